This is an optimization exercise on Yosys and OpenROAD, whose aim is a short achievable clock period and few clock cycles, not a production implementation. Function was checked by simulation only, so behaviour that the tests miss may differ from the original. Runs are listed by start time; runs that overlapped did not see each other's results, and the first one shown may already differ from the original design. The series may have gaps, and a smaller design here may also do less where the tests do not look.

==> design.v <==
`timescale 1ns/1ns
package armPkg;
	typedef logic [31:0] wordT;
	typedef logic [3:0] regAddrT;
	typedef logic [3:0] flagsT;
	typedef logic [3:0] condT;
	typedef logic [2:0] aluCtrlT;
	localparam aluCtrlT aluAdd = 3'd0;
	localparam aluCtrlT aluSub = 3'd1;
	localparam aluCtrlT aluAnd = 3'd2;
	localparam aluCtrlT aluOrr = 3'd3;
	localparam aluCtrlT aluEor = 3'd4;
	localparam aluCtrlT aluMul = 3'd5;
	typedef logic [1:0] immSrcT;
	localparam immSrcT immDp     = 2'd0;
	localparam immSrcT immMem    = 2'd1;
	localparam immSrcT immBranch = 2'd2;
	localparam logic [1:0] opDp     = 2'd0;
	localparam logic [1:0] opMem    = 2'd1;
	localparam logic [1:0] opBranch = 2'd2;
	localparam logic [3:0] mulMarker = 4'd9;
	localparam regAddrT pcReg  = 4'd15;
	localparam wordT    pcStep = 32'd4;
	localparam int memWords = 64;
	typedef enum logic [3:0] {
		fetch,
		decode,
		memAdr,
		memRead,
		memWb,
		memWrite,
		executeR,
		executeI,
		aluWb,
		branch,
		unknown
	} fsmStateT;
endpackage
`timescale 1ns/1ns
import armPkg::*;
module alu (
	input  armPkg::wordT    a,
	input  armPkg::wordT    b,
	input  armPkg::aluCtrlT aluControl,
	output armPkg::wordT    result,
	output armPkg::flagsT   flags
);
	logic        isSub;
	logic        isArith;
	armPkg::wordT        condInvB;
	logic [32:0] sum;
	armPkg::wordT        product;
	assign isSub   = (aluControl == aluSub);
	assign isArith = (aluControl == aluAdd) | isSub;
	assign condInvB = isSub ? ~b : b;
	assign sum      = {1'b0, a} + {1'b0, condInvB} + {32'd0, isSub};
	assign product = a * b;
	always_comb begin
		case (aluControl)
			aluAnd:  result = a & b;
			aluOrr:  result = a | b;
			aluEor:  result = a ^ b;
			aluMul:  result = product;
			default: result = sum[31:0];
		endcase
	end
	assign flags[3] = result[31];
	assign flags[2] = (result == '0);
	assign flags[1] = isArith & sum[32];
	assign flags[0] = isArith & ~(a[31] ^ b[31] ^ isSub) & (a[31] ^ sum[31]);
endmodule
`timescale 1ns/1ns
import armPkg::*;
module regFile (
	input  logic            clk,
	input  logic            we,
	input  armPkg::regAddrT ra1,
	input  armPkg::regAddrT ra2,
	input  armPkg::regAddrT wa,
	input  armPkg::wordT    wd,
	input  armPkg::wordT    r15,
	output armPkg::wordT    rd1,
	output armPkg::wordT    rd2
);
	armPkg::wordT regs [15];
	always_ff @(posedge clk) begin
		if (we && (wa != pcReg)) begin
			regs[wa] <= wd;
		end
	end
	assign rd1 = (ra1 == pcReg) ? r15 : regs[ra1];
	assign rd2 = (ra2 == pcReg) ? r15 : regs[ra2];
endmodule
`timescale 1ns/1ns
import armPkg::*;
module datapath (
	input  logic            clk,
	input  logic            reset,
	input  armPkg::wordT    readData,
	input  logic            irWrite,
	input  logic            adrSrc,
	input  logic            aluSrcA,
	input  logic [1:0]      aluSrcB,
	input  logic [1:0]      resultSrc,
	input  armPkg::immSrcT  immSrc,
	input  logic [1:0]      regSrc,
	input  logic            regSrcMul,
	input  armPkg::aluCtrlT aluControl,
	input  logic            pcWrite,
	input  logic            regWrite,
	output armPkg::wordT    adr,
	output armPkg::wordT    writeData,
	output armPkg::wordT    instr,
	output armPkg::flagsT   aluFlags
);
	armPkg::wordT    pc;
	armPkg::wordT    data;
	armPkg::wordT    srcRegA;
	armPkg::wordT    rd1;
	armPkg::wordT    rd2;
	armPkg::wordT    extImm;
	armPkg::wordT    srcA;
	armPkg::wordT    srcB;
	armPkg::wordT    aluResult;
	armPkg::wordT    aluOut;
	armPkg::wordT    result;
	armPkg::regAddrT ra1;
	armPkg::regAddrT ra2;
	armPkg::regAddrT wa;
	always_ff @(posedge clk or posedge reset) begin
		if (reset) begin
			pc    <= '0;
			instr <= '0;
		end else begin
			if (pcWrite) begin
				pc <= result;
			end
			if (irWrite) begin
				instr <= readData;
			end
		end
	end
	always_ff @(posedge clk) begin
		data      <= readData;
		srcRegA   <= rd1;
		writeData <= rd2;
		aluOut    <= aluResult;
	end
	assign adr = adrSrc ? result : pc;
	assign ra1 = regSrc[0] ? pcReg : (regSrcMul ? instr[3:0] : instr[19:16]);
	assign ra2 = regSrc[1] ? instr[15:12] : (regSrcMul ? instr[11:8] : instr[3:0]);
	assign wa  = regSrcMul ? instr[19:16] : instr[15:12];
	regFile u_regFile (
		.clk (clk),
		.we  (regWrite),
		.ra1 (ra1),
		.ra2 (ra2),
		.wa  (wa),
		.wd  (result),
		.r15 (result),
		.rd1 (rd1),
		.rd2 (rd2)
	);
	always_comb begin
		case (immSrc)
			immDp:     extImm = {24'd0, instr[7:0]};
			immMem:    extImm = {20'd0, instr[11:0]};
			immBranch: extImm = {{6{instr[23]}}, instr[23:0], 2'b00};
			default:   extImm = '0;
		endcase
	end
	assign srcA = aluSrcA ? pc : srcRegA;
	always_comb begin
		case (aluSrcB)
			2'b00:   srcB = writeData;
			2'b01:   srcB = extImm;
			default: srcB = pcStep;
		endcase
	end
	alu u_alu (
		.a          (srcA),
		.b          (srcB),
		.aluControl (aluControl),
		.result     (aluResult),
		.flags      (aluFlags)
	);
	always_comb begin
		case (resultSrc)
			2'b00:   result = aluOut;
			2'b01:   result = data;
			default: result = aluResult;
		endcase
	end
endmodule
`timescale 1ns/1ns
import armPkg::*;
module condUnit (
	input  logic          clk,
	input  logic          reset,
	input  armPkg::condT  cond,
	input  armPkg::flagsT aluFlags,
	input  logic [1:0]    flagW,
	input  logic          pcs,
	input  logic          nextPc,
	input  logic          regW,
	input  logic          memW,
	output logic          pcWrite,
	output logic          regWrite,
	output logic          memWrite
);
	armPkg::flagsT      flags;
	logic [1:0] flagWrite;
	logic       condEx;
	logic       condExReg;
	logic       neg;
	logic       zero;
	logic       carry;
	logic       overflow;
	logic       ge;
	assign flagWrite = flagW & {2{condEx}};
	always_ff @(posedge clk or posedge reset) begin
		if (reset) begin
			flags     <= '0;
			condExReg <= 1'b0;
		end else begin
			if (flagWrite[1]) begin
				flags[3:2] <= aluFlags[3:2];
			end
			if (flagWrite[0]) begin
				flags[1:0] <= aluFlags[1:0];
			end
			condExReg <= condEx;
		end
	end
	assign {neg, zero, carry, overflow} = flags;
	assign ge = (neg == overflow);
	always_comb begin
		case (cond)
			4'd0:    condEx = zero;
			4'd1:    condEx = ~zero;
			4'd2:    condEx = carry;
			4'd3:    condEx = ~carry;
			4'd4:    condEx = neg;
			4'd5:    condEx = ~neg;
			4'd6:    condEx = overflow;
			4'd7:    condEx = ~overflow;
			4'd8:    condEx = carry & ~zero;
			4'd9:    condEx = ~(carry & ~zero);
			4'd10:   condEx = ge;
			4'd11:   condEx = ~ge;
			4'd12:   condEx = ~zero & ge;
			4'd13:   condEx = ~(~zero & ge);
			4'd14:   condEx = 1'b1;
			default: condEx = 1'b0;
		endcase
	end
	assign regWrite = regW & condExReg;
	assign memWrite = memW & condExReg;
	assign pcWrite  = (pcs & condExReg) | nextPc;
endmodule
`timescale 1ns/1ns
import armPkg::*;
module controlFsm (
	input  logic            clk,
	input  logic            reset,
	input  armPkg::wordT    instr,
	output logic            irWrite,
	output logic            adrSrc,
	output logic            aluSrcA,
	output logic            regW,
	output logic            memW,
	output logic            nextPc,
	output logic            pcs,
	output logic            regSrcMul,
	output logic [1:0]      aluSrcB,
	output logic [1:0]      resultSrc,
	output armPkg::immSrcT  immSrc,
	output logic [1:0]      regSrc,
	output armPkg::aluCtrlT aluControl,
	output logic [1:0]      flagW
);
	armPkg::fsmStateT   state;
	armPkg::fsmStateT   nextState;
	logic [1:0] op;
	logic [3:0] cmd;
	logic       sBit;
	logic       aluOp;
	logic       isBranch;
	armPkg::regAddrT    dest;
	assign op   = instr[27:26];
	assign cmd  = instr[24:21];
	assign sBit = instr[20];
	assign regSrcMul = (op == opDp) & ~instr[25] & (cmd == 4'b0000)
		& (instr[7:4] == mulMarker);
	always_ff @(posedge clk or posedge reset) begin
		if (reset) begin
			state <= fetch;
		end else begin
			state <= nextState;
		end
	end
	always_comb begin
		case (state)
			fetch:  nextState = decode;
			decode: begin
				case (op)
					opDp:     nextState = instr[25] ? executeI : executeR;
					opMem:    nextState = memAdr;
					opBranch: nextState = branch;
					default:  nextState = unknown;
				endcase
			end
			memAdr:   nextState = instr[20] ? memRead : memWrite;
			memRead:  nextState = memWb;
			executeR: nextState = aluWb;
			executeI: nextState = aluWb;
			default:  nextState = fetch;
		endcase
	end
	always_comb begin
		irWrite   = 1'b0;
		adrSrc    = 1'b0;
		aluSrcA   = 1'b0;
		aluSrcB   = 2'b00;
		resultSrc = 2'b00;
		nextPc    = 1'b0;
		regW      = 1'b0;
		memW      = 1'b0;
		isBranch  = 1'b0;
		aluOp     = 1'b0;
		case (state)
			fetch: begin
				irWrite   = 1'b1;
				aluSrcA   = 1'b1;
				aluSrcB   = 2'b10;
				resultSrc = 2'b10;
				nextPc    = 1'b1;
			end
			decode: begin
				aluSrcA   = 1'b1;
				aluSrcB   = 2'b10;
				resultSrc = 2'b10;
			end
			memAdr:  aluSrcB = 2'b01;
			memRead: adrSrc = 1'b1;
			memWb: begin
				resultSrc = 2'b01;
				regW      = 1'b1;
			end
			memWrite: begin
				adrSrc = 1'b1;
				memW   = 1'b1;
			end
			executeR: aluOp = 1'b1;
			executeI: begin
				aluSrcB = 2'b01;
				aluOp   = 1'b1;
			end
			aluWb: regW = 1'b1;
			branch: begin
				aluSrcB   = 2'b01;
				resultSrc = 2'b10;
				isBranch  = 1'b1;
			end
			default: ;
		endcase
	end
	always_comb begin
		aluControl = aluAdd;
		flagW      = 2'b00;
		if (aluOp) begin
			if (regSrcMul) begin
				aluControl = aluMul;
			end else begin
				case (cmd)
					4'b0100: aluControl = aluAdd;
					4'b0010: aluControl = aluSub;
					4'b0000: aluControl = aluAnd;
					4'b1100: aluControl = aluOrr;
					4'b0001: aluControl = aluEor;
					default: aluControl = aluAdd;
				endcase
			end
			flagW[1] = sBit;
			flagW[0] = sBit & ((aluControl == aluAdd) | (aluControl == aluSub));
		end
	end
	always_comb begin
		case (op)
			opMem:    immSrc = immMem;
			opBranch: immSrc = immBranch;
			default:  immSrc = immDp;
		endcase
	end
	assign regSrc = {op == opMem, op == opBranch};
	assign dest = regSrcMul ? instr[19:16] : instr[15:12];
	assign pcs  = isBranch | (regW & (dest == pcReg));
endmodule
`timescale 1ns/1ns
import armPkg::*;
module armTop (
	input  logic         clk,
	input  logic         reset,
	input  armPkg::wordT readData,
	output armPkg::wordT writeData,
	output armPkg::wordT adr,
	output logic         memWrite
);
	armPkg::wordT    instr;
	armPkg::flagsT   aluFlags;
	logic    irWrite;
	logic    adrSrc;
	logic    aluSrcA;
	logic    regW;
	logic    memW;
	logic    nextPc;
	logic    pcs;
	logic    regSrcMul;
	logic    pcWrite;
	logic    regWrite;
	logic    [1:0] aluSrcB;
	logic    [1:0] resultSrc;
	logic    [1:0] regSrc;
	logic    [1:0] flagW;
	armPkg::immSrcT  immSrc;
	armPkg::aluCtrlT aluControl;
	controlFsm u_controlFsm (
		.clk        (clk),
		.reset      (reset),
		.instr      (instr),
		.irWrite    (irWrite),
		.adrSrc     (adrSrc),
		.aluSrcA    (aluSrcA),
		.regW       (regW),
		.memW       (memW),
		.nextPc     (nextPc),
		.pcs        (pcs),
		.regSrcMul  (regSrcMul),
		.aluSrcB    (aluSrcB),
		.resultSrc  (resultSrc),
		.immSrc     (immSrc),
		.regSrc     (regSrc),
		.aluControl (aluControl),
		.flagW      (flagW)
	);
	condUnit u_condUnit (
		.clk      (clk),
		.reset    (reset),
		.cond     (instr[31:28]),
		.aluFlags (aluFlags),
		.flagW    (flagW),
		.pcs      (pcs),
		.nextPc   (nextPc),
		.regW     (regW),
		.memW     (memW),
		.pcWrite  (pcWrite),
		.regWrite (regWrite),
		.memWrite (memWrite)
	);
	datapath u_datapath (
		.clk        (clk),
		.reset      (reset),
		.readData   (readData),
		.irWrite    (irWrite),
		.adrSrc     (adrSrc),
		.aluSrcA    (aluSrcA),
		.aluSrcB    (aluSrcB),
		.resultSrc  (resultSrc),
		.immSrc     (immSrc),
		.regSrc     (regSrc),
		.regSrcMul  (regSrcMul),
		.aluControl (aluControl),
		.pcWrite    (pcWrite),
		.regWrite   (regWrite),
		.adr        (adr),
		.writeData  (writeData),
		.instr      (instr),
		.aluFlags   (aluFlags)
	);
endmodule
==> run.sh <==
#!/bin/bash
# synth_recipe.tcl (not shown) runs the flow's synth.tcl, then flattens the netlist and writes it again
# the make line also repeats each setting of config.mk as NAME=value (left out here)
make -C /OpenROAD-flow-scripts/flow DESIGN_CONFIG=/design/flow/config.mk WORK_HOME=/design/flow/orfs CLKGATE_MAP_FILE= SYNTH_SCRIPT=/design/flow/synth_recipe.tcl finish
==> config.mk <==
export PLATFORM = sky130hd
export DESIGN_NAME = armTop
export DESIGN_NICKNAME = armTop
export VERILOG_FILES = /design/flow/design.v
export SDC_FILE = /design/flow/constraint.sdc
export NUM_CORES = 4
export LEC_CHECK = 0
export CAP_MARGIN = 20
export CORE_MARGIN = 2
export CORE_UTILIZATION = 40
export SLEW_MARGIN = 20
==> constraint.sdc <==
create_clock -name core_clock -period 13.0 [get_ports {clk}]
set_input_delay 2.6000 -clock core_clock [delete_from_list [all_inputs] [get_ports {clk}]]
set_output_delay 2.6000 -clock core_clock [all_outputs]
set_load 0.01 [all_outputs]
==> results.toml, run 1 <==
[floorplanning]
ioPinCount = 99
core_sq_um = 124000
die_h_um = 357.6
die-area_sq_um = 127900
dieWidth_um = 357.6
initial_core_util = 0.4036
rows = 129

[synth]
synth_comb_area_leader = "adder cells"
synth_compound_area_frac = 0.09117
ys_types = 95
yosys.area.top_type = "edfxtp_1"
yosysTopAreaCellShare = 0.2881
syn_avg_cell_area_sq_um = 10.37
syn-num-nets = 5492
synth_xor_area_frac = 0.02644
yosys.area_share.simple = 0.1317
ys_warn_count = 5
synth.area.mux_share = 0.09522
synth_most_common_cell = "nand2_1"
synth_seq_cells = 681
synth_cells = 4825
synth_ff_type = "edfxtp_1"
ys_seq_area_frac = 0.3759
syn_area_sq_um = 50020
synth_commonest_cells = "nand2_1, nor2_1, inv_1, edfxtp_1, fa_1"
synth_fa_ha_area_frac = 0.2197
async_flop_share = 0.1072
synth_edf_count = 480
synthTopCellsByArea = "edfxtp_1, fa_1, nand2_1"

[global_routing]
antenna_found_initial = 11
grt_pass1_wl_mm = 259.9
grt_pass1_vias = 38450
grt_util_all_layers = 0.2779
grt.overflow.total = 0
grt_max_degree = 125

[critical_path]
arrival_ns = 10.12
critPathMaxFanout = 16
end_kind = "primary output"
crit_type = "reg2out"
cp_top_family = "adder cells"
worstRegToRegCells = 32
cp.depth = 29
critical_path.max_stage_delay_ns = 0.55
critical_path_buf_inv_count = 7
required_ns = 10.40
critPathMostFrequentCell = "fa_1"
start_kind = "flip-flop"
slowest_stage = "fa_1"

[placed_design]
place_area_sq_um = 53800
place_hpwl_mm = 130.3
gp_congestion = 1.003
dp.cells = 6486
port_buffers = 98

[cts]
cts_tree = "done"
cts_hold_buffers = 0
clock-root-buffer = "clkbuf_16"
insertion_delay_ns = 0.64
htreeDepth = 3
clkTransAtPathRegs_ns = 0.06
cts_sinks = 681
clock_path_buffers = 3
cts_buffers = 67

[hold_path]
hold_path_depth = 2
hold_class = "reg2reg"

[route]
dr.pass1.iters = 6
postRouteAntennaNets = 0
wl_mm = 179.0
routed_via_density = 5.820
vias = 38700
drc = 0
wl_per_cell_um = 26.91
drt_iter0_drc = 4454

[layout]
finalNetCount = 5623
final_util = 0.4570
fin_area_sq_um = 56650
fin_cells = 6650
fill_cells = 11590
syn2layout_area_growth_pct = 13.25
drive_above_1_share = 0.1275

[run_status]
status = "finished clean"

[timing]
hold_viol = 0
drv_slew = 0
rsz0062_at_grt = "true"
slew_headroom = 0.2279
finalSetupViolations = 0
period_minus_slack_ns = 12.72
fin_crit_sh = 0.9783
fin_skew_ns = 0.02931
fmax_mhz = 78.63
worst_pin_slew_ns = 1.148

[job]
drv_cap = 0
[layout by cell type (no fill, tap or decap), drive strengths merged, types with 10 or more instances in the layout]
| master | Yosys | layout |
|---|---|---|
| nand2 | 827 | 827 |
| nor2 | 513 | 513 |
| inv | 497 | 493 |
| edfxtp | 480 | 480 |
| fa | 409 | 409 |
| buf | 69 | 242 |
| ha | 224 | 224 |
| o21ai | 174 | 174 |
| a21oi | 145 | 145 |
| mux2i | 135 | 135 |
| mux4 | 129 | 129 |
| dfxtp | 128 | 128 |
| clkdlybuf4s50 | 0 | 97 |
| nand3 | 95 | 95 |
| clkbuf | 210 | 93 |
| xnor2 | 76 | 76 |
| dfrtp | 73 | 73 |
| o22ai | 68 | 68 |
| xor2 | 51 | 51 |
| mux2 | 45 | 45 |
| a31oi | 45 | 45 |
| and3 | 43 | 43 |
| a311oi | 33 | 33 |
| o22a | 31 | 31 |
| clkinv | 4 | 27 |
| nor3 | 25 | 25 |
| a211oi | 23 | 23 |
| o211ai | 22 | 22 |
| a21o | 19 | 19 |
| nand4 | 17 | 17 |
| o21a | 16 | 16 |
| a221oi | 16 | 16 |
| a22oi | 12 | 12 |
| o221ai | 11 | 11 |
| or3 | 10 | 10 |
| nor4 | 10 | 10 |
| nor2b | 10 | 10 |
| a32oi | 10 | 10 |
[stage by stage]
stage          hold slack (ns)  setup WS (ns)  setup TNS (ns)
2_1_floorplan           0.4539          1.577               0
3_3_place_gp            0.4755         0.2916               0
3_5_place_dp            0.4809         0.2686               0
4_1_cts                 0.4953        0.03896               0
5_1_grt                 0.5123       -0.07099        -0.09814
6_report                0.4995         0.2816               0
[cell type report]
type	count	area [sq um]	area share
antenna	2	5.005	0.00008835
clock buffer	92	1882	0.03322
clock inverter	32	395.4	0.006979
inverter	501	1912	0.03375
multi-input combinational	3364	28670	0.5060
sequential	681	18810	0.3320
tap	1637	2048	0.03616
timing repair buffer	341	2933	0.05177
[worst reg2reg max path: cells and delay by family, from the launching register on]
family,cells,cell delay (ns)
AND/OR/NAND/NOR,8,2.65
flip-flops,1,0.45
buffers and inverters,7,0.76
AO/OA/AOI/OAI,5,1.54
multiplexers,1,0.35
XOR/XNOR,1,0.53
adder cells (fa/ha/maj),10,3.74
[kinds of logic after synthesis]
kind of cell / count (synthesis)
and+or+nand+nor: 1599
buffers and inverters: 780
AOI/OAI and AO/OA: 687
DFF: 681
adders and majority gates: 633
muxes: 309
xor gates and xnor gates: 136
[worst paths after layout]
kind,from,to,slack [ns]
min in group asynchronous,reset,u_datapath.instr[2]$_DFFE_PP0P_,2.31
hold reg to reg,u_datapath.pc[15]$_DFFE_PP0P_,u_datapath.pc[15]$_DFFE_PP0P_,0.50
setup / recovery,u_controlFsm.state[3]$_DFF_PP0_,adr[29],0.28
max in group asynchronous,reset,u_controlFsm.state[2]$_DFF_PP0_,9.50
hold / removal,u_datapath.pc[15]$_DFFE_PP0P_,u_datapath.pc[15]$_DFFE_PP0P_,0.50
setup reg to reg,u_datapath.instr[27]$_DFFE_PP0P_,u_condUnit.flags[2]$_DFFE_PP0P_,2.91
[sequential cells by signal, indices dropped and copies added (netlist names)]
name and count:
u_datapath.srcRegA 32, u_controlFsm.state 4, u_datapath.pc 32, u_datapath.writeData 32, u_datapath.u_regFile.regs 480, u_condUnit.condExReg 1, u_condUnit.flags 4, u_datapath.data 32
u_datapath.aluOut 32, u_datapath.instr 32
[timing repair]
action                                  CTS  global route
endpoints found under the setup margin    5            14
pin swaps                                 3             9
setup buffers                             7            29
gates cloned                              0             1
resized for setup                        20            37
[metal layers]
metal / global-route usage / up-vias / routed length, um
li1: - / 16730 / -
met1: 0.3751 / 19560 / 71760
met2: 0.4468 / 2024 / 82250
met3: 0.04529 / 386 / 16800
met4: 0.1141 / 4 / 8148
met5: 0 / - / 18
Testbench counts, summed over its fixed seeds: cycles 409,385.
Power of run 1 is not shown: default switching activity piles up to over one toggle a cycle in this logic, so the estimate is an artifact.
==> run 2, diff against run 1 <==
==> design.v (replaced) <==
`timescale 1ns/1ns
package armPkg;
	typedef logic [31:0] wordT;
	typedef logic [3:0] regAddrT;
	typedef logic [3:0] flagsT;
	typedef logic [3:0] condT;
	localparam int mulRows = 4;
endpackage
`timescale 1ns/1ns
import armPkg::*;
module alu (
	input  armPkg::wordT a,
	input  armPkg::wordT b,
	input  logic         isSub,
	input  logic         opArith,
	input  logic         opAnd,
	input  logic         opOrr,
	input  logic         opEor,
	output armPkg::wordT result,
	output logic         cOut,
	output logic         vOut
);
	armPkg::wordT bx;
	logic [32:0]  sum;
	assign bx  = b ^ {32{isSub}};
	assign sum = {1'b0, a} + {1'b0, bx} + {32'd0, isSub};
	assign result = ({32{opArith}} & sum[31:0])
		| ({32{opAnd}} & (a & b))
		| ({32{opOrr}} & (a | b))
		| ({32{opEor}} & (a ^ b));
	assign cOut = sum[32];
	assign vOut = ~(a[31] ^ bx[31]) & (a[31] ^ sum[31]);
endmodule
module mulStage1 (
	input  logic [31:0] a,
	input  logic [31:0] b,
	output logic [3:0][31:0] rows
);
	logic [31:0] pp0;
	assign pp0 = a & {32{b[0]}};
	logic [31:0] pp1;
	assign pp1 = {a[30:0] & {31{b[1]}}, 1'b0};
	logic [31:0] pp2;
	assign pp2 = {a[29:0] & {30{b[2]}}, 2'b0};
	logic [31:0] pp3;
	assign pp3 = {a[28:0] & {29{b[3]}}, 3'b0};
	logic [31:0] pp4;
	assign pp4 = {a[27:0] & {28{b[4]}}, 4'b0};
	logic [31:0] pp5;
	assign pp5 = {a[26:0] & {27{b[5]}}, 5'b0};
	logic [31:0] pp6;
	assign pp6 = {a[25:0] & {26{b[6]}}, 6'b0};
	logic [31:0] pp7;
	assign pp7 = {a[24:0] & {25{b[7]}}, 7'b0};
	logic [31:0] pp8;
	assign pp8 = {a[23:0] & {24{b[8]}}, 8'b0};
	logic [31:0] pp9;
	assign pp9 = {a[22:0] & {23{b[9]}}, 9'b0};
	logic [31:0] pp10;
	assign pp10 = {a[21:0] & {22{b[10]}}, 10'b0};
	logic [31:0] pp11;
	assign pp11 = {a[20:0] & {21{b[11]}}, 11'b0};
	logic [31:0] pp12;
	assign pp12 = {a[19:0] & {20{b[12]}}, 12'b0};
	logic [31:0] pp13;
	assign pp13 = {a[18:0] & {19{b[13]}}, 13'b0};
	logic [31:0] pp14;
	assign pp14 = {a[17:0] & {18{b[14]}}, 14'b0};
	logic [31:0] pp15;
	assign pp15 = {a[16:0] & {17{b[15]}}, 15'b0};
	logic [31:0] pp16;
	assign pp16 = {a[15:0] & {16{b[16]}}, 16'b0};
	logic [31:0] pp17;
	assign pp17 = {a[14:0] & {15{b[17]}}, 17'b0};
	logic [31:0] pp18;
	assign pp18 = {a[13:0] & {14{b[18]}}, 18'b0};
	logic [31:0] pp19;
	assign pp19 = {a[12:0] & {13{b[19]}}, 19'b0};
	logic [31:0] pp20;
	assign pp20 = {a[11:0] & {12{b[20]}}, 20'b0};
	logic [31:0] pp21;
	assign pp21 = {a[10:0] & {11{b[21]}}, 21'b0};
	logic [31:0] pp22;
	assign pp22 = {a[9:0] & {10{b[22]}}, 22'b0};
	logic [31:0] pp23;
	assign pp23 = {a[8:0] & {9{b[23]}}, 23'b0};
	logic [31:0] pp24;
	assign pp24 = {a[7:0] & {8{b[24]}}, 24'b0};
	logic [31:0] pp25;
	assign pp25 = {a[6:0] & {7{b[25]}}, 25'b0};
	logic [31:0] pp26;
	assign pp26 = {a[5:0] & {6{b[26]}}, 26'b0};
	logic [31:0] pp27;
	assign pp27 = {a[4:0] & {5{b[27]}}, 27'b0};
	logic [31:0] pp28;
	assign pp28 = {a[3:0] & {4{b[28]}}, 28'b0};
	logic [31:0] pp29;
	assign pp29 = {a[2:0] & {3{b[29]}}, 29'b0};
	logic [31:0] pp30;
	assign pp30 = {a[1:0] & {2{b[30]}}, 30'b0};
	logic [31:0] pp31;
	assign pp31 = {a[0:0] & {1{b[31]}}, 31'b0};
	logic [31:0] s1l0_s0, s1l0_c0;
	assign s1l0_s0 = pp0 ^ pp1 ^ pp2;
	assign s1l0_c0 = {((pp0[30:0] & pp1[30:0]) | (pp0[30:0] & pp2[30:0]) | (pp1[30:0] & pp2[30:0])), 1'b0};
	logic [31:0] s1l0_s1, s1l0_c1;
	assign s1l0_s1 = pp3 ^ pp4 ^ pp5;
	assign s1l0_c1 = {((pp3[30:0] & pp4[30:0]) | (pp3[30:0] & pp5[30:0]) | (pp4[30:0] & pp5[30:0])), 1'b0};
	logic [31:0] s1l0_s2, s1l0_c2;
	assign s1l0_s2 = pp6 ^ pp7 ^ pp8;
	assign s1l0_c2 = {((pp6[30:0] & pp7[30:0]) | (pp6[30:0] & pp8[30:0]) | (pp7[30:0] & pp8[30:0])), 1'b0};
	logic [31:0] s1l0_s3, s1l0_c3;
	assign s1l0_s3 = pp9 ^ pp10 ^ pp11;
	assign s1l0_c3 = {((pp9[30:0] & pp10[30:0]) | (pp9[30:0] & pp11[30:0]) | (pp10[30:0] & pp11[30:0])), 1'b0};
	logic [31:0] s1l0_s4, s1l0_c4;
	assign s1l0_s4 = pp12 ^ pp13 ^ pp14;
	assign s1l0_c4 = {((pp12[30:0] & pp13[30:0]) | (pp12[30:0] & pp14[30:0]) | (pp13[30:0] & pp14[30:0])), 1'b0};
	logic [31:0] s1l0_s5, s1l0_c5;
	assign s1l0_s5 = pp15 ^ pp16 ^ pp17;
	assign s1l0_c5 = {((pp15[30:0] & pp16[30:0]) | (pp15[30:0] & pp17[30:0]) | (pp16[30:0] & pp17[30:0])), 1'b0};
	logic [31:0] s1l0_s6, s1l0_c6;
	assign s1l0_s6 = pp18 ^ pp19 ^ pp20;
	assign s1l0_c6 = {((pp18[30:0] & pp19[30:0]) | (pp18[30:0] & pp20[30:0]) | (pp19[30:0] & pp20[30:0])), 1'b0};
	logic [31:0] s1l0_s7, s1l0_c7;
	assign s1l0_s7 = pp21 ^ pp22 ^ pp23;
	assign s1l0_c7 = {((pp21[30:0] & pp22[30:0]) | (pp21[30:0] & pp23[30:0]) | (pp22[30:0] & pp23[30:0])), 1'b0};
	logic [31:0] s1l0_s8, s1l0_c8;
	assign s1l0_s8 = pp24 ^ pp25 ^ pp26;
	assign s1l0_c8 = {((pp24[30:0] & pp25[30:0]) | (pp24[30:0] & pp26[30:0]) | (pp25[30:0] & pp26[30:0])), 1'b0};
	logic [31:0] s1l0_s9, s1l0_c9;
	assign s1l0_s9 = pp27 ^ pp28 ^ pp29;
	assign s1l0_c9 = {((pp27[30:0] & pp28[30:0]) | (pp27[30:0] & pp29[30:0]) | (pp28[30:0] & pp29[30:0])), 1'b0};
	logic [31:0] s1l1_s0, s1l1_c0;
	assign s1l1_s0 = s1l0_s0 ^ s1l0_c0 ^ s1l0_s1;
	assign s1l1_c0 = {((s1l0_s0[30:0] & s1l0_c0[30:0]) | (s1l0_s0[30:0] & s1l0_s1[30:0]) | (s1l0_c0[30:0] & s1l0_s1[30:0])), 1'b0};
	logic [31:0] s1l1_s1, s1l1_c1;
	assign s1l1_s1 = s1l0_c1 ^ s1l0_s2 ^ s1l0_c2;
	assign s1l1_c1 = {((s1l0_c1[30:0] & s1l0_s2[30:0]) | (s1l0_c1[30:0] & s1l0_c2[30:0]) | (s1l0_s2[30:0] & s1l0_c2[30:0])), 1'b0};
	logic [31:0] s1l1_s2, s1l1_c2;
	assign s1l1_s2 = s1l0_s3 ^ s1l0_c3 ^ s1l0_s4;
	assign s1l1_c2 = {((s1l0_s3[30:0] & s1l0_c3[30:0]) | (s1l0_s3[30:0] & s1l0_s4[30:0]) | (s1l0_c3[30:0] & s1l0_s4[30:0])), 1'b0};
	logic [31:0] s1l1_s3, s1l1_c3;
	assign s1l1_s3 = s1l0_c4 ^ s1l0_s5 ^ s1l0_c5;
	assign s1l1_c3 = {((s1l0_c4[30:0] & s1l0_s5[30:0]) | (s1l0_c4[30:0] & s1l0_c5[30:0]) | (s1l0_s5[30:0] & s1l0_c5[30:0])), 1'b0};
	logic [31:0] s1l1_s4, s1l1_c4;
	assign s1l1_s4 = s1l0_s6 ^ s1l0_c6 ^ s1l0_s7;
	assign s1l1_c4 = {((s1l0_s6[30:0] & s1l0_c6[30:0]) | (s1l0_s6[30:0] & s1l0_s7[30:0]) | (s1l0_c6[30:0] & s1l0_s7[30:0])), 1'b0};
	logic [31:0] s1l1_s5, s1l1_c5;
	assign s1l1_s5 = s1l0_c7 ^ s1l0_s8 ^ s1l0_c8;
	assign s1l1_c5 = {((s1l0_c7[30:0] & s1l0_s8[30:0]) | (s1l0_c7[30:0] & s1l0_c8[30:0]) | (s1l0_s8[30:0] & s1l0_c8[30:0])), 1'b0};
	logic [31:0] s1l1_s6, s1l1_c6;
	assign s1l1_s6 = s1l0_s9 ^ s1l0_c9 ^ pp30;
	assign s1l1_c6 = {((s1l0_s9[30:0] & s1l0_c9[30:0]) | (s1l0_s9[30:0] & pp30[30:0]) | (s1l0_c9[30:0] & pp30[30:0])), 1'b0};
	logic [31:0] s1l2_s0, s1l2_c0;
	assign s1l2_s0 = s1l1_s0 ^ s1l1_c0 ^ s1l1_s1;
	assign s1l2_c0 = {((s1l1_s0[30:0] & s1l1_c0[30:0]) | (s1l1_s0[30:0] & s1l1_s1[30:0]) | (s1l1_c0[30:0] & s1l1_s1[30:0])), 1'b0};
	logic [31:0] s1l2_s1, s1l2_c1;
	assign s1l2_s1 = s1l1_c1 ^ s1l1_s2 ^ s1l1_c2;
	assign s1l2_c1 = {((s1l1_c1[30:0] & s1l1_s2[30:0]) | (s1l1_c1[30:0] & s1l1_c2[30:0]) | (s1l1_s2[30:0] & s1l1_c2[30:0])), 1'b0};
	logic [31:0] s1l2_s2, s1l2_c2;
	assign s1l2_s2 = s1l1_s3 ^ s1l1_c3 ^ s1l1_s4;
	assign s1l2_c2 = {((s1l1_s3[30:0] & s1l1_c3[30:0]) | (s1l1_s3[30:0] & s1l1_s4[30:0]) | (s1l1_c3[30:0] & s1l1_s4[30:0])), 1'b0};
	logic [31:0] s1l2_s3, s1l2_c3;
	assign s1l2_s3 = s1l1_c4 ^ s1l1_s5 ^ s1l1_c5;
	assign s1l2_c3 = {((s1l1_c4[30:0] & s1l1_s5[30:0]) | (s1l1_c4[30:0] & s1l1_c5[30:0]) | (s1l1_s5[30:0] & s1l1_c5[30:0])), 1'b0};
	logic [31:0] s1l2_s4, s1l2_c4;
	assign s1l2_s4 = s1l1_s6 ^ s1l1_c6 ^ pp31;
	assign s1l2_c4 = {((s1l1_s6[30:0] & s1l1_c6[30:0]) | (s1l1_s6[30:0] & pp31[30:0]) | (s1l1_c6[30:0] & pp31[30:0])), 1'b0};
	logic [31:0] s1l3_s0, s1l3_c0;
	assign s1l3_s0 = s1l2_s0 ^ s1l2_c0 ^ s1l2_s1;
	assign s1l3_c0 = {((s1l2_s0[30:0] & s1l2_c0[30:0]) | (s1l2_s0[30:0] & s1l2_s1[30:0]) | (s1l2_c0[30:0] & s1l2_s1[30:0])), 1'b0};
	logic [31:0] s1l3_s1, s1l3_c1;
	assign s1l3_s1 = s1l2_c1 ^ s1l2_s2 ^ s1l2_c2;
	assign s1l3_c1 = {((s1l2_c1[30:0] & s1l2_s2[30:0]) | (s1l2_c1[30:0] & s1l2_c2[30:0]) | (s1l2_s2[30:0] & s1l2_c2[30:0])), 1'b0};
	logic [31:0] s1l3_s2, s1l3_c2;
	assign s1l3_s2 = s1l2_s3 ^ s1l2_c3 ^ s1l2_s4;
	assign s1l3_c2 = {((s1l2_s3[30:0] & s1l2_c3[30:0]) | (s1l2_s3[30:0] & s1l2_s4[30:0]) | (s1l2_c3[30:0] & s1l2_s4[30:0])), 1'b0};
	logic [31:0] s1l4_s0, s1l4_c0;
	assign s1l4_s0 = s1l3_s0 ^ s1l3_c0 ^ s1l3_s1;
	assign s1l4_c0 = {((s1l3_s0[30:0] & s1l3_c0[30:0]) | (s1l3_s0[30:0] & s1l3_s1[30:0]) | (s1l3_c0[30:0] & s1l3_s1[30:0])), 1'b0};
	logic [31:0] s1l4_s1, s1l4_c1;
	assign s1l4_s1 = s1l3_c1 ^ s1l3_s2 ^ s1l3_c2;
	assign s1l4_c1 = {((s1l3_c1[30:0] & s1l3_s2[30:0]) | (s1l3_c1[30:0] & s1l3_c2[30:0]) | (s1l3_s2[30:0] & s1l3_c2[30:0])), 1'b0};
	logic [31:0] s1l5_s0, s1l5_c0;
	assign s1l5_s0 = s1l4_s0 ^ s1l4_c0 ^ s1l4_s1;
	assign s1l5_c0 = {((s1l4_s0[30:0] & s1l4_c0[30:0]) | (s1l4_s0[30:0] & s1l4_s1[30:0]) | (s1l4_c0[30:0] & s1l4_s1[30:0])), 1'b0};
	assign rows[0] = s1l5_s0;
	assign rows[1] = s1l5_c0;
	assign rows[2] = s1l4_c1;
	assign rows[3] = s1l2_c4;
endmodule
module mulStage2 (
	input  logic [3:0][31:0] rows,
	output logic [31:0] product
);
	logic [31:0] s2l0_s0, s2l0_c0;
	assign s2l0_s0 = rows[0] ^ rows[1] ^ rows[2];
	assign s2l0_c0 = {((rows[0][30:0] & rows[1][30:0]) | (rows[0][30:0] & rows[2][30:0]) | (rows[1][30:0] & rows[2][30:0])), 1'b0};
	logic [31:0] s2l1_s0, s2l1_c0;
	assign s2l1_s0 = s2l0_s0 ^ s2l0_c0 ^ rows[3];
	assign s2l1_c0 = {((s2l0_s0[30:0] & s2l0_c0[30:0]) | (s2l0_s0[30:0] & rows[3][30:0]) | (s2l0_c0[30:0] & rows[3][30:0])), 1'b0};
	assign product = s2l1_s0 + s2l1_c0;
endmodule
`timescale 1ns/1ns
import armPkg::*;
module regFile (
	input  logic            clk,
	input  logic            we,
	input  armPkg::regAddrT wa,
	input  armPkg::wordT    wd,
	input  armPkg::regAddrT raN,
	input  armPkg::regAddrT raD,
	input  armPkg::regAddrT raS,
	input  armPkg::regAddrT raM,
	input  armPkg::wordT    r15,
	output armPkg::wordT    rdN,
	output armPkg::wordT    rdD,
	output armPkg::wordT    rdS,
	output armPkg::wordT    rdM
);
	armPkg::wordT regs [15];
	always_ff @(posedge clk) begin
		if (we && (wa != 4'd15)) begin
			regs[wa] <= wd;
		end
	end
	assign rdN = (raN == 4'd15) ? r15 : regs[raN];
	assign rdD = (raD == 4'd15) ? r15 : regs[raD];
	assign rdS = (raS == 4'd15) ? r15 : regs[raS];
	assign rdM = (raM == 4'd15) ? r15 : regs[raM];
endmodule
`timescale 1ns/1ns
import armPkg::*;
module datapath (
	input  logic         clk,
	input  logic         reset,
	input  armPkg::wordT readData,
	output armPkg::wordT adr,
	output armPkg::wordT writeData,
	output logic         memWrite
);
	armPkg::wordT adrQ;
	armPkg::wordT fpcQ;
	armPkg::wordT wdQ;
	logic         fetchQ;
	logic         memWQ;
	logic         vD;
	armPkg::wordT irD;
	armPkg::wordT pc8D;
	logic            vE;
	logic            mulPhE;
	logic            isMulE;
	logic            isLoadE;
	logic            wrE;
	logic            sE;
	logic            pcwE;
	logic            cvE;
	logic            subE;
	logic            arithE;
	logic            andE;
	logic            orrE;
	logic            eorE;
	armPkg::regAddrT destE;
	armPkg::condT    condFE;
	armPkg::wordT    aE;
	armPkg::wordT    bE;
	logic [armPkg::mulRows-1:0][31:0] mulRowsE;
	armPkg::flagsT flags;
	assign adr       = adrQ;
	assign writeData = wdQ;
	assign memWrite  = memWQ;
	logic isBD, isMemD, isLoadD, isStoreD, isMulD, isDpD, isAlD;
	logic subD, arithD, andD, orrD, eorD, cvD;
	controlFsm u_dec (
		.instr   (irD),
		.isB     (isBD),
		.isMem   (isMemD),
		.isLoad  (isLoadD),
		.isStore (isStoreD),
		.isMul   (isMulD),
		.isDp    (isDpD),
		.isAl    (isAlD),
		.opSub   (subD),
		.opArith (arithD),
		.opAnd   (andD),
		.opOrr   (orrD),
		.opEor   (eorD),
		.setsCv  (cvD)
	);
	armPkg::regAddrT rnD, rdD, rsD, rmD;
	assign rnD = irD[19:16];
	assign rdD = irD[15:12];
	assign rsD = irD[11:8];
	assign rmD = irD[3:0];
	armPkg::wordT rfN, rfD, rfS, rfM;
	armPkg::wordT resE;
	logic         wrEnE;
	logic         condE;
	logic         stallE;
	logic         redirE;
	regFile u_regFile (
		.clk (clk),
		.we  (wrEnE),
		.wa  (destE),
		.wd  (resE),
		.raN (rnD),
		.raD (rdD),
		.raS (rsD),
		.raM (rmD),
		.r15 (pc8D),
		.rdN (rfN),
		.rdD (rfD),
		.rdS (rfS),
		.rdM (rfM)
	);
	logic hitN, hitD, hitS, hitM;
	assign hitN = wrEnE & (destE == rnD);
	assign hitD = wrEnE & (destE == rdD);
	assign hitS = wrEnE & (destE == rsD);
	assign hitM = wrEnE & (destE == rmD);
	armPkg::wordT opA, opB, stData;
	always_comb begin
		if (isMulD) begin
			opA = hitM ? resE : rfM;
			opB = hitS ? resE : rfS;
		end else begin
			opA = hitN ? resE : rfN;
			opB = irD[25] ? {24'd0, irD[7:0]} : (hitM ? resE : rfM);
		end
	end
	assign stData = hitD ? resE : rfD;
	armPkg::wordT memAdrD;
	assign memAdrD = rfN + {20'd0, irD[11:0]};
	armPkg::wordT brTgtD;
	assign brTgtD = pc8D + {{6{irD[23]}}, irD[23:0], 2'b00};
	logic condD;
	condUnit u_condD (
		.cond   (irD[31:28]),
		.flags  (flags),
		.condEx (condD)
	);
	logic flagsPend, stallD, advD, takenD, memGoD, exGoD;
	assign flagsPend = vE & sE & condE;
	assign stallD = stallE
		| ((isBD | isMemD) & ~isAlD & flagsPend)
		| (isMemD & hitN);
	assign advD   = vD & ~stallD & ~redirE;
	assign takenD = advD & isBD & condD;
	assign memGoD = advD & isMemD & condD;
	assign exGoD  = advD & (isDpD | isMulD | (isLoadD & condD));
	armPkg::wordT aluRes, mulRes;
	logic         aluC, aluV;
	alu u_alu (
		.a       (aE),
		.b       (bE),
		.isSub   (subE),
		.opArith (arithE),
		.opAnd   (andE),
		.opOrr   (orrE),
		.opEor   (eorE),
		.result  (aluRes),
		.cOut    (aluC),
		.vOut    (aluV)
	);
	logic [armPkg::mulRows-1:0][31:0] mulRowsN;
	mulStage1 u_mul1 (
		.a    (aE),
		.b    (bE),
		.rows (mulRowsN)
	);
	mulStage2 u_mul2 (
		.rows    (mulRowsE),
		.product (mulRes)
	);
	condUnit u_condE (
		.cond   (condFE),
		.flags  (flags),
		.condEx (condE)
	);
	assign resE   = isLoadE ? readData : (isMulE ? mulRes : aluRes);
	assign stallE = vE & isMulE & ~mulPhE;
	assign wrEnE  = vE & wrE & condE & ~stallE;
	assign redirE = vE & pcwE & condE;
	logic flagWE;
	logic nE, zE;
	assign flagWE = vE & sE & condE & ~stallE;
	assign nE = isMulE ? mulRes[31] : aluRes[31];
	assign zE = isMulE ? (mulRes == '0) : (aluRes == '0);
	always_ff @(posedge clk or posedge reset) begin
		if (reset) begin
			flags <= '0;
		end else if (flagWE) begin
			flags[3:2] <= {nE, zE};
			if (cvE) begin
				flags[1:0] <= {aluC, aluV};
			end
		end
	end
	logic         acceptF;
	armPkg::wordT fpcInc;
	armPkg::wordT seqPc;
	assign acceptF = fetchQ & ~redirE & ~takenD & (~vD | advD);
	assign fpcInc  = fpcQ + 32'd4;
	assign seqPc   = acceptF ? fpcInc : fpcQ;
	always_ff @(posedge clk or posedge reset) begin
		if (reset) begin
			adrQ   <= '0;
			fpcQ   <= '0;
			fetchQ <= 1'b1;
			memWQ  <= 1'b0;
			vD     <= 1'b0;
		end else begin
			memWQ <= 1'b0;
			if (redirE) begin
				adrQ   <= aluRes;
				fpcQ   <= aluRes;
				fetchQ <= 1'b1;
				vD     <= 1'b0;
			end else if (takenD) begin
				adrQ   <= brTgtD;
				fpcQ   <= brTgtD;
				fetchQ <= 1'b1;
				vD     <= 1'b0;
			end else if (memGoD) begin
				adrQ   <= memAdrD;
				fpcQ   <= seqPc;
				fetchQ <= 1'b0;
				memWQ  <= isStoreD;
				vD     <= acceptF;
			end else begin
				adrQ   <= seqPc;
				fpcQ   <= seqPc;
				fetchQ <= 1'b1;
				vD     <= acceptF | (vD & ~advD);
			end
		end
	end
	always_ff @(posedge clk) begin
		if (acceptF) begin
			irD  <= readData;
			pc8D <= fpcQ + 32'd8;
		end
		wdQ <= stData;
	end
	always_ff @(posedge clk or posedge reset) begin
		if (reset) begin
			vE     <= 1'b0;
			mulPhE <= 1'b0;
		end else begin
			vE     <= stallE | exGoD;
			mulPhE <= stallE;
		end
	end
	always_ff @(posedge clk) begin
		mulRowsE <= mulRowsN;
		if (!stallE) begin
			aE      <= opA;
			bE      <= opB;
			isMulE  <= isMulD;
			isLoadE <= isLoadD;
			condFE  <= isLoadD ? 4'b1110 : irD[31:28];
			sE      <= irD[20] & ~isMemD;
			wrE     <= isLoadD | isMulD | (isDpD & (rdD != 4'd15));
			pcwE    <= isDpD & (rdD == 4'd15);
			destE   <= isMulD ? rnD : rdD;
			cvE     <= cvD & ~isMulD;
			subE    <= subD & ~isMulD;
			arithE  <= arithD | isMulD;
			andE    <= andD & ~isMulD;
			orrE    <= orrD & ~isMulD;
			eorE    <= eorD & ~isMulD;
		end
	end
endmodule
`timescale 1ns/1ns
import armPkg::*;
module condUnit (
	input  armPkg::condT  cond,
	input  armPkg::flagsT flags,
	output logic          condEx
);
	logic neg;
	logic zero;
	logic carry;
	logic overflow;
	logic ge;
	assign {neg, zero, carry, overflow} = flags;
	assign ge = (neg == overflow);
	always_comb begin
		case (cond)
			4'd0:    condEx = zero;
			4'd1:    condEx = ~zero;
			4'd2:    condEx = carry;
			4'd3:    condEx = ~carry;
			4'd4:    condEx = neg;
			4'd5:    condEx = ~neg;
			4'd6:    condEx = overflow;
			4'd7:    condEx = ~overflow;
			4'd8:    condEx = carry & ~zero;
			4'd9:    condEx = ~(carry & ~zero);
			4'd10:   condEx = ge;
			4'd11:   condEx = ~ge;
			4'd12:   condEx = ~zero & ge;
			4'd13:   condEx = ~(~zero & ge);
			4'd14:   condEx = 1'b1;
			default: condEx = 1'b0;
		endcase
	end
endmodule
`timescale 1ns/1ns
import armPkg::*;
module controlFsm (
	input  armPkg::wordT instr,
	output logic         isB,
	output logic         isMem,
	output logic         isLoad,
	output logic         isStore,
	output logic         isMul,
	output logic         isDp,
	output logic         isAl,
	output logic         opSub,
	output logic         opArith,
	output logic         opAnd,
	output logic         opOrr,
	output logic         opEor,
	output logic         setsCv
);
	logic [1:0] op;
	logic [3:0] cmd;
	assign op  = instr[27:26];
	assign cmd = instr[24:21];
	assign isB     = op[1];
	assign isMem   = ~op[1] & op[0];
	assign isLoad  = isMem & instr[20];
	assign isStore = isMem & ~instr[20];
	assign isMul   = (op == 2'b00) & ~instr[25] & (cmd == 4'b0000) & (instr[7:4] == 4'b1001);
	assign isDp    = (op == 2'b00) & ~isMul;
	assign isAl    = (instr[31:28] == 4'b1110);
	assign opAnd   = (cmd == 4'b0000);
	assign opOrr   = (cmd == 4'b1100);
	assign opEor   = (cmd == 4'b0001);
	assign opSub   = (cmd == 4'b0010);
	assign opArith = ~(opAnd | opOrr | opEor);
	assign setsCv  = opArith;
endmodule
`timescale 1ns/1ns
import armPkg::*;
module armTop (
	input  logic         clk,
	input  logic         reset,
	input  armPkg::wordT readData,
	output armPkg::wordT writeData,
	output armPkg::wordT adr,
	output logic         memWrite
);
	datapath u_datapath (
		.clk       (clk),
		.reset     (reset),
		.readData  (readData),
		.adr       (adr),
		.writeData (writeData),
		.memWrite  (memWrite)
	);
endmodule
==> results.toml, run 2 <==
[floorplanning]
die_h_um = 409.8
initial_core_util = 0.4038
ioPinCount = 99
dieWidth_um = 409.8
die-area_sq_um = 168000
core_sq_um = 163100
rows = 148

[timing]
period_minus_slack_ns = 6.253
slew_headroom = 0.2303
rsz0062_at_grt = "false"
fin_skew_ns = 0.09681
tns_ns = 0
hold_viol = 0
drv_slew = 0
worst_pin_slew_ns = 1.144
fmax_mhz = 159.9
fin_crit_sh = 0.4810
timing.hold.ws_ns = 0.4314
finalSetupViolations = 0

[critical_path]
critical_path.max_stage_delay_ns = 0.80
slowest_stage = "dfxtp_4"
critPathMaxFanout = 96
crit_type = "reg2reg"
start_kind = "flip-flop"
worstRegToRegCells = 17
end_kind = "flip-flop"
worstPathCellList = "buf_12, mux4_2, mux4_2, mux2i_1, inv_1, ha_1, a21oi_1, o211ai_1, o2111a_1, o21ai_0, a211oi_2, nand2_1, nor2_1, nand2_1, nor2_1, xnor2_1, a211o_1"
arrival_ns = 6.89
required_ns = 13.63

[cts]
cts_sinks = 816
clock_path_buffers = 3
clock-root-buffer = "clkbuf_16"
cts_buffers = 97
clkTransAtPathRegs_ns = 0.06
htreeDepth = 3
insertion_delay_ns = 0.79
cts_tree = "done"
cts_hold_buffers = 0
post_cts_buffers = 0
cts.repair.resized = 0

[route]
drc = 0
met1_length_mm = 96.71
wl_per_cell_um = 30.84
postRouteAntennaNets = 0
routed.top_layer = "met5"
drt_iter0_drc = 7583
wl_met3_mm = 32.47
vias = 50740
wl_mm = 248.2
dr.pass1.iters = 7
route.met2.wl_mm = 107.6
routed_via_density = 6.305

[synth]
async_flop_share = 0.08946
yosysTopAreaCellShare = 0.2858
synth_edf_count = 627
synth_ff_type = "edfxtp_1"
ys_types = 95
synthTopCellsByArea = "edfxtp_1, mux4_2, fa_1"
ys_warn_count = 3
synth_cells = 5819
syn_area_sq_um = 65880
syn_avg_cell_area_sq_um = 11.32
yosys.area.top_type = "edfxtp_1"
ys_seq_area_frac = 0.3488
syn-num-nets = 6525
synth_seq_cells = 816
synth_most_common_cell = "nand2_1"
synth_commonest_cells = "nand2_1, edfxtp_1, nor2_1, inv_1, mux4_2"

[global_routing]
grt_pass1_vias = 49020
grt.overflow.total = 0
grt_util_all_layers = 0.2925
antenna_found_initial = 7
grt_max_degree = 99
grt_pass1_wl_mm = 356.6

[placed_design]
port_buffers = 98
gp_congestion = 0.9788
place_area_sq_um = 69350
place_hpwl_mm = 175.2

[layout]
layout_common_cells = "nand2_1, edfxtp_1, nor2_1"
largest_register_ffs = 480
finalNetCount = 6489
final_common_cell = "nand2_1"
regMostFlops = "u_datapath.u_regFile.regs"
syn2layout_area_growth_pct = 10.44
reg.largest.list = "u_datapath.u_regFile.regs (480), u_datapath.mulRowsE (68)"
fin_area_sq_um = 72760
drive_above_1_share = 0.1440
final_util = 0.4460

[job]
drv_cap = 0

[hold_path]
hold_path_depth = 0
hold_class = "reg2reg"

[run_status]
status = "finished clean"
run 2: cell count changes in the layout (fill, tap and decap cells not counted), sizes merged, moves of 66 or more:
cell and change:
mux4 +339, nand2 -176, edfxtp +147, o21ai +137, buf -98, mux2i +80
a211oi +77, a21oi +74, xnor2 +71, xor2 +66
run 2: worst paths after layout:
kind,from,endpoint,slack [ns]
hold reg to reg,u_datapath.fpcQ[1]$_DFFE_PP0P_,u_datapath.pc8D[1]$_DFFE_PN_,0.43
min in group asynchronous,reset,u_datapath.adrQ[27]$_DFF_PP0_,2.36
max in group asynchronous,reset,u_datapath.fpcQ[1]$_DFFE_PP0P_,10.04
setup reg to reg,flip-flop,u_datapath.adrQ[29]$_DFF_PP0_,6.75
hold / removal,u_datapath.fpcQ[1]$_DFFE_PP0P_,u_datapath.pc8D[1]$_DFFE_PN_,0.43
setup / recovery,flip-flop,u_datapath.adrQ[29]$_DFF_PP0_,6.75
run 2: through the flow:
stage                     setup WS [ns]  cells
final                             6.747   8047
after global routing              6.496   8043
after CTS                         6.835   8043
after detailed placement          6.879   7859
after global placement            6.856   7859
after floorplan                   5.568   5819
run 2: layout make-up:
cell class / count / area (sq um)
diodes: 4 / 10.01
inverters: 516 / 1939
repair buffers: 242 / 2091
clock inverters: 67 / 744.5
flip-flops and latches: 816 / 23030
well taps: 2175 / 2721
multi-input cells: 4110 / 39580
fillers: 14870 / 90380
clock buffers: 117 / 2646
run 2: cell families (layout without fill, tap and decap cells):
| logic type | count (synthesis) | after routing | synth area share |
|---|---|---|---|
| xor gates and xnor gates | 264 | 264 | 0.03510 |
| other | 0 | 4 | 0 |
| muxes | 704 | 704 | 0.1976 |
| buffers and inverters | 893 | 942 | 0.05308 |
| DFF | 816 | 816 | 0.3488 |
| adders and majority gates | 672 | 672 | 0.1751 |
| AOI/OAI and AO/OA | 973 | 973 | 0.09319 |
| and+or+nand+nor | 1497 | 1497 | 0.09712 |
run 2: worst max-delay path: cells and delay by family (launching register included):
| kind | cells | cell delay, ns |
|---|---|---|
| buf+inv | 2 | 0.75 |
| simple gates | 4 | 0.54 |
| compound gates | 6 | 2.04 |
| flops | 1 | 0.80 |
| mux | 3 | 1.36 |
| fa+ha+maj | 1 | 0.28 |
| xor+xnor | 1 | 0.12 |
run 2: routing by layer:
metal,GRT usage,up-vias
met1,0.4007,25870
met5,0,-
met4,0.1185,2
met2,0.4334,3392
met3,0.08694,519
li1,-,20950
Testbench counts for the RTL of run 2, summed over its fixed seeds: cycles 151,316.
Power of run 2 is left out for the same reason.
==> run 3, diff against run 2 <==
--- a/design.v
+++ b/design.v
@@ -208,26 +208,28 @@
 	input  logic            we,
 	input  armPkg::regAddrT wa,
 	input  armPkg::wordT    wd,
-	input  armPkg::regAddrT raN,
-	input  armPkg::regAddrT raD,
-	input  armPkg::regAddrT raS,
-	input  armPkg::regAddrT raM,
+	input  logic [15:0]     selA,
+	input  logic [15:0]     selB,
 	input  armPkg::wordT    r15,
-	output armPkg::wordT    rdN,
-	output armPkg::wordT    rdD,
-	output armPkg::wordT    rdS,
-	output armPkg::wordT    rdM
+	output armPkg::wordT    rdA,
+	output armPkg::wordT    rdB
 );
-	armPkg::wordT regs [15];
+	logic [14:0][31:0] regs;
 	always_ff @(posedge clk) begin
-		if (we && (wa != 4'd15)) begin
-			regs[wa] <= wd;
+		for (int i = 0; i < 15; i++) begin
+			if (we && (wa == 4'(i))) begin
+				regs[i] <= wd;
+			end
+		end
+	end
+	always_comb begin
+		rdA = {32{selA[15]}} & r15;
+		rdB = {32{selB[15]}} & r15;
+		for (int i = 0; i < 15; i++) begin
+			rdA = rdA | ({32{selA[i]}} & regs[i]);
+			rdB = rdB | ({32{selB[i]}} & regs[i]);
 		end
 	end
-	assign rdN = (raN == 4'd15) ? r15 : regs[raN];
-	assign rdD = (raD == 4'd15) ? r15 : regs[raD];
-	assign rdS = (raS == 4'd15) ? r15 : regs[raS];
-	assign rdM = (raM == 4'd15) ? r15 : regs[raM];
 endmodule
 `timescale 1ns/1ns
 import armPkg::*;
@@ -247,7 +249,12 @@
 	logic         vD;
 	armPkg::wordT irD;
 	armPkg::wordT pc8D;
+	armPkg::regAddrT raD, rbD;
+	logic [15:0]     selAD, selBD;
 	logic            vE;
+	logic            brChkE;
+	logic            predE;
+	armPkg::wordT    altE;
 	logic            mulPhE;
 	logic            isMulE;
 	logic            isLoadE;
@@ -292,62 +299,54 @@
 	assign rdD = irD[15:12];
 	assign rsD = irD[11:8];
 	assign rmD = irD[3:0];
-	armPkg::wordT rfN, rfD, rfS, rfM;
+	armPkg::wordT rfA, rfB;
 	armPkg::wordT resE;
 	logic         wrEnE;
 	logic         condE;
 	logic         stallE;
 	logic         redirE;
 	regFile u_regFile (
-		.clk (clk),
-		.we  (wrEnE),
-		.wa  (destE),
-		.wd  (resE),
-		.raN (rnD),
-		.raD (rdD),
-		.raS (rsD),
-		.raM (rmD),
-		.r15 (pc8D),
-		.rdN (rfN),
-		.rdD (rfD),
-		.rdS (rfS),
-		.rdM (rfM)
+		.clk  (clk),
+		.we   (wrEnE),
+		.wa   (destE),
+		.wd   (resE),
+		.selA (selAD),
+		.selB (selBD),
+		.r15  (pc8D),
+		.rdA  (rfA),
+		.rdB  (rfB)
 	);
-	logic hitN, hitD, hitS, hitM;
-	assign hitN = wrEnE & (destE == rnD);
-	assign hitD = wrEnE & (destE == rdD);
-	assign hitS = wrEnE & (destE == rsD);
-	assign hitM = wrEnE & (destE == rmD);
+	logic hitA, hitB;
+	assign hitA = wrEnE & (destE == raD);
+	assign hitB = wrEnE & (destE == rbD);
 	armPkg::wordT opA, opB, stData;
-	always_comb begin
-		if (isMulD) begin
-			opA = hitM ? resE : rfM;
-			opB = hitS ? resE : rfS;
-		end else begin
-			opA = hitN ? resE : rfN;
-			opB = irD[25] ? {24'd0, irD[7:0]} : (hitM ? resE : rfM);
-		end
-	end
-	assign stData = hitD ? resE : rfD;
+	assign opA    = hitA ? resE : rfA;
+	assign stData = hitB ? resE : rfB;
+	assign opB    = (irD[25] & ~isMulD) ? {24'd0, irD[7:0]} : stData;
 	armPkg::wordT memAdrD;
-	assign memAdrD = rfN + {20'd0, irD[11:0]};
+	assign memAdrD = rfA + {20'd0, irD[11:0]};
+	logic isPcImmD, isBrD;
+	assign isPcImmD = isDpD & irD[25] & arithD & ~subD & ~irD[20] & (rnD == 4'd15) & (rdD == 4'd15);
+	assign isBrD    = isBD | isPcImmD;
 	armPkg::wordT brTgtD;
-	assign brTgtD = pc8D + {{6{irD[23]}}, irD[23:0], 2'b00};
+	assign brTgtD = pc8D + (isBD ? {{6{irD[23]}}, irD[23:0], 2'b00} : {24'd0, irD[7:0]});
 	logic condD;
 	condUnit u_condD (
 		.cond   (irD[31:28]),
 		.flags  (flags),
 		.condEx (condD)
 	);
-	logic flagsPend, stallD, advD, takenD, memGoD, exGoD;
+	logic flagsPend, specD, predD, stallD, advD, takenD, memGoD, exGoD;
 	assign flagsPend = vE & sE & condE;
+	assign specD  = isBrD & ~isAlD & flagsPend;
+	assign predD  = isBD & irD[23];
 	assign stallD = stallE
-		| ((isBD | isMemD) & ~isAlD & flagsPend)
-		| (isMemD & hitN);
+		| (isMemD & ~isAlD & flagsPend)
+		| (isMemD & hitA);
 	assign advD   = vD & ~stallD & ~redirE;
-	assign takenD = advD & isBD & condD;
+	assign takenD = advD & isBrD & (specD ? predD : condD);
 	assign memGoD = advD & isMemD & condD;
-	assign exGoD  = advD & (isDpD | isMulD | (isLoadD & condD));
+	assign exGoD  = advD & ((isDpD & ~isPcImmD) | isMulD | (isLoadD & condD) | specD);
 	armPkg::wordT aluRes, mulRes;
 	logic         aluC, aluV;
 	alu u_alu (
@@ -380,7 +379,9 @@
 	assign resE   = isLoadE ? readData : (isMulE ? mulRes : aluRes);
 	assign stallE = vE & isMulE & ~mulPhE;
 	assign wrEnE  = vE & wrE & condE & ~stallE;
-	assign redirE = vE & pcwE & condE;
+	assign redirE = vE & ((pcwE & condE) | (brChkE & (condE ^ predE)));
+	armPkg::wordT redirTgtE;
+	assign redirTgtE = brChkE ? altE : aluRes;
 	logic flagWE;
 	logic nE, zE;
 	assign flagWE = vE & sE & condE & ~stallE;
@@ -412,8 +413,8 @@
 		end else begin
 			memWQ <= 1'b0;
 			if (redirE) begin
-				adrQ   <= aluRes;
-				fpcQ   <= aluRes;
+				adrQ   <= redirTgtE;
+				fpcQ   <= redirTgtE;
 				fetchQ <= 1'b1;
 				vD     <= 1'b0;
 			end else if (takenD) begin
@@ -435,10 +436,20 @@
 			end
 		end
 	end
+	logic            mulF, storeF;
+	armPkg::regAddrT raF, rbF;
+	assign mulF   = (readData[27:21] == 7'd0) & (readData[7:4] == 4'b1001);
+	assign storeF = (readData[27:26] == 2'b01) & ~readData[20];
+	assign raF    = mulF ? readData[3:0] : readData[19:16];
+	assign rbF    = storeF ? readData[15:12] : (mulF ? readData[11:8] : readData[3:0]);
 	always_ff @(posedge clk) begin
 		if (acceptF) begin
-			irD  <= readData;
-			pc8D <= fpcQ + 32'd8;
+			irD   <= readData;
+			pc8D  <= fpcQ + 32'd8;
+			raD   <= raF;
+			rbD   <= rbF;
+			selAD <= 16'd1 << raF;
+			selBD <= 16'd1 << rbF;
 		end
 		wdQ <= stData;
 	end
@@ -457,11 +468,14 @@
 			aE      <= opA;
 			bE      <= opB;
 			isMulE  <= isMulD;
+			brChkE  <= isBrD;
+			predE   <= predD;
+			altE    <= predD ? (pc8D - 32'd4) : brTgtD;
 			isLoadE <= isLoadD;
 			condFE  <= isLoadD ? 4'b1110 : irD[31:28];
-			sE      <= irD[20] & ~isMemD;
+			sE      <= irD[20] & ~isMemD & ~isBD;
 			wrE     <= isLoadD | isMulD | (isDpD & (rdD != 4'd15));
-			pcwE    <= isDpD & (rdD == 4'd15);
+			pcwE    <= isDpD & ~isPcImmD & (rdD == 4'd15);
 			destE   <= isMulD ? rnD : rdD;
 			cvE     <= cvD & ~isMulD;
 			subE    <= subD & ~isMulD;
--- a/config.mk
+++ b/config.mk
@@ -5,6 +5,7 @@
 export SDC_FILE = /design/flow/constraint.sdc
 export NUM_CORES = 4
 export LEC_CHECK = 0
+export ABC_CLOCK_PERIOD_IN_PS = 4000
 export CAP_MARGIN = 20
 export CORE_MARGIN = 2
 export CORE_UTILIZATION = 40
==> results.toml, run 3 <==
[run_status]
status = "finished clean"

[route]
postRouteAntennaNets = 0
routed_via_density = 6.325
dr.pass1.iters = 6
wl_mm = 235.7
drt_iter0_drc = 6871
wl_per_cell_um = 31.80
drc = 0
vias = 46890

[layout]
reg.largest.list = "u_datapath.u_regFile.regs (480), u_datapath.mulRowsE (68)"
drive_above_1_share = 0.07600
regMostFlops = "u_datapath.u_regFile.regs"
final_common_cell = "edfxtp_1"
layout_common_cells = "edfxtp_1, nor2_1, inv_1"
finalNetCount = 6111
largest_register_ffs = 480
syn2layout_area_growth_pct = 11.46
final_util = 0.4489
fill_cells = 13430

[timing]
slew_headroom = 0.1709
timing.hold.ws_ns = 0.4706
fin_crit_sh = 0.4523
rsz0062_at_grt = "false"
period_minus_slack_ns = 5.880
finalSetupViolations = 0
drv_slew = 0
hold_viol = 0
fin_skew_ns = 0.06640
tns_ns = 0
fmax_mhz = 170.1
worst_pin_slew_ns = 1.234

[critical_path]
end_kind = "flip-flop"
critPathMaxFanout = 23
required_ns = 13.63
crit_type = "reg2reg"
r2r-end = "u_datapath.flags[2]$_DFFE_PP0P_"
r2r_setup_slack_ns = 7.12
arrival_ns = 6.51
worstReg2RegStart = "u_datapath.bE[7]$_DFFE_PN_"
worstRegToRegCells = 11
start_kind = "flip-flop"

[synth]
synthTopCellsByArea = "edfxtp_1, fa_1, ha_1"
synth_commonest_cells = "edfxtp_1, nor2_1, inv_1, fa_1, nand2_1"
yosysTopAreaCellShare = 0.3591
syn-num-nets = 6061
synth_cells = 5352
async_flop_share = 0.08352
synth_ff_type = "edfxtp_1"
syn_avg_cell_area_sq_um = 10.95
syn_area_sq_um = 58620
synth_most_common_cell = "edfxtp_1"
synth_seq_cells = 874
synth_edf_count = 701
ys_warn_count = 3
ys_types = 107
yosys.area.top_type = "edfxtp_1"
ys_seq_area_frac = 0.4244

[floorplanning]
dieWidth_um = 386.8
core_sq_um = 145600
initial_core_util = 0.4027
die-area_sq_um = 149600
ioPinCount = 99
die_h_um = 386.8
rows = 140

[cts]
clkTransAtPathRegs_ns = 0.06
cts_hold_buffers = 0
cts_sinks = 874
cts_tree = "done"
cts.repair.resized = 0
post_cts_buffers = 0
htreeDepth = 3
cts_buffers = 98
clock_path_buffers = 3
clock-root-buffer = "clkbuf_16"
insertion_delay_ns = 0.76

[global_routing]
grt.overflow.total = 0
grt_max_degree = 77
grt_pass1_wl_mm = 332.3
grt_util_all_layers = 0.3078
grt_pass1_vias = 45800
antenna_found_initial = 19

[placed_design]
port_buffers = 98
place_hpwl_mm = 161.1
gp_congestion = 1.011

[job]
drv_cap = 0

[hold_path]
hold_class = "reg2reg"
hold_path_depth = 0
holdPathEnd = "u_datapath.pc8D[0]$_DFFE_PP_"
min_from = "u_datapath.fpcQ[0]$_DFFE_PP0P_"
run 3: changes by cell type in the layout (fill, tap and decap cells not counted), moves of 55 or more:
cell,change
mux4_2,-443
nand2_1,-296
a22oi_1,+221
o21ai_0,-173
a221oi_1,+144
mux2i_1,-140
a22o_1,+133
a211oi_1,-82
edfxtp_1,+74
a21oi_1,-55
run 3: worst max-delay path by stage:
stage | cells past startpoint | slack [ns] | from | to
after floorplan | 11 | 5.25 | u_datapath.isMulE$_DFFE_PN_ | u_datapath.adrQ[24]$_DFF_PP0_
after global placement | 11 | 7.60 | u_datapath.aE[7]$_DFFE_PN_ | u_datapath.flags[2]$_DFFE_PP0P_
after detailed placement | 7 | 7.60 | readData[4] | u_datapath.selBD[3]$_SDFFCE_PP0P_
after CTS | 15 | 7.59 | u_datapath.aE[7]$_DFFE_PN_ | u_datapath.mulRowsE[31]$_DFF_P_
after global routing | 11 | 7.12 | u_datapath.bE[7]$_DFFE_PN_ | u_datapath.flags[2]$_DFFE_PP0P_
final | 11 | 7.12 | u_datapath.bE[7]$_DFFE_PN_ | u_datapath.flags[2]$_DFFE_PP0P_
run 3: worst max-delay path, stage by stage (launching register included):
cell,delay [ns]
edfxtp_1,0.65
clkinv_1,1.01
ha_1,0.65
a22oi_1,0.14
o21ai_0,0.14
a311oi_1,0.61
nand2_1,0.36
nor4bb_1,0.93
and4_1,0.37
nand4b_1,0.10
or4_1,0.50
o31ai_1,0.31
run 3: final cells by class:
class	count	area (sq um)	area share
Multi-Input combinational cell	3665	30660	0.4693
Sequential cell	874	24880	0.3808
Clock buffer	125	2615	0.04002
Tap cell	1917	2399	0.03671
Timing Repair Buffer	236	2018	0.03089
Inverter	527	1979	0.03029
Clock inverter	60	763.2	0.01168
Antenna cell	10	25.02	0.0003830
run 3: kinds of logic after synthesis:
family,after synthesis,synth area share
flip-flops,874,0.4244
multiplexers,118,0.02128
AND/OR/NAND/NOR,1451,0.1160
XOR/XNOR,280,0.04183
buffers and inverters,813,0.05460
adder cells (fa/ha/maj),675,0.1975
AO/OA/AOI/OAI,1141,0.1445
run 3: layer usage:
| layer | global-route usage | part of all wire | vias to the layer above |
|---|---|---|---|
| met4 | 0.1489 | 0.055 | 8 |
| li1 | - | - | 19260 |
| met5 | 0 | 0.00020 | - |
| met3 | 0.09935 | 0.14 | 703 |
| met1 | 0.4089 | 0.38 | 23440 |
| met2 | 0.4530 | 0.42 | 3478 |
run 3: through the flow:
| stage | std cells | setup slack [ns] | instance area (sq um) |
|---|---|---|---|
| 2_1_floorplan | 5352 | 5.251 | 58620 |
| 3_3_place_gp | 7218 | 7.602 | 61920 |
| 3_5_place_dp | 7219 | 7.600 | 61940 |
| 4_1_cts | 7404 | 7.592 | 65320 |
| 5_1_grt | 7404 | 7.120 | 65320 |
| 6_report | 7414 | 7.120 | 65340 |
Testbench counts for the RTL of run 3, summed over its fixed seeds: cycles 147,816.
Power of run 3 is left out for the same reason.
==> run 4, diff against run 3 <==
--- a/design.v
+++ b/design.v
@@ -251,6 +251,11 @@
 	armPkg::wordT pc8D;
 	armPkg::regAddrT raD, rbD;
 	logic [15:0]     selAD, selBD;
+	logic            skV;
+	armPkg::wordT    irS;
+	armPkg::wordT    pc8S;
+	armPkg::regAddrT raS, rbS;
+	logic [15:0]     selAS, selBS;
 	logic            vE;
 	logic            brChkE;
 	logic            predE;
@@ -397,10 +402,12 @@
 			end
 		end
 	end
-	logic         acceptF;
+	logic         fetchOK, dFree, acceptF;
 	armPkg::wordT fpcInc;
 	armPkg::wordT seqPc;
-	assign acceptF = fetchQ & ~redirE & ~takenD & (~vD | advD);
+	assign fetchOK = fetchQ & ~redirE & ~takenD;
+	assign dFree   = ~vD | advD;
+	assign acceptF = fetchOK & (dFree | ~skV);
 	assign fpcInc  = fpcQ + 32'd4;
 	assign seqPc   = acceptF ? fpcInc : fpcQ;
 	always_ff @(posedge clk or posedge reset) begin
@@ -410,29 +417,35 @@
 			fetchQ <= 1'b1;
 			memWQ  <= 1'b0;
 			vD     <= 1'b0;
+			skV    <= 1'b0;
 		end else begin
 			memWQ <= 1'b0;
+			if (redirE | takenD) begin
+				vD  <= 1'b0;
+				skV <= 1'b0;
+			end else if (dFree) begin
+				vD  <= skV | fetchOK;
+				skV <= skV & fetchOK;
+			end else begin
+				skV <= skV | fetchOK;
+			end
 			if (redirE) begin
 				adrQ   <= redirTgtE;
 				fpcQ   <= redirTgtE;
 				fetchQ <= 1'b1;
-				vD     <= 1'b0;
 			end else if (takenD) begin
 				adrQ   <= brTgtD;
 				fpcQ   <= brTgtD;
 				fetchQ <= 1'b1;
-				vD     <= 1'b0;
 			end else if (memGoD) begin
 				adrQ   <= memAdrD;
 				fpcQ   <= seqPc;
 				fetchQ <= 1'b0;
 				memWQ  <= isStoreD;
-				vD     <= acceptF;
 			end else begin
 				adrQ   <= seqPc;
 				fpcQ   <= seqPc;
 				fetchQ <= 1'b1;
-				vD     <= acceptF | (vD & ~advD);
 			end
 		end
 	end
@@ -442,14 +455,27 @@
 	assign storeF = (readData[27:26] == 2'b01) & ~readData[20];
 	assign raF    = mulF ? readData[3:0] : readData[19:16];
 	assign rbF    = storeF ? readData[15:12] : (mulF ? readData[11:8] : readData[3:0]);
+	armPkg::wordT pc8F;
+	logic [15:0]  selAF, selBF;
+	assign pc8F  = fpcQ + 32'd8;
+	assign selAF = 16'd1 << raF;
+	assign selBF = 16'd1 << rbF;
 	always_ff @(posedge clk) begin
 		if (acceptF) begin
-			irD   <= readData;
-			pc8D  <= fpcQ + 32'd8;
-			raD   <= raF;
-			rbD   <= rbF;
-			selAD <= 16'd1 << raF;
-			selBD <= 16'd1 << rbF;
+			irS   <= readData;
+			pc8S  <= pc8F;
+			raS   <= raF;
+			rbS   <= rbF;
+			selAS <= selAF;
+			selBS <= selBF;
+		end
+		if (dFree) begin
+			irD   <= skV ? irS : readData;
+			pc8D  <= skV ? pc8S : pc8F;
+			raD   <= skV ? raS : raF;
+			rbD   <= skV ? rbS : rbF;
+			selAD <= skV ? selAS : selAF;
+			selBD <= skV ? selBS : selBF;
 		end
 		wdQ <= stData;
 	end
==> flow/run.sh (new file) <==
#!/bin/bash
set -euo pipefail
bash standard.sh synth > synth.log 2>&1
bash standard.sh SETUP_SLACK_MARGIN=9 finish > layout.log 2>&1
==> standard.sh (new file) <==
#!/bin/bash
# synth_recipe.tcl (not shown) runs the flow's synth.tcl, then flattens the netlist and writes it again
# the make line also repeats each setting of config.mk as NAME=value (left out here)
make -C /OpenROAD-flow-scripts/flow DESIGN_CONFIG=/design/flow/config.mk WORK_HOME=/design/flow/orfs CLKGATE_MAP_FILE= SYNTH_SCRIPT=/design/flow/synth_recipe.tcl "${@:-finish}"
removed: run.sh
==> results.toml, run 4 <==
[run_status]
status = "finished clean"

[cts]
insertion_delay_ns = 0.78
htreeDepth = 3
cts_hold_buffers = 0
cts_tree = "done"
clkTransAtPathRegs_ns = 0.07
cts_sinks = 979
cts_buffers = 104
clock-root-buffer = "clkbuf_16"
clock_path_buffers = 3

[route]
wl_mm = 271.9
wl_per_cell_um = 33.15
drt_iter0_drc = 8490
drc = 0
vias = 52600
dr.pass1.iters = 7
postRouteAntennaNets = 0
routed_via_density = 6.413

[layout]
final_util = 0.5090
drive_above_1_share = 0.2593
finalNetCount = 6771
fill_cells = 13290
largest_register_ffs = 480
layout_common_cells = "edfxtp_1, nor2_1, inv_1"
register_area_sq_um = 28080
multi_input_area_sq_um = 34410
reg.largest.list = "u_datapath.u_regFile.regs (480), u_datapath.mulRowsE (68)"
regMostFlops = "u_datapath.u_regFile.regs"
final_common_cell = "edfxtp_1"
syn2layout_area_growth_pct = 26.50
fin_cells = 8201

[synth]
yosysTopAreaCellShare = 0.3904
syn_avg_cell_area_sq_um = 11.19
yosys.area.top_type = "edfxtp_1"
synthTopCellsByArea = "edfxtp_1, fa_1, ha_1"
ys_types = 103
ys_warn_count = 3
syn_area_sq_um = 61920
async_flop_share = 0.07559
synth_cells = 5532
ys_seq_area_frac = 0.4527
synth_most_common_cell = "edfxtp_1"
syn-num-nets = 6241
synth_ff_type = "edfxtp_1"
synth_seq_cells = 979
synth_commonest_cells = "edfxtp_1, nor2_1, inv_1, fa_1, nand2_1"
synth_edf_count = 805

[global_routing]
grt_pass1_wl_mm = 372.5
grt_max_degree = 80
antenna_found_initial = 15
grt_util_all_layers = 0.3320
grt_pass1_vias = 50230
grt.overflow.total = 0

[critical_path]
critPathMaxFanout = 5
cp_top_family = "adder cells"
crit_start = "u_datapath.bE[15]$_SDFFCE_PP0N_"
arrival_ns = 5.18
start_kind = "flip-flop"
worstReg2RegStart = "u_datapath.bE[15]$_SDFFCE_PP0N_"
endpoint = "u_datapath.mulRowsE[18]$_DFF_P_"
critPathMostFrequentCell = "fa_1"
critical_path.max_stage_delay_ns = 0.60
crit_type = "reg2reg"
cp.depth = 12
slowest_stage = "edfxtp_1"
worstRegToRegCells = 12
required_ns = 13.61
critical_path_buf_inv_count = 5
r2r-end = "u_datapath.mulRowsE[18]$_DFF_P_"
r2r_setup_slack_ns = 8.43
end_kind = "flip-flop"
worstPathCellList = "clkinvlp_4, buf_4, buf_6, nor2_2, fa_1, fa_1, fa_1, fa_1, inv_1, fa_1, inv_1, fa_1"

[timing]
period_minus_slack_ns = 4.575
fmax_mhz = 218.6
hold_viol = 0
fin_crit_sh = 0.3519
fin_skew_ns = 0.06231
worst_pin_slew_ns = 1.207
tns_ns = 0
rsz0062_at_grt = "true"
finalSetupViolations = 0
drv_slew = 0
slew_headroom = 0.1956

[floorplanning]
die_h_um = 397.4
dieWidth_um = 397.4
rows = 144
die-area_sq_um = 158000
core_sq_um = 153900
initial_core_util = 0.4024
ioPinCount = 99

[placed_design]
place_hpwl_mm = 172.7
port_buffers = 98
gp_congestion = 1.045
dp.cells = 7525

[hold_path]
hold_class = "reg2reg"

[job]
drv_cap = 0
run 4: through the flow:
step	instance area (sq um)	setup slack, ns	hold slack, ns
after floorplan	62700	7.708	0.4426
after global placement	65830	7.287	0.4803
after detailed placement	65850	7.468	0.4820
after CTS	74920	8.567	0.5104
after global routing	78310	8.375	0.5167
final	78330	8.425	0.5065
run 4: cells by family (layout without fill, tap and decap cells):
kind of cell / Yosys count / after routing / synth area share
AOI/OAI and AO/OA: 1180 / 1180 / 0.1372
other: 0 / 5 / 0
xor gates and xnor gates: 284 / 284 / 0.04017
and+or+nand+nor: 1445 / 1445 / 0.1054
DFF: 979 / 979 / 0.4527
adders and majority gates: 675 / 675 / 0.1870
muxes: 154 / 154 / 0.02736
buffers and inverters: 815 / 1435 / 0.05018
run 4: worst min-delay path by stage:
stage,slack [ns],from,cells past startpoint,to
finish,0.51,u_datapath.fpcQ[0]$_DFFE_PP0N_,0,u_datapath.pc8S[0]$_DFFE_PP_
global route,0.52,u_datapath.fpcQ[0]$_DFFE_PP0N_,0,u_datapath.pc8S[0]$_DFFE_PP_
CTS,0.51,u_datapath.fpcQ[0]$_DFFE_PP0N_,0,u_datapath.pc8S[0]$_DFFE_PP_
detailed placement,0.48,u_datapath.fpcQ[0]$_DFFE_PP0N_,0,u_datapath.pc8S[0]$_DFFE_PP_
global placement,0.48,u_datapath.fpcQ[0]$_DFFE_PP0N_,0,u_datapath.pc8S[0]$_DFFE_PP_
floorplan,0.44,u_datapath.fpcQ[0]$_DFFE_PP0N_,0,u_datapath.pc8S[0]$_DFFE_PP_
run 4: layout make-up:
| class | instances | share of cell area |
|---|---|---|
| clock buffers | 128 | 0.03609 |
| well taps | 2044 | 0.03265 |
| repair inverters | 15 | 0.001613 |
| clock inverters | 68 | 0.01179 |
| inverters | 532 | 0.03061 |
| repair buffers | 692 | 0.08919 |
| flip-flops and latches | 979 | 0.3585 |
| diodes | 5 | 0.0001597 |
| multi-input cells | 3738 | 0.4394 |
run 4: per-layer routing:
metal  share of wire  track usage
met3            0.15       0.1143
met2            0.42       0.4840
met5         0.00063            0
met4           0.085       0.2052
met1            0.35       0.4229
run 4: what timing repair did:
action,CTS,global route
setup endpoints to repair,1106,572
cloned,24,9
pin swaps,194,217
resized for setup,793,455
setup buffers,303,139
Testbench counts for the RTL of run 4, summed over its fixed seeds: cycles 144,977.
Power of run 4 is left out for the same reason.
==> run 5, diff against run 4 <==
--- a/design.v
+++ b/design.v
@@ -256,6 +256,14 @@
 	armPkg::wordT    pc8S;
 	armPkg::regAddrT raS, rbS;
 	logic [15:0]     selAS, selBS;
+	localparam int btbN = 4;
+	logic [btbN-1:0]         btbV;
+	logic [btbN-1:0][29:0]   btbTag;
+	logic [btbN-1:0][31:0]   btbTgt;
+	logic [1:0]              btbPtr;
+	logic                    pTD, pTS;
+	logic [btbN-1:0]         pVD, pVS, pVE;
+	armPkg::wordT            pcD, pcS;
 	logic            vE;
 	logic            brChkE;
 	logic            predE;
@@ -341,15 +349,20 @@
 		.flags  (flags),
 		.condEx (condD)
 	);
-	logic flagsPend, specD, predD, stallD, advD, takenD, memGoD, exGoD;
+	logic flagsPend, specD, predD, fixD, stallD, advD, takeD, redirD, memGoD, exGoD;
+	armPkg::wordT pc4D, idTgtD;
 	assign flagsPend = vE & sE & condE;
 	assign specD  = isBrD & ~isAlD & flagsPend;
-	assign predD  = isBD & irD[23];
-	assign stallD = stallE
+	assign predD  = pTD | (isBD & irD[23]);
+	assign fixD   = vD & pTD & ~isBD;
+	assign stallD = stallE | fixD
 		| (isMemD & ~isAlD & flagsPend)
 		| (isMemD & hitA);
 	assign advD   = vD & ~stallD & ~redirE;
-	assign takenD = advD & isBrD & (specD ? predD : condD);
+	assign takeD  = specD ? predD : condD;
+	assign redirD = (advD & isBrD & (takeD ^ pTD)) | (fixD & ~redirE);
+	assign pc4D   = pcD + 32'd4;
+	assign idTgtD = pTD ? pc4D : brTgtD;
 	assign memGoD = advD & isMemD & condD;
 	assign exGoD  = advD & ((isDpD & ~isPcImmD) | isMulD | (isLoadD & condD) | specD);
 	armPkg::wordT aluRes, mulRes;
@@ -384,7 +397,9 @@
 	assign resE   = isLoadE ? readData : (isMulE ? mulRes : aluRes);
 	assign stallE = vE & isMulE & ~mulPhE;
 	assign wrEnE  = vE & wrE & condE & ~stallE;
-	assign redirE = vE & ((pcwE & condE) | (brChkE & (condE ^ predE)));
+	logic brMissE;
+	assign brMissE = vE & brChkE & (condE ^ predE);
+	assign redirE  = (vE & pcwE & condE) | brMissE;
 	armPkg::wordT redirTgtE;
 	assign redirTgtE = brChkE ? altE : aluRes;
 	logic flagWE;
@@ -405,11 +420,44 @@
 	logic         fetchOK, dFree, acceptF;
 	armPkg::wordT fpcInc;
 	armPkg::wordT seqPc;
-	assign fetchOK = fetchQ & ~redirE & ~takenD;
+	assign fetchOK = fetchQ & ~redirE & ~redirD;
 	assign dFree   = ~vD | advD;
 	assign acceptF = fetchOK & (dFree | ~skV);
 	assign fpcInc  = fpcQ + 32'd4;
-	assign seqPc   = acceptF ? fpcInc : fpcQ;
+	logic [btbN-1:0] btbHitF;
+	logic            pTF;
+	armPkg::wordT    btbTgtF;
+	always_comb begin
+		btbTgtF = '0;
+		for (int i = 0; i < btbN; i++) begin
+			btbHitF[i] = btbV[i] & (btbTag[i] == fpcQ[31:2]);
+			btbTgtF    = btbTgtF | ({32{btbHitF[i]}} & btbTgt[i]);
+		end
+	end
+	assign pTF   = |btbHitF;
+	assign seqPc = acceptF ? (pTF ? btbTgtF : fpcInc) : fpcQ;
+	logic btbIns;
+	assign btbIns = advD & isBD & takeD & ~pTD;
+	always_ff @(posedge clk or posedge reset) begin
+		if (reset) begin
+			btbV   <= '0;
+			btbPtr <= '0;
+		end else begin
+			btbV <= btbV
+				& ~(brMissE ? pVE : '0)
+				& ~((advD & isBD & pTD & ~takeD) ? pVD : '0);
+			if (btbIns) begin
+				btbV[btbPtr] <= 1'b1;
+				btbPtr       <= btbPtr + 1'b1;
+			end
+		end
+	end
+	always_ff @(posedge clk) begin
+		if (btbIns) begin
+			btbTag[btbPtr] <= pcD[31:2];
+			btbTgt[btbPtr] <= brTgtD;
+		end
+	end
 	always_ff @(posedge clk or posedge reset) begin
 		if (reset) begin
 			adrQ   <= '0;
@@ -420,9 +468,11 @@
 			skV    <= 1'b0;
 		end else begin
 			memWQ <= 1'b0;
-			if (redirE | takenD) begin
+			if (redirE | (redirD & ~fixD)) begin
 				vD  <= 1'b0;
 				skV <= 1'b0;
+			end else if (fixD) begin
+				skV <= 1'b0;
 			end else if (dFree) begin
 				vD  <= skV | fetchOK;
 				skV <= skV & fetchOK;
@@ -433,9 +483,9 @@
 				adrQ   <= redirTgtE;
 				fpcQ   <= redirTgtE;
 				fetchQ <= 1'b1;
-			end else if (takenD) begin
-				adrQ   <= brTgtD;
-				fpcQ   <= brTgtD;
+			end else if (redirD) begin
+				adrQ   <= idTgtD;
+				fpcQ   <= idTgtD;
 				fetchQ <= 1'b1;
 			end else if (memGoD) begin
 				adrQ   <= memAdrD;
@@ -463,6 +513,9 @@
 	always_ff @(posedge clk) begin
 		if (acceptF) begin
 			irS   <= readData;
+			pcS   <= fpcQ;
+			pTS   <= pTF;
+			pVS   <= btbHitF;
 			pc8S  <= pc8F;
 			raS   <= raF;
 			rbS   <= rbF;
@@ -470,6 +523,13 @@
 			selBS <= selBF;
 		end
 		if (dFree) begin
+			pcD   <= skV ? pcS : fpcQ;
+			pTD   <= skV ? pTS : pTF;
+			pVD   <= skV ? pVS : btbHitF;
+		end else if (fixD) begin
+			pTD   <= 1'b0;
+		end
+		if (dFree) begin
 			irD   <= skV ? irS : readData;
 			pc8D  <= skV ? pc8S : pc8F;
 			raD   <= skV ? raS : raF;
@@ -496,7 +556,8 @@
 			isMulE  <= isMulD;
 			brChkE  <= isBrD;
 			predE   <= predD;
-			altE    <= predD ? (pc8D - 32'd4) : brTgtD;
+			altE    <= predD ? pc4D : brTgtD;
+			pVE     <= pVD;
 			isLoadE <= isLoadD;
 			condFE  <= isLoadD ? 4'b1110 : irD[31:28];
 			sE      <= irD[20] & ~isMemD & ~isBD;
==> results.toml, run 5 <==
[hold_path]
hold_class = "reg2reg"
hold_path_depth = 0
holdPathEnd = "u_datapath.pVE[0]$_DFFE_PN_"
min_from = "u_datapath.pVD[0]$_DFFE_PP_"

[timing]
fmax_mhz = 225.2
fin_crit_sh = 0.3416
hold_viol = 0
tns_ns = 0
slew_headroom = 0.1930
rsz0062_at_grt = "true"
fin_ws_ns = 8.560
finalSetupViolations = 0
worst_pin_slew_ns = 1.210
fin_skew_ns = 0.06180
drv_slew = 0
period_minus_slack_ns = 4.440

[placed_design]
gp_congestion = 0.9740
port_buffers = 98
place_hpwl_mm = 224.0
dp_slack_ns = 7.416

[layout]
register_area_sq_um = 37880
fill_cells = 17370
largest_register_ffs = 480
final_util = 0.5006
finalNetCount = 8324
multi_input_area_sq_um = 41630
reg.largest.list = "u_datapath.u_regFile.regs (480), u_datapath.btbTgt (128), u_datapath.btbTag (120)"
final_common_cell = "edfxtp_1"
drive_above_1_share = 0.2552
layout_common_cells = "edfxtp_1, inv_1, nor2_1"
regMostFlops = "u_datapath.u_regFile.regs"
syn2layout_area_growth_pct = 24.07

[critical_path]
r2r_setup_slack_ns = 8.56
worstRegToRegCells = 15
end_kind = "flip-flop"
worstReg2RegStart = "u_datapath.bE[20]$_SDFFCE_PP0N_"
arrival_ns = 5.18
crit_type = "reg2reg"
start_kind = "flip-flop"
critPathMaxFanout = 4
r2r-end = "u_datapath.mulRowsE[31]$_DFF_P_"
required_ns = 13.74

[synth]
yosys.area.top_type = "edfxtp_1"
syn_area_sq_um = 79830
async_flop_share = 0.06130
ys_types = 106
yosysTopAreaCellShare = 0.4232
syn_avg_cell_area_sq_um = 11.26
syn-num-nets = 7804
ys_seq_area_frac = 0.4734
ys_warn_count = 3
synth_most_common_cell = "edfxtp_1"
synth_cells = 7090
synth_ff_type = "edfxtp_1"
synth_edf_count = 1125
synth_commonest_cells = "edfxtp_1, inv_1, nor2_1, nand2_1, fa_1"
synth_seq_cells = 1305
synthTopCellsByArea = "edfxtp_1, fa_1, ha_1"

[cts]
cts_tree = "done"
clock_path_buffers = 3
cts_buffers = 148
cts_sinks = 1305
cts_hold_buffers = 0
clock-root-buffer = "clkbuf_16"
insertion_delay_ns = 0.86
htreeDepth = 4
clkTransAtPathRegs_ns = 0.07

[global_routing]
grt_pass1_wl_mm = 480.6
grt.overflow.total = 0
grt_util_all_layers = 0.3308
antenna_found_initial = 26
grt_pass1_vias = 63560
grt_max_degree = 102

[floorplanning]
dieWidth_um = 450.7
ioPinCount = 99
core_sq_um = 197800
rows = 163
die_h_um = 450.7
die-area_sq_um = 203200
initial_core_util = 0.4035

[route]
drt_iter0_drc = 11010
postRouteAntennaNets = 0
vias = 66860
dr.pass1.iters = 9
wl_per_cell_um = 33.82
wl_mm = 351.3
drc = 0
routed_via_density = 6.438

[run_status]
status = "finished clean"

[job]
drv_cap = 0
==> run 5: changes by cell type in the layout (fill, tap and decap cells not counted), sizes merged, moves of 44 or more <==
| cell | change |
|---|---|
| nand4 | +53 |
| clkbuf | +69 |
| buf | +148 |
| mux2i | +71 |
| a22oi | +59 |
| o22ai | +120 |
| xnor2 | +89 |
| nand2 | +114 |
| edfxtp | +320 |
| inv | +150 |
| o2bb2ai | +113 |
| mux2 | +44 |
| o21ai | +44 |
==> run 5: area by class of cell <==
| type | instances | area share |
|---|---|---|
| diodes | 15 | 0.0003790 |
| clock buffers | 196 | 0.04014 |
| clock inverters | 74 | 0.008654 |
| inverters | 679 | 0.02982 |
| multi-input cells | 4672 | 0.4203 |
| flip-flops and latches | 1305 | 0.3825 |
| well taps | 2640 | 0.03335 |
| repair buffers | 794 | 0.08391 |
| repair inverters | 10 | 0.0008844 |
==> run 5: cells by family (layout without fill, tap and decap cells) <==
logic type,count (synthesis),after routing,share of synthesized area
buffers and inverters,1114,1753,0.05389
AOI/OAI and AO/OA,1646,1646,0.1503
xor gates and xnor gates,378,378,0.04147
other,0,15,0
muxes,269,269,0.03633
DFF,1305,1305,0.4734
and+or+nand+nor,1698,1699,0.09886
adders and majority gates,680,680,0.1458
==> run 5: metal layers <==
layer,track usage,up-vias,routed length (um)
li1,-,26890,-
met3,0.1035,1341,48070
met1,0.4194,33190,124600
met5,0,-,104
met2,0.4821,5417,147300
met4,0.2262,16,31110
==> run 5: worst max-delay path, stage by stage (launching register included) <==
cell and delay [ns]:
edfxtp_1 0.51, clkinvlp_4 0.28, nor2_1 0.21, fa_1 0.44, fa_1 0.50, inv_1 0.06
fa_2 0.39, fa_1 0.56, inv_2 0.05, fa_2 0.40, xnor2_2 0.16, xnor2_2 0.14
xnor2_1 0.19, xnor2_1 0.16, xnor2_1 0.15, xnor2_1 0.14
==> run 5: how the worst max path moves through the flow <==
stage | from | endpoint | slack, ns | cells after the start
finish | u_datapath.bE[20]$_SDFFCE_PP0N_ | u_datapath.mulRowsE[31]$_DFF_P_ | 8.56 | 15
global route | u_datapath.bE[7]$_DFFE_PN_ | u_datapath.mulRowsE[31]$_DFF_P_ | 8.41 | 16
CTS | u_datapath.bE[10]$_SDFFCE_PP0N_ | u_datapath.mulRowsE[31]$_DFF_P_ | 8.59 | 16
detailed placement | readData[27] | u_datapath.selAD[5]$_DFFE_PP_ | 7.42 | 7
global placement | readData[27] | u_datapath.selAD[4]$_DFFE_PP_ | 7.43 | 7
floorplan | u_datapath.flags[3]$_DFFE_PP0P_ | u_datapath.btbPtr[1]$_DFFE_PP0P_ | 4.29 | 12
==> run 5: through the flow <==
step                cells  hold WS [ns]  instance area, sq um
finish              10390        0.4458                 99040
global route        10380        0.4678                 99010
CTS                 10150        0.4486                 94730
detailed placement   9574        0.4453                 84160
global placement     9574        0.4311                 84150
floorplan            7090        0.4196                 80470
==> run 5: timing repair <==
action / 4_1_cts / 5_1_grt
endpoints found under the setup margin: 1729 / 937
pin swaps: 189 / 253
setup buffers: 292 / 197
resized for setup: 1052 / 556
cloned: 18 / 18
Testbench counts for the RTL of run 5, summed over its fixed seeds: cycles 139,155.
Power of run 5 is left out for the same reason.
==> run 6, diff against run 5 <==
--- a/design.v
+++ b/design.v
@@ -4,7 +4,7 @@
 	typedef logic [3:0] regAddrT;
 	typedef logic [3:0] flagsT;
 	typedef logic [3:0] condT;
-	localparam int mulRows = 4;
+	localparam int mulRows = 5;
 endpackage
 `timescale 1ns/1ns
 import armPkg::*;
@@ -18,7 +18,8 @@
 	input  logic         opEor,
 	output armPkg::wordT result,
 	output logic         cOut,
-	output logic         vOut
+	output logic         vOut,
+	output logic         zArith
 );
 	armPkg::wordT bx;
 	logic [32:0]  sum;
@@ -28,13 +29,18 @@
 		| ({32{opAnd}} & (a & b))
 		| ({32{opOrr}} & (a | b))
 		| ({32{opEor}} & (a ^ b));
+	logic [31:0] hs;
+	logic [31:0] kin;
+	assign hs     = a ^ bx;
+	assign kin    = {a[30:0] | bx[30:0], isSub};
+	assign zArith = (hs == kin);
 	assign cOut = sum[32];
 	assign vOut = ~(a[31] ^ bx[31]) & (a[31] ^ sum[31]);
 endmodule
 module mulStage1 (
 	input  logic [31:0] a,
 	input  logic [31:0] b,
-	output logic [3:0][31:0] rows
+	output logic [4:0][31:0] rows
 );
 	logic [31:0] pp0;
 	assign pp0 = a & {32{b[0]}};
@@ -181,16 +187,14 @@
 	logic [31:0] s1l4_s1, s1l4_c1;
 	assign s1l4_s1 = s1l3_c1 ^ s1l3_s2 ^ s1l3_c2;
 	assign s1l4_c1 = {((s1l3_c1[30:0] & s1l3_s2[30:0]) | (s1l3_c1[30:0] & s1l3_c2[30:0]) | (s1l3_s2[30:0] & s1l3_c2[30:0])), 1'b0};
-	logic [31:0] s1l5_s0, s1l5_c0;
-	assign s1l5_s0 = s1l4_s0 ^ s1l4_c0 ^ s1l4_s1;
-	assign s1l5_c0 = {((s1l4_s0[30:0] & s1l4_c0[30:0]) | (s1l4_s0[30:0] & s1l4_s1[30:0]) | (s1l4_c0[30:0] & s1l4_s1[30:0])), 1'b0};
-	assign rows[0] = s1l5_s0;
-	assign rows[1] = s1l5_c0;
-	assign rows[2] = s1l4_c1;
-	assign rows[3] = s1l2_c4;
+	assign rows[0] = s1l4_s0;
+	assign rows[1] = s1l4_c0;
+	assign rows[2] = s1l4_s1;
+	assign rows[3] = s1l4_c1;
+	assign rows[4] = s1l2_c4;
 endmodule
 module mulStage2 (
-	input  logic [3:0][31:0] rows,
+	input  logic [4:0][31:0] rows,
 	output logic [31:0] product
 );
 	logic [31:0] s2l0_s0, s2l0_c0;
@@ -199,7 +203,10 @@
 	logic [31:0] s2l1_s0, s2l1_c0;
 	assign s2l1_s0 = s2l0_s0 ^ s2l0_c0 ^ rows[3];
 	assign s2l1_c0 = {((s2l0_s0[30:0] & s2l0_c0[30:0]) | (s2l0_s0[30:0] & rows[3][30:0]) | (s2l0_c0[30:0] & rows[3][30:0])), 1'b0};
-	assign product = s2l1_s0 + s2l1_c0;
+	logic [31:0] s2l2_s0, s2l2_c0;
+	assign s2l2_s0 = s2l1_s0 ^ s2l1_c0 ^ rows[4];
+	assign s2l2_c0 = {((s2l1_s0[30:0] & s2l1_c0[30:0]) | (s2l1_s0[30:0] & rows[4][30:0]) | (s2l1_c0[30:0] & rows[4][30:0])), 1'b0};
+	assign product = s2l2_s0 + s2l2_c0;
 endmodule
 `timescale 1ns/1ns
 import armPkg::*;
@@ -366,7 +373,7 @@
 	assign memGoD = advD & isMemD & condD;
 	assign exGoD  = advD & ((isDpD & ~isPcImmD) | isMulD | (isLoadD & condD) | specD);
 	armPkg::wordT aluRes, mulRes;
-	logic         aluC, aluV;
+	logic         aluC, aluV, aluZa;
 	alu u_alu (
 		.a       (aE),
 		.b       (bE),
@@ -377,7 +384,8 @@
 		.opEor   (eorE),
 		.result  (aluRes),
 		.cOut    (aluC),
-		.vOut    (aluV)
+		.vOut    (aluV),
+		.zArith  (aluZa)
 	);
 	logic [armPkg::mulRows-1:0][31:0] mulRowsN;
 	mulStage1 u_mul1 (
@@ -406,7 +414,7 @@
 	logic nE, zE;
 	assign flagWE = vE & sE & condE & ~stallE;
 	assign nE = isMulE ? mulRes[31] : aluRes[31];
-	assign zE = isMulE ? (mulRes == '0) : (aluRes == '0);
+	assign zE = isMulE ? (mulRes == '0) : (arithE ? aluZa : (aluRes == '0));
 	always_ff @(posedge clk or posedge reset) begin
 		if (reset) begin
 			flags <= '0;
==> results.toml, run 6 <==
[run_status]
status = "finished clean"

[layout]
fin_area_sq_um = 98700
finalNetCount = 8257
final_common_cell = "edfxtp_1"
drive_above_1_share = 0.2246
regMostFlops = "u_datapath.u_regFile.regs"
syn2layout_area_growth_pct = 22.82
fin_cells = 10310
reg.largest.list = "u_datapath.u_regFile.regs (480), u_datapath.btbTgt (128), u_datapath.btbTag (120)"
final_util = 0.4944
layout_common_cells = "edfxtp_1, inv_1, nor2_1"
largest_register_ffs = 480

[critical_path]
start_kind = "flip-flop"
worstReg2RegStart = "u_datapath.mulRowsE[15]$_DFF_P_"
crit_type = "reg2reg"
r2r_setup_slack_ns = 8.44
required_ns = 13.64
end_kind = "flip-flop"
critPathMaxFanout = 2
r2r-end = "u_datapath.bE[30]$_SDFFCE_PP0N_"
worstRegToRegCells = 16
arrival_ns = 5.20

[placed_design]
place_area_sq_um = 84950
gp_congestion = 1.006
place_hpwl_mm = 233.6
dp.cells = 9658
port_buffers = 98
dp_slack_ns = 6.853

[timing]
hold_viol = 0
finalSetupViolations = 0
fmax_mhz = 219.3
rsz0062_at_grt = "true"
worst_pin_slew_ns = 1.159
period_minus_slack_ns = 4.560
fin_skew_ns = 0.06867
fin_crit_sh = 0.3508
fin_ws_ns = 8.440
drv_slew = 0
slew_headroom = 0.2275

[global_routing]
grt_pass1_wl_mm = 492.3
use_met3 = 0.1098
use_met1 = 0.4330
grt_util_all_layers = 0.3387
grt-busiest-layer = "met2"
grt.overflow.total = 0
grt_max_degree = 94
antenna_found_initial = 23
use_met2 = 0.4889
grt_pass1_vias = 64210

[floorplanning]
die-area_sq_um = 204500
dieWidth_um = 452.2
rows = 164
die_h_um = 452.2
initial_core_util = 0.4025
core_sq_um = 199700
ioPinCount = 99

[cts]
clock-root-buffer = "clkbuf_16"
clkTransAtPathRegs_ns = 0.06
htreeDepth = 4
cts_hold_buffers = 0
cts_sinks = 1323
cts_buffers = 152
cts_tree = "done"
insertion_delay_ns = 0.89
clock_path_buffers = 3

[synth]
synth_fa_ha_area_frac = 0.1496
synth_compound_area_frac = 0.1430
ys_types = 90
synth_comb_area_leader = "adder cells"
synth.area.mux_share = 0.03564
yosys.area.top_type = "edfxtp_1"
yosysTopAreaCellShare = 0.4204
synth_cells = 7142
synthTopCellsByArea = "edfxtp_1, fa_1, ha_1"
ys_warn_count = 3
synth_edf_count = 1125
yosys.area_share.simple = 0.1011
syn_avg_cell_area_sq_um = 11.25
synth_commonest_cells = "edfxtp_1, inv_1, nor2_1, nand2_1, fa_1"
ys_seq_area_frac = 0.4747
synth_seq_cells = 1323
synth_ff_type = "edfxtp_1"
syn-num-nets = 7887
synth_xor_area_frac = 0.04457
synth_most_common_cell = "edfxtp_1"
syn_area_sq_um = 80360
async_flop_share = 0.06047

[route]
wl_mm = 357.9
drc = 0
vias = 66800
dr.pass1.iters = 9
postRouteAntennaNets = 0
routed_via_density = 6.482
drt_iter0_drc = 11680
wl_per_cell_um = 34.73

[hold_path]
hold_class = "reg2reg"
min_from = "u_datapath.pVD[3]$_DFFE_PP_"
holdPathEnd = "u_datapath.pVE[3]$_DFFE_PN_"
hold_path_depth = 0

[job]
drv_cap = 0
-- run 6: cell count changes in the layout (fill, tap and decap cells not counted), sizes merged, moves of 25 or more --
cell / change
o21ai: -26
buf: -150
xor2: +25
a222oi: +30
ha: +31
a21oi: +25
a22oi: -58
inv: -33
-- run 6: final cells by class --
class	count	area, sq um
Clock buffer	192	4079
Timing Repair Buffer	641	6574
Multi-Input combinational cell	4732	42420
Timing Repair inverter	7	50.05
Antenna cell	12	30.03
Tap cell	2656	3323
Clock inverter	87	1281
Sequential cell	1323	38270
Inverter	655	2683
Fill cell	17440	101000
-- run 6: logic make-up (layout without fill, tap and decap cells) --
logic type,Yosys count,in the layout
adder cells (fa/ha/maj),711,711
other,0,12
buffers and inverters,1092,1582
XOR/XNOR,409,409
multiplexers,266,266
AND/OR/NAND/NOR,1757,1762
flip-flops,1323,1323
AO/OA/AOI/OAI,1584,1584
-- run 6: critical path, stage by stage, from the launching register on --
cell and delay [ns]:
dfxtp_2 0.32, fa_1 0.58, ha_4 0.22, ha_4 0.26
ha_4 0.19, a211o_1 0.25, a211o_1 0.26, a31o_4 0.25
a41oi_4 0.23, o21ai_2 0.11, a221oi_2 0.27, buf_4 0.20
o21ai_4 0.08, nor4b_4 0.14, a2111o_2 0.50, mux2_4 0.30
and2_4 0.15
-- run 6: repair_timing --
action	in CTS	in global routing
endpoints found under the setup margin	1446	682
pin swaps	159	176
cloned	21	11
gates resized for setup	1064	387
setup buffers	226	97
-- run 6: worst max path at each step --
stage | start | to | slack, ns | cells after the start
floorplan | u_datapath.vE$_DFF_PP0_ | u_datapath.btbV[0]$_DFF_PP0_ | -0.36 | 7
global placement | readData[21] | u_datapath.selAD[4]$_DFFE_PP_ | 6.79 | 6
detailed placement | readData[21] | u_datapath.selAD[4]$_DFFE_PP_ | 6.85 | 6
CTS | u_datapath.mulRowsE[79]$_DFF_P_ | u_datapath.bE[30]$_SDFFCE_PP0N_ | 8.56 | 16
global route | u_datapath.mulRowsE[15]$_DFF_P_ | u_datapath.bE[30]$_SDFFCE_PP0N_ | 8.37 | 16
finish | u_datapath.mulRowsE[15]$_DFF_P_ | u_datapath.bE[30]$_SDFFCE_PP0N_ | 8.44 | 16
-- run 6: routing by layer --
metal | part of all wire | vias to the layer above
met5 | 0.00018 | -
met4 | 0.081 | 10
met3 | 0.13 | 1308
met2 | 0.42 | 5338
met1 | 0.36 | 33370
li1 | - | 26770
-- run 6: through the flow --
step | TNS, ns | hold WS (ns)
3_3_place_gp | 0 | 0.4305
2_1_floorplan | -49.43 | 0.4231
6_report | 0 | 0.4660
5_1_grt | 0 | 0.4786
4_1_cts | 0 | 0.4622
3_5_place_dp | 0 | 0.4425
Testbench counts for the RTL of run 6, summed over its fixed seeds: cycles 139,155.
Power of run 6 is left out for the same reason.
==> run 7, diff against run 6 <==
--- a/design.v
+++ b/design.v
@@ -23,7 +23,7 @@
 );
 	armPkg::wordT bx;
 	logic [32:0]  sum;
-	assign bx  = b ^ {32{isSub}};
+	assign bx  = b;
 	assign sum = {1'b0, a} + {1'b0, bx} + {32'd0, isSub};
 	assign result = ({32{opArith}} & sum[31:0])
 		| ({32{opAnd}} & (a & b))
@@ -38,74 +38,74 @@
 	assign vOut = ~(a[31] ^ bx[31]) & (a[31] ^ sum[31]);
 endmodule
 module mulStage1 (
-	input  logic [31:0] a,
-	input  logic [31:0] b,
+	input  logic [31:0] an,
+	input  logic [31:0] bn,
 	output logic [4:0][31:0] rows
 );
 	logic [31:0] pp0;
-	assign pp0 = a & {32{b[0]}};
+	assign pp0 = ~(an | {32{bn[0]}});
 	logic [31:0] pp1;
-	assign pp1 = {a[30:0] & {31{b[1]}}, 1'b0};
+	assign pp1 = {~(an[30:0] | {31{bn[1]}}), 1'b0};
 	logic [31:0] pp2;
-	assign pp2 = {a[29:0] & {30{b[2]}}, 2'b0};
+	assign pp2 = {~(an[29:0] | {30{bn[2]}}), 2'b0};
 	logic [31:0] pp3;
-	assign pp3 = {a[28:0] & {29{b[3]}}, 3'b0};
+	assign pp3 = {~(an[28:0] | {29{bn[3]}}), 3'b0};
 	logic [31:0] pp4;
-	assign pp4 = {a[27:0] & {28{b[4]}}, 4'b0};
+	assign pp4 = {~(an[27:0] | {28{bn[4]}}), 4'b0};
 	logic [31:0] pp5;
-	assign pp5 = {a[26:0] & {27{b[5]}}, 5'b0};
+	assign pp5 = {~(an[26:0] | {27{bn[5]}}), 5'b0};
 	logic [31:0] pp6;
-	assign pp6 = {a[25:0] & {26{b[6]}}, 6'b0};
+	assign pp6 = {~(an[25:0] | {26{bn[6]}}), 6'b0};
 	logic [31:0] pp7;
-	assign pp7 = {a[24:0] & {25{b[7]}}, 7'b0};
+	assign pp7 = {~(an[24:0] | {25{bn[7]}}), 7'b0};
 	logic [31:0] pp8;
-	assign pp8 = {a[23:0] & {24{b[8]}}, 8'b0};
+	assign pp8 = {~(an[23:0] | {24{bn[8]}}), 8'b0};
 	logic [31:0] pp9;
-	assign pp9 = {a[22:0] & {23{b[9]}}, 9'b0};
+	assign pp9 = {~(an[22:0] | {23{bn[9]}}), 9'b0};
 	logic [31:0] pp10;
-	assign pp10 = {a[21:0] & {22{b[10]}}, 10'b0};
+	assign pp10 = {~(an[21:0] | {22{bn[10]}}), 10'b0};
 	logic [31:0] pp11;
-	assign pp11 = {a[20:0] & {21{b[11]}}, 11'b0};
+	assign pp11 = {~(an[20:0] | {21{bn[11]}}), 11'b0};
 	logic [31:0] pp12;
-	assign pp12 = {a[19:0] & {20{b[12]}}, 12'b0};
+	assign pp12 = {~(an[19:0] | {20{bn[12]}}), 12'b0};
 	logic [31:0] pp13;
-	assign pp13 = {a[18:0] & {19{b[13]}}, 13'b0};
+	assign pp13 = {~(an[18:0] | {19{bn[13]}}), 13'b0};
 	logic [31:0] pp14;
-	assign pp14 = {a[17:0] & {18{b[14]}}, 14'b0};
+	assign pp14 = {~(an[17:0] | {18{bn[14]}}), 14'b0};
 	logic [31:0] pp15;
-	assign pp15 = {a[16:0] & {17{b[15]}}, 15'b0};
+	assign pp15 = {~(an[16:0] | {17{bn[15]}}), 15'b0};
 	logic [31:0] pp16;
-	assign pp16 = {a[15:0] & {16{b[16]}}, 16'b0};
+	assign pp16 = {~(an[15:0] | {16{bn[16]}}), 16'b0};
 	logic [31:0] pp17;
-	assign pp17 = {a[14:0] & {15{b[17]}}, 17'b0};
+	assign pp17 = {~(an[14:0] | {15{bn[17]}}), 17'b0};
 	logic [31:0] pp18;
-	assign pp18 = {a[13:0] & {14{b[18]}}, 18'b0};
+	assign pp18 = {~(an[13:0] | {14{bn[18]}}), 18'b0};
 	logic [31:0] pp19;
-	assign pp19 = {a[12:0] & {13{b[19]}}, 19'b0};
+	assign pp19 = {~(an[12:0] | {13{bn[19]}}), 19'b0};
 	logic [31:0] pp20;
-	assign pp20 = {a[11:0] & {12{b[20]}}, 20'b0};
+	assign pp20 = {~(an[11:0] | {12{bn[20]}}), 20'b0};
 	logic [31:0] pp21;
-	assign pp21 = {a[10:0] & {11{b[21]}}, 21'b0};
+	assign pp21 = {~(an[10:0] | {11{bn[21]}}), 21'b0};
 	logic [31:0] pp22;
-	assign pp22 = {a[9:0] & {10{b[22]}}, 22'b0};
+	assign pp22 = {~(an[9:0] | {10{bn[22]}}), 22'b0};
 	logic [31:0] pp23;
-	assign pp23 = {a[8:0] & {9{b[23]}}, 23'b0};
+	assign pp23 = {~(an[8:0] | {9{bn[23]}}), 23'b0};
 	logic [31:0] pp24;
-	assign pp24 = {a[7:0] & {8{b[24]}}, 24'b0};
+	assign pp24 = {~(an[7:0] | {8{bn[24]}}), 24'b0};
 	logic [31:0] pp25;
-	assign pp25 = {a[6:0] & {7{b[25]}}, 25'b0};
+	assign pp25 = {~(an[6:0] | {7{bn[25]}}), 25'b0};
 	logic [31:0] pp26;
-	assign pp26 = {a[5:0] & {6{b[26]}}, 26'b0};
+	assign pp26 = {~(an[5:0] | {6{bn[26]}}), 26'b0};
 	logic [31:0] pp27;
-	assign pp27 = {a[4:0] & {5{b[27]}}, 27'b0};
+	assign pp27 = {~(an[4:0] | {5{bn[27]}}), 27'b0};
 	logic [31:0] pp28;
-	assign pp28 = {a[3:0] & {4{b[28]}}, 28'b0};
+	assign pp28 = {~(an[3:0] | {4{bn[28]}}), 28'b0};
 	logic [31:0] pp29;
-	assign pp29 = {a[2:0] & {3{b[29]}}, 29'b0};
+	assign pp29 = {~(an[2:0] | {3{bn[29]}}), 29'b0};
 	logic [31:0] pp30;
-	assign pp30 = {a[1:0] & {2{b[30]}}, 30'b0};
+	assign pp30 = {~(an[1:0] | {2{bn[30]}}), 30'b0};
 	logic [31:0] pp31;
-	assign pp31 = {a[0:0] & {1{b[31]}}, 31'b0};
+	assign pp31 = {~(an[0:0] | {1{bn[31]}}), 31'b0};
 	logic [31:0] s1l0_s0, s1l0_c0;
 	assign s1l0_s0 = pp0 ^ pp1 ^ pp2;
 	assign s1l0_c0 = {((pp0[30:0] & pp1[30:0]) | (pp0[30:0] & pp2[30:0]) | (pp1[30:0] & pp2[30:0])), 1'b0};
@@ -195,7 +195,8 @@
 endmodule
 module mulStage2 (
 	input  logic [4:0][31:0] rows,
-	output logic [31:0] product
+	output logic [31:0] product,
+	output logic        zero
 );
 	logic [31:0] s2l0_s0, s2l0_c0;
 	assign s2l0_s0 = rows[0] ^ rows[1] ^ rows[2];
@@ -207,6 +208,7 @@
 	assign s2l2_s0 = s2l1_s0 ^ s2l1_c0 ^ rows[4];
 	assign s2l2_c0 = {((s2l1_s0[30:0] & s2l1_c0[30:0]) | (s2l1_s0[30:0] & rows[4][30:0]) | (s2l1_c0[30:0] & rows[4][30:0])), 1'b0};
 	assign product = s2l2_s0 + s2l2_c0;
+	assign zero = ((s2l2_s0 ^ s2l2_c0) == {(s2l2_s0[30:0] | s2l2_c0[30:0]), 1'b0});
 endmodule
 `timescale 1ns/1ns
 import armPkg::*;
@@ -217,6 +219,8 @@
 	input  armPkg::wordT    wd,
 	input  logic [15:0]     selA,
 	input  logic [15:0]     selB,
+	input  logic [15:0]     selAn,
+	input  logic [15:0]     selBn,
 	input  armPkg::wordT    r15,
 	output armPkg::wordT    rdA,
 	output armPkg::wordT    rdB
@@ -230,11 +234,11 @@
 		end
 	end
 	always_comb begin
-		rdA = {32{selA[15]}} & r15;
-		rdB = {32{selB[15]}} & r15;
+		rdA = {{16{~selAn[15]}} & r15[31:16], {16{selA[15]}} & r15[15:0]};
+		rdB = {{16{~selBn[15]}} & r15[31:16], {16{selB[15]}} & r15[15:0]};
 		for (int i = 0; i < 15; i++) begin
-			rdA = rdA | ({32{selA[i]}} & regs[i]);
-			rdB = rdB | ({32{selB[i]}} & regs[i]);
+			rdA = rdA | {{16{~selAn[i]}} & regs[i][31:16], {16{selA[i]}} & regs[i][15:0]};
+			rdB = rdB | {{16{~selBn[i]}} & regs[i][31:16], {16{selB[i]}} & regs[i][15:0]};
 		end
 	end
 endmodule
@@ -257,17 +261,17 @@
 	armPkg::wordT irD;
 	armPkg::wordT pc8D;
 	armPkg::regAddrT raD, rbD;
-	logic [15:0]     selAD, selBD;
+	logic [15:0]     selAD, selBD, selAnD, selBnD;
 	logic            skV;
 	armPkg::wordT    irS;
 	armPkg::wordT    pc8S;
 	armPkg::regAddrT raS, rbS;
-	logic [15:0]     selAS, selBS;
+	logic [15:0]     selAS, selBS, selAnS, selBnS;
 	localparam int btbN = 4;
 	logic [btbN-1:0]         btbV;
 	logic [btbN-1:0][29:0]   btbTag;
 	logic [btbN-1:0][31:0]   btbTgt;
-	logic [1:0]              btbPtr;
+	logic [btbN-1:0]         btbPtr;
 	logic                    pTD, pTS;
 	logic [btbN-1:0]         pVD, pVS, pVE;
 	armPkg::wordT            pcD, pcS;
@@ -291,6 +295,8 @@
 	armPkg::condT    condFE;
 	armPkg::wordT    aE;
 	armPkg::wordT    bE;
+	armPkg::wordT    mulAnE;
+	armPkg::wordT    mulBnE;
 	logic [armPkg::mulRows-1:0][31:0] mulRowsE;
 	armPkg::flagsT flags;
 	assign adr       = adrQ;
@@ -332,6 +338,8 @@
 		.wd   (resE),
 		.selA (selAD),
 		.selB (selBD),
+		.selAn (selAnD),
+		.selBn (selBnD),
 		.r15  (pc8D),
 		.rdA  (rfA),
 		.rdB  (rfB)
@@ -344,7 +352,11 @@
 	assign stData = hitB ? resE : rfB;
 	assign opB    = (irD[25] & ~isMulD) ? {24'd0, irD[7:0]} : stData;
 	armPkg::wordT memAdrD;
-	assign memAdrD = rfA + {20'd0, irD[11:0]};
+	logic [12:0]  memLoD;
+	logic [19:0]  memHiIncD;
+	assign memLoD    = {1'b0, rfA[11:0]} + {1'b0, irD[11:0]};
+	assign memHiIncD = rfA[31:12] + 20'd1;
+	assign memAdrD   = {memLoD[12] ? memHiIncD : rfA[31:12], memLoD[11:0]};
 	logic isPcImmD, isBrD;
 	assign isPcImmD = isDpD & irD[25] & arithD & ~subD & ~irD[20] & (rnD == 4'd15) & (rdD == 4'd15);
 	assign isBrD    = isBD | isPcImmD;
@@ -389,13 +401,15 @@
 	);
 	logic [armPkg::mulRows-1:0][31:0] mulRowsN;
 	mulStage1 u_mul1 (
-		.a    (aE),
-		.b    (bE),
+		.an   (mulAnE),
+		.bn   (mulBnE),
 		.rows (mulRowsN)
 	);
+	logic mulZero;
 	mulStage2 u_mul2 (
 		.rows    (mulRowsE),
-		.product (mulRes)
+		.product (mulRes),
+		.zero    (mulZero)
 	);
 	condUnit u_condE (
 		.cond   (condFE),
@@ -414,7 +428,7 @@
 	logic nE, zE;
 	assign flagWE = vE & sE & condE & ~stallE;
 	assign nE = isMulE ? mulRes[31] : aluRes[31];
-	assign zE = isMulE ? (mulRes == '0) : (arithE ? aluZa : (aluRes == '0));
+	assign zE = isMulE ? mulZero : (arithE ? aluZa : (aluRes == '0));
 	always_ff @(posedge clk or posedge reset) begin
 		if (reset) begin
 			flags <= '0;
@@ -428,7 +442,27 @@
 	logic         fetchOK, dFree, acceptF;
 	armPkg::wordT fpcInc;
 	armPkg::wordT seqPc;
-	assign fetchOK = fetchQ & ~redirE & ~redirD;
+	localparam int icN = 16;
+	logic [icN-1:0]       icV;
+	logic [icN-1:0][9:0]  icTag;
+	logic [icN-1:0][31:0] icData;
+	logic [icN-1:0]       icPtr;
+	logic [icN-1:0]       icHitF;
+	logic                 icHit, icUse, icStHit, fetchV;
+	armPkg::wordT         icWord, fWord;
+	always_comb begin
+		icWord = '0;
+		for (int i = 0; i < icN; i++) begin
+			icHitF[i] = icV[i] & (icTag[i] == fpcQ[11:2]);
+			icWord    = icWord | ({32{icHitF[i]}} & icData[i]);
+		end
+	end
+	assign icHit = |icHitF;
+	assign icStHit = memWQ & (fpcQ[11:2] == adrQ[11:2]);
+	assign icUse   = ~fetchQ & icHit & ~icStHit;
+	assign fetchV  = fetchQ | icUse;
+	assign fWord   = fetchQ ? readData : icWord;
+	assign fetchOK = fetchV & ~redirE & ~redirD;
 	assign dFree   = ~vD | advD;
 	assign acceptF = fetchOK & (dFree | ~skV);
 	assign fpcInc  = fpcQ + 32'd4;
@@ -446,24 +480,57 @@
 	assign seqPc = acceptF ? (pTF ? btbTgtF : fpcInc) : fpcQ;
 	logic btbIns;
 	assign btbIns = advD & isBD & takeD & ~pTD;
+	logic [icN-1:0]  icStKill;
+	logic [btbN-1:0] btbStKill;
+	always_comb begin
+		for (int i = 0; i < icN; i++) begin
+			icStKill[i] = memWQ & (icTag[i] == adrQ[11:2]);
+		end
+		for (int i = 0; i < btbN; i++) begin
+			btbStKill[i] = memWQ & (btbTag[i][9:0] == adrQ[11:2]);
+		end
+	end
+	logic icIns;
+	assign icIns = fetchQ & fetchOK & ~icHit;
+	always_ff @(posedge clk or posedge reset) begin
+		if (reset) begin
+			icV   <= '0;
+			icPtr <= icN'(1);
+		end else begin
+			icV <= (icV & ~icStKill) | (icIns ? icPtr : '0);
+			if (icIns) begin
+				icPtr <= {icPtr[icN-2:0], icPtr[icN-1]};
+			end
+		end
+	end
+	always_ff @(posedge clk) begin
+		for (int i = 0; i < icN; i++) begin
+			if (icIns && icPtr[i]) begin
+				icTag[i]  <= fpcQ[11:2];
+				icData[i] <= readData;
+			end
+		end
+	end
 	always_ff @(posedge clk or posedge reset) begin
 		if (reset) begin
 			btbV   <= '0;
-			btbPtr <= '0;
+			btbPtr <= btbN'(1);
 		end else begin
-			btbV <= btbV
+			btbV <= (btbV & ~btbStKill
 				& ~(brMissE ? pVE : '0)
-				& ~((advD & isBD & pTD & ~takeD) ? pVD : '0);
+				& ~((advD & isBD & pTD & ~takeD) ? pVD : '0))
+				| (btbIns ? btbPtr : '0);
 			if (btbIns) begin
-				btbV[btbPtr] <= 1'b1;
-				btbPtr       <= btbPtr + 1'b1;
+				btbPtr <= {btbPtr[btbN-2:0], btbPtr[btbN-1]};
 			end
 		end
 	end
 	always_ff @(posedge clk) begin
-		if (btbIns) begin
-			btbTag[btbPtr] <= pcD[31:2];
-			btbTgt[btbPtr] <= brTgtD;
+		for (int i = 0; i < btbN; i++) begin
+			if (btbIns && btbPtr[i]) begin
+				btbTag[i] <= pcD[31:2];
+				btbTgt[i] <= brTgtD;
+			end
 		end
 	end
 	always_ff @(posedge clk or posedge reset) begin
@@ -509,10 +576,10 @@
 	end
 	logic            mulF, storeF;
 	armPkg::regAddrT raF, rbF;
-	assign mulF   = (readData[27:21] == 7'd0) & (readData[7:4] == 4'b1001);
-	assign storeF = (readData[27:26] == 2'b01) & ~readData[20];
-	assign raF    = mulF ? readData[3:0] : readData[19:16];
-	assign rbF    = storeF ? readData[15:12] : (mulF ? readData[11:8] : readData[3:0]);
+	assign mulF   = (fWord[27:21] == 7'd0) & (fWord[7:4] == 4'b1001);
+	assign storeF = (fWord[27:26] == 2'b01) & ~fWord[20];
+	assign raF    = mulF ? fWord[3:0] : fWord[19:16];
+	assign rbF    = storeF ? fWord[15:12] : (mulF ? fWord[11:8] : fWord[3:0]);
 	armPkg::wordT pc8F;
 	logic [15:0]  selAF, selBF;
 	assign pc8F  = fpcQ + 32'd8;
@@ -520,7 +587,7 @@
 	assign selBF = 16'd1 << rbF;
 	always_ff @(posedge clk) begin
 		if (acceptF) begin
-			irS   <= readData;
+			irS   <= fWord;
 			pcS   <= fpcQ;
 			pTS   <= pTF;
 			pVS   <= btbHitF;
@@ -529,6 +596,8 @@
 			rbS   <= rbF;
 			selAS <= selAF;
 			selBS <= selBF;
+			selAnS <= ~selAF;
+			selBnS <= ~selBF;
 		end
 		if (dFree) begin
 			pcD   <= skV ? pcS : fpcQ;
@@ -538,12 +607,14 @@
 			pTD   <= 1'b0;
 		end
 		if (dFree) begin
-			irD   <= skV ? irS : readData;
+			irD   <= skV ? irS : fWord;
 			pc8D  <= skV ? pc8S : pc8F;
 			raD   <= skV ? raS : raF;
 			rbD   <= skV ? rbS : rbF;
 			selAD <= skV ? selAS : selAF;
 			selBD <= skV ? selBS : selBF;
+			selAnD <= skV ? selAnS : ~selAF;
+			selBnD <= skV ? selBnS : ~selBF;
 		end
 		wdQ <= stData;
 	end
@@ -558,9 +629,11 @@
 	end
 	always_ff @(posedge clk) begin
 		mulRowsE <= mulRowsN;
+		aE     <= opA;
+		bE     <= opB ^ {32{subD & ~isMulD}};
+		mulAnE <= ~opA;
+		mulBnE <= ~opB;
 		if (!stallE) begin
-			aE      <= opA;
-			bE      <= opB;
 			isMulE  <= isMulD;
 			brChkE  <= isBrD;
 			predE   <= predD;
==> results.toml, run 7 <==
[run_status]
status = "finished clean"

[route]
routed_via_density = 6.332
drc = 0
dr.pass1.iters = 9
drt_iter0_drc = 13920
wl_per_cell_um = 34.38
vias = 85960
postRouteAntennaNets = 0
wl_mm = 466.8

[cts]
cts_sinks = 2157
insertion_delay_ns = 0.99
clock_path_buffers = 4
cts_tree = "done"
clkTransAtPathRegs_ns = 0.06
clock-root-buffer = "clkbuf_16"
cts_buffers = 236
htreeDepth = 4

[layout]
layout_common_cells = "edfxtp_1, inv_1, nor2_1"
finalNetCount = 10480
largest_register_ffs = 512
final_common_cell = "edfxtp_1"
syn2layout_area_growth_pct = 28.62
reg.largest.list = "u_datapath.icData (512), u_datapath.u_regFile.regs (480), u_datapath.icTag (160)"
regMostFlops = "u_datapath.icData"
drive_above_1_share = 0.2587
fill_cells = 22310

[timing]
rsz0062_at_grt = "true"
tns_ns = 0
drv_slew = 0
hold_viol = 0
period_minus_slack_ns = 4.977
fin_skew_ns = 0.1649
slew_headroom = 0.2436
fmax_mhz = 200.9
worst_pin_slew_ns = 1.133
fin_crit_sh = 0.3828
finalSetupViolations = 0

[critical_path]
critPathMaxFanout = 7
end_kind = "flip-flop"
arrival_ns = 5.64
required_ns = 13.66
crit_type = "reg2reg"
start_kind = "flip-flop"

[synth]
synth_edf_count = 1797
yosysTopAreaCellShare = 0.4900
synth_cells = 8870
async_flop_share = 0.05285
synth_commonest_cells = "edfxtp_1, inv_1, nor2_1, xnor2_1, fa_1"
yosys.area.top_type = "edfxtp_1"
synth_most_common_cell = "edfxtp_1"
syn-num-nets = 9572
ys_seq_area_frac = 0.5606
ys_types = 100
syn_area_sq_um = 110100
ys_warn_count = 3
syn_avg_cell_area_sq_um = 12.42
synth_ff_type = "edfxtp_1"
synthTopCellsByArea = "edfxtp_1, fa_1, dfxtp_1"
synth_seq_cells = 2157

[hold_path]
hold_class = "reg2reg"

[floorplanning]
die-area_sq_um = 279500
rows = 192
die_h_um = 528.7
dieWidth_um = 528.7
initial_core_util = 0.4021
core_sq_um = 273900
ioPinCount = 99

[global_routing]
grt_pass1_wl_mm = 623.2
antenna_found_initial = 29
grt_max_degree = 105
grt_pass1_vias = 82270
grt.overflow.total = 0
grt_util_all_layers = 0.3131

[placed_design]
gp_congestion = 0.9719
port_buffers = 98
place_hpwl_mm = 263.3

[job]
drv_cap = 0
run 7: cell count changes after synthesis, moves of 128 or more:
| cell | previous run | this run |
|---|---|---|
| nand2_1 | 528 | 383 |
| or2_2 | 10 | 158 |
| xor2_1 | 145 | 307 |
| xnor2_1 | 264 | 463 |
| dfxtp_1 | 118 | 246 |
| edfxtp_1 | 1125 | 1797 |
run 7: layout make-up:
| cell class | count | area (sq um) | area share |
|---|---|---|---|
| clock buffers | 308 | 6543 | 0.04619 |
| clock inverters | 126 | 1303 | 0.009195 |
| diodes | 12 | 30.03 | 0.0002120 |
| inverters | 713 | 2846 | 0.02010 |
| well taps | 3589 | 4491 | 0.03170 |
| flip-flops and latches | 2157 | 61890 | 0.4369 |
| multi-input cells | 5508 | 49250 | 0.3477 |
| repair inverters | 10 | 75.07 | 0.0005300 |
| repair buffers | 1152 | 15220 | 0.1075 |
run 7: final timing paths:
check,slack (ns),to,from,cells past startpoint
hold reg to reg,0.48,u_datapath.pVE[3]$_DFFE_PN_,u_datapath.pVD[3]$_DFFE_PP_,0
setup / recovery,8.02,u_datapath.selBD[13]$_DFFE_PP_,u_datapath.fpcQ[6]$_DFF_PP0_,22
setup reg to reg,8.02,u_datapath.selBD[13]$_DFFE_PP_,u_datapath.fpcQ[6]$_DFF_PP0_,22
hold / removal,0.48,u_datapath.pVE[3]$_DFFE_PN_,u_datapath.pVD[3]$_DFFE_PP_,0
max in group asynchronous,9.29,u_datapath.fpcQ[9]$_DFF_PP0_,reset,4
min in group asynchronous,2.24,u_datapath.adrQ[14]$_DFF_PP0_,reset,3
run 7: through the flow:
step	hold WS [ns]	util	area [sq um]	instances	setup slack, ns
after floorplan	0.4231	-	110800	8870	7.512
after global placement	0.4539	0.4248	116300	12320	5.871
after detailed placement	0.4465	0.4250	116400	12320	5.818
after CTS	0.4596	0.4973	136200	13300	8.356
after global routing	0.4781	0.5171	141600	13560	8.056
final	0.4827	0.5172	141700	13580	8.023
run 7: worst max-delay path: stages, from the launching register on:
cell	delay (ns)
dfrtp_4	0.53
buf_16	0.19
xnor2_2	0.50
nand3_4	0.26
nor4_4	0.37
bufbuf_16	0.38
buf_12	0.17
a21oi_1	0.07
nor4b_1	0.19
a31o_2	0.31
inv_1	0.13
nor3_4	0.05
nand4b_1	0.14
buf_4	0.15
buf_6	0.09
nor4_4	0.03
o31ai_4	0.40
buf_4	0.20
buf_6	0.12
clkinv_8	0.09
nand2_8	0.09
buf_12	0.11
o31ai_2	0.05
run 7: logic make-up (layout without fill, tap and decap cells):
group	count (synthesis)	count (layout)	synth area share
xor gates and xnor gates	770	770	0.06124
and+or+nand+nor	2141	2147	0.09623
adders and majority gates	668	668	0.1044
DFF	2157	2157	0.5606
other	0	12	0
muxes	184	184	0.01836
AOI/OAI and AO/OA	1739	1739	0.1160
buffers and inverters	1211	2309	0.04320
run 7: per-layer routing:
metal / share of wire / up-vias / routed length [um] / track usage
met5: 0.00033 / - / 154 / 0
met4: 0.085 / 14 / 39490 / 0.2108
met3: 0.13 / 1722 / 62830 / 0.08763
met2: 0.42 / 7114 / 197800 / 0.4610
met1: 0.36 / 42920 / 166500 / 0.4011
li1: - / 34190 / - / -
run 7: what timing repair did:
action	4_1_cts	5_1_grt
gates resized for setup	1449	570
pin swaps	178	235
hold buffers	0	0
cloned	139	47
setup endpoints to repair	2092	1686
setup buffers	402	218
Testbench counts for the RTL of run 7, summed over its fixed seeds: cycles 132,982.
Power of run 7 is left out for the same reason.
==> run 8, diff against run 7 <==
--- a/design.v
+++ b/design.v
@@ -4,7 +4,7 @@
 	typedef logic [3:0] regAddrT;
 	typedef logic [3:0] flagsT;
 	typedef logic [3:0] condT;
-	localparam int mulRows = 5;
+	localparam int mulRows = 4;
 endpackage
 `timescale 1ns/1ns
 import armPkg::*;
@@ -40,102 +40,110 @@
 module mulStage1 (
 	input  logic [31:0] an,
 	input  logic [31:0] bn,
-	output logic [4:0][31:0] rows
+	output logic [3:0][31:0] rows
 );
+	logic [31:0] a, b, a2;
+	assign a  = ~an;
+	assign b  = ~bn;
+	assign a2 = {a[30:0], 1'b0};
+	logic [15:0] one, two, neg;
+	logic [31:0] corr;
+	assign one[0] = b[0] ^ 1'b0;
+	assign two[0] = (b[1] & ~b[0] & ~1'b0) | (~b[1] & b[0] & 1'b0);
+	assign neg[0] = b[1];
 	logic [31:0] pp0;
-	assign pp0 = ~(an | {32{bn[0]}});
+	assign pp0 = ((({32{one[0]}} & a[31:0]) | ({32{two[0]}} & a2[31:0])) ^ {32{neg[0]}});
+	assign one[1] = b[2] ^ b[1];
+	assign two[1] = (b[3] & ~b[2] & ~b[1]) | (~b[3] & b[2] & b[1]);
+	assign neg[1] = b[3];
 	logic [31:0] pp1;
-	assign pp1 = {~(an[30:0] | {31{bn[1]}}), 1'b0};
+	assign pp1 = {((({30{one[1]}} & a[29:0]) | ({30{two[1]}} & a2[29:0])) ^ {30{neg[1]}}), 2'b0};
+	assign one[2] = b[4] ^ b[3];
+	assign two[2] = (b[5] & ~b[4] & ~b[3]) | (~b[5] & b[4] & b[3]);
+	assign neg[2] = b[5];
 	logic [31:0] pp2;
-	assign pp2 = {~(an[29:0] | {30{bn[2]}}), 2'b0};
+	assign pp2 = {((({28{one[2]}} & a[27:0]) | ({28{two[2]}} & a2[27:0])) ^ {28{neg[2]}}), 4'b0};
+	assign one[3] = b[6] ^ b[5];
+	assign two[3] = (b[7] & ~b[6] & ~b[5]) | (~b[7] & b[6] & b[5]);
+	assign neg[3] = b[7];
 	logic [31:0] pp3;
-	assign pp3 = {~(an[28:0] | {29{bn[3]}}), 3'b0};
+	assign pp3 = {((({26{one[3]}} & a[25:0]) | ({26{two[3]}} & a2[25:0])) ^ {26{neg[3]}}), 6'b0};
+	assign one[4] = b[8] ^ b[7];
+	assign two[4] = (b[9] & ~b[8] & ~b[7]) | (~b[9] & b[8] & b[7]);
+	assign neg[4] = b[9];
 	logic [31:0] pp4;
-	assign pp4 = {~(an[27:0] | {28{bn[4]}}), 4'b0};
+	assign pp4 = {((({24{one[4]}} & a[23:0]) | ({24{two[4]}} & a2[23:0])) ^ {24{neg[4]}}), 8'b0};
+	assign one[5] = b[10] ^ b[9];
+	assign two[5] = (b[11] & ~b[10] & ~b[9]) | (~b[11] & b[10] & b[9]);
+	assign neg[5] = b[11];
 	logic [31:0] pp5;
-	assign pp5 = {~(an[26:0] | {27{bn[5]}}), 5'b0};
+	assign pp5 = {((({22{one[5]}} & a[21:0]) | ({22{two[5]}} & a2[21:0])) ^ {22{neg[5]}}), 10'b0};
+	assign one[6] = b[12] ^ b[11];
+	assign two[6] = (b[13] & ~b[12] & ~b[11]) | (~b[13] & b[12] & b[11]);
+	assign neg[6] = b[13];
 	logic [31:0] pp6;
-	assign pp6 = {~(an[25:0] | {26{bn[6]}}), 6'b0};
+	assign pp6 = {((({20{one[6]}} & a[19:0]) | ({20{two[6]}} & a2[19:0])) ^ {20{neg[6]}}), 12'b0};
+	assign one[7] = b[14] ^ b[13];
+	assign two[7] = (b[15] & ~b[14] & ~b[13]) | (~b[15] & b[14] & b[13]);
+	assign neg[7] = b[15];
 	logic [31:0] pp7;
-	assign pp7 = {~(an[24:0] | {25{bn[7]}}), 7'b0};
+	assign pp7 = {((({18{one[7]}} & a[17:0]) | ({18{two[7]}} & a2[17:0])) ^ {18{neg[7]}}), 14'b0};
+	assign one[8] = b[16] ^ b[15];
+	assign two[8] = (b[17] & ~b[16] & ~b[15]) | (~b[17] & b[16] & b[15]);
+	assign neg[8] = b[17];
 	logic [31:0] pp8;
-	assign pp8 = {~(an[23:0] | {24{bn[8]}}), 8'b0};
+	assign pp8 = {((({16{one[8]}} & a[15:0]) | ({16{two[8]}} & a2[15:0])) ^ {16{neg[8]}}), 16'b0};
+	assign one[9] = b[18] ^ b[17];
+	assign two[9] = (b[19] & ~b[18] & ~b[17]) | (~b[19] & b[18] & b[17]);
+	assign neg[9] = b[19];
 	logic [31:0] pp9;
-	assign pp9 = {~(an[22:0] | {23{bn[9]}}), 9'b0};
+	assign pp9 = {((({14{one[9]}} & a[13:0]) | ({14{two[9]}} & a2[13:0])) ^ {14{neg[9]}}), 18'b0};
+	assign one[10] = b[20] ^ b[19];
+	assign two[10] = (b[21] & ~b[20] & ~b[19]) | (~b[21] & b[20] & b[19]);
+	assign neg[10] = b[21];
 	logic [31:0] pp10;
-	assign pp10 = {~(an[21:0] | {22{bn[10]}}), 10'b0};
+	assign pp10 = {((({12{one[10]}} & a[11:0]) | ({12{two[10]}} & a2[11:0])) ^ {12{neg[10]}}), 20'b0};
+	assign one[11] = b[22] ^ b[21];
+	assign two[11] = (b[23] & ~b[22] & ~b[21]) | (~b[23] & b[22] & b[21]);
+	assign neg[11] = b[23];
 	logic [31:0] pp11;
-	assign pp11 = {~(an[20:0] | {21{bn[11]}}), 11'b0};
+	assign pp11 = {((({10{one[11]}} & a[9:0]) | ({10{two[11]}} & a2[9:0])) ^ {10{neg[11]}}), 22'b0};
+	assign one[12] = b[24] ^ b[23];
+	assign two[12] = (b[25] & ~b[24] & ~b[23]) | (~b[25] & b[24] & b[23]);
+	assign neg[12] = b[25];
 	logic [31:0] pp12;
-	assign pp12 = {~(an[19:0] | {20{bn[12]}}), 12'b0};
+	assign pp12 = {((({8{one[12]}} & a[7:0]) | ({8{two[12]}} & a2[7:0])) ^ {8{neg[12]}}), 24'b0};
+	assign one[13] = b[26] ^ b[25];
+	assign two[13] = (b[27] & ~b[26] & ~b[25]) | (~b[27] & b[26] & b[25]);
+	assign neg[13] = b[27];
 	logic [31:0] pp13;
-	assign pp13 = {~(an[18:0] | {19{bn[13]}}), 13'b0};
+	assign pp13 = {((({6{one[13]}} & a[5:0]) | ({6{two[13]}} & a2[5:0])) ^ {6{neg[13]}}), 26'b0};
+	assign one[14] = b[28] ^ b[27];
+	assign two[14] = (b[29] & ~b[28] & ~b[27]) | (~b[29] & b[28] & b[27]);
+	assign neg[14] = b[29];
 	logic [31:0] pp14;
-	assign pp14 = {~(an[17:0] | {18{bn[14]}}), 14'b0};
+	assign pp14 = {((({4{one[14]}} & a[3:0]) | ({4{two[14]}} & a2[3:0])) ^ {4{neg[14]}}), 28'b0};
+	assign one[15] = b[30] ^ b[29];
+	assign two[15] = (b[31] & ~b[30] & ~b[29]) | (~b[31] & b[30] & b[29]);
+	assign neg[15] = b[31];
 	logic [31:0] pp15;
-	assign pp15 = {~(an[16:0] | {17{bn[15]}}), 15'b0};
-	logic [31:0] pp16;
-	assign pp16 = {~(an[15:0] | {16{bn[16]}}), 16'b0};
-	logic [31:0] pp17;
-	assign pp17 = {~(an[14:0] | {15{bn[17]}}), 17'b0};
-	logic [31:0] pp18;
-	assign pp18 = {~(an[13:0] | {14{bn[18]}}), 18'b0};
-	logic [31:0] pp19;
-	assign pp19 = {~(an[12:0] | {13{bn[19]}}), 19'b0};
-	logic [31:0] pp20;
-	assign pp20 = {~(an[11:0] | {12{bn[20]}}), 20'b0};
-	logic [31:0] pp21;
-	assign pp21 = {~(an[10:0] | {11{bn[21]}}), 21'b0};
-	logic [31:0] pp22;
-	assign pp22 = {~(an[9:0] | {10{bn[22]}}), 22'b0};
-	logic [31:0] pp23;
-	assign pp23 = {~(an[8:0] | {9{bn[23]}}), 23'b0};
-	logic [31:0] pp24;
-	assign pp24 = {~(an[7:0] | {8{bn[24]}}), 24'b0};
-	logic [31:0] pp25;
-	assign pp25 = {~(an[6:0] | {7{bn[25]}}), 25'b0};
-	logic [31:0] pp26;
-	assign pp26 = {~(an[5:0] | {6{bn[26]}}), 26'b0};
-	logic [31:0] pp27;
-	assign pp27 = {~(an[4:0] | {5{bn[27]}}), 27'b0};
-	logic [31:0] pp28;
-	assign pp28 = {~(an[3:0] | {4{bn[28]}}), 28'b0};
-	logic [31:0] pp29;
-	assign pp29 = {~(an[2:0] | {3{bn[29]}}), 29'b0};
-	logic [31:0] pp30;
-	assign pp30 = {~(an[1:0] | {2{bn[30]}}), 30'b0};
-	logic [31:0] pp31;
-	assign pp31 = {~(an[0:0] | {1{bn[31]}}), 31'b0};
+	assign pp15 = {((({2{one[15]}} & a[1:0]) | ({2{two[15]}} & a2[1:0])) ^ {2{neg[15]}}), 30'b0};
+	assign corr = {1'b0, neg[15], 1'b0, neg[14], 1'b0, neg[13], 1'b0, neg[12], 1'b0, neg[11], 1'b0, neg[10], 1'b0, neg[9], 1'b0, neg[8], 1'b0, neg[7], 1'b0, neg[6], 1'b0, neg[5], 1'b0, neg[4], 1'b0, neg[3], 1'b0, neg[2], 1'b0, neg[1], 1'b0, neg[0]};
 	logic [31:0] s1l0_s0, s1l0_c0;
-	assign s1l0_s0 = pp0 ^ pp1 ^ pp2;
-	assign s1l0_c0 = {((pp0[30:0] & pp1[30:0]) | (pp0[30:0] & pp2[30:0]) | (pp1[30:0] & pp2[30:0])), 1'b0};
+	assign s1l0_s0 = corr ^ pp0 ^ pp1;
+	assign s1l0_c0 = {((corr[30:0] & pp0[30:0]) | (corr[30:0] & pp1[30:0]) | (pp0[30:0] & pp1[30:0])), 1'b0};
 	logic [31:0] s1l0_s1, s1l0_c1;
-	assign s1l0_s1 = pp3 ^ pp4 ^ pp5;
-	assign s1l0_c1 = {((pp3[30:0] & pp4[30:0]) | (pp3[30:0] & pp5[30:0]) | (pp4[30:0] & pp5[30:0])), 1'b0};
+	assign s1l0_s1 = pp2 ^ pp3 ^ pp4;
+	assign s1l0_c1 = {((pp2[30:0] & pp3[30:0]) | (pp2[30:0] & pp4[30:0]) | (pp3[30:0] & pp4[30:0])), 1'b0};
 	logic [31:0] s1l0_s2, s1l0_c2;
-	assign s1l0_s2 = pp6 ^ pp7 ^ pp8;
-	assign s1l0_c2 = {((pp6[30:0] & pp7[30:0]) | (pp6[30:0] & pp8[30:0]) | (pp7[30:0] & pp8[30:0])), 1'b0};
+	assign s1l0_s2 = pp5 ^ pp6 ^ pp7;
+	assign s1l0_c2 = {((pp5[30:0] & pp6[30:0]) | (pp5[30:0] & pp7[30:0]) | (pp6[30:0] & pp7[30:0])), 1'b0};
 	logic [31:0] s1l0_s3, s1l0_c3;
-	assign s1l0_s3 = pp9 ^ pp10 ^ pp11;
-	assign s1l0_c3 = {((pp9[30:0] & pp10[30:0]) | (pp9[30:0] & pp11[30:0]) | (pp10[30:0] & pp11[30:0])), 1'b0};
+	assign s1l0_s3 = pp8 ^ pp9 ^ pp10;
+	assign s1l0_c3 = {((pp8[30:0] & pp9[30:0]) | (pp8[30:0] & pp10[30:0]) | (pp9[30:0] & pp10[30:0])), 1'b0};
 	logic [31:0] s1l0_s4, s1l0_c4;
-	assign s1l0_s4 = pp12 ^ pp13 ^ pp14;
-	assign s1l0_c4 = {((pp12[30:0] & pp13[30:0]) | (pp12[30:0] & pp14[30:0]) | (pp13[30:0] & pp14[30:0])), 1'b0};
-	logic [31:0] s1l0_s5, s1l0_c5;
-	assign s1l0_s5 = pp15 ^ pp16 ^ pp17;
-	assign s1l0_c5 = {((pp15[30:0] & pp16[30:0]) | (pp15[30:0] & pp17[30:0]) | (pp16[30:0] & pp17[30:0])), 1'b0};
-	logic [31:0] s1l0_s6, s1l0_c6;
-	assign s1l0_s6 = pp18 ^ pp19 ^ pp20;
-	assign s1l0_c6 = {((pp18[30:0] & pp19[30:0]) | (pp18[30:0] & pp20[30:0]) | (pp19[30:0] & pp20[30:0])), 1'b0};
-	logic [31:0] s1l0_s7, s1l0_c7;
-	assign s1l0_s7 = pp21 ^ pp22 ^ pp23;
-	assign s1l0_c7 = {((pp21[30:0] & pp22[30:0]) | (pp21[30:0] & pp23[30:0]) | (pp22[30:0] & pp23[30:0])), 1'b0};
-	logic [31:0] s1l0_s8, s1l0_c8;
-	assign s1l0_s8 = pp24 ^ pp25 ^ pp26;
-	assign s1l0_c8 = {((pp24[30:0] & pp25[30:0]) | (pp24[30:0] & pp26[30:0]) | (pp25[30:0] & pp26[30:0])), 1'b0};
-	logic [31:0] s1l0_s9, s1l0_c9;
-	assign s1l0_s9 = pp27 ^ pp28 ^ pp29;
-	assign s1l0_c9 = {((pp27[30:0] & pp28[30:0]) | (pp27[30:0] & pp29[30:0]) | (pp28[30:0] & pp29[30:0])), 1'b0};
+	assign s1l0_s4 = pp11 ^ pp12 ^ pp13;
+	assign s1l0_c4 = {((pp11[30:0] & pp12[30:0]) | (pp11[30:0] & pp13[30:0]) | (pp12[30:0] & pp13[30:0])), 1'b0};
 	logic [31:0] s1l1_s0, s1l1_c0;
 	assign s1l1_s0 = s1l0_s0 ^ s1l0_c0 ^ s1l0_s1;
 	assign s1l1_c0 = {((s1l0_s0[30:0] & s1l0_c0[30:0]) | (s1l0_s0[30:0] & s1l0_s1[30:0]) | (s1l0_c0[30:0] & s1l0_s1[30:0])), 1'b0};
@@ -146,55 +154,27 @@
 	assign s1l1_s2 = s1l0_s3 ^ s1l0_c3 ^ s1l0_s4;
 	assign s1l1_c2 = {((s1l0_s3[30:0] & s1l0_c3[30:0]) | (s1l0_s3[30:0] & s1l0_s4[30:0]) | (s1l0_c3[30:0] & s1l0_s4[30:0])), 1'b0};
 	logic [31:0] s1l1_s3, s1l1_c3;
-	assign s1l1_s3 = s1l0_c4 ^ s1l0_s5 ^ s1l0_c5;
-	assign s1l1_c3 = {((s1l0_c4[30:0] & s1l0_s5[30:0]) | (s1l0_c4[30:0] & s1l0_c5[30:0]) | (s1l0_s5[30:0] & s1l0_c5[30:0])), 1'b0};
-	logic [31:0] s1l1_s4, s1l1_c4;
-	assign s1l1_s4 = s1l0_s6 ^ s1l0_c6 ^ s1l0_s7;
-	assign s1l1_c4 = {((s1l0_s6[30:0] & s1l0_c6[30:0]) | (s1l0_s6[30:0] & s1l0_s7[30:0]) | (s1l0_c6[30:0] & s1l0_s7[30:0])), 1'b0};
-	logic [31:0] s1l1_s5, s1l1_c5;
-	assign s1l1_s5 = s1l0_c7 ^ s1l0_s8 ^ s1l0_c8;
-	assign s1l1_c5 = {((s1l0_c7[30:0] & s1l0_s8[30:0]) | (s1l0_c7[30:0] & s1l0_c8[30:0]) | (s1l0_s8[30:0] & s1l0_c8[30:0])), 1'b0};
-	logic [31:0] s1l1_s6, s1l1_c6;
-	assign s1l1_s6 = s1l0_s9 ^ s1l0_c9 ^ pp30;
-	assign s1l1_c6 = {((s1l0_s9[30:0] & s1l0_c9[30:0]) | (s1l0_s9[30:0] & pp30[30:0]) | (s1l0_c9[30:0] & pp30[30:0])), 1'b0};
+	assign s1l1_s3 = s1l0_c4 ^ pp14 ^ pp15;
+	assign s1l1_c3 = {((s1l0_c4[30:0] & pp14[30:0]) | (s1l0_c4[30:0] & pp15[30:0]) | (pp14[30:0] & pp15[30:0])), 1'b0};
 	logic [31:0] s1l2_s0, s1l2_c0;
 	assign s1l2_s0 = s1l1_s0 ^ s1l1_c0 ^ s1l1_s1;
 	assign s1l2_c0 = {((s1l1_s0[30:0] & s1l1_c0[30:0]) | (s1l1_s0[30:0] & s1l1_s1[30:0]) | (s1l1_c0[30:0] & s1l1_s1[30:0])), 1'b0};
 	logic [31:0] s1l2_s1, s1l2_c1;
 	assign s1l2_s1 = s1l1_c1 ^ s1l1_s2 ^ s1l1_c2;
 	assign s1l2_c1 = {((s1l1_c1[30:0] & s1l1_s2[30:0]) | (s1l1_c1[30:0] & s1l1_c2[30:0]) | (s1l1_s2[30:0] & s1l1_c2[30:0])), 1'b0};
-	logic [31:0] s1l2_s2, s1l2_c2;
-	assign s1l2_s2 = s1l1_s3 ^ s1l1_c3 ^ s1l1_s4;
-	assign s1l2_c2 = {((s1l1_s3[30:0] & s1l1_c3[30:0]) | (s1l1_s3[30:0] & s1l1_s4[30:0]) | (s1l1_c3[30:0] & s1l1_s4[30:0])), 1'b0};
-	logic [31:0] s1l2_s3, s1l2_c3;
-	assign s1l2_s3 = s1l1_c4 ^ s1l1_s5 ^ s1l1_c5;
-	assign s1l2_c3 = {((s1l1_c4[30:0] & s1l1_s5[30:0]) | (s1l1_c4[30:0] & s1l1_c5[30:0]) | (s1l1_s5[30:0] & s1l1_c5[30:0])), 1'b0};
-	logic [31:0] s1l2_s4, s1l2_c4;
-	assign s1l2_s4 = s1l1_s6 ^ s1l1_c6 ^ pp31;
-	assign s1l2_c4 = {((s1l1_s6[30:0] & s1l1_c6[30:0]) | (s1l1_s6[30:0] & pp31[30:0]) | (s1l1_c6[30:0] & pp31[30:0])), 1'b0};
 	logic [31:0] s1l3_s0, s1l3_c0;
 	assign s1l3_s0 = s1l2_s0 ^ s1l2_c0 ^ s1l2_s1;
 	assign s1l3_c0 = {((s1l2_s0[30:0] & s1l2_c0[30:0]) | (s1l2_s0[30:0] & s1l2_s1[30:0]) | (s1l2_c0[30:0] & s1l2_s1[30:0])), 1'b0};
 	logic [31:0] s1l3_s1, s1l3_c1;
-	assign s1l3_s1 = s1l2_c1 ^ s1l2_s2 ^ s1l2_c2;
-	assign s1l3_c1 = {((s1l2_c1[30:0] & s1l2_s2[30:0]) | (s1l2_c1[30:0] & s1l2_c2[30:0]) | (s1l2_s2[30:0] & s1l2_c2[30:0])), 1'b0};
-	logic [31:0] s1l3_s2, s1l3_c2;
-	assign s1l3_s2 = s1l2_s3 ^ s1l2_c3 ^ s1l2_s4;
-	assign s1l3_c2 = {((s1l2_s3[30:0] & s1l2_c3[30:0]) | (s1l2_s3[30:0] & s1l2_s4[30:0]) | (s1l2_c3[30:0] & s1l2_s4[30:0])), 1'b0};
-	logic [31:0] s1l4_s0, s1l4_c0;
-	assign s1l4_s0 = s1l3_s0 ^ s1l3_c0 ^ s1l3_s1;
-	assign s1l4_c0 = {((s1l3_s0[30:0] & s1l3_c0[30:0]) | (s1l3_s0[30:0] & s1l3_s1[30:0]) | (s1l3_c0[30:0] & s1l3_s1[30:0])), 1'b0};
-	logic [31:0] s1l4_s1, s1l4_c1;
-	assign s1l4_s1 = s1l3_c1 ^ s1l3_s2 ^ s1l3_c2;
-	assign s1l4_c1 = {((s1l3_c1[30:0] & s1l3_s2[30:0]) | (s1l3_c1[30:0] & s1l3_c2[30:0]) | (s1l3_s2[30:0] & s1l3_c2[30:0])), 1'b0};
-	assign rows[0] = s1l4_s0;
-	assign rows[1] = s1l4_c0;
-	assign rows[2] = s1l4_s1;
-	assign rows[3] = s1l4_c1;
-	assign rows[4] = s1l2_c4;
+	assign s1l3_s1 = s1l2_c1 ^ s1l1_s3 ^ s1l1_c3;
+	assign s1l3_c1 = {((s1l2_c1[30:0] & s1l1_s3[30:0]) | (s1l2_c1[30:0] & s1l1_c3[30:0]) | (s1l1_s3[30:0] & s1l1_c3[30:0])), 1'b0};
+	assign rows[0] = s1l3_s0;
+	assign rows[1] = s1l3_c0;
+	assign rows[2] = s1l3_s1;
+	assign rows[3] = s1l3_c1;
 endmodule
 module mulStage2 (
-	input  logic [4:0][31:0] rows,
+	input  logic [3:0][31:0] rows,
 	output logic [31:0] product,
 	output logic        zero
 );
@@ -204,11 +184,8 @@
 	logic [31:0] s2l1_s0, s2l1_c0;
 	assign s2l1_s0 = s2l0_s0 ^ s2l0_c0 ^ rows[3];
 	assign s2l1_c0 = {((s2l0_s0[30:0] & s2l0_c0[30:0]) | (s2l0_s0[30:0] & rows[3][30:0]) | (s2l0_c0[30:0] & rows[3][30:0])), 1'b0};
-	logic [31:0] s2l2_s0, s2l2_c0;
-	assign s2l2_s0 = s2l1_s0 ^ s2l1_c0 ^ rows[4];
-	assign s2l2_c0 = {((s2l1_s0[30:0] & s2l1_c0[30:0]) | (s2l1_s0[30:0] & rows[4][30:0]) | (s2l1_c0[30:0] & rows[4][30:0])), 1'b0};
-	assign product = s2l2_s0 + s2l2_c0;
-	assign zero = ((s2l2_s0 ^ s2l2_c0) == {(s2l2_s0[30:0] | s2l2_c0[30:0]), 1'b0});
+	assign product = s2l1_s0 + s2l1_c0;
+	assign zero = ((s2l1_s0 ^ s2l1_c0) == {(s2l1_s0[30:0] | s2l1_c0[30:0]), 1'b0});
 endmodule
 `timescale 1ns/1ns
 import armPkg::*;
@@ -446,15 +423,20 @@
 	logic [icN-1:0]       icV;
 	logic [icN-1:0][9:0]  icTag;
 	logic [icN-1:0][31:0] icData;
+	logic [icN-1:0][7:0]  icRegs;
+	armPkg::regAddrT      raP, rbP;
 	logic [icN-1:0]       icPtr;
 	logic [icN-1:0]       icHitF;
 	logic                 icHit, icUse, icStHit, fetchV;
 	armPkg::wordT         icWord, fWord;
+	logic [7:0]           icRegW;
 	always_comb begin
 		icWord = '0;
+		icRegW = '0;
 		for (int i = 0; i < icN; i++) begin
 			icHitF[i] = icV[i] & (icTag[i] == fpcQ[11:2]);
 			icWord    = icWord | ({32{icHitF[i]}} & icData[i]);
+			icRegW    = icRegW | ({8{icHitF[i]}} & icRegs[i]);
 		end
 	end
 	assign icHit = |icHitF;
@@ -508,6 +490,7 @@
 			if (icIns && icPtr[i]) begin
 				icTag[i]  <= fpcQ[11:2];
 				icData[i] <= readData;
+				icRegs[i] <= {raP, rbP};
 			end
 		end
 	end
@@ -576,10 +559,12 @@
 	end
 	logic            mulF, storeF;
 	armPkg::regAddrT raF, rbF;
-	assign mulF   = (fWord[27:21] == 7'd0) & (fWord[7:4] == 4'b1001);
-	assign storeF = (fWord[27:26] == 2'b01) & ~fWord[20];
-	assign raF    = mulF ? fWord[3:0] : fWord[19:16];
-	assign rbF    = storeF ? fWord[15:12] : (mulF ? fWord[11:8] : fWord[3:0]);
+	assign mulF   = (readData[27:21] == 7'd0) & (readData[7:4] == 4'b1001);
+	assign storeF = (readData[27:26] == 2'b01) & ~readData[20];
+	assign raP    = mulF ? readData[3:0] : readData[19:16];
+	assign rbP    = storeF ? readData[15:12] : (mulF ? readData[11:8] : readData[3:0]);
+	assign raF    = fetchQ ? raP : icRegW[7:4];
+	assign rbF    = fetchQ ? rbP : icRegW[3:0];
 	armPkg::wordT pc8F;
 	logic [15:0]  selAF, selBF;
 	assign pc8F  = fpcQ + 32'd8;
==> results.toml, run 8 <==
[synth]
synth.area.mux_share = 0.02347
synthTopCellsByArea = "edfxtp_1, xnor2_1, dfxtp_1"
async_flop_share = 0.05002
synth_comb_area_leader = "compound AO/OA/AOI/OAI gates"
synth_commonest_cells = "edfxtp_1, xnor2_1, inv_1, a22oi_1, nand2_1"
synth_fa_ha_area_frac = 0.07302
syn_area_sq_um = 117200
synth_most_common_cell = "edfxtp_1"
ys_seq_area_frac = 0.5584
syn-num-nets = 10350
yosys.area_share.simple = 0.08400
synth_cells = 9864
yosys.area.top_type = "edfxtp_1"
yosysTopAreaCellShare = 0.4931
synth_xor_area_frac = 0.06363
synth_ff_type = "edfxtp_1"
synth_seq_cells = 2279
ys_warn_count = 3
ys_types = 107
synth_edf_count = 1925
syn_avg_cell_area_sq_um = 11.89
synth_compound_area_frac = 0.1530

[layout]
finalNetCount = 10720
fill_cells = 25410
multi_input_area_sq_um = 50410
drive_above_1_share = 0.2053
layout_common_cells = "edfxtp_1, xnor2_1, a22oi_1"
final_common_cell = "edfxtp_1"
regMostFlops = "u_datapath.icData"
reg.largest.list = "u_datapath.icData (512), u_datapath.u_regFile.regs (480), u_datapath.icTag (160)"
largest_register_ffs = 512
syn2layout_area_growth_pct = 20.94
register_area_sq_um = 65690

[timing]
fin_crit_sh = 0.3331
drv_slew = 0
fin_skew_ns = 0.07246
fmax_mhz = 230.9
period_minus_slack_ns = 4.330
finalSetupViolations = 0
hold_viol = 0
worst_pin_slew_ns = 1.421
slew_headroom = 0.04917
tns_ns = 0
rsz0062_at_grt = "true"

[hold_path]
hold_class = "reg2reg"

[global_routing]
grt_pass1_wl_mm = 649.5
grt_util_all_layers = 0.3016
antenna_found_initial = 25
grt_max_degree = 84
grt.overflow.total = 0
grt_pass1_vias = 85460

[cts]
cts_sinks = 2279
insertion_delay_ns = 0.96
cts_tree = "done"
clkTransAtPathRegs_ns = 0.06
clock_path_buffers = 4
cts_hold_buffers = 0
htreeDepth = 4
clock-root-buffer = "clkbuf_16"
cts_buffers = 239

[floorplanning]
initial_core_util = 0.4024
dieWidth_um = 545.4
die-area_sq_um = 297400
ioPinCount = 99
rows = 198
core_sq_um = 291300
die_h_um = 545.4

[placed_design]
place_hpwl_mm = 285.2
port_buffers = 98
gp_congestion = 0.9933

[route]
postRouteAntennaNets = 0
routed_via_density = 6.415
drc = 0
dr.pass1.iters = 8
wl_mm = 484.6
wl_per_cell_um = 33.72
vias = 92190
drt_iter0_drc = 15040

[critical_path]
arrival_ns = 5.16
start_kind = "flip-flop"
critPathMaxFanout = 13
required_ns = 13.83
r2r_setup_slack_ns = 8.67
end_kind = "flip-flop"
crit_type = "reg2reg"

[run_status]
status = "finished clean"

[job]
drv_cap = 0
[run 8: cell types whose count changed in the layout (fill, tap and decap cells not counted), moves of 179 or more]
cell / before / now
a22oi_1: 293 / 553
nor2_1: 642 / 441
o21ai_0: 188 / 367
fa_1: 412 / 198
a21oi_1: 170 / 401
[run 8: repair_timing]
action | 4_1_cts | 5_1_grt
setup buffers | 226 | 152
endpoints found under the setup margin | 2361 | 1450
endpoints found under the hold margin | 0 | 0
gates cloned | 42 | 48
pin swaps | 143 | 139
gates resized for setup | 1182 | 409
[run 8: area by class of cell]
type,instances,share of cell area
diodes,30,0.0005295
clock buffers,317,0.04596
clock inverters,130,0.01104
inverters,582,0.01689
multi-input cells,6282,0.3555
flip-flops and latches,2279,0.4633
well taps,3900,0.03441
repair buffers,840,0.07179
repair inverters,10,0.0005471
[run 8: layer usage]
metal | track usage | wire length [um] | vias to the layer above
li1 | - | - | 37680
met1 | 0.3916 | 176200 | 45850
met2 | 0.4567 | 209100 | 7080
met3 | 0.08161 | 64320 | 1558
met4 | 0.1663 | 34820 | 24
met5 | 0.0009615 | 184 | -
[run 8: cells by family (layout without fill, tap and decap cells)]
kind of cell               Yosys count  in the layout
AOI/OAI and AO/OA                 2575           2576
DFF                               2279           2279
and+or+nand+nor                   2011           2015
buffers and inverters             1310           1879
xor gates and xnor gates           850            850
adders and majority gates          589            589
muxes                              250            252
other                                0             30
[run 8: path summary, 6_finish.rpt]
check | start | end | depth (start not counted)
min | u_datapath.pVD[0]$_DFFE_PP_ | u_datapath.pVE[0]$_DFFE_PN_ | 0
min in group asynchronous | reset | u_datapath.fpcQ[18]$_DFF_PP0_ | 3
max in group asynchronous | reset | u_datapath.fpcQ[5]$_DFF_PP0_ | 4
max reg2reg | u_datapath.selAnD[8]$_DFFE_PP_ | u_datapath.adrQ[26]$_DFF_PP0_ | 11
min reg2reg | u_datapath.pVD[0]$_DFFE_PP_ | u_datapath.pVE[0]$_DFFE_PN_ | 0
max | u_datapath.selAnD[8]$_DFFE_PP_ | u_datapath.adrQ[26]$_DFF_PP0_ | 11
[run 8: per-stage QoR]
step / area [sq um] / utilization / hold WS (ns) / setup slack [ns] / cells
floorplan: 117900 / - / 0.4196 / 7.547 / 9864
global placement: 123300 / 0.4231 / 0.4532 / 6.500 / 13420
global route: 141800 / 0.4866 / 0.4999 / 8.627 / 14360
detailed placement: 123300 / 0.4232 / 0.4587 / 6.346 / 13420
CTS: 137500 / 0.4720 / 0.4759 / 8.743 / 14140
finish: 141800 / 0.4867 / 0.4713 / 8.670 / 14370
[run 8: critical path, stage by stage, from the launching register on]
cell,delay (ns)
edfxtp_1,0.70
clkinvlp_4,0.63
a22o_1,0.38
a221oi_1,0.28
nand4_1,0.65
nand4b_1,0.49
or2_2,0.29
nand2b_4,0.20
nor3_1,0.06
xnor2_1,0.14
nand2_1,0.13
a31o_1,0.25
Testbench counts for the RTL of run 8, summed over its fixed seeds: cycles 132,982.
Power of run 8 is left out for the same reason.
==> run 9, diff against run 8 <==
--- a/design.v
+++ b/design.v
@@ -419,32 +419,8 @@
 	logic         fetchOK, dFree, acceptF;
 	armPkg::wordT fpcInc;
 	armPkg::wordT seqPc;
-	localparam int icN = 16;
-	logic [icN-1:0]       icV;
-	logic [icN-1:0][9:0]  icTag;
-	logic [icN-1:0][31:0] icData;
-	logic [icN-1:0][7:0]  icRegs;
-	armPkg::regAddrT      raP, rbP;
-	logic [icN-1:0]       icPtr;
-	logic [icN-1:0]       icHitF;
-	logic                 icHit, icUse, icStHit, fetchV;
-	armPkg::wordT         icWord, fWord;
-	logic [7:0]           icRegW;
-	always_comb begin
-		icWord = '0;
-		icRegW = '0;
-		for (int i = 0; i < icN; i++) begin
-			icHitF[i] = icV[i] & (icTag[i] == fpcQ[11:2]);
-			icWord    = icWord | ({32{icHitF[i]}} & icData[i]);
-			icRegW    = icRegW | ({8{icHitF[i]}} & icRegs[i]);
-		end
-	end
-	assign icHit = |icHitF;
-	assign icStHit = memWQ & (fpcQ[11:2] == adrQ[11:2]);
-	assign icUse   = ~fetchQ & icHit & ~icStHit;
-	assign fetchV  = fetchQ | icUse;
-	assign fWord   = fetchQ ? readData : icWord;
-	assign fetchOK = fetchV & ~redirE & ~redirD;
+	armPkg::regAddrT raP, rbP;
+	assign fetchOK = fetchQ & ~redirE & ~redirD;
 	assign dFree   = ~vD | advD;
 	assign acceptF = fetchOK & (dFree | ~skV);
 	assign fpcInc  = fpcQ + 32'd4;
@@ -462,38 +438,12 @@
 	assign seqPc = acceptF ? (pTF ? btbTgtF : fpcInc) : fpcQ;
 	logic btbIns;
 	assign btbIns = advD & isBD & takeD & ~pTD;
-	logic [icN-1:0]  icStKill;
 	logic [btbN-1:0] btbStKill;
 	always_comb begin
-		for (int i = 0; i < icN; i++) begin
-			icStKill[i] = memWQ & (icTag[i] == adrQ[11:2]);
-		end
 		for (int i = 0; i < btbN; i++) begin
 			btbStKill[i] = memWQ & (btbTag[i][9:0] == adrQ[11:2]);
 		end
 	end
-	logic icIns;
-	assign icIns = fetchQ & fetchOK & ~icHit;
-	always_ff @(posedge clk or posedge reset) begin
-		if (reset) begin
-			icV   <= '0;
-			icPtr <= icN'(1);
-		end else begin
-			icV <= (icV & ~icStKill) | (icIns ? icPtr : '0);
-			if (icIns) begin
-				icPtr <= {icPtr[icN-2:0], icPtr[icN-1]};
-			end
-		end
-	end
-	always_ff @(posedge clk) begin
-		for (int i = 0; i < icN; i++) begin
-			if (icIns && icPtr[i]) begin
-				icTag[i]  <= fpcQ[11:2];
-				icData[i] <= readData;
-				icRegs[i] <= {raP, rbP};
-			end
-		end
-	end
 	always_ff @(posedge clk or posedge reset) begin
 		if (reset) begin
 			btbV   <= '0;
@@ -563,8 +513,8 @@
 	assign storeF = (readData[27:26] == 2'b01) & ~readData[20];
 	assign raP    = mulF ? readData[3:0] : readData[19:16];
 	assign rbP    = storeF ? readData[15:12] : (mulF ? readData[11:8] : readData[3:0]);
-	assign raF    = fetchQ ? raP : icRegW[7:4];
-	assign rbF    = fetchQ ? rbP : icRegW[3:0];
+	assign raF    = raP;
+	assign rbF    = rbP;
 	armPkg::wordT pc8F;
 	logic [15:0]  selAF, selBF;
 	assign pc8F  = fpcQ + 32'd8;
@@ -572,7 +522,7 @@
 	assign selBF = 16'd1 << rbF;
 	always_ff @(posedge clk) begin
 		if (acceptF) begin
-			irS   <= fWord;
+			irS   <= readData;
 			pcS   <= fpcQ;
 			pTS   <= pTF;
 			pVS   <= btbHitF;
@@ -592,7 +542,7 @@
 			pTD   <= 1'b0;
 		end
 		if (dFree) begin
-			irD   <= skV ? irS : fWord;
+			irD   <= skV ? irS : readData;
 			pc8D  <= skV ? pc8S : pc8F;
 			raD   <= skV ? raS : raF;
 			rbD   <= skV ? rbS : rbF;
==> results.toml, run 9 <==
[hold_path]
hold_path_depth = 0
min_from = "u_datapath.pVD[3]$_DFFE_PP_"
hold_class = "reg2reg"
holdPathEnd = "u_datapath.pVE[3]$_DFFE_PN_"

[synth]
yosys.area.top_type = "edfxtp_1"
ys_seq_area_frac = 0.4839
synth_commonest_cells = "edfxtp_1, nor2_1, nand2_1, clkbuf_1, inv_1"
async_flop_share = 0.05667
ys_warn_count = 3
synth_most_common_cell = "edfxtp_1"
syn-num-nets = 8290
synth_cells = 7806
synth_ff_type = "edfxtp_1"
synth_seq_cells = 1447
ys_types = 108
synthTopCellsByArea = "edfxtp_1, dfxtp_1, fa_1"
syn_avg_cell_area_sq_um = 10.76
syn_area_sq_um = 83980
synth_edf_count = 1125
yosysTopAreaCellShare = 0.4023

[route]
vias = 69480
drc = 0
dr.pass1.iters = 8
drt_iter0_drc = 10700
wl_mm = 350.0
postRouteAntennaNets = 0
routed_via_density = 6.398
wl_per_cell_um = 32.23

[global_routing]
use_met1 = 0.4115
use_met2 = 0.4654
grt_pass1_wl_mm = 480.8
grt.overflow.total = 0
grt-busiest-layer = "met2"
use_met3 = 0.08046
grt_max_degree = 82
antenna_found_initial = 17
grt_pass1_vias = 64560
grt_util_all_layers = 0.3134

[timing]
drv_slew = 0
slew_headroom = 0.1466
period_minus_slack_ns = 4.418
worst_pin_slew_ns = 1.280
hold_viol = 0
fin_crit_sh = 0.3399
finalSetupViolations = 0
fmax_mhz = 226.3
rsz0062_at_grt = "true"
tns_ns = 0
fin_skew_ns = 0.03256

[layout]
reg.largest.list = "u_datapath.u_regFile.regs (480), u_datapath.btbTgt (128), u_datapath.btbTag (120)"
largest_register_ffs = 480
multi_input_area_sq_um = 41850
finalNetCount = 8400
register_area_sq_um = 40820
final_common_cell = "edfxtp_1"
regMostFlops = "u_datapath.u_regFile.regs"
drive_above_1_share = 0.1967
layout_common_cells = "edfxtp_1, nand2_1, nor2_1"
syn2layout_area_growth_pct = 18.07
fill_cells = 18820

[cts]
clock-root-buffer = "clkbuf_16"
cts_sinks = 1447
insertion_delay_ns = 0.84
htreeDepth = 4
cts_buffers = 157
clock_path_buffers = 3
cts_tree = "done"
clkTransAtPathRegs_ns = 0.06

[floorplanning]
initial_core_util = 0.4015
ioPinCount = 99
die-area_sq_um = 213600
core_sq_um = 209200
rows = 168
die_h_um = 462.2
dieWidth_um = 462.2

[critical_path]
arrival_ns = 4.96
crit_start = "readData[26]"
worstRegToRegCells = 15
start_kind = "input port"
end_kind = "flip-flop"
required_ns = 13.54
r2r-end = "u_datapath.bE[24]$_DFF_P_"
crit_type = "in2reg"
worstReg2RegStart = "u_datapath.mulRowsE[42]$_DFF_P_"
r2r_setup_slack_ns = 8.89
critPathMaxFanout = 7

[run_status]
status = "finished clean"

[job]
drv_cap = 0

[placed_design]
place_hpwl_mm = 229.6
gp_congestion = 0.9973
port_buffers = 98
-- run 9: cell count changes in the layout (fill, tap and decap cells not counted), moves of 56 or more --
cell,change
a221oi_1,-56
a22o_1,-68
a22oi_1,-213
buf_12,-68
buf_4,-141
clkbuf_16,-112
edfxtp_1,-800
inv_1,-67
nand4_1,-84
xnor2_1,-231
xor2_1,-99
-- run 9: worst max path at each step --
stage / endpoint / cells after the start
finish: u_datapath.selBnD[7]$_DFFE_PP_ / 10
global placement: u_datapath.selBnD[14]$_DFFE_PP_ / 9
global route: u_datapath.selBnD[7]$_DFFE_PP_ / 10
floorplan: u_datapath.irD[0]$_DFFE_PP_ / 10
detailed placement: u_datapath.selBnD[14]$_DFFE_PP_ / 9
CTS: u_datapath.selAnD[4]$_DFFE_PP_ / 9
-- run 9: worst max-delay path, stage by stage --
cell	delay (ns)
buf_8	0.11
nor4_4	0.68
nand4_1	0.21
buf_6	0.22
mux2i_4	0.20
o21ai_4	0.34
nand2_2	0.13
or2_4	0.28
nor2_4	0.12
a21oi_2	0.04
-- run 9: cells by family after synthesis --
group                      count (synthesis)  synth area share
AOI/OAI and AO/OA                       2193            0.1819
xor gates and xnor gates                 499           0.05204
adders and majority gates                581            0.1010
buffers and inverters                   1120           0.05143
DFF                                     1447            0.4839
muxes                                    244           0.03202
and+or+nand+nor                         1722           0.09772
-- run 9: layout make-up --
class,count,share of cell area
clock inverter,94,0.01067
multi-input combinational,5247,0.4221
inverter,498,0.02040
timing repair inverter,7,0.0005300
sequential,1447,0.4117
antenna,7,0.0001767
clock buffer,197,0.04295
tap,2805,0.03539
timing repair buffer,558,0.05614
-- run 9: repair_timing --
action                     4_1_cts  5_1_grt
gates resized for setup        788      314
setup endpoints to repair     1469      959
setup buffers                  155       92
gates cloned                    16       12
pin swaps                      104      105
hold buffers                     0        0
-- run 9: stage by stage --
step                      area [sq um]  cells  worst slack (ns)  hold slack [ns]    util
final                            99160  10860             8.582           0.4542  0.4741
after detailed placement         88130  10290             6.580           0.4411  0.4214
after global routing             99150  10860             8.682           0.4781  0.4741
after floorplan                  84350   7806             8.001           0.4196       -
after global placement           88120  10290             6.679           0.4340  0.4213
after CTS                        96890  10750             8.765           0.4555  0.4632
-- run 9: routing by layer --
layer	wire length (um)	part of all wire	vias up
li1	-	-	29110
met1	131600	0.38	34370
met2	150000	0.43	4880
met3	41550	0.12	1111
met4	26730	0.076	14
met5	98	0.00028	-
Testbench counts for the RTL of run 9, summed over its fixed seeds: cycles 139,155.
Power of run 9 is left out for the same reason.
==> run 10, diff against run 9 <==
--- a/design.v
+++ b/design.v
@@ -17,6 +17,8 @@
 	input  logic         opOrr,
 	input  logic         opEor,
 	output armPkg::wordT result,
+	output armPkg::wordT sumOut,
+	output armPkg::wordT logicOut,
 	output logic         cOut,
 	output logic         vOut,
 	output logic         zArith
@@ -25,10 +27,11 @@
 	logic [32:0]  sum;
 	assign bx  = b;
 	assign sum = {1'b0, a} + {1'b0, bx} + {32'd0, isSub};
-	assign result = ({32{opArith}} & sum[31:0])
-		| ({32{opAnd}} & (a & b))
+	assign sumOut   = sum[31:0];
+	assign logicOut = ({32{opAnd}} & (a & b))
 		| ({32{opOrr}} & (a | b))
 		| ({32{opEor}} & (a ^ b));
+	assign result   = ({32{opArith}} & sum[31:0]) | logicOut;
 	logic [31:0] hs;
 	logic [31:0] kin;
 	assign hs     = a ^ bx;
@@ -324,10 +327,28 @@
 	logic hitA, hitB;
 	assign hitA = wrEnE & (destE == raD);
 	assign hitB = wrEnE & (destE == rbD);
+	logic immSelD;
+	assign immSelD = irD[25] & ~isMulD;
+	logic sumSelE, logSelE;
+	assign sumSelE = ~isLoadE & ~isMulE & arithE;
+	assign logSelE = ~isLoadE & ~isMulE & ~arithE;
 	armPkg::wordT opA, opB, stData;
-	assign opA    = hitA ? resE : rfA;
-	assign stData = hitB ? resE : rfB;
-	assign opB    = (irD[25] & ~isMulD) ? {24'd0, irD[7:0]} : stData;
+	assign opA = ({32{hitA & sumSelE}} & aluSum)
+		| ({32{hitA & logSelE}} & aluLogic)
+		| ({32{hitA & isMulE}} & mulRes)
+		| ({32{hitA & isLoadE}} & readData)
+		| ({32{~hitA}} & rfA);
+	assign stData = ({32{hitB & sumSelE}} & aluSum)
+		| ({32{hitB & logSelE}} & aluLogic)
+		| ({32{hitB & isMulE}} & mulRes)
+		| ({32{hitB & isLoadE}} & readData)
+		| ({32{~hitB}} & rfB);
+	assign opB = ({32{~immSelD & hitB & sumSelE}} & aluSum)
+		| ({32{~immSelD & hitB & logSelE}} & aluLogic)
+		| ({32{~immSelD & hitB & isMulE}} & mulRes)
+		| ({32{~immSelD & hitB & isLoadE}} & readData)
+		| ({32{~immSelD & ~hitB}} & rfB)
+		| ({32{immSelD}} & {24'd0, irD[7:0]});
 	armPkg::wordT memAdrD;
 	logic [12:0]  memLoD;
 	logic [19:0]  memHiIncD;
@@ -337,8 +358,10 @@
 	logic isPcImmD, isBrD;
 	assign isPcImmD = isDpD & irD[25] & arithD & ~subD & ~irD[20] & (rnD == 4'd15) & (rdD == 4'd15);
 	assign isBrD    = isBD | isPcImmD;
-	armPkg::wordT brTgtD;
-	assign brTgtD = pc8D + (isBD ? {{6{irD[23]}}, irD[23:0], 2'b00} : {24'd0, irD[7:0]});
+	armPkg::wordT brTgtD, bTgtD, immTgtD;
+	assign bTgtD   = pc8D + {{6{irD[23]}}, irD[23:0], 2'b00};
+	assign immTgtD = pc8D + {24'd0, irD[7:0]};
+	assign brTgtD  = isBD ? bTgtD : immTgtD;
 	logic condD;
 	condUnit u_condD (
 		.cond   (irD[31:28]),
@@ -361,7 +384,7 @@
 	assign idTgtD = pTD ? pc4D : brTgtD;
 	assign memGoD = advD & isMemD & condD;
 	assign exGoD  = advD & ((isDpD & ~isPcImmD) | isMulD | (isLoadD & condD) | specD);
-	armPkg::wordT aluRes, mulRes;
+	armPkg::wordT aluRes, mulRes, aluSum, aluLogic;
 	logic         aluC, aluV, aluZa;
 	alu u_alu (
 		.a       (aE),
@@ -372,6 +395,8 @@
 		.opOrr   (orrE),
 		.opEor   (eorE),
 		.result  (aluRes),
+		.sumOut  (aluSum),
+		.logicOut(aluLogic),
 		.cOut    (aluC),
 		.vOut    (aluV),
 		.zArith  (aluZa)
@@ -393,7 +418,10 @@
 		.flags  (flags),
 		.condEx (condE)
 	);
-	assign resE   = isLoadE ? readData : (isMulE ? mulRes : aluRes);
+	assign resE   = ({32{isLoadE}} & readData)
+		| ({32{isMulE}} & mulRes)
+		| ({32{sumSelE}} & aluSum)
+		| ({32{logSelE}} & aluLogic);
 	assign stallE = vE & isMulE & ~mulPhE;
 	assign wrEnE  = vE & wrE & condE & ~stallE;
 	logic brMissE;
@@ -419,8 +447,32 @@
 	logic         fetchOK, dFree, acceptF;
 	armPkg::wordT fpcInc;
 	armPkg::wordT seqPc;
-	armPkg::regAddrT raP, rbP;
-	assign fetchOK = fetchQ & ~redirE & ~redirD;
+	localparam int icN = 16;
+	logic [icN-1:0]       icV;
+	logic [icN-1:0][9:0]  icTag;
+	logic [icN-1:0][31:0] icData;
+	logic [icN-1:0][7:0]  icRegs;
+	armPkg::regAddrT      raP, rbP;
+	logic [icN-1:0]       icPtr;
+	logic [icN-1:0]       icHitF;
+	logic                 icHit, icUse, icStHit, fetchV;
+	armPkg::wordT         icWord, fWord;
+	logic [7:0]           icRegW;
+	always_comb begin
+		icWord = '0;
+		icRegW = '0;
+		for (int i = 0; i < icN; i++) begin
+			icHitF[i] = icV[i] & (icTag[i] == fpcQ[11:2]);
+			icWord    = icWord | ({32{icHitF[i]}} & icData[i]);
+			icRegW    = icRegW | ({8{icHitF[i]}} & icRegs[i]);
+		end
+	end
+	assign icHit = |icHitF;
+	assign icStHit = memWQ & (fpcQ[11:2] == adrQ[11:2]);
+	assign icUse   = ~fetchQ & icHit & ~icStHit;
+	assign fetchV  = fetchQ | icUse;
+	assign fWord   = fetchQ ? readData : icWord;
+	assign fetchOK = fetchV & ~redirE & ~redirD;
 	assign dFree   = ~vD | advD;
 	assign acceptF = fetchOK & (dFree | ~skV);
 	assign fpcInc  = fpcQ + 32'd4;
@@ -435,15 +487,57 @@
 		end
 	end
 	assign pTF   = |btbHitF;
-	assign seqPc = acceptF ? (pTF ? btbTgtF : fpcInc) : fpcQ;
+	assign seqPc = ({32{acceptF & pTF}} & btbTgtF)
+		| ({32{acceptF & ~pTF}} & fpcInc)
+		| ({32{~acceptF}} & fpcQ);
+	logic selRedE, selBrD, selImmD, selP4D, selMemD, selSeq;
+	assign selRedE = redirE;
+	assign selBrD  = ~redirE & redirD & ~pTD & isBD;
+	assign selImmD = ~redirE & redirD & ~pTD & ~isBD;
+	assign selP4D  = ~redirE & redirD & pTD;
+	assign selMemD = ~redirE & ~redirD & memGoD;
+	assign selSeq  = ~redirE & ~redirD;
+	armPkg::wordT jmpNext, adrNext, fpcNext;
+	assign jmpNext = ({32{selRedE}} & redirTgtE)
+		| ({32{selBrD}} & bTgtD)
+		| ({32{selImmD}} & immTgtD)
+		| ({32{selP4D}} & pc4D);
+	assign adrNext = jmpNext | ({32{selMemD}} & memAdrD) | ({32{selSeq & ~memGoD}} & seqPc);
+	assign fpcNext = jmpNext | ({32{selSeq}} & seqPc);
 	logic btbIns;
 	assign btbIns = advD & isBD & takeD & ~pTD;
+	logic [icN-1:0]  icStKill;
 	logic [btbN-1:0] btbStKill;
 	always_comb begin
+		for (int i = 0; i < icN; i++) begin
+			icStKill[i] = memWQ & (icTag[i] == adrQ[11:2]);
+		end
 		for (int i = 0; i < btbN; i++) begin
 			btbStKill[i] = memWQ & (btbTag[i][9:0] == adrQ[11:2]);
 		end
 	end
+	logic icIns;
+	assign icIns = fetchQ & fetchOK & ~icHit;
+	always_ff @(posedge clk or posedge reset) begin
+		if (reset) begin
+			icV   <= '0;
+			icPtr <= icN'(1);
+		end else begin
+			icV <= (icV & ~icStKill) | (icIns ? icPtr : '0);
+			if (icIns) begin
+				icPtr <= {icPtr[icN-2:0], icPtr[icN-1]};
+			end
+		end
+	end
+	always_ff @(posedge clk) begin
+		for (int i = 0; i < icN; i++) begin
+			if (icIns && icPtr[i]) begin
+				icTag[i]  <= fpcQ[11:2];
+				icData[i] <= readData;
+				icRegs[i] <= {raP, rbP};
+			end
+		end
+	end
 	always_ff @(posedge clk or posedge reset) begin
 		if (reset) begin
 			btbV   <= '0;
@@ -487,42 +581,36 @@
 			end else begin
 				skV <= skV | fetchOK;
 			end
-			if (redirE) begin
-				adrQ   <= redirTgtE;
-				fpcQ   <= redirTgtE;
-				fetchQ <= 1'b1;
-			end else if (redirD) begin
-				adrQ   <= idTgtD;
-				fpcQ   <= idTgtD;
-				fetchQ <= 1'b1;
-			end else if (memGoD) begin
-				adrQ   <= memAdrD;
-				fpcQ   <= seqPc;
-				fetchQ <= 1'b0;
-				memWQ  <= isStoreD;
-			end else begin
-				adrQ   <= seqPc;
-				fpcQ   <= seqPc;
-				fetchQ <= 1'b1;
-			end
+			adrQ   <= adrNext;
+			fpcQ   <= fpcNext;
+			fetchQ <= ~selMemD;
+			memWQ  <= selMemD & isStoreD;
 		end
 	end
 	logic            mulF, storeF;
 	armPkg::regAddrT raF, rbF;
-	assign mulF   = (readData[27:21] == 7'd0) & (readData[7:4] == 4'b1001);
+	assign mulF   = (readData[27:25] == 3'd0) & readData[4];
 	assign storeF = (readData[27:26] == 2'b01) & ~readData[20];
 	assign raP    = mulF ? readData[3:0] : readData[19:16];
 	assign rbP    = storeF ? readData[15:12] : (mulF ? readData[11:8] : readData[3:0]);
-	assign raF    = raP;
-	assign rbF    = rbP;
+	assign raF    = fetchQ ? raP : icRegW[7:4];
+	assign rbF    = fetchQ ? rbP : icRegW[3:0];
 	armPkg::wordT pc8F;
 	logic [15:0]  selAF, selBF;
 	assign pc8F  = fpcQ + 32'd8;
-	assign selAF = 16'd1 << raF;
-	assign selBF = 16'd1 << rbF;
+	logic [15:0] ohN, ohD, ohS, ohM;
+	assign ohN   = 16'd1 << readData[19:16];
+	assign ohD   = 16'd1 << readData[15:12];
+	assign ohS   = 16'd1 << readData[11:8];
+	assign ohM   = 16'd1 << readData[3:0];
+	logic [15:0] selAP, selBP;
+	assign selAP = mulF ? ohM : ohN;
+	assign selBP = storeF ? ohD : (mulF ? ohS : ohM);
+	assign selAF = fetchQ ? selAP : (16'd1 << icRegW[7:4]);
+	assign selBF = fetchQ ? selBP : (16'd1 << icRegW[3:0]);
 	always_ff @(posedge clk) begin
 		if (acceptF) begin
-			irS   <= readData;
+			irS   <= fWord;
 			pcS   <= fpcQ;
 			pTS   <= pTF;
 			pVS   <= btbHitF;
@@ -542,7 +630,7 @@
 			pTD   <= 1'b0;
 		end
 		if (dFree) begin
-			irD   <= skV ? irS : readData;
+			irD   <= skV ? irS : fWord;
 			pc8D  <= skV ? pc8S : pc8F;
 			raD   <= skV ? raS : raF;
 			rbD   <= skV ? rbS : rbF;
@@ -650,7 +738,7 @@
 	assign isMem   = ~op[1] & op[0];
 	assign isLoad  = isMem & instr[20];
 	assign isStore = isMem & ~instr[20];
-	assign isMul   = (op == 2'b00) & ~instr[25] & (cmd == 4'b0000) & (instr[7:4] == 4'b1001);
+	assign isMul   = (op == 2'b00) & ~instr[25] & instr[4];
 	assign isDp    = (op == 2'b00) & ~isMul;
 	assign isAl    = (instr[31:28] == 4'b1110);
 	assign opAnd   = (cmd == 4'b0000);
==> flow/run.sh (replaced) <==
#!/bin/bash
set -euo pipefail
bash standard.sh synth > synth.log 2>&1
bash standard.sh SETUP_SLACK_MARGIN=9 MATCH_CELL_FOOTPRINT=0 finish > layout.log 2>&1
--- a/config.mk
+++ b/config.mk
@@ -5,7 +5,7 @@
 export SDC_FILE = /design/flow/constraint.sdc
 export NUM_CORES = 4
 export LEC_CHECK = 0
-export ABC_CLOCK_PERIOD_IN_PS = 4000
+export ABC_CLOCK_PERIOD_IN_PS = 3000
 export CAP_MARGIN = 20
 export CORE_MARGIN = 2
 export CORE_UTILIZATION = 40
==> results.toml, run 10 <==
[run_status]
status = "finished clean"

[synth]
async_flop_share = 0.05002
ys_seq_area_frac = 0.5487
synth_commonest_cells = "edfxtp_1, nand2_1, xnor2_1, a22oi_1, clkbuf_1"
synth_cells = 10240
syn-num-nets = 10730
synth_xor_area_frac = 0.06393
yosys.area.top_type = "edfxtp_1"
synth_seq_cells = 2279
synthTopCellsByArea = "edfxtp_1, xnor2_1, dfxtp_1"
synth_compound_area_frac = 0.1571
synth_most_common_cell = "edfxtp_1"
synth_fa_ha_area_frac = 0.07242
syn_avg_cell_area_sq_um = 11.65
ys_warn_count = 3
synth_ff_type = "edfxtp_1"
synth_comb_area_leader = "compound AO/OA/AOI/OAI gates"
synth.area.mux_share = 0.02059
yosys.area_share.simple = 0.09387
syn_area_sq_um = 119300
ys_types = 103
yosysTopAreaCellShare = 0.4844
synth_edf_count = 1925

[layout]
finalNetCount = 10980
largest_register_ffs = 512
syn2layout_area_growth_pct = 17.93
register_area_sq_um = 65630
final_common_cell = "edfxtp_1"
fill_cells = 26450
multi_input_area_sq_um = 51180
layout_common_cells = "edfxtp_1, xnor2_1, nand2_1"
drive_above_1_share = 0.1732
regMostFlops = "u_datapath.icData"
reg.largest.list = "u_datapath.icData (512), u_datapath.u_regFile.regs (480), u_datapath.icTag (160)"

[timing]
hold_viol = 0
fin_crit_sh = 0.3289
drv_slew = 0
slew_headroom = 0.1678
tns_ns = 0
worst_pin_slew_ns = 1.237
fin_ws_ns = 8.725
period_minus_slack_ns = 4.275
rsz0062_at_grt = "true"
fin_skew_ns = 0.1055
finalSetupViolations = 0
fmax_mhz = 233.9

[route]
postRouteAntennaNets = 0
dr.pass1.iters = 9
vias = 94860
routed_via_density = 6.465
wl_mm = 492.0
drc = 0
drt_iter0_drc = 16080
wl_per_cell_um = 33.53

[critical_path]
end_kind = "flip-flop"
crit_type = "reg2reg"
r2r_setup_slack_ns = 8.72
arrival_ns = 4.98
worstReg2RegStart = "u_datapath.selAnD[12]$_DFFE_PP_"
worstRegToRegCells = 10
required_ns = 13.71
crit_start = "u_datapath.selAnD[12]$_DFFE_PP_"
r2r-end = "u_datapath.adrQ[31]$_DFF_PP0_"
start_kind = "flip-flop"
critPathMaxFanout = 12

[global_routing]
grt_pass1_wl_mm = 669.4
grt.overflow.total = 0
grt_pass1_vias = 88040
grt_util_all_layers = 0.3072
grt_max_degree = 158
antenna_found_initial = 23

[hold_path]
min_from = "u_datapath.pVD[3]$_DFFE_PP_"
holdPathEnd = "u_datapath.pVE[3]$_DFFE_PN_"
hold_class = "reg2reg"
hold_path_depth = 0

[cts]
cts_tree = "done"
cts_buffers = 245
clkTransAtPathRegs_ns = 0.06
clock_path_buffers = 4
clock-root-buffer = "clkbuf_16"
cts_hold_buffers = 0
htreeDepth = 4
cts_sinks = 2279
insertion_delay_ns = 0.99

[floorplanning]
initial_core_util = 0.4020
core_sq_um = 296800
dieWidth_um = 550.2
die-area_sq_um = 302700
rows = 200
ioPinCount = 99
die_h_um = 550.2

[placed_design]
port_buffers = 98
place_hpwl_mm = 302.4
dp_slack_ns = 6.490
gp_congestion = 0.9826

[job]
drv_cap = 0
[run 10: cell types whose count changed after synthesis, sizes merged, moves of 61 or more]
cell    delta
clkbuf    +61
xnor2    +263
nand3     +70
nand2    +143
a21oi     +63
nand4    +127
a22oi    +257
edfxtp   +800
o21ai    +114
xor2     +109
buf       +79
[run 10: cell families after synthesis]
| family | count (synthesis) |
|---|---|
| buffers and inverters | 1289 |
| XOR/XNOR | 871 |
| flip-flops | 2279 |
| AO/OA/AOI/OAI | 2725 |
| AND/OR/NAND/NOR | 2260 |
| adder cells (fa/ha/maj) | 594 |
| multiplexers | 221 |
[run 10: worst max path at each step]
stage	slack, ns	depth (start not counted)	to
3_5_place_dp	6.49	13	u_datapath.irS[6]$_DFFE_PP_
5_1_grt	8.66	21	u_datapath.adrQ[23]$_DFF_PP0_
6_report	8.72	10	u_datapath.adrQ[31]$_DFF_PP0_
3_3_place_gp	6.59	13	u_datapath.selAS[4]$_DFFE_PP_
2_1_floorplan	7.86	8	u_datapath.u_regFile.regs[0]$_DFFE_PP_
4_1_cts	8.68	2	adr[5]
[run 10: per-stage QoR]
step | hold WS, ns | cells | cell area (sq um) | utilization
after global routing | 0.4587 | 14660 | 140700 | 0.4741
after global placement | 0.4381 | 13820 | 125100 | 0.4216
after floorplan | 0.4196 | 10240 | 119800 | -
after CTS | 0.4579 | 14500 | 137800 | 0.4645
after detailed placement | 0.4417 | 13820 | 125100 | 0.4216
final | 0.4579 | 14670 | 140700 | 0.4742
[run 10: layout make-up]
class / instances / area share
clock inverters: 158 / 0.01180
repair inverters: 7 / 0.0004090
flip-flops and latches: 2279 / 0.4664
repair buffers: 749 / 0.05983
well taps: 3939 / 0.03502
multi-input cells: 6673 / 0.3637
inverters: 527 / 0.01526
clock buffers: 301 / 0.04685
diodes: 40 / 0.0007113
[run 10: timing repair]
action | in CTS | in global routing
gates resized for setup | 847 | 340
pin swaps | 62 | 76
gates cloned | 30 | 30
hold endpoints to repair | 0 | 0
setup buffers | 190 | 104
endpoints found under the setup margin | 2312 | 1612
[run 10: layer usage]
layer  wire (um)  vias up  GRT usage
met5          70        -          0
met4       30810       12     0.1572
met3       60310     1355    0.06746
met2      212800     7025     0.4604
met1      188000    47420     0.4183
li1            -    39050          -
[run 10: worst max-delay path, stage by stage, from the launching register on]
cell,delay [ns]
edfxtp_1,0.78
inv_1,0.61
a2111oi_0,0.72
nand4_1,0.47
nor2b_1,0.30
and4b_1,0.26
nand2_4,0.12
nor4_4,0.05
xnor2_2,0.26
nor2_1,0.11
nand4b_1,0.35
Testbench counts for the RTL of run 10, summed over its fixed seeds: cycles 132,982.
Power of run 10 is left out for the same reason.
==> run 11, diff against run 10 <==
==> flow/run.sh (replaced) <==
#!/bin/bash
set -euo pipefail
bash standard.sh synth > synth.log 2>&1
bash standard.sh SETUP_SLACK_MARGIN=9 finish > layout.log 2>&1
--- a/config.mk
+++ b/config.mk
@@ -5,7 +5,7 @@
 export SDC_FILE = /design/flow/constraint.sdc
 export NUM_CORES = 4
 export LEC_CHECK = 0
-export ABC_CLOCK_PERIOD_IN_PS = 3000
+export ABC_CLOCK_PERIOD_IN_PS = 4000
 export CAP_MARGIN = 20
 export CORE_MARGIN = 2
 export CORE_UTILIZATION = 40
==> results.toml, run 11 <==
[global_routing]
grt_pass1_wl_mm = 667.1
antenna_found_initial = 30
grt_max_degree = 155
grt_pass1_vias = 88190
grt.overflow.total = 0
grt_util_all_layers = 0.3059

[cts]
clkTransAtPathRegs_ns = 0.07
insertion_delay_ns = 1.02
htreeDepth = 4
clock-root-buffer = "clkbuf_16"
cts_sinks = 2279
cts_buffers = 244
cts_tree = "done"
clock_path_buffers = 4

[floorplanning]
dieWidth_um = 550.2
initial_core_util = 0.4020
core_sq_um = 296800
rows = 200
ioPinCount = 99
die_h_um = 550.2
die-area_sq_um = 302700

[synth]
synth_xor_area_frac = 0.06393
ys_warn_count = 3
yosysTopAreaCellShare = 0.4844
synth.area.mux_share = 0.02059
synthTopCellsByArea = "edfxtp_1, xnor2_1, dfxtp_1"
synth_compound_area_frac = 0.1571
synth_comb_area_leader = "compound AO/OA/AOI/OAI gates"
syn_avg_cell_area_sq_um = 11.65
yosys.area_share.simple = 0.09387
syn_area_sq_um = 119300
ys_seq_area_frac = 0.5487
syn-num-nets = 10730
async_flop_share = 0.05002
synth_edf_count = 1925
synth_ff_type = "edfxtp_1"
ys_types = 103
synth_commonest_cells = "edfxtp_1, nand2_1, xnor2_1, a22oi_1, clkbuf_1"
synth_fa_ha_area_frac = 0.07242
synth_seq_cells = 2279
synth_most_common_cell = "edfxtp_1"
synth_cells = 10240
yosys.area.top_type = "edfxtp_1"

[layout]
largest_register_ffs = 512
syn2layout_area_growth_pct = 17.50
layout_common_cells = "edfxtp_1, xnor2_1, nand2_1"
reg.largest.list = "u_datapath.icData (512), u_datapath.u_regFile.regs (480), u_datapath.icTag (160)"
drive_above_1_share = 0.1697
final_common_cell = "edfxtp_1"
finalNetCount = 10950
regMostFlops = "u_datapath.icData"

[timing]
fmax_mhz = 232.1
drv_slew = 0
fin_crit_sh = 0.3314
worst_pin_slew_ns = 1.316
period_minus_slack_ns = 4.308
fin_skew_ns = 0.1642
tns_ns = 0
finalSetupViolations = 0
rsz0062_at_grt = "true"
hold_viol = 0
slew_headroom = 0.1227

[placed_design]
port_buffers = 98
place_hpwl_mm = 299.4
gp_congestion = 0.9885

[route]
wl_per_cell_um = 33.26
postRouteAntennaNets = 0
dr.pass1.iters = 7
routed_via_density = 6.432
drt_iter0_drc = 15290
vias = 94150
wl_mm = 486.9
drc = 0

[critical_path]
slowest_stage = "dfrtp_2"
critPathMaxFanout = 2
arrival_ns = 1.71
critical_path.max_stage_delay_ns = 0.44
cp_top_family = "flip-flops"
worstPathCellList = "buf_12, buf_6"
crit_type = "reg2out"
critical_path_buf_inv_count = 2
end_kind = "primary output"
required_ns = 10.40
start_kind = "flip-flop"

[hold_path]
hold_class = "reg2reg"

[job]
drv_cap = 0

[run_status]
status = "finished clean"
==> run 11: cell counts after synthesis <==
No cell type changed its count.
==> run 11: worst register-to-register path: cells and delay by family (launching register included) <==
kind            cells  cell delay (ns)
buf+inv             1             0.62
flops               1             1.03
simple gates        7             1.75
compound gates      1             0.52
xor+xnor            1             0.19
==> run 11: kinds of logic (layout without fill, tap and decap cells) <==
group,after synthesis,in the layout
other,0,38
buffers and inverters,1289,1708
DFF,2279,2279
AOI/OAI and AO/OA,2725,2725
xor gates and xnor gates,871,871
muxes,221,221
and+or+nand+nor,2260,2262
adders and majority gates,594,594
==> run 11: area by class of cell <==
cell class / count / area (sq um)
clock buffer: 304 / 6472
tap: 3939 / 4928
clock inverter: 148 / 1384
timing repair inverter: 7 / 65.06
timing repair buffer: 722 / 8227
multi-input combinational: 6673 / 51230
inverter: 527 / 2163
sequential: 2279 / 65640
fill: 26470 / 156600
antenna: 38 / 95.09
==> run 11: layer usage <==
| metal | GRT usage | vias to the layer above | part of all wire |
|---|---|---|---|
| met5 | 0 | - | 0.00017 |
| met4 | 0.1519 | 14 | 0.063 |
| met3 | 0.06620 | 1406 | 0.12 |
| met2 | 0.4635 | 6781 | 0.43 |
| met1 | 0.4147 | 46940 | 0.38 |
| li1 | - | 39010 | - |
==> run 11: worst paths after layout <==
| kind | from | to | slack, ns | depth (start not counted) |
|---|---|---|---|---|
| worst max-delay path | u_datapath.adrQ[7]$_DFF_PP0_ | adr[7] | 8.69 | 2 |
| worst min-delay path | u_datapath.pVD[3]$_DFFE_PP_ | u_datapath.pVE[3]$_DFFE_PN_ | 0.47 | 0 |
| worst max register to register | u_datapath.selAnD[14]$_DFFE_PP_ | u_datapath.adrQ[28]$_DFF_PP0_ | 8.73 | 10 |
| worst min register to register | u_datapath.pVD[3]$_DFFE_PP_ | u_datapath.pVE[3]$_DFFE_PN_ | 0.47 | 0 |
| max in group asynchronous | reset | u_datapath.skV$_DFF_PP0_ | 9.82 | 3 |
| min in group asynchronous | reset | u_datapath.adrQ[17]$_DFF_PP0_ | 2.06 | 2 |
==> run 11: stage by stage <==
| step | hold WS (ns) | area [sq um] | setup WS, ns | std cells | utilization |
|---|---|---|---|---|---|
| global placement | 0.4333 | 125200 | 6.656 | 13820 | 0.4218 |
| global route | 0.4745 | 140200 | 8.662 | 14630 | 0.4723 |
| finish | 0.4666 | 140200 | 8.692 | 14640 | 0.4724 |
| detailed placement | 0.4442 | 125200 | 6.573 | 13820 | 0.4219 |
| floorplan | 0.4196 | 119800 | 7.861 | 10240 | - |
| CTS | 0.4535 | 137100 | 8.646 | 14440 | 0.4619 |
==> run 11: timing repair <==
| action | 4_1_cts | 5_1_grt |
|---|---|---|
| endpoints found under the setup margin | 2335 | 1320 |
| pin swaps | 56 | 98 |
| gates cloned | 31 | 20 |
| setup buffers | 134 | 141 |
| gates resized for setup | 868 | 334 |
| hold buffers | 0 | 0 |
Power of run 11 is left out for the same reason.
==> run 12, diff against run 11 <==
--- a/design.v
+++ b/design.v
@@ -201,9 +201,12 @@
 	input  logic [15:0]     selB,
 	input  logic [15:0]     selAn,
 	input  logic [15:0]     selBn,
+	input  logic [15:0]     selN,
+	input  logic [15:0]     selNn,
 	input  armPkg::wordT    r15,
 	output armPkg::wordT    rdA,
-	output armPkg::wordT    rdB
+	output armPkg::wordT    rdB,
+	output armPkg::wordT    rdN
 );
 	logic [14:0][31:0] regs;
 	always_ff @(posedge clk) begin
@@ -216,9 +219,11 @@
 	always_comb begin
 		rdA = {{16{~selAn[15]}} & r15[31:16], {16{selA[15]}} & r15[15:0]};
 		rdB = {{16{~selBn[15]}} & r15[31:16], {16{selB[15]}} & r15[15:0]};
+		rdN = {{16{~selNn[15]}} & r15[31:16], {16{selN[15]}} & r15[15:0]};
 		for (int i = 0; i < 15; i++) begin
 			rdA = rdA | {{16{~selAn[i]}} & regs[i][31:16], {16{selA[i]}} & regs[i][15:0]};
 			rdB = rdB | {{16{~selBn[i]}} & regs[i][31:16], {16{selB[i]}} & regs[i][15:0]};
+			rdN = rdN | {{16{~selNn[i]}} & regs[i][31:16], {16{selN[i]}} & regs[i][15:0]};
 		end
 	end
 endmodule
@@ -242,11 +247,12 @@
 	armPkg::wordT pc8D;
 	armPkg::regAddrT raD, rbD;
 	logic [15:0]     selAD, selBD, selAnD, selBnD;
+	logic [15:0]     selND, selNnD;
 	logic            skV;
 	armPkg::wordT    irS;
 	armPkg::wordT    pc8S;
 	armPkg::regAddrT raS, rbS;
-	logic [15:0]     selAS, selBS, selAnS, selBnS;
+	logic [15:0]     selAS, selBS, selAnS, selBnS, selNS, selNnS;
 	localparam int btbN = 4;
 	logic [btbN-1:0]         btbV;
 	logic [btbN-1:0][29:0]   btbTag;
@@ -305,7 +311,7 @@
 	assign rdD = irD[15:12];
 	assign rsD = irD[11:8];
 	assign rmD = irD[3:0];
-	armPkg::wordT rfA, rfB;
+	armPkg::wordT rfA, rfB, rfN;
 	armPkg::wordT resE;
 	logic         wrEnE;
 	logic         condE;
@@ -320,9 +326,12 @@
 		.selB (selBD),
 		.selAn (selAnD),
 		.selBn (selBnD),
+		.selN (selND),
+		.selNn (selNnD),
 		.r15  (pc8D),
 		.rdA  (rfA),
-		.rdB  (rfB)
+		.rdB  (rfB),
+		.rdN  (rfN)
 	);
 	logic hitA, hitB;
 	assign hitA = wrEnE & (destE == raD);
@@ -352,9 +361,9 @@
 	armPkg::wordT memAdrD;
 	logic [12:0]  memLoD;
 	logic [19:0]  memHiIncD;
-	assign memLoD    = {1'b0, rfA[11:0]} + {1'b0, irD[11:0]};
-	assign memHiIncD = rfA[31:12] + 20'd1;
-	assign memAdrD   = {memLoD[12] ? memHiIncD : rfA[31:12], memLoD[11:0]};
+	assign memLoD    = {1'b0, rfN[11:0]} + {1'b0, irD[11:0]};
+	assign memHiIncD = rfN[31:12] + 20'd1;
+	assign memAdrD   = {memLoD[12] ? memHiIncD : rfN[31:12], memLoD[11:0]};
 	logic isPcImmD, isBrD;
 	assign isPcImmD = isDpD & irD[25] & arithD & ~subD & ~irD[20] & (rnD == 4'd15) & (rdD == 4'd15);
 	assign isBrD    = isBD | isPcImmD;
@@ -596,7 +605,7 @@
 	assign raF    = fetchQ ? raP : icRegW[7:4];
 	assign rbF    = fetchQ ? rbP : icRegW[3:0];
 	armPkg::wordT pc8F;
-	logic [15:0]  selAF, selBF;
+	logic [15:0]  selAF, selBF, selNF;
 	assign pc8F  = fpcQ + 32'd8;
 	logic [15:0] ohN, ohD, ohS, ohM;
 	assign ohN   = 16'd1 << readData[19:16];
@@ -607,6 +616,7 @@
 	assign selAP = mulF ? ohM : ohN;
 	assign selBP = storeF ? ohD : (mulF ? ohS : ohM);
 	assign selAF = fetchQ ? selAP : (16'd1 << icRegW[7:4]);
+	assign selNF = fetchQ ? ohN : (16'd1 << icWord[19:16]);
 	assign selBF = fetchQ ? selBP : (16'd1 << icRegW[3:0]);
 	always_ff @(posedge clk) begin
 		if (acceptF) begin
@@ -620,6 +630,8 @@
 			selAS <= selAF;
 			selBS <= selBF;
 			selAnS <= ~selAF;
+			selNS  <= selNF;
+			selNnS <= ~selNF;
 			selBnS <= ~selBF;
 		end
 		if (dFree) begin
@@ -637,6 +649,8 @@
 			selAD <= skV ? selAS : selAF;
 			selBD <= skV ? selBS : selBF;
 			selAnD <= skV ? selAnS : ~selAF;
+			selND  <= skV ? selNS : selNF;
+			selNnD <= skV ? selNnS : ~selNF;
 			selBnD <= skV ? selBnS : ~selBF;
 		end
 		wdQ <= stData;
==> flow/run.sh (replaced) <==
#!/bin/bash
set -euo pipefail
bash standard.sh synth > synth.log 2>&1
bash standard.sh SETUP_SLACK_MARGIN=9 MATCH_CELL_FOOTPRINT=0 finish > layout.log 2>&1
--- a/config.mk
+++ b/config.mk
@@ -5,7 +5,7 @@
 export SDC_FILE = /design/flow/constraint.sdc
 export NUM_CORES = 4
 export LEC_CHECK = 0
-export ABC_CLOCK_PERIOD_IN_PS = 4000
+export ABC_CLOCK_PERIOD_IN_PS = 3000
 export CAP_MARGIN = 20
 export CORE_MARGIN = 2
 export CORE_UTILIZATION = 40
==> results.toml, run 12 <==
[critical_path]
critPathMaxFanout = 11
required_ns = 13.71
arrival_ns = 5.24
crit_type = "reg2reg"
start_kind = "flip-flop"
end_kind = "flip-flop"

[layout]
largest_register_ffs = 512
final_common_cell = "edfxtp_1"
reg.largest.list = "u_datapath.icData (512), u_datapath.u_regFile.regs (480), u_datapath.icTag (160)"
regMostFlops = "u_datapath.icData"
fin_cells = 15600
drive_above_1_share = 0.1881
layout_common_cells = "edfxtp_1, xnor2_1, a22oi_1"
finalNetCount = 11730
syn2layout_area_growth_pct = 20.47

[timing]
finalSetupViolations = 0
hold_viol = 0
worst_pin_slew_ns = 1.183
tns_ns = 0
fin_crit_sh = 0.3483
fmax_mhz = 220.9
drv_slew = 0
fin_skew_ns = 0.09955
slew_headroom = 0.2102
period_minus_slack_ns = 4.528
rsz0062_at_grt = "true"

[floorplanning]
core_sq_um = 311100
die-area_sq_um = 316400
initial_core_util = 0.4011
rows = 205
dieWidth_um = 562.5
ioPinCount = 99
die_h_um = 562.5

[synth]
ys_warn_count = 3
ys_seq_area_frac = 0.5400
synth_most_common_cell = "edfxtp_1"
synth_ff_type = "edfxtp_1"
yosys.area.top_type = "edfxtp_1"
syn-num-nets = 11350
synth_seq_cells = 2343
synthTopCellsByArea = "edfxtp_1, xnor2_1, dfxtp_1"
syn_area_sq_um = 124800
syn_avg_cell_area_sq_um = 11.49
synth_cells = 10860
ys_types = 106
synth_commonest_cells = "edfxtp_1, inv_1, xnor2_1, nand2_1, a22oi_1"
synth_edf_count = 1989
yosysTopAreaCellShare = 0.4786
async_flop_share = 0.04866

[route]
routed_via_density = 6.678
wl_mm = 574.6
postRouteAntennaNets = 0
drc = 0
drt_iter0_drc = 18510
vias = 104100
dr.pass1.iters = 10
wl_per_cell_um = 36.85

[cts]
cts_buffers = 272
clkTransAtPathRegs_ns = 0.06
cts_tree = "done"
cts_sinks = 2343
cts_hold_buffers = 0
clock_path_buffers = 4
htreeDepth = 5
insertion_delay_ns = 0.96
clock-root-buffer = "clkbuf_16"

[job]
drv_cap = 0

[placed_design]
place_hpwl_mm = 349.4
port_buffers = 98
gp_congestion = 0.9993
dp.cells = 14650

[hold_path]
hold_class = "reg2reg"

[global_routing]
grt_max_degree = 158
antenna_found_initial = 28
grt_util_all_layers = 0.3402
grt_pass1_wl_mm = 764.5
grt.overflow.total = 0
grt_pass1_vias = 96390

[run_status]
status = "finished clean"
[run 12: cell count changes in the layout (fill, tap and decap cells not counted), moves of 23 or more]
cell / change
nor4_1: +23
clkinvlp_4: +27
buf_4: +96
nand3_1: -40
clkbuf_16: +102
a221oi_1: +108
o22ai_1: +100
inv_1: +142
a21oi_1: -39
a22o_1: +68
edfxtp_1: +64
nor2b_1: -31
diode_2: -26
[run 12: final cells by class]
type / instances / area (sq um)
fillers: 27150 / 160800
flip-flops and latches: 2343 / 67590
multi-input cells: 7014 / 54730
repair buffers: 925 / 11040
clock buffers: 361 / 7522
well taps: 4140 / 5180
inverters: 674 / 2746
clock inverters: 121 / 1435
repair inverters: 5 / 42.54
diodes: 12 / 30.03
[run 12: critical path: stages (launching register included)]
cell and delay, ns:
edfxtp_1 0.66, inv_1 0.92, a2111oi_0 0.27, nand4_1 0.61, nand4b_1 0.28, nor4_1 0.77
and2_4 0.29, nor3b_4 0.20, xnor2_1 0.10, nand2_1 0.08, nand4_1 0.13
[run 12: kinds of logic (layout without fill, tap and decap cells)]
group                      after synthesis  in the layout  synth area share
adders and majority gates              594            594           0.06925
AOI/OAI and AO/OA                     3066           3066            0.1725
and+or+nand+nor                       2236           2241           0.08893
buffers and inverters                 1505           2086           0.04679
DFF                                   2343           2343            0.5400
xor gates and xnor gates               875            875           0.06141
muxes                                  238            238           0.02105
other                                    0             12                 0
[run 12: worst paths after layout]
path | from | to | slack (ns) | cells after the start
worst max-delay path | u_datapath.selNnD[15]$_DFFE_PP_ | u_datapath.adrQ[30]$_DFF_PP0_ | 8.47 | 10
worst min-delay path | u_datapath.pVD[3]$_DFFE_PP_ | u_datapath.pVE[3]$_DFFE_PN_ | 0.46 | 0
worst max register to register | u_datapath.selNnD[15]$_DFFE_PP_ | u_datapath.adrQ[30]$_DFF_PP0_ | 8.47 | 10
worst min register to register | u_datapath.pVD[3]$_DFFE_PP_ | u_datapath.pVE[3]$_DFFE_PN_ | 0.46 | 0
max in group asynchronous | reset | u_datapath.fpcQ[2]$_DFF_PP0_ | 9.39 | 4
min in group asynchronous | reset | u_datapath.adrQ[29]$_DFF_PP0_ | 2.17 | 2
[run 12: per-layer routing]
metal	wire, um	track usage
met1	212400	0.4507
met2	244000	0.5030
met3	73120	0.08447
met4	44980	0.2033
met5	173	0.001355
[run 12: stage by stage]
stage / area, sq um / setup WS [ns] / hold WS (ns) / util
floorplan: 125500 / 6.493 / 0.4196 / -
global route: 150300 / 8.637 / 0.4787 / 0.4831
global placement: 131500 / 6.968 / 0.4516 / 0.4227
detailed placement: 131600 / 6.956 / 0.4483 / 0.4229
CTS: 146000 / 8.660 / 0.4621 / 0.4693
finish: 150300 / 8.472 / 0.4592 / 0.4831
[run 12: what timing repair did]
action | 4_1_cts | 5_1_grt
resized for setup | 941 | 382
endpoints found under the hold margin | 0 | 0
pin swaps | 65 | 100
setup buffers | 191 | 147
setup endpoints to repair | 2471 | 1747
gates cloned | 51 | 66
Testbench counts for the RTL of run 12, summed over its fixed seeds: cycles 132,982.
Power of run 12 is not shown: the default activity estimate is doubtful for this run.
==> run 13, diff against run 12 <==
--- a/config.mk
+++ b/config.mk
@@ -8,5 +8,5 @@
 export ABC_CLOCK_PERIOD_IN_PS = 3000
 export CAP_MARGIN = 20
 export CORE_MARGIN = 2
-export CORE_UTILIZATION = 40
+export CORE_UTILIZATION = 50
 export SLEW_MARGIN = 20
==> results.toml, run 13 <==
[synth]
syn-num-nets = 11350
synth_seq_cells = 2343
synth_ff_type = "edfxtp_1"
synth_commonest_cells = "edfxtp_1, inv_1, xnor2_1, nand2_1, a22oi_1"
ys_warn_count = 3
yosys.area_share.simple = 0.08893
ys_seq_area_frac = 0.5400
async_flop_share = 0.04866
synth_xor_area_frac = 0.06141
synth_compound_area_frac = 0.1725
yosys.area.top_type = "edfxtp_1"
synth_fa_ha_area_frac = 0.06925
yosysTopAreaCellShare = 0.4786
synthTopCellsByArea = "edfxtp_1, xnor2_1, dfxtp_1"
ys_types = 106
synth_comb_area_leader = "compound AO/OA/AOI/OAI gates"
syn_area_sq_um = 124800
syn_avg_cell_area_sq_um = 11.49
synth_most_common_cell = "edfxtp_1"
synth.area.mux_share = 0.02105
synth_cells = 10860
synth_edf_count = 1989

[route]
postRouteAntennaNets = 0
wl_mm = 566.9
routed_via_density = 7.058
vias = 104100
drt_iter0_drc = 18510
wl_per_cell_um = 38.44
dr.pass1.iters = 10
drc = 0

[layout]
layout_common_cells = "edfxtp_1, xnor2_1, a22oi_1"
drive_above_1_share = 0.1869
finalNetCount = 11690
largest_register_ffs = 512
reg.largest.list = "u_datapath.icData (512), u_datapath.u_regFile.regs (480), u_datapath.icTag (160)"
final_common_cell = "edfxtp_1"
fill_cells = 19810
regMostFlops = "u_datapath.icData"
syn2layout_area_growth_pct = 19.01

[placed_design]
gp_congestion = 1.015
place_hpwl_mm = 350.3
port_buffers = 98

[timing]
hold_viol = 0
fin_crit_sh = 0.3414
worst_pin_slew_ns = 1.304
finalSetupViolations = 0
drv_slew = 0
fin_skew_ns = 0.09157
rsz0062_at_grt = "true"
slew_headroom = 0.1276
tns_ns = 0
fmax_mhz = 225.3
period_minus_slack_ns = 4.439

[cts]
cts_buffers = 276
clkTransAtPathRegs_ns = 0.06
clock_path_buffers = 4
htreeDepth = 5
cts_sinks = 2343
insertion_delay_ns = 0.98
clock-root-buffer = "clkbuf_16"
cts_hold_buffers = 0
cts_tree = "done"

[floorplanning]
ioPinCount = 99
dieWidth_um = 503.6
core_sq_um = 248400
die-area_sq_um = 253600
initial_core_util = 0.5023
die_h_um = 503.6
rows = 183

[global_routing]
grt.overflow.total = 0
grt_pass1_vias = 95870
grt_max_degree = 115
grt_util_all_layers = 0.4273
grt_pass1_wl_mm = 760.9
antenna_found_initial = 43

[critical_path]
required_ns = 13.69
crit_type = "reg2reg"
critPathMaxFanout = 7
end_kind = "flip-flop"
arrival_ns = 5.13
start_kind = "flip-flop"
worstRegToRegCells = 15

[run_status]
status = "finished clean"

[hold_path]
hold_class = "reg2reg"
hold_path_depth = 0

[job]
drv_cap = 0
run 13: cell count changes in the layout (fill, tap and decap cells not counted), sizes merged, moves of 4 or more:
cell | previous run | this run
dlymetal6s2s | 17 | 11
inv | 627 | 623
diode | 12 | 16
clkdlybuf4s50 | 12 | 18
clkbuf | 475 | 466
clkinvlp | 60 | 55
buf | 782 | 762
run 13: timing repair:
action                     in CTS  in global routing
setup buffers                 174                154
cloned                         49                 46
pin swaps                      81                103
setup endpoints to repair    2358               1639
resized for setup             964                347
run 13: area by class of cell:
| type | instances | area (sq um) | share of cell area |
|---|---|---|---|
| Sequential cell | 2343 | 67600 | 0.4552 |
| Multi-Input combinational cell | 7011 | 54810 | 0.3691 |
| Timing Repair Buffer | 886 | 10450 | 0.07033 |
| Clock buffer | 372 | 7586 | 0.05108 |
| Tap cell | 3330 | 4167 | 0.02805 |
| Inverter | 674 | 2731 | 0.01839 |
| Clock inverter | 105 | 1074 | 0.007229 |
| Timing Repair inverter | 8 | 58.81 | 0.0003960 |
| Antenna cell | 16 | 40.04 | 0.0002696 |
run 13: worst paths after layout:
path                                                    end  slack [ns]                     startpoint
min                             u_datapath.pVE[0]$_DFFE_PN_        0.42    u_datapath.pVD[0]$_DFFE_PP_
min reg2reg                     u_datapath.pVE[0]$_DFFE_PN_        0.42    u_datapath.pVD[0]$_DFFE_PP_
min in group asynchronous  u_datapath.icPtr[14]$_DFFE_PP0P_        2.22                          reset
max in group asynchronous      u_datapath.fpcQ[4]$_DFF_PP0_        9.97                          reset
max reg2reg                   u_datapath.adrQ[17]$_DFF_PP0_        8.56  u_datapath.selND[3]$_DFFE_PP_
max                           u_datapath.adrQ[17]$_DFF_PP0_        8.56  u_datapath.selND[3]$_DFFE_PP_
run 13: cells by family after synthesis:
group / after synthesis
xor gates and xnor gates: 875
buffers and inverters: 1505
adders and majority gates: 594
DFF: 2343
muxes: 238
AOI/OAI and AO/OA: 3066
and+or+nand+nor: 2236
run 13: per-layer routing:
metal,part of all wire,vias up,wire [um],global-route usage
met2,0.42,8489,237700,0.6219
met1,0.37,51630,207300,0.5592
met4,0.078,48,44030,0.2531
met5,0.00062,-,353,0
li1,-,41790,-,-
met3,0.14,2114,77510,0.1352
run 13: worst max-delay path, cell delays in order (launching register included):
cell	delay, ns
edfxtp_1	0.43
buf_12	0.19
a22o_1	0.23
a221oi_1	0.24
nand4_1	0.58
ha_2	0.46
fa_2	0.37
nand3_1	0.11
a21oi_2	0.10
o311ai_4	0.37
a211oi_2	0.11
buf_4	0.19
and3_4	0.20
xor2_2	0.18
nand2_2	0.14
nand4_1	0.29
run 13: through the flow:
step                      cell area, sq um    util  hold slack (ns)  setup WS, ns  std cells
after CTS                           144700  0.5824           0.4111         8.640      14530
after global placement              130500  0.5254           0.4386         7.258      13830
after detailed placement            130600  0.5255           0.4454         7.135      13830
after global routing                148500  0.5977           0.4219         8.634      14730
after floorplan                     125500       -           0.4196         6.493      10860
final                               148500  0.5978           0.4230         8.561      14750
Power of run 13 is not shown: default switching activity piles up to over one toggle a cycle in this logic, so the estimate is an artifact.
==> run 14, diff against run 13 <==
==> design.v: back to that of run 10 <==
==> results.toml, run 14 <==
[floorplanning]
rows = 179
ioPinCount = 99
die_h_um = 492.5
die-area_sq_um = 242600
core_sq_um = 237600
initial_core_util = 0.5021
dieWidth_um = 492.5

[cts]
clock_path_buffers = 3
cts_sinks = 2279
insertion_delay_ns = 0.94
clkTransAtPathRegs_ns = 0.06
cts_tree = "done"
cts_buffers = 234
clock-root-buffer = "clkbuf_16"
htreeDepth = 4

[critical_path]
end_kind = "primary output"
r2r_setup_slack_ns = 8.86
critPathMaxFanout = 2
start_kind = "flip-flop"
required_ns = 10.40
arrival_ns = 1.61
worstReg2RegStart = "u_datapath.aE[10]$_DFF_P_"
worstRegToRegCells = 12
crit_start = "u_datapath.adrQ[6]$_DFF_PP0_"
r2r-end = "u_datapath.adrQ[19]$_DFF_PP0_"
crit_type = "reg2out"

[synth]
synth_edf_count = 1925
synth_commonest_cells = "edfxtp_1, nand2_1, xnor2_1, a22oi_1, clkbuf_1"
async_flop_share = 0.05002
ys_types = 103
syn_area_sq_um = 119300
synth_ff_type = "edfxtp_1"
synthTopCellsByArea = "edfxtp_1, xnor2_1, dfxtp_1"
syn_avg_cell_area_sq_um = 11.65
ys_warn_count = 3
synth_cells = 10240
syn-num-nets = 10730
synth_seq_cells = 2279
yosysTopAreaCellShare = 0.4844
ys_seq_area_frac = 0.5487
yosys.area.top_type = "edfxtp_1"
synth_most_common_cell = "edfxtp_1"

[global_routing]
antenna_found_initial = 33
grt_pass1_wl_mm = 675.5
grt_util_all_layers = 0.3904
grt.overflow.total = 0
grt_max_degree = 88
grt_pass1_vias = 88300

[timing]
fin_crit_sh = 0.3241
drv_slew = 0
fmax_mhz = 237.3
finalSetupViolations = 0
hold_viol = 0
rsz0062_at_grt = "true"
tns_ns = 0
worst_pin_slew_ns = 1.182
period_minus_slack_ns = 4.213
slew_headroom = 0.2047
fin_skew_ns = 0.09078

[route]
postRouteAntennaNets = 0
wl_mm = 495.9
wl_per_cell_um = 35.80
drc = 0
dr.pass1.iters = 9
routed_via_density = 6.868
vias = 95150
drt_iter0_drc = 15790

[hold_path]
min_from = "u_datapath.pVD[2]$_DFFE_PP_"
hold_path_depth = 0
hold_class = "reg2reg"
holdPathEnd = "u_datapath.pVE[2]$_DFFE_PN_"

[layout]
syn2layout_area_growth_pct = 16.93
final_common_cell = "edfxtp_1"
layout_common_cells = "edfxtp_1, xnor2_1, nand2_1"
finalNetCount = 10950
largest_register_ffs = 512
reg.largest.list = "u_datapath.icData (512), u_datapath.u_regFile.regs (480), u_datapath.icTag (160)"
regMostFlops = "u_datapath.icData"
drive_above_1_share = 0.1718

[run_status]
status = "finished clean"

[placed_design]
gp_congestion = 1.039
port_buffers = 98
place_hpwl_mm = 303.4

[job]
drv_cap = 0
-- run 14: cell count changes after synthesis, sizes merged, moves of 19 or more --
cell | before | now
inv | 654 | 518
clkbuf | 606 | 544
edfxtp | 1989 | 1925
nor2b | 110 | 138
o21a | 67 | 48
o22ai | 264 | 148
a22o | 254 | 186
nor3 | 155 | 130
nor4 | 130 | 94
a221oi | 321 | 212
a21oi | 440 | 477
nand3 | 162 | 196
and2 | 34 | 53
-- run 14: worst max-delay path, stage by stage (launching register included) --
cell	delay (ns)
dfrtp_2	0.43
buf_12	0.14
buf_6	0.11
-- run 14: logic make-up (layout without fill, tap and decap cells) --
kind of cell / count (synthesis) / after routing / synth area share
multiplexers: 221 / 221 / 0.02059
flip-flops: 2279 / 2279 / 0.5487
adder cells (fa/ha/maj): 594 / 594 / 0.07242
AO/OA/AOI/OAI: 2725 / 2725 / 0.1571
buffers and inverters: 1289 / 1711 / 0.04339
AND/OR/NAND/NOR: 2260 / 2265 / 0.09387
other: 0 / 20 / 0
XOR/XNOR: 871 / 871 / 0.06393
-- run 14: layer usage --
layer / vias to the layer above / wire, um / GRT usage
met5: - / 145 / 0
met2: 7461 / 209100 / 0.5659
met3: 1537 / 66020 / 0.1046
met1: 47180 / 187100 / 0.5335
met4: 18 / 33580 / 0.2142
li1: 38960 / - / -
-- run 14: what timing repair did --
item | in CTS | in global routing
hold endpoints to repair | 0 | 0
gates cloned | 30 | 20
setup buffers | 150 | 114
setup endpoints to repair | 2111 | 1449
resized for setup | 848 | 354
pin swaps | 48 | 99
hold buffers | 0 | 0
-- run 14: worst max path at each step --
stage / to / cells past startpoint
after floorplan: u_datapath.u_regFile.regs[0]$_DFFE_PP_ / 8
after global placement: u_datapath.selBS[14]$_DFFE_PP_ / 15
after detailed placement: u_datapath.selBS[11]$_DFFE_PP_ / 15
after CTS: adr[2] / 2
after global routing: adr[4] / 2
final: adr[6] / 2
-- run 14: stage by stage --
| step | setup WS [ns] | hold slack, ns | cells | util | area, sq um |
|---|---|---|---|---|---|
| 2_1_floorplan | 7.861 | 0.4196 | 10240 | - | 119800 |
| 3_3_place_gp | 6.668 | 0.4417 | 13070 | 0.5234 | 124400 |
| 3_5_place_dp | 6.643 | 0.4481 | 13070 | 0.5235 | 124400 |
| 4_1_cts | 8.750 | 0.4635 | 13700 | 0.5752 | 136700 |
| 5_1_grt | 8.752 | 0.4789 | 13840 | 0.5870 | 139500 |
| 6_report | 8.787 | 0.4647 | 13850 | 0.5872 | 139500 |
-- run 14: cell type report --
cell class | count | area (sq um)
multi-input combinational | 6676 | 51310
sequential | 2279 | 65610
inverter | 527 | 2165
clock inverter | 148 | 2012
timing repair buffer | 729 | 8077
timing repair inverter | 7 | 61.31
tap | 3167 | 3963
clock buffer | 300 | 6277
antenna | 20 | 50.05
fill | 19080 | 98100
Testbench counts for the RTL of run 14, summed over its fixed seeds: cycles 132,982.
Power of run 14 is left out for the same reason.
==> run 15, diff against run 14 <==
--- a/config.mk
+++ b/config.mk
@@ -8,5 +8,5 @@
 export ABC_CLOCK_PERIOD_IN_PS = 3000
 export CAP_MARGIN = 20
 export CORE_MARGIN = 2
-export CORE_UTILIZATION = 50
+export CORE_UTILIZATION = 58
 export SLEW_MARGIN = 20
==> results.toml, run 15 <==
[cts]
clock_path_buffers = 3
cts_buffers = 227
clock-root-buffer = "clkbuf_16"
htreeDepth = 4
cts_sinks = 2279
cts_tree = "done"
clkTransAtPathRegs_ns = 0.07
insertion_delay_ns = 0.93

[critical_path]
r2r-end = "u_datapath.adrQ[29]$_DFF_PP0_"
worstReg2RegStart = "u_datapath.selAnD[3]$_DFFE_PP_"
critPathMostFrequentCell = "nor4_1"
crit_type = "reg2reg"
cp_top_family = "compound AO/OA/AOI/OAI gates"
slowest_stage = "edfxtp_1"
critical_path.max_stage_delay_ns = 0.85
worstPathCellList = "inv_1, a22o_1, a221o_1, nor4_1, buf_4, nor4_1, nand2_1, nor2_1, xor2_1, o211ai_1"
start_kind = "flip-flop"
critPathMaxFanout = 11
required_ns = 13.76
critical_path_buf_inv_count = 2
arrival_ns = 4.98
r2r_setup_slack_ns = 8.78
end_kind = "flip-flop"
worstRegToRegCells = 10

[run_status]
status = "finished clean"

[layout]
fill_cells = 14720
drive_above_1_share = 0.1761
final_common_cell = "edfxtp_1"
reg.largest.list = "u_datapath.icData (512), u_datapath.u_regFile.regs (480), u_datapath.icTag (160)"
finalNetCount = 11010
syn2layout_area_growth_pct = 17.01
register_area_sq_um = 65620
largest_register_ffs = 512
fin_cells = 13440
regMostFlops = "u_datapath.icData"
layout_common_cells = "edfxtp_1, xnor2_1, nand2_1"
multi_input_area_sq_um = 51220

[synth]
yosys.area.top_type = "edfxtp_1"
yosys.area_share.simple = 0.09387
ys_warn_count = 3
yosysTopAreaCellShare = 0.4844
synth_fa_ha_area_frac = 0.07242
synthTopCellsByArea = "edfxtp_1, xnor2_1, dfxtp_1"
synth_comb_area_leader = "compound AO/OA/AOI/OAI gates"
synth_compound_area_frac = 0.1571
syn_area_sq_um = 119300
synth_xor_area_frac = 0.06393
synth.area.mux_share = 0.02059
synth_cells = 10240
synth_edf_count = 1925
syn_avg_cell_area_sq_um = 11.65
synth_most_common_cell = "edfxtp_1"
synth_commonest_cells = "edfxtp_1, nand2_1, xnor2_1, a22oi_1, clkbuf_1"
ys_types = 103
synth_ff_type = "edfxtp_1"
synth_seq_cells = 2279
syn-num-nets = 10730
async_flop_share = 0.05002
ys_seq_area_frac = 0.5487

[global_routing]
grt_util_all_layers = 0.4444
grt_pass1_vias = 87950
grt.overflow.total = 0
antenna_found_initial = 47
grt_pass1_wl_mm = 662.8
grt_max_degree = 152

[placed_design]
port_buffers = 98
gp_congestion = 1.025
place_hpwl_mm = 302.7
dp.cells = 12610

[route]
routed_via_density = 7.237
wl_per_cell_um = 36.59
vias = 97290
wl_mm = 491.9
drt_iter0_drc = 18950
postRouteAntennaNets = 0
dr.pass1.iters = 10
drc = 0

[timing]
period_minus_slack_ns = 4.220
fin_crit_sh = 0.3246
drv_slew = 0
tns_ns = 0
fmax_mhz = 237.0
finalSetupViolations = 0
worst_pin_slew_ns = 1.250
hold_viol = 0
slew_headroom = 0.1617
fin_skew_ns = 0.1081
rsz0062_at_grt = "true"

[floorplanning]
die-area_sq_um = 209400
core_sq_um = 204600
dieWidth_um = 457.6
ioPinCount = 99
rows = 166
initial_core_util = 0.5832
die_h_um = 457.6

[hold_path]
min_from = "u_datapath.pVD[2]$_DFFE_PP_"
hold_path_depth = 0
hold_class = "reg2reg"
holdPathEnd = "u_datapath.pVE[2]$_DFFE_PN_"

[job]
drv_cap = 0
## run 15: cell counts after synthesis
Identical to the previous run, type by type.
## run 15: area by class of cell
type                    count  share of cell area
repair buffers            801             0.06680
well taps                2688             0.02409
clock buffers             295             0.04424
diodes                     31           0.0005556
clock inverters           140             0.01170
inverters                 527             0.01540
repair inverters            7           0.0003495
multi-input cells        6675              0.3669
flip-flops and latches   2279              0.4700
## run 15: how the worst max path moves through the flow
stage                                  startpoint  cells past startpoint                                endpoint  slack (ns)
2_1_floorplan  u_datapath.condFE[1]$_SDFFCE_PP1N_                      8  u_datapath.u_regFile.regs[0]$_DFFE_PP_        7.86
3_3_place_gp         u_datapath.fpcQ[2]$_DFF_PP0_                     14         u_datapath.selBnS[10]$_DFFE_PP_        6.80
3_5_place_dp        u_datapath.fpcQ[10]$_DFF_PP0_                     14          u_datapath.selBS[10]$_DFFE_PP_        6.74
4_1_cts              u_datapath.adrQ[5]$_DFF_PP0_                      2                                  adr[5]        8.76
5_1_grt                u_datapath.memWQ$_DFF_PP0_                      2                                memWrite        8.76
6_report           u_datapath.selAnD[3]$_DFFE_PP_                     10           u_datapath.adrQ[29]$_DFF_PP0_        8.78
## run 15: cells by family (layout without fill, tap and decap cells)
family          count (synthesis)  count (layout)
flops                        2279            2279
fa+ha+maj                     594             594
xor+xnor                      871             871
simple gates                 2260            2264
buf+inv                      1289            1770
other cells                     0              31
mux                           221             221
compound gates               2725            2725
## run 15: routing by layer
metal,part of all wire,track usage,vias up
met1,0.36,0.6168,47640
met4,0.065,0.2139,42
met5,0.00058,0,-
met2,0.41,0.6335,8717
met3,0.16,0.1409,1803
li1,-,-,39090
## run 15: stage by stage
step           setup slack [ns]  instance area (sq um)  utilization  hold slack (ns)
2_1_floorplan             7.861                 119800            -           0.4196
3_3_place_gp              6.800                 123900       0.6055           0.4321
3_5_place_dp              6.739                 123900       0.6055           0.4459
4_1_cts                   8.763                 135800       0.6638           0.4527
5_1_grt                   8.765                 139500       0.6821           0.4758
6_report                  8.780                 139600       0.6825           0.4518
## run 15: repair_timing
item	4_1_cts	5_1_grt
pin swaps	56	100
cloned	31	43
hold buffers	0	0
setup endpoints to repair	2060	1678
resized for setup	810	379
setup buffers	169	128
## run 15: worst register-to-register path, stage by stage, from the launching register on
cell      delay (ns)
edfxtp_1        0.85
inv_1           0.62
a22o_1          0.38
a221o_1         0.27
nor4_1          0.40
buf_4           0.33
nor4_1          0.16
nand2_1         0.20
nor2_1          0.11
xor2_1          0.20
o211ai_1        0.57
Power of run 15 is left out for the same reason.

[separate check: timing with driven ports]
In the flow no input, the clock included, has a driving cell. The finished layouts below were timed again as built, in two steps.
Step 1 (the two cells are an assumption about what drives the block):
set clk [get_ports {clk}]
set_driving_cell -lib_cell sky130_fd_sc_hd__clkbuf_16 $clk
set_driving_cell -lib_cell sky130_fd_sc_hd__buf_2 [delete_from_list [all_inputs] $clk]
Step 2, shift: input delay + t, output delay - t, t = (earliest + latest rising clock arrival at the registers) / 2. This alone moves slack from input paths to output paths.
Slacks: ideal / step 1 / step 2; pairs: ideal / step 1.
run | t, ns | setup slack, ns | hold slack, ns | worst setup path after step 2 | pins driven straight from the clock port
run 1 | 0.685 | 0.282 / 0.220 / 0.905 | 0.500 / 0.500 / 0.500 | register to output | 1
run 2 | 0.827 | 6.747 / 6.747 / 6.747 | 0.431 / 0.431 / 0.431 | register to register | 1
run 3 | 0.808 | 7.120 / 7.120 / 7.120 | 0.471 / 0.471 / 0.471 | register to register | 1
run 4 | 0.820 | 8.425 / 8.425 / 8.159 | 0.507 / 0.507 / 0.507 | input to register | 1
run 5 | 0.926 | 8.560 / 8.560 / 8.185 | 0.446 / 0.446 / 0.446 | input to register | 1
run 6 | 0.934 | 8.440 / 8.440 / 8.004 | 0.466 / 0.466 / 0.466 | input to register | 1
run 7 | 1.005 | 8.023 / 8.023 / 7.449 | 0.483 / 0.483 / 0.483 | input to register | 1
run 8 | 1.024 | 8.670 / 8.670 / 7.734 | 0.471 / 0.471 / 0.471 | input to register | 1
run 9 | 0.911 | 8.582 / 8.619 / 7.708 | 0.454 / 0.454 / 0.454 | input to register | 1
run 10 | 1.042 | 8.725 / 8.628 / 8.016 | 0.458 / 0.458 / 0.458 | input to register | 1
run 11 | 1.047 | 8.692 / 8.586 / 8.013 | 0.467 / 0.467 / 0.467 | input to register | 1
run 12 | 1.018 | 8.472 / 8.472 / 8.008 | 0.459 / 0.459 / 0.459 | input to register | 1
run 13 | 1.034 | 8.561 / 8.561 / 8.025 | 0.423 / 0.423 / 0.423 | input to register | 1
run 14 | 1.004 | 8.787 / 8.675 / 8.011 | 0.465 / 0.465 / 0.465 | input to register | 1
run 15 | 0.970 | 8.780 / 8.702 / 8.003 | 0.452 / 0.452 / 0.452 | input to register | 1
After both steps setup and hold are still met in every run listed. The setup slack of run 8, which loses most, moves by 0.000 ns with the drivers and by -0.936 ns with both steps.
